Background: an optimization exercise with open tools, aiming at small area, a short achievable clock period and few clock cycles per item. Do not read the settings as production practice.
RTL that was checked went through simulation tests only; none was proved equivalent to the original.
Order is by start time. A run may have started before the one above it ended, and the first run may already hold edits.
Some runs may be left out. An edit can pass the tests and still lose a function that they never use.
Only the layout flow was run in runs 5 to 11, 14, 16 and 18 to 20; the RTL was not checked for function there.

<file path="flow/design.v">
`timescale 1ns / 1ps
package ctt_pkg;
	localparam int SLOTW   = 4;
	localparam int TASKW   = 8;
	localparam int CNTW    = 16;
	localparam int SLOTINW = 3;
	localparam int STATW   = 2;
	typedef enum logic [1:0] {
		FUNC_TICK     = 2'd0,
		FUNC_ADD      = 2'd1,
		FUNC_DELETE   = 2'd2,
		FUNC_DISPATCH = 2'd3
	} func_t;
	typedef enum logic [STATW-1:0] {
		ST_OK    = 2'd0,
		ST_FULL  = 2'd1,
		ST_EMPTY = 2'd2
	} status_t;
	typedef struct packed {
		logic             valid;
		logic [TASKW-1:0] task_id;
		logic [CNTW-1:0]  delay;
		logic [CNTW-1:0]  period;
		logic             run;
	} slot_rec_t;
endpackage
`timescale 1ns / 1ps
module ctt_cell (
	input  logic               clk,
	input  logic               arst_n,
	input  logic               shift,
	input  ctt_pkg::slot_rec_t d,
	output ctt_pkg::slot_rec_t q
);
	ctt_pkg::slot_rec_t rec_q;
	always_ff @(posedge clk or negedge arst_n) begin
		if (!arst_n) begin
			rec_q <= '0;
		end else if (shift) begin
			rec_q <= d;
		end
	end
	assign q = rec_q;
endmodule
`timescale 1ns / 1ps
module cooperative_task_timer_table #(
	parameter int MAX_TASKS = 8
) (
	input  logic        clk,
	input  logic        arst_n,
	input  logic        s_tvalid,
	output logic        s_tready,
	input  logic [47:0] s_tdata,   
	input  logic [1:0]  s_tuser,   
	output logic        m_tvalid,
	input  logic        m_tready,
	output logic [15:0] m_tdata,   
	output logic [0:0]  m_tuser,   
	output logic        m_tlast
);
	localparam int IDXW = (MAX_TASKS > 1) ? $clog2(MAX_TASKS) : 1;
	localparam int CMPW = (IDXW > ctt_pkg::SLOTINW) ? IDXW : ctt_pkg::SLOTINW;
	localparam int RECW = 1 + ctt_pkg::TASKW + 2 * ctt_pkg::CNTW + 1;   
	logic [MAX_TASKS-1:0][RECW-1:0] cell_q;
	logic [MAX_TASKS-1:0][RECW-1:0] cell_d;
	ctt_pkg::slot_rec_t rec_nx;
	ctt_pkg::slot_rec_t head;
	logic [MAX_TASKS-1:0] due_vec;
	logic                         busy_q;
	ctt_pkg::func_t               op_q;
	logic [ctt_pkg::TASKW-1:0]    ident_q;
	logic [ctt_pkg::CNTW-1:0]     sdelay_q;
	logic [ctt_pkg::CNTW-1:0]     period_q;
	logic [ctt_pkg::SLOTINW-1:0]  slot_in_q;
	logic [IDXW-1:0]              k_q;
	logic                         found_q;
	logic [ctt_pkg::SLOTW-1:0]    add_slot_q;
	logic                         emitted_q;
	logic                         m_valid_q;
	logic [ctt_pkg::SLOTW-1:0]    m_slot_q;
	logic [ctt_pkg::TASKW-1:0]    m_task_q;
	ctt_pkg::status_t             m_status_q;
	logic                         m_due_q;
	logic                         m_last_q;
	logic                         hit;
	logic                         last_step;
	logic                         later_due;
	logic                         emit;
	logic                         step;
	logic                         accept;
	logic [ctt_pkg::SLOTW-1:0]    r_slot;
	logic [ctt_pkg::TASKW-1:0]    r_task;
	ctt_pkg::status_t             r_status;
	logic                         r_due;
	logic                         r_last;
	for (genvar i = 0; i < MAX_TASKS; i++) begin : g_cell
		if (i == MAX_TASKS - 1) begin : g_tail
			assign cell_d[i] = rec_nx;
		end else begin : g_mid
			assign cell_d[i] = cell_q[i+1];
		end
		ctt_pkg::slot_rec_t d_i;
		ctt_pkg::slot_rec_t q_i;
		assign d_i        = cell_d[i];
		assign cell_q[i]  = q_i;
		assign due_vec[i] = q_i.valid & q_i.run;
		ctt_cell u_cell (
			.clk    (clk),
			.arst_n (arst_n),
			.shift  (step),
			.d      (d_i),
			.q      (q_i)
		);
	end
	assign head      = cell_q[0];
	assign later_due = |(due_vec >> 1);
	assign last_step = (k_q == IDXW'(MAX_TASKS - 1));
	assign accept    = s_tvalid && s_tready;
	assign s_tready  = !busy_q;
	always_comb begin
		rec_nx = head;
		hit    = 1'b0;
		case (op_q)
			ctt_pkg::FUNC_TICK: begin
				if (head.valid) begin
					if (head.delay == '0) begin
						rec_nx.run = 1'b1;
						if (head.period != '0) begin
							rec_nx.delay = head.period;
						end
					end else begin
						rec_nx.delay = head.delay - ctt_pkg::CNTW'(1);
					end
				end
			end
			ctt_pkg::FUNC_ADD: begin
				if (!found_q && !head.valid) begin
					rec_nx.valid   = 1'b1;
					rec_nx.task_id = ident_q;
					rec_nx.delay   = sdelay_q;
					rec_nx.period  = period_q;
					rec_nx.run     = 1'b0;
					hit            = 1'b1;
				end
			end
			ctt_pkg::FUNC_DELETE: begin
				if (head.valid && (CMPW'(slot_in_q) == CMPW'(k_q))) begin
					rec_nx = '0;
					hit    = 1'b1;
				end
			end
			ctt_pkg::FUNC_DISPATCH: begin
				if (head.valid && head.run) begin
					rec_nx.run = 1'b0;
					if (head.period == '0) begin
						rec_nx = '0;
					end
					hit = 1'b1;
				end
			end
			default: begin
				rec_nx = head;
			end
		endcase
	end
	always_comb begin
		r_slot   = '0;
		r_task   = '0;
		r_status = ctt_pkg::ST_OK;
		r_due    = 1'b0;
		r_last   = 1'b1;
		case (op_q)
			ctt_pkg::FUNC_ADD: begin
				if (found_q) begin
					r_slot = add_slot_q;
				end else if (hit) begin
					r_slot = ctt_pkg::SLOTW'(k_q);
				end else begin
					r_slot   = ctt_pkg::SLOTW'(MAX_TASKS);
					r_status = ctt_pkg::ST_FULL;
				end
			end
			ctt_pkg::FUNC_DELETE: begin
				r_slot = ctt_pkg::SLOTW'(slot_in_q);
				if (!(found_q || hit)) begin
					r_status = ctt_pkg::ST_EMPTY;
				end
			end
			ctt_pkg::FUNC_DISPATCH: begin
				if (hit) begin
					r_slot = ctt_pkg::SLOTW'(k_q);
					r_task = head.task_id;
					r_due  = 1'b1;
					r_last = !later_due;
				end
			end
			default: begin
				r_slot = '0;
			end
		endcase
	end
	always_comb begin
		if (op_q == ctt_pkg::FUNC_DISPATCH) begin
			emit = busy_q && (hit || (last_step && !emitted_q));
		end else begin
			emit = busy_q && last_step;
		end
		step = busy_q && (!emit || !m_valid_q || m_tready);
	end
	always_ff @(posedge clk or negedge arst_n) begin
		if (!arst_n) begin
			busy_q     <= 1'b0;
			op_q       <= ctt_pkg::FUNC_TICK;
			k_q        <= '0;
			found_q    <= 1'b0;
			emitted_q  <= 1'b0;
			add_slot_q <= '0;
		end else if (accept) begin
			busy_q    <= 1'b1;
			op_q      <= ctt_pkg::func_t'(s_tuser);
			k_q       <= '0;
			found_q   <= 1'b0;
			emitted_q <= 1'b0;
		end else if (step) begin
			if (hit) begin
				found_q    <= 1'b1;
				emitted_q  <= 1'b1;
				add_slot_q <= ctt_pkg::SLOTW'(k_q);
			end
			if (last_step) begin
				busy_q <= 1'b0;
				k_q    <= '0;
			end else begin
				k_q <= k_q + IDXW'(1);
			end
		end
	end
	always_ff @(posedge clk) begin
		if (accept) begin
			ident_q   <= s_tdata[7:0];
			sdelay_q  <= s_tdata[23:8];
			period_q  <= s_tdata[39:24];
			slot_in_q <= s_tdata[42:40];
		end
	end
	always_ff @(posedge clk or negedge arst_n) begin
		if (!arst_n) begin
			m_valid_q <= 1'b0;
		end else if (step && emit) begin
			m_valid_q <= 1'b1;
		end else if (m_tready) begin
			m_valid_q <= 1'b0;
		end
	end
	always_ff @(posedge clk) begin
		if (step && emit) begin
			m_slot_q   <= r_slot;
			m_task_q   <= r_task;
			m_status_q <= r_status;
			m_due_q    <= r_due;
			m_last_q   <= r_last;
		end
	end
	assign m_tvalid   = m_valid_q;
	assign m_tdata    = {2'b00, m_status_q, m_task_q, m_slot_q};
	assign m_tuser[0] = m_due_q;
	assign m_tlast    = m_last_q;
endmodule
</file>
<file path="flow/run.sh">
#!/bin/bash
# synth_recipe.tcl (not shown) runs the flow's synth.tcl, then flattens the netlist and writes it again
# the make line also repeats each setting of config.mk as NAME=value (left out here)
make -C /OpenROAD-flow-scripts/flow DESIGN_CONFIG=/design/flow/config.mk WORK_HOME=/design/flow/orfs CLKGATE_MAP_FILE= SYNTH_SCRIPT=/design/flow/synth_recipe.tcl finish
</file>
<file path="flow/config.mk">
export PLATFORM = sky130hd
export DESIGN_NAME = cooperative_task_timer_table
export DESIGN_NICKNAME = cooperative_task_timer_table
export VERILOG_FILES = /design/flow/design.v
export SDC_FILE = /design/flow/constraint.sdc
export NUM_CORES = 4
export LEC_CHECK = 0
export CAP_MARGIN = 20
export CORE_MARGIN = 2
export CORE_UTILIZATION = 40
export SLEW_MARGIN = 20
</file>
<file path="flow/constraint.sdc">
create_clock -name core_clock -period 4.0 [get_ports {clk}]
set_input_delay 0.8000 -clock core_clock [delete_from_list [all_inputs] [get_ports {clk}]]
set_output_delay 0.8000 -clock core_clock [all_outputs]
set_load 0.01 [all_outputs]
</file>
==> results.py, run 1 <==
metrics = {
    "synthesis": {
        "synth_area_leader_cell": "dfrtp_1",
        "yosysWarnings": 2,
        "async_flop_share_pct": 85.5,
        "netlist_instances": 1800,
        "synth_area_mm2": 0.0167,
        "synth_edf_count": 59,
        "syn_avg_cell_area_um2": 9.29,
        "synth.distinct_cells": 73,
        "ys_top_cells_by_area": "dfrtp_1, nand2_1, edfxtp_1, clkbuf_1, o211ai_1",
        "synth_top_area_share_pct": 51.9,
        "synth_top_cells_by_count": "nand2_1, dfrtp_1, clkbuf_1, edfxtp_1, nand3_1",
        "ys_ff_latch": 406,
        "seq_area_frac_synth_pct": 62.5,
        "synthFlopType": "dfrtp_1",
        "synth_most_common_cell": "nand2_1",
    },
    "critical_path": {
        "start_kind": "flop",
        "end_kind": "flop",
        "cp_num_buf_inv": 1,
        "critPathKind": "reg -> reg",
        "cp_slowest_stage_delay_ps": 530,
        "timing.critical_path.max_delay_family": "compound AO/OA/AOI/OAI gates",
        "worst-r2r-setup-slack_ps": 1150,
        "rr_worst_depth": 7,
        "cp.required_ps": 4450,
        "cpMaxStageDelayCell": "ha_1",
        "rr_startpoint": "op_q[1]",
        "critPathMaxFanout": 136,
        "crit_arrival_ps": 3300,
        "crit_chain": "ha_1 -> a21bo_2 -> nand4b_1 -> o211ai_1 -> buf_12 -> o21ai_0 -> o31ai_1",
        "timing.rr.end": "g_cell[7].u_cell.rec_q[26]",
    },
    "routing": {
        "drtIter0Drc": 946,
        "dr.pass1.iters": 5,
        "via_per_inst": 5.02,
        "ant_nets": 0,
        "route.detailed.drc": 0,
        "via_count": 12000,
        "drt_wl_total_um": 36900,
        "wl_per_cell_um": 15.4,
    },
    "timing": {
        "rsz0062_at_grt": "no",
        "setup_tns_ps": 0,
        "fin_crit_sh_pct": 71.2,
        "drv_slew": 0,
        "max_clock_freq_ghz": 0.351,
        "setup_ws_ps": 1150,
        "finalHoldViolations": 0,
        "clock-skew-final_ps": 11.9,
        "tightestPinTransition_ps": 951,
        "maxSlewHeadroom_pct": 36.0,
        "fin_crit_ps": 2850,
        "setup_viol": 0,
    },
    "clocking": {
        "clk-insertion-delay-late_ps": 540,
        "cts_buffer_depth": 3,
        "cts_buffers": 43,
        "post_cts_buffers": 0,
        "clock-sinks": 406,
        "cts_tree": "built",
        "cts_root_buf": "clkbuf_16",
        "ctsHoldBuffers": 0,
        "clk_pin_slew_ps": 60,
        "cts_resized": 0,
        "htreeDepth": 2,
    },
    "min_path": {
        "worstHoldPathType": "in -> async",
    },
    "cells_and_area": {
        "syn2layout_area_growth_pct": 15.9,
        "diodes": 0,
        "nets": 1893,
        "layout-drive-gt1-share_pct": 6.00,
        "num-fill-cells": 3838,
    },
    "grt": {
        "grt_use_total_pct": 17.4,
        "grt_antenna_before_repair": 0,
        "grt_max_degree": 137,
        "grt_pass1_vias": 11800,
        "grt_pass1_wl_um": 61900,
        "grt_remaining_overflow": 0,
    },
    "floorplanning": {
        "coreArea_mm2": 0.0410,
        "io_pins": 74,
        "rows": 74,
        "die_h_um": 209,
        "dieArea_mm2": 0.0435,
        "die_x_um": 209,
        "start_util_pct": 40.8,
    },
    "placement": {
        "port_buffers": 66,
        "dp_hpwl_um": 23100,
        "routabilityCongestion": 0.849,
        "pre_cts_ws_ps": 1100,
    },
    "run_status": {
        "status": "finished clean",
    },
    "flow_run": {
        "drv_cap": 0,
    },
}
[routing by layer]
metal	vias to the layer above	global-route usage, %	routed length [µm]
li1	5902	-	-
met3	62	2.93	1590
met1	5857	25.1	17700
met5	-	0	0
met4	0	5.33	913
met2	222	27.0	16700
[cells by family (layout without fill, tap and decap cells)]
family          after synthesis  after routing  synth area share [%]
compound gates              165            165                  6.76
simple gates               1078           1078                  26.0
xor+xnor                      4              4                 0.209
flops                       406            406                  62.5
fa+ha+maj                     7              7                 0.523
mux                          11             11                 0.696
other cells                   1              2                0.0224
buf+inv                     128            193                  3.26
[flip-flops by register name, summed over array words and instances (netlist names), 2 cells and up]
register             flops
g_cell.u_cell.rec_q    336
period_q                16
sdelay_q                16
ident_q                  8
m_task_q                 8
m_slot_q                 4
add_slot_q               3
k_q                      3
slot_in_q                3
m_status_q               2
op_q                     2
[how the worst max path moves through the flow]
stage | startpoint | endpoint | slack, ps | cells after the start
CTS | op_q[1] | g_cell[7].u_cell.rec_q[26] | 1150 | 7
global placement | m_tready | g_cell[5].u_cell.rec_q[30] | 1100 | 8
global route | op_q[1] | g_cell[7].u_cell.rec_q[24] | 880 | 7
detailed placement | m_tready | g_cell[5].u_cell.rec_q[27] | 1100 | 8
floorplan | op_q[0] | m_due_q | 1570 | 7
finish | op_q[1] | g_cell[7].u_cell.rec_q[26] | 1150 | 7
[area by class of cell]
type	count	area, µm²	share of cell area (%)
well taps	532	666	3.43
multi-input cells	1267	5760	29.7
flip-flops and latches	406	10500	53.9
repair buffers	96	1040	5.37
clock inverters	7	103	0.529
clock buffers	72	1300	6.69
inverters	18	67.6	0.349
[through the flow]
stage / instance area, µm² / hold WS (ps) / util (%) / std cells
2_1_floorplan: 16700 / 439 / - / 1801
3_3_place_gp: 18000 / 449 / 43.9 / 2319
3_5_place_dp: 18000 / 455 / 43.9 / 2319
4_1_cts: 19400 / 303 / 47.3 / 2398
5_1_grt: 19400 / 330 / 47.3 / 2398
6_report: 19400 / 283 / 47.3 / 2398
[cells in the final DEF, fill, tap and decap left out, types with 3 or more instances in the layout]
cell type / instances
and2_1: 9
nor4_2: 3
buf_12: 12
a31oi_1: 4
o31ai_1: 7
o211ai_1: 28
clkbuf_8: 9
a22oi_1: 6
inv_1: 17
nor3_1: 11
a211oi_1: 7
a221oi_1: 5
nor4_1: 13
nor3b_1: 4
mux2_2: 5
nor2b_1: 3
mux2i_1: 6
clkbuf_16: 44
clkbuf_1: 19
nor2_1: 32
a22o_1: 3
edfxtp_1: 59
xor2_1: 3
a21o_1: 4
nand2b_1: 4
clkdlybuf4s50_1: 65
o21bai_1: 3
o21ai_0: 36
or4_1: 5
o41ai_1: 4
o22ai_1: 4
nand2_1: 935
ha_1: 7
dfrtp_1: 347
a21oi_1: 25
o31a_1: 3
nand3_1: 37
o21ai_1: 3
buf_4: 18
Testbench counts, summed over its fixed seeds: cycles 108,004, items 12,000.
Power of run 1 is not shown: the default activity estimate is doubtful for this run.
==> run 2: changes to the inputs <==
==> flow/design.v (replaced) <==
`timescale 1ns / 1ps
package ctt_pkg;
	localparam int SLOTW   = 4;
	localparam int TASKW   = 8;
	localparam int CNTW    = 16;
	localparam int SLOTINW = 3;
	localparam int STATW   = 2;
	typedef enum logic [1:0] {
		FUNC_TICK     = 2'd0,
		FUNC_ADD      = 2'd1,
		FUNC_DELETE   = 2'd2,
		FUNC_DISPATCH = 2'd3
	} func_t;
	typedef enum logic [STATW-1:0] {
		ST_OK    = 2'd0,
		ST_FULL  = 2'd1,
		ST_EMPTY = 2'd2
	} status_t;
	typedef struct packed {
		logic             valid;
		logic [TASKW-1:0] task_id;
		logic [CNTW-1:0]  delay;
		logic [CNTW-1:0]  period;
		logic             run;
	} slot_rec_t;
endpackage
`timescale 1ns / 1ps
module ctt_cell (
	input  logic               clk,
	input  logic               arst_n,
	input  logic               shift,
	input  ctt_pkg::slot_rec_t d,
	output ctt_pkg::slot_rec_t q
);
	ctt_pkg::slot_rec_t rec_q;
	always_ff @(posedge clk or negedge arst_n) begin
		if (!arst_n) begin
			rec_q <= '0;
		end else if (shift) begin
			rec_q <= d;
		end
	end
	assign q = rec_q;
endmodule
`timescale 1ns / 1ps
module cooperative_task_timer_table #(
	parameter int MAX_TASKS = 8
) (
	input  logic        clk,
	input  logic        arst_n,
	input  logic        s_tvalid,
	output logic        s_tready,
	input  logic [47:0] s_tdata,   
	input  logic [1:0]  s_tuser,   
	output logic        m_tvalid,
	input  logic        m_tready,
	output logic [15:0] m_tdata,   
	output logic [0:0]  m_tuser,   
	output logic        m_tlast
);
	localparam int N    = MAX_TASKS;
	localparam int TW   = ctt_pkg::TASKW;
	localparam int CW   = ctt_pkg::CNTW;
	localparam int SW   = ctt_pkg::SLOTW;
	localparam int BW   = SW + TW + ctt_pkg::STATW + 2;   
	logic [N-1:0]         valid_q;
	logic [N-1:0]         run_q;
	logic [N-1:0][TW-1:0] tid_q;
	logic [N-1:0][CW-1:0] dly_q;
	logic [N-1:0][CW-1:0] per_q;
	logic                 disp_q;    
	logic                 m_v_q;
	logic [BW-1:0]        m_q;
	logic                 sk_v_q;
	logic [BW-1:0]        sk_q;
	logic                 acc;
	logic                 do_tick, do_add, do_del, do_disp;
	logic                 disp_go;
	logic                 push;
	logic [N-1:0]         due;
	logic [N-1:0]         add_sel;
	logic [N-1:0]         disp_sel;
	logic [N-1:0]         del_sel;
	logic [SW-1:0]        add_idx;
	logic [SW-1:0]        disp_idx;
	logic [TW-1:0]        disp_tid;
	logic                 any_free;
	logic                 any_due;
	logic                 more_due;
	logic [BW-1:0]        beat;
	assign s_tready = !disp_q && !sk_v_q;
	assign acc      = s_tvalid && s_tready;
	assign do_tick  = acc && (s_tuser == 2'd0);
	assign do_add   = acc && (s_tuser == 2'd1);
	assign do_del   = acc && (s_tuser == 2'd2);
	assign do_disp  = acc && (s_tuser == 2'd3);
	assign disp_go  = do_disp || (disp_q && !sk_v_q);
	assign push     = acc || (disp_q && !sk_v_q);
	assign due      = valid_q & run_q;
	always_comb begin
		add_sel  = '0;
		disp_sel = '0;
		add_idx  = SW'(N);
		disp_idx = '0;
		disp_tid = '0;
		any_free = 1'b0;
		any_due  = 1'b0;
		more_due = 1'b0;
		for (int i = N - 1; i >= 0; i--) begin
			if (!valid_q[i]) begin
				add_sel  = '0;
				add_sel[i] = 1'b1;
				add_idx  = SW'(i);
				any_free = 1'b1;
			end
		end
		for (int i = N - 1; i >= 0; i--) begin
			if (due[i]) begin
				more_due = any_due;
				disp_sel = '0;
				disp_sel[i] = 1'b1;
				disp_idx = SW'(i);
				disp_tid = tid_q[i];
				any_due  = 1'b1;
			end
		end
	end
	always_comb begin
		del_sel = '0;
		del_sel[s_tdata[42:40]] = 1'b1;
	end
	always_comb begin
		beat = {1'b1, 1'b0, ctt_pkg::ST_OK, TW'(0), SW'(0)};
		if (disp_q || s_tuser == 2'd3) begin
			if (any_due) beat = {!more_due, 1'b1, ctt_pkg::ST_OK, disp_tid, disp_idx};
		end else if (s_tuser == 2'd1) begin
			beat = {1'b1, 1'b0, any_free ? ctt_pkg::ST_OK : ctt_pkg::ST_FULL, TW'(0), add_idx};
		end else if (s_tuser == 2'd2) begin
			beat = {1'b1, 1'b0, valid_q[s_tdata[42:40]] ? ctt_pkg::ST_OK : ctt_pkg::ST_EMPTY,
			        TW'(0), SW'(s_tdata[42:40])};
		end
	end
	for (genvar i = 0; i < N; i++) begin : g_slot
		logic zero;
		assign zero = (dly_q[i] == '0);
		always_ff @(posedge clk or negedge arst_n) begin
			if (!arst_n) begin
				valid_q[i] <= 1'b0;
			end else if (do_add && add_sel[i]) begin
				valid_q[i] <= 1'b1;
			end else if ((do_del && del_sel[i]) || (disp_go && disp_sel[i] && per_q[i] == '0)) begin
				valid_q[i] <= 1'b0;
			end
		end
		always_ff @(posedge clk) begin
			if (do_tick) begin
				dly_q[i] <= zero ? per_q[i] : dly_q[i] - CW'(1);
				if (zero) run_q[i] <= 1'b1;
			end
			if (do_add && add_sel[i]) begin
				tid_q[i] <= s_tdata[7:0];
				dly_q[i] <= s_tdata[23:8];
				per_q[i] <= s_tdata[39:24];
				run_q[i] <= 1'b0;
			end
			if (disp_go && disp_sel[i]) begin
				run_q[i] <= 1'b0;
			end
		end
	end
	always_ff @(posedge clk or negedge arst_n) begin
		if (!arst_n) begin
			disp_q <= 1'b0;
		end else if (disp_go) begin
			disp_q <= more_due;
		end
	end
	always_ff @(posedge clk or negedge arst_n) begin
		if (!arst_n) begin
			m_v_q  <= 1'b0;
			sk_v_q <= 1'b0;
		end else if (!m_v_q || m_tready) begin
			m_v_q  <= sk_v_q || push;
			sk_v_q <= 1'b0;
		end else if (push) begin
			sk_v_q <= 1'b1;
		end
	end
	always_ff @(posedge clk) begin
		if (!m_v_q || m_tready) begin
			m_q <= sk_v_q ? sk_q : beat;
		end
		if (push) begin
			sk_q <= beat;
		end
	end
	assign m_tvalid   = m_v_q;
	assign m_tdata    = {2'b00, m_q[SW+TW+1:0]};
	assign m_tuser[0] = m_q[BW-2];
	assign m_tlast    = m_q[BW-1];
endmodule
==> run 2 against run 1 <==
Count of clock-buffer cells in the layout shrank 15. First-iteration DRC count grew 60%. Wire length is 43% higher. Clock skew increased by 20 ps. Global-route usage rose by 4.8 points. Critical path depth down 3. Sequential share of layout area fell by 2.1 points. Synthesized cell count fell by 8.8%. Final cell count decreased by 2.8%. Non-clock buffer count is 4 higher. Design area is 9.6% higher. Still clean on timing, DRC and antenna. Die area grew 10%.
==> results.py, run 2 <==
metrics = {
    "timing": {
        "max_clock_freq_ghz": 0.338,
        "clock-skew-final_ps": 31.4,
        "tightestPinTransition_ps": 1060,
        "setup_tns_ps": 0,
        "maxSlewHeadroom_pct": 29.1,
        "finalHoldViolations": 0,
        "holdWs_ps": 512,
        "fin_crit_sh_pct": 74.1,
        "rsz0062_at_grt": "no",
        "setup_viol": 0,
        "drv_slew": 0,
        "fin_crit_ps": 2960,
    },
    "critical_path": {
        "end_kind": "flop",
        "critPathMaxFanout": 16,
        "start_kind": "primary input",
        "critPathKind": "in -> reg",
        "crit_arrival_ps": 3150,
        "cp.required_ps": 4190,
    },
    "synthesis": {
        "netlist_instances": 1641,
        "synth_area_mm2": 0.0184,
        "synth_edf_count": 352,
        "ys_ff_latch": 371,
        "synth_area_leader_cell": "edfxtp_1",
        "ys_top_cells_by_area": "edfxtp_1, o21ai_0, nand2_1, mux2i_1, nor4_1",
        "syn_avg_cell_area_um2": 11.2,
        "synth_top_cells_by_count": "edfxtp_1, nand2_1, o21ai_0, nor2_1",
        "yosysWarnings": 1,
        "seq_area_frac_synth_pct": 59.7,
        "synth.distinct_cells": 80,
        "synth_most_common_cell": "edfxtp_1",
        "synth_top_area_share_pct": 57.3,
        "synthFlopType": "edfxtp_1",
        "async_flop_share_pct": 2.96,
    },
    "clocking": {
        "cts_buffer_depth": 3,
        "ctsHoldBuffers": 0,
        "clk-insertion-delay-late_ps": 580,
        "cts_buffers": 42,
        "clk_pin_slew_ps": 60,
        "htreeDepth": 2,
        "clock-sinks": 371,
        "cts_tree": "built",
        "cts_root_buf": "clkbuf_16",
        "post_cts_buffers": 0,
        "cts_resized": 0,
    },
    "grt": {
        "grt_remaining_overflow": 0,
        "grt_antenna_before_repair": 3,
        "grt_max_degree": 52,
        "grt_use_total_pct": 22.2,
        "grt_pass1_wl_um": 79700,
        "grt_pass1_vias": 13100,
    },
    "routing": {
        "ant_nets": 0,
        "top_layer_used": "met4",
        "wl_per_cell_um": 22.7,
        "drt_wl_total_um": 52900,
        "wl_met1_um": 23000,
        "wl_met3_um": 4260,
        "wl_met2_um": 24000,
        "dr.pass1.iters": 7,
        "via_count": 13800,
        "via_per_inst": 5.94,
        "route.detailed.drc": 0,
        "drtIter0Drc": 1517,
    },
    "cells_and_area": {
        "num-fill-cells": 4170,
        "syn2layout_area_growth_pct": 15.2,
        "layout_commonest_cell": "edfxtp_1",
        "nets": 1772,
        "layout-drive-gt1-share_pct": 8.32,
        "largest_registers": "dly_q: 128 flops, per_q: 128 flops, tid_q: 64 flops",
        "mostFrequentLayoutCells": "edfxtp_1, nand2_1, o21ai_0",
        "design_area_mm2": 0.0212,
        "diodes": 0,
    },
    "placement": {
        "dpl_cell_area_mm2": 0.0198,
        "port_buffers": 66,
        "dp_hpwl_um": 35000,
        "routabilityCongestion": 0.904,
    },
    "flow_run": {
        "drv_cap": 0,
    },
    "floorplanning": {
        "dieArea_mm2": 0.0478,
        "io_pins": 74,
        "start_util_pct": 40.5,
        "die_x_um": 219,
        "coreArea_mm2": 0.0455,
        "die_h_um": 219,
        "rows": 78,
    },
    "run_status": {
        "status": "finished clean",
    },
    "min_path": {
        "worstHoldPathType": "reg -> reg",
    },
}
run 2: changes by cell type after synthesis, sizes merged, moves of 19 or more:
| cell | previous run | this run |
|---|---|---|
| mux2i | 6 | 48 |
| nor3 | 13 | 69 |
| edfxtp | 59 | 352 |
| o21ai | 39 | 204 |
| nor2 | 32 | 112 |
| xnor2 | 1 | 40 |
| nand4 | 3 | 22 |
| inv | 18 | 40 |
| buf | 48 | 14 |
| xor2 | 3 | 30 |
| nand2 | 935 | 198 |
| dfrtp | 347 | 11 |
| nor4 | 17 | 71 |
run 2: cell families after synthesis:
group / after synthesis / synth area share, %
adder cells (fa/ha/maj): 20 / 1.36
buffers and inverters: 130 / 3.09
flip-flops: 371 / 59.7
other: 1 / 0.0203
multiplexers: 59 / 3.40
XOR/XNOR: 70 / 3.33
AND/OR/NAND/NOR: 606 / 16.5
AO/OA/AOI/OAI: 384 / 12.7
run 2: final cells by class:
| class | instances | area, µm² | share of cell area (%) |
|---|---|---|---|
| flip-flops and latches | 371 | 11000 | 51.8 |
| multi-input cells | 1141 | 6900 | 32.5 |
| clock buffers | 57 | 1180 | 5.54 |
| repair buffers | 100 | 978 | 4.61 |
| well taps | 600 | 751 | 3.53 |
| clock inverters | 20 | 264 | 1.24 |
| inverters | 42 | 163 | 0.766 |
run 2: worst paths after layout:
kind                                start         end  slack, ps  cells past startpoint
worst max-delay path             s_tvalid   dly_q[30]       1040                      4
max in group asynchronous          arst_n  valid_q[5]       2890                      1
worst min register to register   run_q[0]    run_q[0]        510                      2
min in group asynchronous          arst_n  valid_q[6]        650                      1
worst max register to register  dly_q[82]   dly_q[89]       1110                      5
worst min-delay path             run_q[0]    run_q[0]        510                      2
run 2: per-layer routing:
layer  track usage (%)  vias to the layer above
li1                  -                     6367
met1              31.2                     6829
met2              34.4                      545
met3              3.87                       95
met4              8.04                        0
met5                 0                        -
run 2: critical path, stage by stage:
cell and delay, ps:
clkdlybuf4s50_1 630, nor4b_1 530, nand2b_1 470, nand2_1 710
run 2: through the flow:
step | utilization [%] | instances | setup WS, ps
3_3_place_gp | 43.5 | 2254 | 538
6_report | 46.7 | 2331 | 1040
3_5_place_dp | 43.5 | 2254 | 460
5_1_grt | 46.7 | 2331 | 888
2_1_floorplan | - | 1642 | 370
4_1_cts | 46.7 | 2331 | 1060
Testbench counts for the RTL of run 2, summed over its fixed seeds: cycles 13,323, items 12,000.
Power of run 2 is not shown: the default activity estimate is doubtful for this run.
==> run 3: changes to the inputs <==
--- a/flow/config.mk
+++ b/flow/config.mk
@@ -8,4 +8,5 @@
 export CAP_MARGIN = 20
 export CORE_MARGIN = 2
 export CORE_UTILIZATION = 40
+export SETUP_SLACK_MARGIN = 1.5
 export SLEW_MARGIN = 20
==> run 3 against run 2 <==
Hold slack got worse by 13 ps. Wire length increased by 3.2%. Setup slack improved by 520 ps. First-iteration DRC count decreased by 10%.
==> results.py, run 3 <==
metrics = {
    "run_status": {
        "status": "finished clean",
    },
    "critical_path": {
        "crit_arrival_ps": 2700,
        "worst-r2r-setup-slack_ps": 1570,
        "cp.required_ps": 4250,
        "crit_chain": "dlygate4sd2_1 -> and4bb_2 -> nand3_4 -> nor4_4 -> buf_12 -> nand2b_2",
        "setup.worst_path.start": "s_tuser[1]",
        "critPathCapture": "dly_q[124]",
        "cp_slowest_stage_delay_ps": 430,
        "timing.rr.end": "dly_q[124]",
        "critPathKind": "in -> reg",
        "end_kind": "flop",
        "critPathMaxFanout": 59,
        "start_kind": "primary input",
        "rr_startpoint": "sk_v_q",
        "cpMaxStageDelayCell": "and4bb_2",
        "rr_worst_depth": 6,
    },
    "cells_and_area": {
        "mostFrequentLayoutCells": "edfxtp_1, nand2_1, o21ai_0",
        "layout-drive-gt1-share_pct": 10.6,
        "multiInputGateArea_mm2": 0.00715,
        "syn2layout_area_growth_pct": 16.0,
        "layout_commonest_cell": "edfxtp_1",
        "num-fill-cells": 4198,
        "diodes": 0,
        "nets": 1780,
        "largest_registers": "dly_q: 128 flops, per_q: 128 flops, tid_q: 64 flops",
        "ff_latch_area_mm2": 0.0110,
    },
    "grt": {
        "grt_max_degree": 59,
        "grt_use_total_pct": 22.6,
        "grt_pass1_vias": 13100,
        "grt_pass1_wl_um": 81100,
        "grt_antenna_before_repair": 1,
        "grt_remaining_overflow": 0,
    },
    "synthesis": {
        "synth_area_leader_cell": "edfxtp_1",
        "synth_area_mm2": 0.0184,
        "netlist_instances": 1641,
        "async_flop_share_pct": 2.96,
        "syn_avg_cell_area_um2": 11.2,
        "ys_top_cells_by_area": "edfxtp_1, o21ai_0, nand2_1, mux2i_1, nor4_1",
        "synthFlopType": "edfxtp_1",
        "synth_top_cells_by_count": "edfxtp_1, nand2_1, o21ai_0, nor2_1",
        "yosysWarnings": 1,
        "ys_ff_latch": 371,
        "synth_top_area_share_pct": 57.3,
        "seq_area_frac_synth_pct": 59.7,
        "synth.distinct_cells": 80,
        "synth_most_common_cell": "edfxtp_1",
        "synth_edf_count": 352,
    },
    "floorplanning": {
        "start_util_pct": 40.5,
        "die_x_um": 219,
        "io_pins": 74,
        "die_h_um": 219,
        "coreArea_mm2": 0.0455,
        "dieArea_mm2": 0.0478,
        "rows": 78,
    },
    "clocking": {
        "clock-sinks": 371,
        "clk_pin_slew_ps": 60,
        "clk-insertion-delay-late_ps": 570,
        "cts_buffers": 42,
        "ctsHoldBuffers": 0,
        "cts_buffer_depth": 3,
        "cts_tree": "built",
        "cts_root_buf": "clkbuf_16",
        "htreeDepth": 2,
    },
    "flow_run": {
        "drv_cap": 0,
    },
    "routing": {
        "wl_per_cell_um": 23.3,
        "drt_wl_total_um": 54600,
        "via_per_inst": 5.95,
        "drtIter0Drc": 1362,
        "route.detailed.drc": 0,
        "via_count": 13900,
        "ant_nets": 0,
        "dr.pass1.iters": 5,
    },
    "timing": {
        "tightestPinTransition_ps": 1040,
        "finalHoldViolations": 0,
        "rsz0062_at_grt": "yes",
        "fin_crit_ps": 2450,
        "setup_tns_ps": 0,
        "maxSlewHeadroom_pct": 30.8,
        "drv_slew": 0,
        "clock-skew-final_ps": 20.5,
        "fin_crit_sh_pct": 61.1,
        "setup_viol": 0,
        "max_clock_freq_ghz": 0.409,
    },
    "min_path": {
        "hold_depth": 2,
        "worstHoldPathType": "reg -> reg",
    },
    "placement": {
        "dp_hpwl_um": 35100,
        "port_buffers": 66,
        "routabilityCongestion": 0.907,
    },
}
[run 3: logic make-up after synthesis]
logic type | Yosys count | synth area share (%)
XOR/XNOR | 70 | 3.33
buffers and inverters | 130 | 3.09
flip-flops | 371 | 59.7
adder cells (fa/ha/maj) | 20 | 1.36
multiplexers | 59 | 3.40
other | 1 | 0.0203
AO/OA/AOI/OAI | 384 | 12.7
AND/OR/NAND/NOR | 606 | 16.5
[run 3: final cells by class]
class	instances	share of cell area, %
Inverter	42	0.813
Tap cell	600	3.51
Timing Repair inverter	1	0.0234
Timing Repair Buffer	105	4.57
Multi-Input combinational cell	1143	33.4
Clock buffer	61	5.44
Clock inverter	15	0.720
Sequential cell	371	51.5
[run 3: how the worst min path moves through the flow]
stage / start / slack [ps] / endpoint
floorplan: run_q[0] / 460 / run_q[0]
global placement: run_q[0] / 490 / run_q[0]
detailed placement: run_q[0] / 490 / run_q[0]
CTS: run_q[0] / 500 / run_q[0]
global route: run_q[0] / 530 / run_q[0]
finish: run_q[0] / 500 / run_q[0]
[run 3: repair_timing]
item                                    4_1_cts  5_1_grt
hold endpoints to repair                      0        0
resized for setup                            27       23
gates cloned                                  0        3
endpoints found under the setup margin      382      133
pin swaps                                     2        3
setup buffers                                11        7
[run 3: per-stage QoR]
step	setup slack [ps]	cell area, µm²	hold slack, ps	std cells	utilization (%)
after global routing	1440	21400	529	2338	47.0
final	1550	21400	499	2338	47.0
after floorplan	1170	18500	459	1642	-
after detailed placement	409	19700	490	2241	43.3
after CTS	1510	21200	497	2328	46.6
after global placement	450	19700	487	2241	43.3
[run 3: per-layer routing]
metal	track usage [%]	routed length, µm	up-vias
li1	-	-	6381
met3	3.72	4350	96
met1	31.4	23300	6825
met5	0	0	-
met4	8.36	1700	0
met2	35.8	25300	601
[run 3: worst max-delay path, delay by kind of cell]
family                 cells  cell delay, ps
and+or+nand+nor            4            1170
buffers and inverters      2             680
Power of run 3 is not shown: the default activity estimate is doubtful for this run.
==> run 4: changes to the inputs <==
--- a/flow/config.mk
+++ b/flow/config.mk
@@ -8,5 +8,5 @@
 export CAP_MARGIN = 20
 export CORE_MARGIN = 2
 export CORE_UTILIZATION = 40
-export SETUP_SLACK_MARGIN = 1.5
+export SETUP_SLACK_MARGIN = 2.2
 export SLEW_MARGIN = 20
==> run 4 against run 3 <==
The layout now fails its checks (capacitance limit). Count of clock-buffer cells in the layout is the same. Flip-flop and latch count unchanged. Area after synthesis stayed put. Synthesized cell count did not move. Clock skew is 9.0 ps higher. Highest routed layer unchanged. Sequential share of layout area shrank 11 points. Register-to-register slack improved by 30 ps.
==> results.py, run 4 <==
metrics = {
    "run_status": {
        "status": "finished with violations",
        "violations": "capacitance limit",
    },
    "cells_and_area": {
        "design_area_mm2": 0.0275,
        "ff_latch_area_mm2": 0.0110,
        "multiInputGateArea_mm2": 0.00940,
        "layout_commonest_cell": "edfxtp_1",
        "largest_registers": "dly_q: 128 flops, per_q: 128 flops, tid_q: 64 flops",
        "nets": 2069,
        "syn2layout_area_growth_pct": 49.1,
        "layoutNonFillerInstCount": 2630,
        "mostFrequentLayoutCells": "edfxtp_1, buf_4, nand2_1",
        "layout-drive-gt1-share_pct": 41.0,
        "num-fill-cells": 3362,
    },
    "timing": {
        "max_clock_freq_ghz": 0.418,
        "drv_slew": 9,
        "rsz0062_at_grt": "yes",
        "clock-skew-final_ps": 29.6,
        "fin_crit_ps": 2400,
        "fin_crit_sh_pct": 59.9,
        "setup_viol": 0,
        "tightestPinTransition_ps": 1500,
        "finalHoldViolations": 0,
        "maxSlewHeadroom_pct": -0.524,
        "setup_tns_ps": 0,
    },
    "routing": {
        "top_layer_used": "met4",
        "wl_per_cell_um": 26.3,
        "wl_met2_um": 32900,
        "via_count": 16300,
        "ant_nets": 0,
        "drt_wl_total_um": 69100,
        "wl_met1_um": 25900,
        "dr.pass1.iters": 6,
        "wl_met3_um": 6450,
        "via_per_inst": 6.21,
        "route.detailed.drc": 0,
        "drtIter0Drc": 1811,
    },
    "synthesis": {
        "seq_area_frac_synth_pct": 59.7,
        "syn_avg_cell_area_um2": 11.2,
        "netlist_instances": 1641,
        "synth.distinct_cells": 80,
        "synthFlopType": "edfxtp_1",
        "ys_top_cells_by_area": "edfxtp_1, o21ai_0, nand2_1, mux2i_1, nor4_1",
        "synth_top_area_share_pct": 57.3,
        "yosysWarnings": 1,
        "synth_top_cells_by_count": "edfxtp_1, nand2_1, o21ai_0, nor2_1",
        "ys_ff_latch": 371,
        "async_flop_share_pct": 2.96,
        "synth_area_leader_cell": "edfxtp_1",
        "synth_area_mm2": 0.0184,
        "synth_edf_count": 352,
        "synth_most_common_cell": "edfxtp_1",
    },
    "critical_path": {
        "rr_worst_depth": 5,
        "cp_num_buf_inv": 0,
        "crit_arrival_ps": 2710,
        "cp.required_ps": 4310,
        "critPathMaxFanout": 5,
        "rr_startpoint": "dly_q[74]",
        "cp_slowest_stage_delay_ps": 610,
        "worst-r2r-setup-slack_ps": 1600,
        "critPathKind": "reg -> reg",
        "timing.rr.end": "dly_q[65]",
        "timing.critical_path.max_delay_family": "simple AND/OR/NAND/NOR gates",
        "end_kind": "flop",
        "crit_chain": "or3_4 -> or4_4 -> or2_4 -> o211ai_1 -> o21ai_1",
        "cp.depth": 5,
        "start_kind": "flop",
        "setup.worst_path.start": "dly_q[74]",
        "cpMaxStageDelayCell": "or4_4",
    },
    "min_path": {
        "worstHoldPathType": "reg -> reg",
        "hold_depth": 1,
        "worstHoldEndpoint": "m_q[3]",
        "min_from": "sk_q[3]",
    },
    "placement": {
        "dpl_cell_area_mm2": 0.0199,
        "port_buffers": 66,
        "routabilityCongestion": 0.895,
        "dp_cells": 2243,
        "dp_hpwl_um": 35200,
    },
    "grt": {
        "grt_pass1_wl_um": 96700,
        "grt_pass1_vias": 15700,
        "grt_antenna_before_repair": 3,
        "grt_max_degree": 25,
        "grt_remaining_overflow": 0,
        "grt_use_total_pct": 27.1,
    },
    "clocking": {
        "ctsHoldBuffers": 0,
        "clk_pin_slew_ps": 60,
        "cts_buffer_depth": 3,
        "cts_root_buf": "clkbuf_16",
        "cts_tree": "built",
        "clock-sinks": 371,
        "cts_buffers": 42,
        "clk-insertion-delay-late_ps": 580,
        "htreeDepth": 2,
    },
    "floorplanning": {
        "coreArea_mm2": 0.0455,
        "die_x_um": 219,
        "rows": 78,
        "start_util_pct": 40.5,
        "io_pins": 74,
        "dieArea_mm2": 0.0478,
        "die_h_um": 219,
    },
    "flow_run": {
        "drv_cap": 1,
    },
}
[run 4: cell families (layout without fill, tap and decap cells)]
group	after synthesis	after routing	synth area share, %
simple gates	606	621	16.5
compound gates	384	384	12.7
flops	371	371	59.7
buf+inv	130	502	3.09
xor+xnor	70	70	3.33
mux	59	59	3.40
fa+ha+maj	20	20	1.36
other cells	1	3	0.0203
[run 4: layout make-up]
class	instances	share of cell area [%]
sequential	371	40.1
multi-input combinational	1156	34.2
timing repair buffer	364	15.6
clock buffer	61	4.66
tap	600	2.73
timing repair inverter	18	1.11
inverter	42	0.878
clock inverter	17	0.801
antenna	1	0.00910
[run 4: stage by stage]
| step | setup slack, ps | hold WS (ps) | utilization (%) |
|---|---|---|---|
| finish | 1600 | 526 | 60.5 |
| floorplan | 1170 | 459 | - |
| detailed placement | 563 | 479 | 43.7 |
| CTS | 1570 | 529 | 56.2 |
| global placement | 586 | 476 | 43.7 |
| global route | 1530 | 554 | 60.4 |
[run 4: worst max-delay path by stage]
stage                 endpoint  slack (ps)
floorplan           per_q[100]        1170
global placement     tid_q[16]         590
detailed placement   tid_q[21]         560
CTS                  dly_q[65]        1570
global route         dly_q[65]        1530
finish               dly_q[65]        1600
[run 4: timing repair]
item	in CTS	in global routing
pin swaps	76	90
gates cloned	62	8
gates resized for setup	553	351
setup buffers	178	60
setup endpoints to repair	525	512
[run 4: metal layers]
metal / vias up / track usage (%)
li1: 7033 / -
met1: 8000 / 34.5
met2: 1032 / 44.2
met3: 259 / 5.39
met4: 0 / 13.3
met5: - / 0
Power of run 4 is not shown: the default activity estimate is doubtful for this run.
==> run 5: changes to the inputs <==
--- a/flow/design.v
+++ b/flow/design.v
@@ -71,12 +71,10 @@
 	logic                 disp_q;    
 	logic                 m_v_q;
 	logic [BW-1:0]        m_q;
-	logic                 sk_v_q;
-	logic [BW-1:0]        sk_q;
 	logic                 acc;
 	logic                 do_tick, do_add, do_del, do_disp;
 	logic                 disp_go;
-	logic                 push;
+	logic                 out_rdy;
 	logic [N-1:0]         due;
 	logic [N-1:0]         add_sel;
 	logic [N-1:0]         disp_sel;
@@ -88,14 +86,14 @@
 	logic                 any_due;
 	logic                 more_due;
 	logic [BW-1:0]        beat;
-	assign s_tready = !disp_q && !sk_v_q;
+	assign out_rdy  = !m_v_q || m_tready;
+	assign s_tready = !disp_q && out_rdy;
 	assign acc      = s_tvalid && s_tready;
 	assign do_tick  = acc && (s_tuser == 2'd0);
 	assign do_add   = acc && (s_tuser == 2'd1);
 	assign do_del   = acc && (s_tuser == 2'd2);
 	assign do_disp  = acc && (s_tuser == 2'd3);
-	assign disp_go  = do_disp || (disp_q && !sk_v_q);
-	assign push     = acc || (disp_q && !sk_v_q);
+	assign disp_go  = do_disp || (disp_q && out_rdy);
 	assign due      = valid_q & run_q;
 	always_comb begin
 		add_sel  = '0;
@@ -177,21 +175,14 @@
 	end
 	always_ff @(posedge clk or negedge arst_n) begin
 		if (!arst_n) begin
-			m_v_q  <= 1'b0;
-			sk_v_q <= 1'b0;
-		end else if (!m_v_q || m_tready) begin
-			m_v_q  <= sk_v_q || push;
-			sk_v_q <= 1'b0;
-		end else if (push) begin
-			sk_v_q <= 1'b1;
+			m_v_q <= 1'b0;
+		end else if (out_rdy) begin
+			m_v_q <= acc || disp_q;
 		end
 	end
 	always_ff @(posedge clk) begin
-		if (!m_v_q || m_tready) begin
-			m_q <= sk_v_q ? sk_q : beat;
-		end
-		if (push) begin
-			sk_q <= beat;
+		if (out_rdy) begin
+			m_q <= beat;
 		end
 	end
 	assign m_tvalid   = m_v_q;
--- a/flow/config.mk
+++ b/flow/config.mk
@@ -8,5 +8,5 @@
 export CAP_MARGIN = 20
 export CORE_MARGIN = 2
 export CORE_UTILIZATION = 40
-export SETUP_SLACK_MARGIN = 2.2
+export SETUP_SLACK_MARGIN = 1.8
 export SLEW_MARGIN = 20
==> run 5 against run 4 <==
The run now finishes clean. Sequential share of layout area rose by 8.5 points. Largest cell class unchanged. Wire length fell by 19%. Area after synthesis fell by 3.3%. Via count fell by 14%. Final cell count fell by 11%. Critical path depth did not move. Maximum frequency rose by 6.5%.
==> results.py, run 5 <==
metrics = {
    "clocking": {
        "clk_pin_slew_ps": 60,
        "ctsHoldBuffers": 0,
        "htreeDepth": 2,
        "cts_root_buf": "clkbuf_16",
        "clock-sinks": 354,
        "cts_buffer_depth": 3,
        "cts_buffers": 40,
        "cts_tree": "built",
        "clk-insertion-delay-late_ps": 550,
    },
    "floorplanning": {
        "io_pins": 74,
        "coreArea_mm2": 0.0441,
        "dieArea_mm2": 0.0463,
        "die_h_um": 215,
        "die_x_um": 215,
        "start_util_pct": 40.4,
        "rows": 77,
    },
    "synthesis": {
        "muxShareOfSynthArea_pct": 2.17,
        "synth.distinct_cells": 79,
        "yosysWarnings": 1,
        "ys_ff_latch": 354,
        "synth_compound_area_share_pct": 13.5,
        "synth_top_cells_by_count": "edfxtp_1, nand2_1, o21ai_0, nor2_1, a21oi_1",
        "synth_most_common_cell": "edfxtp_1",
        "synthAdderAreaFrac_pct": 1.40,
        "synth_comb_area_leader": "simple AND/OR/NAND/NOR gates",
        "synthFlopType": "edfxtp_1",
        "syn_avg_cell_area_um2": 11.2,
        "synth_simple_gate_area_share_pct": 17.7,
        "seq_area_frac_synth_pct": 58.9,
        "synth_edf_count": 336,
        "synth_area_mm2": 0.0178,
        "ys_top_cells_by_area": "edfxtp_1, o21ai_0, nand2_1, nor2_1, nor4_1",
        "netlist_instances": 1595,
        "synth_top_area_share_pct": 56.6,
        "async_flop_share_pct": 2.82,
        "synth-xor-area-share_pct": 2.95,
        "synth_area_leader_cell": "edfxtp_1",
    },
    "critical_path": {
        "cpMaxStageDelayCell": "clkdlybuf4s15_1",
        "critPathKind": "in -> out",
        "start_kind": "primary input",
        "timing.critical_path.max_delay_family": "buffers and inverters",
        "cp_slowest_stage_delay_ps": 210,
        "rr_worst_depth": 5,
        "critPathMaxFanout": 2,
        "crit_chain": "clkdlybuf4s15_1 -> nor2b_4 -> buf_6 -> nor2_1 -> buf_2",
        "cp.depth": 5,
        "cp.required_ps": 3200,
        "end_kind": "primary output",
        "crit_arrival_ps": 1450,
        "cp_num_buf_inv": 3,
        "worst-r2r-setup-slack_ps": 1810,
    },
    "routing": {
        "wl_per_cell_um": 24.0,
        "route.detailed.drc": 0,
        "via_count": 14000,
        "dr.pass1.iters": 5,
        "drt_wl_total_um": 56000,
        "ant_nets": 0,
        "drtIter0Drc": 1354,
        "via_per_inst": 5.98,
    },
    "grt": {
        "grt_use_total_pct": 23.4,
        "grt_antenna_before_repair": 1,
        "grt_max_degree": 53,
        "top_usage_layer": "met2",
        "use_met2_pct": 38.3,
        "grt_pass1_vias": 13100,
        "grt_use_met1_pct": 32.0,
        "grt_remaining_overflow": 0,
        "grtUsageMet3_pct": 3.41,
        "grt_pass1_wl_um": 81900,
    },
    "timing": {
        "clock-skew-final_ps": 18.1,
        "drv_slew": 0,
        "tightestPinTransition_ps": 1150,
        "setup_ws_ps": 1750,
        "max_clock_freq_ghz": 0.444,
        "setup_tns_ps": 0,
        "rsz0062_at_grt": "yes",
        "setup_viol": 0,
        "finalHoldViolations": 0,
        "fin_crit_sh_pct": 56.2,
        "fin_crit_ps": 2250,
        "maxSlewHeadroom_pct": 23.1,
    },
    "placement": {
        "pre_cts_ws_ps": 324,
        "dp_hpwl_um": 35800,
        "routabilityCongestion": 0.897,
        "dpl_cell_area_mm2": 0.0192,
        "port_buffers": 66,
    },
    "cells_and_area": {
        "layout_commonest_cell": "edfxtp_1",
        "nets": 1787,
        "syn2layout_area_growth_pct": 21.2,
        "mostFrequentLayoutCells": "edfxtp_1, nand2_1, o21ai_0",
        "layout-drive-gt1-share_pct": 17.4,
        "design_area_mm2": 0.0216,
        "largest_registers": "dly_q: 128 flops, per_q: 128 flops, tid_q: 64 flops",
    },
    "flow_run": {
        "drv_cap": 0,
    },
    "min_path": {
        "hold_depth": 2,
        "worstHoldPathType": "reg -> reg",
    },
    "run_status": {
        "status": "finished clean",
    },
}
==> run 5: cell types whose count changed after synthesis, moves of 10 or more <==
cell / before / now
a21oi_1: 41 / 67
and3_1: 2 / 12
buf_2: 1 / 25
clkbuf_1: 68 / 43
edfxtp_1: 352 / 336
mux2i_1: 48 / 33
nor3_1: 68 / 33
nor4_1: 68 / 57
o21ai_0: 194 / 173
xor2_1: 30 / 20
==> run 5: final timing paths <==
path,startpoint,to
worst min-delay path,run_q[7],run_q[7]
worst max register to register,dly_q[7],dly_q[11]
max in group asynchronous,arst_n,valid_q[6]
min in group asynchronous,arst_n,m_v_q
worst min register to register,run_q[7],run_q[7]
worst max-delay path,m_tready,s_tready
==> run 5: logic make-up after synthesis <==
group,Yosys count
AO/OA/AOI/OAI,392
XOR/XNOR,60
adder cells (fa/ha/maj),20
buffers and inverters,129
flip-flops,354
multiplexers,36
other,1
AND/OR/NAND/NOR,603
==> run 5: area by class of cell <==
cell class                      count  area, µm²
Multi-Input combinational cell   1117       7430
Timing Repair Buffer              156       1380
Clock inverter                     28        259
Fill cell                        3970      22500
Antenna cell                        1       2.50
Timing Repair inverter              4       35.0
Inverter                           40        218
Clock buffer                       44       1040
Sequential cell                   354      10500
Tap cell                          592        741
==> run 5: timing repair <==
action                     in CTS  in global routing
pin swaps                      16                 16
gates cloned                    5                  3
resized for setup              98                 71
setup endpoints to repair     494                322
setup buffers                  35                 33
==> run 5: metal layers <==
layer / wire [µm] / vias to the layer above
met3: 4170 / 105
li1: - / 6344
met5: 0 / -
met2: 26800 / 630
met4: 1750 / 0
met1: 23300 / 6884
==> run 5: tightest hold or removal path: cells and delay by family (launching register included) <==
family	cells	cell delay, ps
flops	1	340
simple gates	2	160
==> run 5: per-stage QoR <==
| stage | hold WS (ps) | utilization, % | std cells |
|---|---|---|---|
| 2_1_floorplan | 489 | - | 1596 |
| 6_report | 546 | 49.0 | 2336 |
| 4_1_cts | 533 | 47.8 | 2299 |
| 3_5_place_dp | 518 | 43.5 | 2187 |
| 5_1_grt | 585 | 49.0 | 2335 |
| 3_3_place_gp | 522 | 43.5 | 2187 |
Power of run 5 is not shown: the default activity estimate is doubtful for this run.
==> run 6: changes to the inputs <==
--- a/flow/design.v
+++ b/flow/design.v
@@ -61,20 +61,22 @@
 	localparam int N    = MAX_TASKS;
 	localparam int TW   = ctt_pkg::TASKW;
 	localparam int CW   = ctt_pkg::CNTW;
+	localparam int NB   = CW / 4;                         
 	localparam int SW   = ctt_pkg::SLOTW;
 	localparam int BW   = SW + TW + ctt_pkg::STATW + 2;   
 	logic [N-1:0]         valid_q;
 	logic [N-1:0]         run_q;
 	logic [N-1:0][TW-1:0] tid_q;
 	logic [N-1:0][CW-1:0] dly_q;
+	logic [N-1:0][NB-1:0] nz_q;      
 	logic [N-1:0][CW-1:0] per_q;
 	logic                 disp_q;    
 	logic                 m_v_q;
 	logic [BW-1:0]        m_q;
+	logic                 out_rdy;
 	logic                 acc;
 	logic                 do_tick, do_add, do_del, do_disp;
 	logic                 disp_go;
-	logic                 out_rdy;
 	logic [N-1:0]         due;
 	logic [N-1:0]         add_sel;
 	logic [N-1:0]         disp_sel;
@@ -86,6 +88,7 @@
 	logic                 any_due;
 	logic                 more_due;
 	logic [BW-1:0]        beat;
+	logic [NB-1:0]        in_nz;
 	assign out_rdy  = !m_v_q || m_tready;
 	assign s_tready = !disp_q && out_rdy;
 	assign acc      = s_tvalid && s_tready;
@@ -95,6 +98,9 @@
 	assign do_disp  = acc && (s_tuser == 2'd3);
 	assign disp_go  = do_disp || (disp_q && out_rdy);
 	assign due      = valid_q & run_q;
+	for (genvar k = 0; k < NB; k++) begin : g_in_nz
+		assign in_nz[k] = (s_tdata[8+4*k +: 4] == 4'd0);
+	end
 	always_comb begin
 		add_sel  = '0;
 		disp_sel = '0;
@@ -139,25 +145,54 @@
 		end
 	end
 	for (genvar i = 0; i < N; i++) begin : g_slot
-		logic zero;
-		assign zero = (dly_q[i] == '0);
+		logic          zero;        
+		logic          load;        
+		logic [NB-1:0] pz;          
+		logic [NB-1:0] bin;         
+		logic [CW-1:0] dec;         
+		logic [NB-1:0] dec_nz;      
+		logic [CW-1:0] tick_d;
+		logic [NB-1:0] tick_nz;
+		logic [CW-1:0] dly_d;
+		logic [NB-1:0] nz_d;
+		assign zero = &nz_q[i];
+		assign load = do_add && add_sel[i];
+		for (genvar k = 0; k < NB; k++) begin : g_nib
+			logic [3:0] d;
+			assign d       = dly_q[i][4*k +: 4];
+			assign pz[k]   = (per_q[i][4*k +: 4] == 4'd0);
+			assign bin[k]  = (k == 0) ? 1'b1 : &nz_q[i][k > 0 ? k - 1 : 0 : 0];
+			assign dec[4*k+0] = d[0] ^ bin[k];
+			assign dec[4*k+1] = d[1] ^ (bin[k] & !d[0]);
+			assign dec[4*k+2] = d[2] ^ (bin[k] & !d[0] & !d[1]);
+			assign dec[4*k+3] = d[3] ^ (bin[k] & !d[0] & !d[1] & !d[2]);
+			assign dec_nz[k]  = bin[k] ? (d == 4'd1) : nz_q[i][k];
+		end
+		assign tick_d  = zero ? per_q[i] : dec;
+		assign tick_nz = zero ? pz : dec_nz;
+		assign dly_d = ({CW{do_tick}} & tick_d) | ({CW{load}} & s_tdata[23:8]) |
+		               ({CW{!do_tick && !load}} & dly_q[i]);
+		assign nz_d  = ({NB{do_tick}} & tick_nz) | ({NB{load}} & in_nz) |
+		               ({NB{!do_tick && !load}} & nz_q[i]);
+		always_ff @(posedge clk) begin
+			dly_q[i] <= dly_d;
+			nz_q[i]  <= nz_d;
+		end
 		always_ff @(posedge clk or negedge arst_n) begin
 			if (!arst_n) begin
 				valid_q[i] <= 1'b0;
-			end else if (do_add && add_sel[i]) begin
+			end else if (load) begin
 				valid_q[i] <= 1'b1;
-			end else if ((do_del && del_sel[i]) || (disp_go && disp_sel[i] && per_q[i] == '0)) begin
+			end else if ((do_del && del_sel[i]) || (disp_go && disp_sel[i] && (&pz))) begin
 				valid_q[i] <= 1'b0;
 			end
 		end
 		always_ff @(posedge clk) begin
-			if (do_tick) begin
-				dly_q[i] <= zero ? per_q[i] : dly_q[i] - CW'(1);
-				if (zero) run_q[i] <= 1'b1;
-			end
-			if (do_add && add_sel[i]) begin
+			if (do_tick && zero) begin
+				run_q[i] <= 1'b1;
+			end
+			if (load) begin
 				tid_q[i] <= s_tdata[7:0];
-				dly_q[i] <= s_tdata[23:8];
 				per_q[i] <= s_tdata[39:24];
 				run_q[i] <= 1'b0;
 			end
@@ -181,9 +216,7 @@
 		end
 	end
 	always_ff @(posedge clk) begin
-		if (out_rdy) begin
-			m_q <= beat;
-		end
+		m_q <= ({BW{out_rdy}} & beat) | ({BW{!out_rdy}} & m_q);
 	end
 	assign m_tvalid   = m_v_q;
 	assign m_tdata    = {2'b00, m_q[SW+TW+1:0]};
--- a/flow/config.mk
+++ b/flow/config.mk
@@ -8,5 +8,5 @@
 export CAP_MARGIN = 20
 export CORE_MARGIN = 2
 export CORE_UTILIZATION = 40
-export SETUP_SLACK_MARGIN = 1.8
+export SETUP_SLACK_MARGIN = 2.0
 export SLEW_MARGIN = 20
==> run 6 against run 5 <==
Synthesized cell count increased by 1.7%. Wire length increased by 4.2%. Design area increased by 4.4%. Hold slack got worse by 61 ps. Count of clock-buffer cells in the layout increased by 17. Critical path depth increased by 3. Flip-flop and latch count increased by 32. Clock skew increased by 1.6 ps. Still clean on timing, DRC and antenna.
==> results.py, run 6 <==
metrics = {
    "cells_and_area": {
        "layout_commonest_cell": "edfxtp_1",
        "num-fill-cells": 3846,
        "post-route-util_pct": 50.9,
        "multiInputGateArea_mm2": 0.00785,
        "mostFrequentLayoutCells": "edfxtp_1, dfxtp_1, nor2_1",
        "syn2layout_area_growth_pct": 25.6,
        "layoutNonFillerInstCount": 2372,
        "layout-drive-gt1-share_pct": 17.5,
        "ff_latch_area_mm2": 0.00987,
        "largest_registers": "dly_q: 128 flops, per_q: 128 flops, tid_q: 64 flops",
        "nets": 1901,
        "diodes": 0,
    },
    "timing": {
        "finalHoldViolations": 0,
        "rsz0062_at_grt": "yes",
        "tightestPinTransition_ps": 822,
        "fin_crit_sh_pct": 53.6,
        "clock-skew-final_ps": 19.7,
        "max_clock_freq_ghz": 0.466,
        "maxSlewHeadroom_pct": 45.2,
        "holdWs_ps": 485,
        "setup_viol": 0,
        "setup_tns_ps": 0,
        "fin_crit_ps": 2150,
        "drv_slew": 0,
    },
    "synthesis": {
        "ys_top_cells_by_area": "edfxtp_1, dfxtp_1, ha_1, a221o_1, a211oi_1",
        "yosysWarnings": 1,
        "synth_area_mm2": 0.0180,
        "synth_most_common_cell": "edfxtp_1",
        "seq_area_frac_synth_pct": 54.9,
        "synth_area_leader_cell": "edfxtp_1",
        "synthFlopType": "edfxtp_1",
        "syn_avg_cell_area_um2": 11.1,
        "async_flop_share_pct": 2.59,
        "synth_edf_count": 208,
        "synth_top_cells_by_count": "edfxtp_1, dfxtp_1, nor2_1, a221o_1, inv_1",
        "synth.distinct_cells": 63,
        "synth_top_area_share_pct": 34.8,
        "netlist_instances": 1622,
        "ys_ff_latch": 386,
    },
    "clocking": {
        "cts_buffers": 42,
        "clk_pin_slew_ps": 60,
        "cts_root_buf": "clkbuf_16",
        "ctsHoldBuffers": 0,
        "cts_tree": "built",
        "cts_buffer_depth": 3,
        "clock-sinks": 386,
        "clk-insertion-delay-late_ps": 570,
        "htreeDepth": 2,
    },
    "floorplanning": {
        "dieArea_mm2": 0.0466,
        "start_util_pct": 40.5,
        "rows": 77,
        "die_h_um": 216,
        "coreArea_mm2": 0.0443,
        "die_x_um": 216,
        "io_pins": 74,
    },
    "grt": {
        "use_met2_pct": 39.0,
        "grt_use_total_pct": 24.2,
        "grt_max_degree": 47,
        "grt_remaining_overflow": 0,
        "top_usage_layer": "met2",
        "grt_pass1_wl_um": 85600,
        "grt_pass1_vias": 13900,
        "grt_use_met1_pct": 32.8,
        "grt_antenna_before_repair": 6,
        "grtUsageMet3_pct": 3.27,
    },
    "routing": {
        "drt_wl_total_um": 58300,
        "via_per_inst": 6.04,
        "drtIter0Drc": 1676,
        "via_count": 14300,
        "dr.pass1.iters": 8,
        "ant_nets": 0,
        "route.detailed.drc": 0,
        "wl_per_cell_um": 24.6,
    },
    "critical_path": {
        "timing.critical_path.max_delay_family": "buffers and inverters",
        "cp_num_buf_inv": 5,
        "cp.required_ps": 4280,
        "cp_slowest_stage_delay_ps": 430,
        "timing.rr.end": "per_q[68]",
        "critPathKind": "reg -> reg",
        "setup.worst_path.start": "valid_q[1]",
        "crit_path_frequent_cell": "buf_12",
        "start_kind": "flop",
        "rr_worst_depth": 8,
        "crit_arrival_ps": 2420,
        "rr_startpoint": "valid_q[1]",
        "end_kind": "flop",
        "cp.depth": 8,
        "crit_chain": "nand4b_1 -> buf_6 -> or3_4 -> nor3_4 -> buf_4 -> buf_12 -> buf_12 -> buf_16",
        "worst-r2r-setup-slack_ps": 1850,
        "critPathMaxFanout": 6,
        "cpMaxStageDelayCell": "or3_4",
    },
    "placement": {
        "routabilityCongestion": 0.851,
        "port_buffers": 66,
        "dp_hpwl_um": 33400,
        "dp_cells": 2206,
    },
    "min_path": {
        "min_from": "dly_q[14]",
        "worstHoldPathType": "reg -> reg",
        "worstHoldEndpoint": "dly_q[14]",
        "hold_depth": 2,
    },
    "run_status": {
        "status": "finished clean",
    },
    "flow_run": {
        "drv_cap": 0,
    },
}
## run 6: worst max-delay path by stage
stage | end | slack, ps
6_report | per_q[68] | 1850
5_1_grt | tid_q[39] | 1810
4_1_cts | nz_q[23] | 1760
3_5_place_dp | nz_q[3] | 640
3_3_place_gp | nz_q[3] | 670
2_1_floorplan | nz_q[27] | 1380
## run 6: metal layers
layer	wire, µm	vias up
met5	13	-
met1	24600	7091
li1	-	6517
met3	4350	125
met2	27000	589
met4	2330	2
## run 6: metrics by stage
stage | cell area (µm²) | setup slack (ps)
global route | 22600 | 1810
CTS | 22000 | 1760
detailed placement | 19400 | 641
global placement | 19400 | 670
floorplan | 18100 | 1380
finish | 22600 | 1850
## run 6: repair_timing
item / in CTS / in global routing
gates resized for setup: 202 / 80
setup buffers: 34 / 17
pin swaps: 19 / 16
setup endpoints to repair: 412 / 294
cloned: 28 / 11
## run 6: kinds of logic after synthesis
| family | count (synthesis) | synth area share, % |
|---|---|---|
| XOR/XNOR | 33 | 1.61 |
| flip-flops | 386 | 54.9 |
| adder cells (fa/ha/maj) | 100 | 6.95 |
| multiplexers | 9 | 0.641 |
| AO/OA/AOI/OAI | 488 | 20.6 |
| buffers and inverters | 234 | 5.06 |
| AND/OR/NAND/NOR | 371 | 10.2 |
| other | 1 | 0.0209 |
## run 6: final cells by class
class,instances,share of cell area (%)
repair buffers,196,10.4
clock inverters,15,0.477
flip-flops and latches,386,43.7
multi-input cells,1010,34.8
clock buffers,61,5.38
well taps,592,3.28
inverters,112,1.88
## run 6: tightest hold or removal path: cells and delay by family (launching register included)
| family | cells | cell delay, ps |
|---|---|---|
| DFF | 1 | 330 |
| AOI/OAI and AO/OA | 2 | 120 |
Power of run 6 is not shown: the default activity estimate is doubtful for this run.
==> run 7: changes to the inputs <==
--- a/flow/design.v
+++ b/flow/design.v
@@ -67,7 +67,7 @@
 	logic [N-1:0]         valid_q;
 	logic [N-1:0]         run_q;
 	logic [N-1:0][TW-1:0] tid_q;
-	logic [N-1:0][CW-1:0] dly_q;
+	logic [N-1:0][CW-1:0] ndly_q;    
 	logic [N-1:0][NB-1:0] nz_q;      
 	logic [N-1:0][CW-1:0] per_q;
 	logic                 disp_q;    
@@ -145,38 +145,39 @@
 		end
 	end
 	for (genvar i = 0; i < N; i++) begin : g_slot
+		logic [CW-1:0] dly;         
 		logic          zero;        
 		logic          load;        
+		logic          t_rl;        
+		logic          t_dec;       
+		logic          keep;        
 		logic [NB-1:0] pz;          
 		logic [NB-1:0] bin;         
-		logic [CW-1:0] dec;         
-		logic [NB-1:0] dec_nz;      
-		logic [CW-1:0] tick_d;
-		logic [NB-1:0] tick_nz;
-		logic [CW-1:0] dly_d;
-		logic [NB-1:0] nz_d;
-		assign zero = &nz_q[i];
-		assign load = do_add && add_sel[i];
+		logic [CW-1:0] bor;         
+		logic [CW-1:0] nxt;         
+		logic [NB-1:0] nxt_nz;      
+		assign dly   = ~ndly_q[i];
+		assign zero  = &nz_q[i];
+		assign load  = do_add && add_sel[i];
+		assign t_rl  = do_tick && zero;
+		assign t_dec = do_tick && !zero;
+		assign keep  = !(t_rl || load);
 		for (genvar k = 0; k < NB; k++) begin : g_nib
 			logic [3:0] d;
-			assign d       = dly_q[i][4*k +: 4];
-			assign pz[k]   = (per_q[i][4*k +: 4] == 4'd0);
-			assign bin[k]  = (k == 0) ? 1'b1 : &nz_q[i][k > 0 ? k - 1 : 0 : 0];
-			assign dec[4*k+0] = d[0] ^ bin[k];
-			assign dec[4*k+1] = d[1] ^ (bin[k] & !d[0]);
-			assign dec[4*k+2] = d[2] ^ (bin[k] & !d[0] & !d[1]);
-			assign dec[4*k+3] = d[3] ^ (bin[k] & !d[0] & !d[1] & !d[2]);
-			assign dec_nz[k]  = bin[k] ? (d == 4'd1) : nz_q[i][k];
-		end
-		assign tick_d  = zero ? per_q[i] : dec;
-		assign tick_nz = zero ? pz : dec_nz;
-		assign dly_d = ({CW{do_tick}} & tick_d) | ({CW{load}} & s_tdata[23:8]) |
-		               ({CW{!do_tick && !load}} & dly_q[i]);
-		assign nz_d  = ({NB{do_tick}} & tick_nz) | ({NB{load}} & in_nz) |
-		               ({NB{!do_tick && !load}} & nz_q[i]);
+			assign d         = dly[4*k +: 4];
+			assign pz[k]     = (per_q[i][4*k +: 4] == 4'd0);
+			assign bin[k]    = (k == 0) ? t_dec : (t_dec && (&nz_q[i][k > 0 ? k - 1 : 0 : 0]));
+			assign bor[4*k+0] = bin[k];
+			assign bor[4*k+1] = bin[k] & !d[0];
+			assign bor[4*k+2] = bin[k] & !d[0] & !d[1];
+			assign bor[4*k+3] = bin[k] & !d[0] & !d[1] & !d[2];
+			assign nxt_nz[k]  = bin[k] ? (d == 4'd1) : nz_q[i][k];
+		end
+		assign nxt = dly ^ bor;
 		always_ff @(posedge clk) begin
-			dly_q[i] <= dly_d;
-			nz_q[i]  <= nz_d;
+			ndly_q[i] <= ~(({CW{t_rl}} & per_q[i]) | ({CW{load}} & s_tdata[23:8]) |
+			               ({CW{keep}} & nxt));
+			nz_q[i]   <= ({NB{t_rl}} & pz) | ({NB{load}} & in_nz) | ({NB{keep}} & nxt_nz);
 		end
 		always_ff @(posedge clk or negedge arst_n) begin
 			if (!arst_n) begin
@@ -188,7 +189,7 @@
 			end
 		end
 		always_ff @(posedge clk) begin
-			if (do_tick && zero) begin
+			if (t_rl) begin
 				run_q[i] <= 1'b1;
 			end
 			if (load) begin
==> run 7 against run 6 <==
Setup slack got worse by 390 ps. First-iteration DRC count increased by 8.3%. Design area rose by 16%. Wire length rose by 14%. Flip-flop and latch count is the same. Core utilization rose by 11 points. Clock skew up 3.0 ps. Critical path type unchanged.
==> results.py, run 7 <==
metrics = {
    "cells_and_area": {
        "layoutNonFillerInstCount": 2319,
        "syn2layout_area_growth_pct": 54.3,
        "mostFrequentLayoutCells": "edfxtp_1, dfxtp_1, buf_4",
        "largest_registers": "ndly_q: 128 flops, per_q: 128 flops, tid_q: 64 flops",
        "layout_commonest_cell": "edfxtp_1",
        "nets": 1900,
        "ff_latch_area_mm2": 0.00987,
        "layout-drive-gt1-share_pct": 41.9,
        "num-fill-cells": 2893,
        "multiInputGateArea_mm2": 0.00935,
    },
    "critical_path": {
        "crit_arrival_ps": 2990,
        "crit_chain": "nor2b_4 -> buf_8 -> nor3_4 -> buf_12 -> buf_6 -> nand2_4 -> a31oi_4 -> and2_4 -> ha_4 -> ha_4 -> ha_4 -> xor2_1 -> nor2_1 -> a221oi_1",
        "worst-r2r-setup-slack_ps": 1460,
        "critPathMaxFanout": 8,
        "cpMaxStageDelayCell": "dfrtp_1",
        "crit_path_frequent_cell": "ha_4",
        "start_kind": "flop",
        "cp_slowest_stage_delay_ps": 400,
        "cp.required_ps": 4450,
        "critPathKind": "reg -> reg",
        "end_kind": "flop",
    },
    "synthesis": {
        "muxShareOfSynthArea_pct": 0.385,
        "synthAdderAreaFrac_pct": 7.39,
        "synth_comb_area_leader": "compound AO/OA/AOI/OAI gates",
        "synth_area_leader_cell": "edfxtp_1",
        "yosysWarnings": 1,
        "seq_area_frac_synth_pct": 58.3,
        "synth_top_cells_by_count": "edfxtp_1, dfxtp_1, nor2_1, ha_1, a221oi_1",
        "synth_edf_count": 208,
        "synth_simple_gate_area_share_pct": 13.7,
        "ys_top_cells_by_area": "edfxtp_1, dfxtp_1, ha_1, a221oi_1, nor2_1",
        "ys_ff_latch": 386,
        "syn_avg_cell_area_um2": 11.8,
        "synth_area_mm2": 0.0169,
        "synth-xor-area-share_pct": 1.71,
        "async_flop_share_pct": 2.59,
        "synth_top_area_share_pct": 37.0,
        "synth.distinct_cells": 69,
        "synth_compound_area_share_pct": 15.4,
        "synthFlopType": "edfxtp_1",
        "netlist_instances": 1429,
        "synth_most_common_cell": "edfxtp_1",
    },
    "run_status": {
        "status": "finished clean",
    },
    "floorplanning": {
        "rows": 75,
        "io_pins": 74,
        "coreArea_mm2": 0.0419,
        "die_x_um": 210,
        "dieArea_mm2": 0.0439,
        "die_h_um": 210,
        "start_util_pct": 40.4,
    },
    "placement": {
        "pre_cts_ws_ps": 324,
        "routabilityCongestion": 0.864,
        "dp_cells": 1990,
        "port_buffers": 66,
        "dp_hpwl_um": 33000,
    },
    "flow_run": {
        "drv_cap": 0,
    },
    "clocking": {
        "ctsHoldBuffers": 0,
        "clk_pin_slew_ps": 60,
        "cts_buffer_depth": 3,
        "htreeDepth": 2,
        "cts_tree": "built",
        "cts_root_buf": "clkbuf_16",
        "cts_buffers": 41,
        "clock-sinks": 386,
        "clk-insertion-delay-late_ps": 560,
    },
    "routing": {
        "ant_nets": 0,
        "dr.pass1.iters": 7,
        "drt_wl_total_um": 66500,
        "drtIter0Drc": 1815,
        "via_count": 15000,
        "wl_per_cell_um": 28.7,
        "route.detailed.drc": 0,
        "via_per_inst": 6.45,
    },
    "grt": {
        "grt_pass1_vias": 14000,
        "grt_remaining_overflow": 0,
        "grt_max_degree": 39,
        "grt_antenna_before_repair": 0,
        "grt_use_total_pct": 26.7,
        "grt_pass1_wl_um": 87600,
    },
    "timing": {
        "setup_tns_ps": 0,
        "rsz0062_at_grt": "yes",
        "max_clock_freq_ghz": 0.394,
        "fin_crit_sh_pct": 63.5,
        "maxSlewHeadroom_pct": 31.4,
        "clock-skew-final_ps": 22.7,
        "tightestPinTransition_ps": 1020,
        "drv_slew": 0,
        "setup_ws_ps": 1460,
        "finalHoldViolations": 0,
        "fin_crit_ps": 2540,
        "setup_viol": 0,
    },
    "min_path": {
        "worstHoldPathType": "reg -> reg",
    },
}
==> run 7: cell types whose count changed in the layout (fill, tap and decap cells not counted), moves of 53 or more <==
cell	delta
a211oi_1	-96
a221o_1	-108
buf_4	+57
buf_6	+56
ha_1	-93
ha_4	+83
inv_1	-91
nor2_1	-53
o21ai_0	-55
==> run 7: kinds of logic (layout without fill, tap and decap cells) <==
group / count (synthesis) / in the layout
flip-flops: 386 / 386
XOR/XNOR: 33 / 33
adder cells (fa/ha/maj): 100 / 100
AO/OA/AOI/OAI: 339 / 343
other: 1 / 3
AND/OR/NAND/NOR: 442 / 446
buffers and inverters: 124 / 465
multiplexers: 4 / 4
==> run 7: critical path: cells and delay by family (launching register included) <==
family	cells	cell delay (ps)
xor gates and xnor gates	1	140
adders and majority gates	3	360
and+or+nand+nor	5	680
DFF	1	400
AOI/OAI and AO/OA	2	430
buffers and inverters	3	420
==> run 7: cell type report <==
type / count / area share (%)
clock inverters: 18 / 0.840
well taps: 539 / 2.59
multi-input cells: 928 / 35.9
inverters: 27 / 0.514
diodes: 1 / 0.00960
clock buffers: 57 / 4.48
flip-flops and latches: 386 / 37.9
repair buffers: 363 / 17.8
==> run 7: path summary, 6_finish.rpt <==
path | startpoint | end | depth (start not counted)
setup / recovery | m_v_q | ndly_q[91] | 14
hold / removal | per_q[48] | ndly_q[48] | 1
setup reg to reg | m_v_q | ndly_q[91] | 14
hold reg to reg | per_q[48] | ndly_q[48] | 1
max in group asynchronous | arst_n | valid_q[0] | 1
min in group asynchronous | arst_n | valid_q[6] | 1
==> run 7: metrics by stage <==
stage | utilization [%] | hold slack, ps | area [µm²]
detailed placement | 44.4 | 452 | 18600
finish | 62.3 | 467 | 26100
floorplan | - | 433 | 17400
CTS | 57.5 | 456 | 24100
global placement | 44.4 | 440 | 18600
global route | 62.3 | 479 | 26100
==> run 7: routing by layer <==
metal	vias to the layer above	global-route usage (%)	wire (µm)
li1	6275	-	-
met1	7435	34.6	24900
met2	994	44.1	31700
met3	260	4.47	5900
met4	0	12.1	3980
met5	-	0	0
==> run 7: repair_timing <==
item | 4_1_cts | 5_1_grt
pin swaps | 143 | 68
setup buffers | 123 | 68
hold endpoints to repair | 0 | 0
gates cloned | 33 | 29
setup endpoints to repair | 397 | 319
gates resized for setup | 515 | 211
Power of run 7 is not shown: the default activity estimate is doubtful for this run.
==> run 8: changes to the inputs <==
--- a/flow/config.mk
+++ b/flow/config.mk
@@ -8,5 +8,7 @@
 export CAP_MARGIN = 20
 export CORE_MARGIN = 2
 export CORE_UTILIZATION = 40
+export CTS_CLUSTER_DIAMETER = 100
+export CTS_CLUSTER_SIZE = 24
 export SETUP_SLACK_MARGIN = 2.0
 export SLEW_MARGIN = 20
==> run 8 against run 7 <==
Register-to-register slack got worse by 50 ps. First-iteration DRC count fell by 4.0%. Synthesized cell count did not move. Critical path depth fell by 1. Count of clock-buffer cells in the layout down 22. Maximum frequency down 2.0%. Area after synthesis unchanged. Clock skew up 7.4 ps. Core utilization down 0.80 points. Setup slack lost 51 ps. Die area is the same. Via count shrank 0.86%. Critical path type unchanged. Largest cell class unchanged. Highest routed layer is now met5.
==> results.py, run 8 <==
metrics = {
    "placement": {
        "dp_hpwl_um": 33000,
        "port_buffers": 66,
        "routabilityCongestion": 0.864,
        "pre_cts_ws_ps": 324,
    },
    "routing": {
        "dr.pass1.iters": 5,
        "route.detailed.drc": 0,
        "via_per_inst": 6.46,
        "ant_nets": 0,
        "wl_per_cell_um": 28.9,
        "drtIter0Drc": 1743,
        "via_count": 14800,
        "drt_wl_total_um": 66400,
    },
    "critical_path": {
        "end_kind": "flop",
        "critPathMaxFanout": 5,
        "cp.required_ps": 4470,
        "critPathKind": "reg -> reg",
        "start_kind": "flop",
        "crit_arrival_ps": 3060,
        "worst-r2r-setup-slack_ps": 1410,
        "rr_startpoint": "m_v_q",
        "rr_worst_depth": 13,
        "timing.rr.end": "ndly_q[36]",
    },
    "timing": {
        "setup_viol": 0,
        "setup_tns_ps": 0,
        "drv_slew": 0,
        "setup_ws_ps": 1410,
        "max_clock_freq_ghz": 0.386,
        "fin_crit_sh_pct": 64.7,
        "clock-skew-final_ps": 30.1,
        "finalHoldViolations": 0,
        "tightestPinTransition_ps": 1060,
        "holdWs_ps": 477,
        "maxSlewHeadroom_pct": 29.4,
        "fin_crit_ps": 2590,
        "rsz0062_at_grt": "yes",
    },
    "synthesis": {
        "synth_top_area_share_pct": 37.0,
        "async_flop_share_pct": 2.59,
        "synth.distinct_cells": 69,
        "syn_avg_cell_area_um2": 11.8,
        "synth_area_leader_cell": "edfxtp_1",
        "ys_top_cells_by_area": "edfxtp_1, dfxtp_1, ha_1, a221oi_1, nor2_1",
        "ys_ff_latch": 386,
        "synthFlopType": "edfxtp_1",
        "yosysWarnings": 1,
        "synth_area_mm2": 0.0169,
        "synth_edf_count": 208,
        "seq_area_frac_synth_pct": 58.3,
        "netlist_instances": 1429,
        "synth_most_common_cell": "edfxtp_1",
        "synth_top_cells_by_count": "edfxtp_1, dfxtp_1, nor2_1, ha_1, a221oi_1",
    },
    "grt": {
        "grt_use_total_pct": 26.9,
        "grt_max_degree": 39,
        "grt_antenna_before_repair": 2,
        "grt_remaining_overflow": 0,
        "grt_pass1_wl_um": 88700,
        "grt_pass1_vias": 14300,
    },
    "cells_and_area": {
        "largest_registers": "ndly_q: 128 flops, per_q: 128 flops, tid_q: 64 flops",
        "layout_commonest_cell": "edfxtp_1",
        "syn2layout_area_growth_pct": 52.3,
        "mostFrequentLayoutCells": "edfxtp_1, dfxtp_1, buf_4",
        "layout-drive-gt1-share_pct": 42.7,
        "nets": 1897,
        "diodes": 0,
        "num-fill-cells": 2944,
    },
    "floorplanning": {
        "io_pins": 74,
        "coreArea_mm2": 0.0419,
        "dieArea_mm2": 0.0439,
        "rows": 75,
        "die_x_um": 210,
        "die_h_um": 210,
        "start_util_pct": 40.4,
    },
    "clocking": {
        "clock-sinks": 386,
        "cts_buffer_depth": 3,
        "cts_tree": "built",
        "ctsHoldBuffers": 0,
        "cts_root_buf": "clkbuf_16",
        "clk_pin_slew_ps": 110,
        "cts_buffers": 20,
        "clk-insertion-delay-late_ps": 560,
        "htreeDepth": 1,
    },
    "min_path": {
        "hold_depth": 1,
        "worstHoldPathType": "reg -> reg",
        "worstHoldEndpoint": "ndly_q[15]",
        "min_from": "per_q[15]",
    },
    "run_status": {
        "status": "finished clean",
    },
    "flow_run": {
        "drv_cap": 0,
    },
}
==> run 8: cell counts after synthesis <==
No cell type changed its count.
==> run 8: worst max-delay path by stage <==
stage / from / end / slack (ps) / depth (start not counted)
after floorplan: m_tready / ndly_q[30] / 1130 / 12
after global placement: s_tvalid / ndly_q[111] / 420 / 11
after detailed placement: s_tvalid / ndly_q[111] / 320 / 11
after CTS: m_v_q / ndly_q[63] / 1620 / 13
after global routing: m_v_q / ndly_q[63] / 1350 / 13
final: m_v_q / ndly_q[36] / 1410 / 13
==> run 8: repair_timing <==
item,in CTS,in global routing
resized for setup,545,263
setup buffers,150,58
endpoints found under the setup margin,398,355
pin swaps,147,92
cloned,41,22
hold endpoints to repair,0,0
==> run 8: layout make-up <==
class | count | area, µm² | share of cell area (%)
clock buffer | 35 | 578 | 2.25
clock inverter | 1 | 30.0 | 0.117
inverter | 27 | 129 | 0.501
multi-input combinational | 924 | 9490 | 36.9
sequential | 386 | 9870 | 38.4
tap | 539 | 674 | 2.62
timing repair buffer | 385 | 4960 | 19.3
==> run 8: logic make-up (layout without fill, tap and decap cells) <==
kind of cell | Yosys count | count (layout) | share of synthesized area (%)
adder cells (fa/ha/maj) | 100 | 100 | 7.39
other | 1 | 2 | 0.0222
XOR/XNOR | 33 | 33 | 1.71
flip-flops | 386 | 386 | 58.3
AO/OA/AOI/OAI | 339 | 341 | 15.4
AND/OR/NAND/NOR | 442 | 444 | 13.7
buffers and inverters | 124 | 448 | 3.10
multiplexers | 4 | 4 | 0.385
==> run 8: per-layer routing <==
metal  GRT usage, %  share of wire [%]  vias up
met2           45.2                 47      907
li1               -                  -     6231
met4           11.6                6.6        2
met1           34.9                 37     7405
met5              0              0.026        -
met3           3.71                8.7      291
==> run 8: worst max-delay path, cell delays in order (launching register included) <==
cell	delay [ps]
dfrtp_1	400
nor2b_4	150
buf_8	120
buf_4	120
buf_6	110
buf_12	120
buf_12	130
nor4_4	530
or2_4	240
buf_6	110
buf_12	100
buf_16	130
nor2_4	50
a221oi_2	190
==> run 8: through the flow <==
stage	area, µm²	utilization, %	instances
2_1_floorplan	17400	-	1430
3_5_place_dp	18600	44.4	1990
6_report	25700	61.5	2297
4_1_cts	23700	56.7	2217
3_3_place_gp	18600	44.4	1990
5_1_grt	25700	61.5	2297
Power of run 8 is not shown: the default activity estimate is doubtful for this run.
==> run 9: changes to the inputs <==
--- a/flow/design.v
+++ b/flow/design.v
@@ -166,14 +166,14 @@
 			logic [3:0] d;
 			assign d         = dly[4*k +: 4];
 			assign pz[k]     = (per_q[i][4*k +: 4] == 4'd0);
-			assign bin[k]    = (k == 0) ? t_dec : (t_dec && (&nz_q[i][k > 0 ? k - 1 : 0 : 0]));
+			assign bin[k]    = (k == 0) ? 1'b1 : (&nz_q[i][k > 0 ? k - 1 : 0 : 0]);
 			assign bor[4*k+0] = bin[k];
 			assign bor[4*k+1] = bin[k] & !d[0];
 			assign bor[4*k+2] = bin[k] & !d[0] & !d[1];
 			assign bor[4*k+3] = bin[k] & !d[0] & !d[1] & !d[2];
-			assign nxt_nz[k]  = bin[k] ? (d == 4'd1) : nz_q[i][k];
-		end
-		assign nxt = dly ^ bor;
+			assign nxt_nz[k]  = (t_dec && bin[k]) ? (d == 4'd1) : nz_q[i][k];
+		end
+		assign nxt = dly ^ ({CW{t_dec}} & bor);
 		always_ff @(posedge clk) begin
 			ndly_q[i] <= ~(({CW{t_rl}} & per_q[i]) | ({CW{load}} & s_tdata[23:8]) |
 			               ({CW{keep}} & nxt));
==> run 9 against run 8 <==
Wire length is 11% lower. Maximum frequency grew 14%. Register-to-register slack gained 310 ps. Flip-flop and latch count is the same. Largest cell class unchanged. Highest routed layer is now met4.
==> results.py, run 9 <==
metrics = {
    "routing": {
        "via_count": 14400,
        "dr.pass1.iters": 5,
        "drtIter0Drc": 1591,
        "via_per_inst": 6.22,
        "wl_per_cell_um": 25.6,
        "route.detailed.drc": 0,
        "drt_wl_total_um": 59200,
        "ant_nets": 0,
    },
    "clocking": {
        "clk_pin_slew_ps": 100,
        "cts_root_buf": "clkbuf_16",
        "cts_tree": "built",
        "clk-insertion-delay-late_ps": 560,
        "cts_buffer_depth": 3,
        "clock-sinks": 386,
        "htreeDepth": 1,
        "ctsHoldBuffers": 0,
        "cts_buffers": 20,
    },
    "critical_path": {
        "cpMaxStageDelayCell": "or4_4",
        "rr_worst_depth": 9,
        "timing.critical_path.max_delay_family": "simple AND/OR/NAND/NOR gates",
        "critPathMaxFanout": 7,
        "critPathKind": "in -> reg",
        "crit_chain": "buf_2 -> buf_6 -> nand2b_4 -> or4_4 -> buf_6 -> o22ai_4 -> buf_4 -> a21oi_1 -> a221oi_1",
        "worst-r2r-setup-slack_ps": 1720,
        "timing.rr.end": "ndly_q[77]",
        "cp_slowest_stage_delay_ps": 630,
        "cp.required_ps": 4450,
        "start_kind": "primary input",
        "crit_path_frequent_cell": "buf_6",
        "end_kind": "flop",
        "cp_num_buf_inv": 4,
        "crit_arrival_ps": 2730,
        "rr_startpoint": "m_v_q",
    },
    "synthesis": {
        "async_flop_share_pct": 2.59,
        "syn_avg_cell_area_um2": 11.5,
        "synth_top_area_share_pct": 36.0,
        "synth.distinct_cells": 82,
        "synth_edf_count": 208,
        "netlist_instances": 1513,
        "synth_area_leader_cell": "edfxtp_1",
        "synth-xor-area-share_pct": 3.94,
        "synthFlopType": "edfxtp_1",
        "ys_ff_latch": 386,
        "synth_area_mm2": 0.0173,
        "seq_area_frac_synth_pct": 56.8,
        "ys_top_cells_by_area": "edfxtp_1, dfxtp_1, a22o_1, a21oi_1, xor2_1",
        "synth_comb_area_leader": "compound AO/OA/AOI/OAI gates",
        "synth_compound_area_share_pct": 19.3,
        "yosysWarnings": 1,
        "synth_simple_gate_area_share_pct": 15.2,
        "synth_top_cells_by_count": "edfxtp_1, dfxtp_1, a21oi_1, nand2_1, a22o_1",
        "synth_most_common_cell": "edfxtp_1",
        "muxShareOfSynthArea_pct": 0.743,
        "synthAdderAreaFrac_pct": 0.793,
    },
    "timing": {
        "setup_viol": 0,
        "fin_crit_sh_pct": 56.9,
        "finalHoldViolations": 0,
        "maxSlewHeadroom_pct": 33.1,
        "rsz0062_at_grt": "yes",
        "setup_tns_ps": 0,
        "clock-skew-final_ps": 14.3,
        "drv_slew": 0,
        "fin_crit_ps": 2280,
        "tightestPinTransition_ps": 1000,
        "max_clock_freq_ghz": 0.439,
    },
    "floorplanning": {
        "dieArea_mm2": 0.0451,
        "start_util_pct": 40.4,
        "io_pins": 74,
        "coreArea_mm2": 0.0430,
        "rows": 76,
        "die_h_um": 212,
        "die_x_um": 212,
    },
    "placement": {
        "port_buffers": 66,
        "dp_cells": 2127,
        "dp_hpwl_um": 34400,
        "routabilityCongestion": 0.840,
    },
    "grt": {
        "grt_pass1_wl_um": 81600,
        "grt_max_degree": 46,
        "grt_antenna_before_repair": 5,
        "grt_pass1_vias": 13100,
        "grt_use_total_pct": 24.5,
        "grt_remaining_overflow": 0,
    },
    "cells_and_area": {
        "layout_commonest_cell": "edfxtp_1",
        "layout-drive-gt1-share_pct": 27.2,
        "mostFrequentLayoutCells": "edfxtp_1, dfxtp_1, buf_4",
        "syn2layout_area_growth_pct": 30.7,
        "largest_registers": "ndly_q: 128 flops, per_q: 128 flops, tid_q: 64 flops",
        "layoutNonFillerInstCount": 2310,
        "nets": 1774,
    },
    "min_path": {
        "hold_depth": 1,
        "worstHoldPathType": "reg -> reg",
        "worstHoldEndpoint": "ndly_q[57]",
        "min_from": "per_q[57]",
    },
    "run_status": {
        "status": "finished clean",
    },
    "flow_run": {
        "drv_cap": 0,
    },
}
## run 9: worst max path at each step
| stage | start | endpoint | cells past startpoint |
|---|---|---|---|
| 6_report | s_tuser[1] | ndly_q[77] | 9 |
| 5_1_grt | m_v_q | ndly_q[115] | 10 |
| 4_1_cts | m_tready | s_tready | 4 |
| 3_5_place_dp | m_tready | ndly_q[31] | 7 |
| 3_3_place_gp | m_tready | valid_q[5] | 7 |
| 2_1_floorplan | s_tuser[1] | nz_q[31] | 7 |
## run 9: repair_timing
item	CTS	global route
cloned	17	25
endpoints found under the setup margin	400	332
setup buffers	74	29
gates resized for setup	197	168
pin swaps	35	53
## run 9: through the flow
stage / hold WS (ps) / util [%] / instance area (µm²) / setup WS (ps)
floorplan: 427 / - / 18100 / 1580
finish: 460 / 52.7 / 22700 / 1720
global route: 492 / 52.7 / 22700 / 1660
global placement: 445 / 44.6 / 19200 / 521
CTS: 465 / 49.6 / 21300 / 1750
detailed placement: 452 / 44.6 / 19200 / 512
## run 9: area by class of cell
cell class                      instances  area, µm²
Antenna cell                            2       5.00
Clock inverter                          2       27.5
Timing Repair inverter                 19        332
Sequential cell                       386       9870
Inverter                               14        138
Tap cell                              585        732
Multi-Input combinational cell       1017       8080
Timing Repair Buffer                  251       2900
Clock buffer                           34        584
Fill cell                            3706      20300
## run 9: layer usage
metal	GRT usage (%)	part of all wire, %	vias to the layer above
met2	39.6	47	655
met5	0	0	-
met4	8.49	3.7	0
met3	3.00	8.4	107
li1	-	-	6379
met1	34.0	41	7227
## run 9: cell families (layout without fill, tap and decap cells)
kind of cell,Yosys count,count (layout)
xor+xnor,78,78
fa+ha+maj,11,11
buf+inv,115,320
mux,10,10
compound gates,467,467
flops,386,386
simple gates,445,449
other cells,1,4
Power of run 9 is not shown: the default activity estimate is doubtful for this run.
==> run 10: changes to the inputs <==
==> flow/flow/run.sh (new file) <==
#!/bin/bash
# Own flow: the standard layout (standard.sh, which runs the standard
# synthesis unchanged), with one change: the port buffers that global
# placement inserts are sky130_fd_sc_hd__buf_2 instead of the cell
# buffer_ports picks by itself. The make output goes to standard.log.
set -euo pipefail
export BUFFER_PORTS_ARGS="-buffer_cell sky130_fd_sc_hd__buf_2"
bash standard.sh > standard.log 2>&1
==> flow/standard.sh (new file) <==
#!/bin/bash
# synth_recipe.tcl (not shown) runs the flow's synth.tcl, then flattens the netlist and writes it again
# the make line also repeats each setting of config.mk as NAME=value (left out here)
make -C /OpenROAD-flow-scripts/flow DESIGN_CONFIG=/design/flow/config.mk WORK_HOME=/design/flow/orfs CLKGATE_MAP_FILE= SYNTH_SCRIPT=/design/flow/synth_recipe.tcl "${@:-finish}"
removed: flow/run.sh
==> run 10 against run 9 <==
First-iteration DRC count shrank 14%. Core utilization fell by 0.59 points. Register-to-register slack about the same. Largest cell class unchanged. Hold slack got worse by 340 ps. Sequential share of layout area grew 0.49 points.
==> results.py, run 10 <==
metrics = {
    "clocking": {
        "clock-sinks": 386,
        "cts_buffer_depth": 3,
        "cts_tree": "built",
        "clk_pin_slew_ps": 100,
        "htreeDepth": 1,
        "cts_root_buf": "clkbuf_16",
        "clk-insertion-delay-late_ps": 550,
        "ctsHoldBuffers": 0,
        "cts_buffers": 20,
    },
    "grt": {
        "grt_remaining_overflow": 0,
        "grt_max_degree": 26,
        "grt_pass1_wl_um": 83900,
        "grt_use_total_pct": 25.2,
        "grt_antenna_before_repair": 2,
        "grt_pass1_vias": 13300,
    },
    "synthesis": {
        "synth.distinct_cells": 82,
        "syn_avg_cell_area_um2": 11.5,
        "ys_ff_latch": 386,
        "synth_most_common_cell": "edfxtp_1",
        "synth_edf_count": 208,
        "synthFlopType": "edfxtp_1",
        "async_flop_share_pct": 2.59,
        "synth_area_leader_cell": "edfxtp_1",
        "yosysWarnings": 1,
        "ys_top_cells_by_area": "edfxtp_1, dfxtp_1, a22o_1, a21oi_1, xor2_1",
        "seq_area_frac_synth_pct": 56.8,
        "synth_top_cells_by_count": "edfxtp_1, dfxtp_1, a21oi_1, nand2_1, a22o_1",
        "synth_area_mm2": 0.0173,
        "netlist_instances": 1513,
        "synth_top_area_share_pct": 36.0,
    },
    "critical_path": {
        "crit_path_frequent_cell": "buf_6",
        "cpMaxStageDelayCell": "or4_4",
        "start_kind": "flop",
        "crit_chain": "nor2b_4 -> buf_6 -> or4_4 -> nor3_4 -> buf_6 -> buf_12 -> mux2_2",
        "cp.required_ps": 4450,
        "worst-r2r-setup-slack_ps": 1730,
        "cp_num_buf_inv": 3,
        "crit_arrival_ps": 2720,
        "cp_slowest_stage_delay_ps": 620,
        "end_kind": "flop",
        "critPathKind": "reg -> reg",
        "critPathMaxFanout": 6,
        "timing.critical_path.max_delay_family": "simple AND/OR/NAND/NOR gates",
    },
    "placement": {
        "routabilityCongestion": 0.909,
        "port_buffers": 66,
        "dp_hpwl_um": 33500,
    },
    "routing": {
        "route.detailed.drc": 0,
        "via_per_inst": 6.17,
        "wl_per_cell_um": 25.3,
        "via_count": 14300,
        "dr.pass1.iters": 6,
        "drt_wl_total_um": 58800,
        "ant_nets": 0,
        "drtIter0Drc": 1368,
    },
    "floorplanning": {
        "coreArea_mm2": 0.0430,
        "rows": 76,
        "io_pins": 74,
        "dieArea_mm2": 0.0451,
        "die_x_um": 212,
        "start_util_pct": 40.4,
        "die_h_um": 212,
    },
    "timing": {
        "drv_slew": 0,
        "fin_crit_ps": 2270,
        "clock-skew-final_ps": 26.2,
        "setup_tns_ps": 0,
        "tightestPinTransition_ps": 1110,
        "finalHoldViolations": 0,
        "maxSlewHeadroom_pct": 25.2,
        "setup_viol": 0,
        "rsz0062_at_grt": "yes",
        "fin_crit_sh_pct": 56.8,
        "max_clock_freq_ghz": 0.440,
    },
    "cells_and_area": {
        "largest_registers": "ndly_q: 128 flops, per_q: 128 flops, tid_q: 64 flops",
        "ff_latch_area_mm2": 0.00987,
        "num-fill-cells": 3673,
        "multiInputGateArea_mm2": 0.00813,
        "layout-drive-gt1-share_pct": 30.6,
        "syn2layout_area_growth_pct": 29.2,
        "mostFrequentLayoutCells": "edfxtp_1, dfxtp_1, buf_4",
        "diodes": 0,
        "layout_commonest_cell": "edfxtp_1",
        "nets": 1785,
    },
    "run_status": {
        "status": "finished clean",
    },
    "flow_run": {
        "drv_cap": 0,
    },
    "min_path": {
        "worstHoldPathType": "in -> async",
    },
}
## run 10: final timing paths
check | start | endpoint | depth (start not counted)
max | m_v_q | nz_q[31] | 7
min | arst_n | disp_q | 1
max reg2reg | m_v_q | nz_q[31] | 7
min reg2reg | per_q[57] | ndly_q[57] | 1
max in group asynchronous | arst_n | valid_q[2] | 1
min in group core_clock | per_q[57] | ndly_q[57] | 1
## run 10: cell type report
| type | instances | area share (%) |
|---|---|---|
| Sequential cell | 386 | 44.0 |
| Multi-Input combinational cell | 1020 | 36.3 |
| Timing Repair Buffer | 261 | 12.0 |
| Tap cell | 585 | 3.26 |
| Clock buffer | 33 | 2.54 |
| Timing Repair inverter | 17 | 1.14 |
| Inverter | 14 | 0.552 |
| Clock inverter | 2 | 0.223 |
## run 10: logic make-up after synthesis
logic type,Yosys count,synth area share (%)
AO/OA/AOI/OAI,467,19.3
other,1,0.0216
buffers and inverters,115,3.12
AND/OR/NAND/NOR,445,15.2
multiplexers,10,0.743
XOR/XNOR,78,3.94
flip-flops,386,56.8
adder cells (fa/ha/maj),11,0.793
## run 10: what timing repair did
action                     in CTS  in global routing
gates resized for setup       181                132
setup buffers                 100                 45
setup endpoints to repair     378                290
gates cloned                   22                 10
pin swaps                      41                 58
## run 10: layer usage
layer | GRT usage [%] | up-vias | wire length, µm
li1 | - | 6401 | -
met1 | 33.3 | 7192 | 24400
met2 | 41.8 | 561 | 28100
met3 | 3.26 | 153 | 3690
met4 | 10.8 | 0 | 2640
met5 | 0 | - | 0
## run 10: metrics by stage
| step | hold slack, ps | setup WS (ps) | instances | area, µm² | util [%] |
|---|---|---|---|---|---|
| final | 121 | 1730 | 2318 | 22400 | 52.2 |
| after detailed placement | 451 | 726 | 2106 | 18700 | 43.4 |
| after global routing | 128 | 1690 | 2318 | 22400 | 52.2 |
| after global placement | 448 | 720 | 2106 | 18700 | 43.4 |
| after floorplan | 427 | 1580 | 1514 | 18100 | - |
| after CTS | 119 | 1780 | 2263 | 21300 | 49.6 |
## run 10: worst reg2reg max path: stages, from the launching register on
cell     delay [ps]
dfrtp_1         390
nor2b_4         150
buf_6           130
or4_4           620
nor3_4          250
buf_6           140
buf_12          130
mux2_2          340
Power of run 10 is not shown: the default activity estimate is doubtful for this run.
==> run 11: changes to the inputs <==
--- a/flow/design.v
+++ b/flow/design.v
@@ -73,7 +73,13 @@
 	logic                 disp_q;    
 	logic                 m_v_q;
 	logic [BW-1:0]        m_q;
-	logic                 out_rdy;
+	logic                 sk_v_q;
+	logic [BW-1:0]        sk_q;
+	logic                 nrdy_q;    
+	logic                 out_free;   
+	logic                 push;       
+	logic                 disp_d;
+	logic                 sk_v_d;
 	logic                 acc;
 	logic                 do_tick, do_add, do_del, do_disp;
 	logic                 disp_go;
@@ -89,14 +95,15 @@
 	logic                 more_due;
 	logic [BW-1:0]        beat;
 	logic [NB-1:0]        in_nz;
-	assign out_rdy  = !m_v_q || m_tready;
-	assign s_tready = !disp_q && out_rdy;
-	assign acc      = s_tvalid && s_tready;
+	assign out_free = !m_v_q || m_tready;
+	assign s_tready = !nrdy_q;
+	assign acc      = s_tvalid && !nrdy_q;
 	assign do_tick  = acc && (s_tuser == 2'd0);
 	assign do_add   = acc && (s_tuser == 2'd1);
 	assign do_del   = acc && (s_tuser == 2'd2);
 	assign do_disp  = acc && (s_tuser == 2'd3);
-	assign disp_go  = do_disp || (disp_q && out_rdy);
+	assign disp_go  = do_disp || (disp_q && !sk_v_q);
+	assign push     = acc || (disp_q && !sk_v_q);
 	assign due      = valid_q & run_q;
 	for (genvar k = 0; k < NB; k++) begin : g_in_nz
 		assign in_nz[k] = (s_tdata[8+4*k +: 4] == 4'd0);
@@ -202,22 +209,29 @@
 			end
 		end
 	end
+	assign disp_d = disp_go ? more_due : disp_q;
+	assign sk_v_d = !out_free && (sk_v_q || push);
 	always_ff @(posedge clk or negedge arst_n) begin
 		if (!arst_n) begin
 			disp_q <= 1'b0;
-		end else if (disp_go) begin
-			disp_q <= more_due;
-		end
-	end
-	always_ff @(posedge clk or negedge arst_n) begin
-		if (!arst_n) begin
-			m_v_q <= 1'b0;
-		end else if (out_rdy) begin
-			m_v_q <= acc || disp_q;
+			m_v_q  <= 1'b0;
+			sk_v_q <= 1'b0;
+			nrdy_q <= 1'b0;
+		end else begin
+			disp_q <= disp_d;
+			if (out_free) begin
+				m_v_q <= sk_v_q || push;
+			end
+			sk_v_q <= sk_v_d;
+			nrdy_q <= disp_d || sk_v_d;
 		end
 	end
 	always_ff @(posedge clk) begin
-		m_q <= ({BW{out_rdy}} & beat) | ({BW{!out_rdy}} & m_q);
+		m_q <= ({BW{out_free && sk_v_q}} & sk_q) | ({BW{out_free && !sk_v_q}} & beat) |
+		       ({BW{!out_free}} & m_q);
+		if (push) begin
+			sk_q <= beat;
+		end
 	end
 	assign m_tvalid   = m_v_q;
 	assign m_tdata    = {2'b00, m_q[SW+TW+1:0]};
==> flow/run.sh (new file) <==
#!/bin/bash
# synth_recipe.tcl (not shown) runs the flow's synth.tcl, then flattens the netlist and writes it again
# the make line also repeats each setting of config.mk as NAME=value (left out here)
make -C /OpenROAD-flow-scripts/flow DESIGN_CONFIG=/design/flow/config.mk WORK_HOME=/design/flow/orfs CLKGATE_MAP_FILE= SYNTH_SCRIPT=/design/flow/synth_recipe.tcl finish
--- a/flow/config.mk
+++ b/flow/config.mk
@@ -10,5 +10,5 @@
 export CORE_UTILIZATION = 40
 export CTS_CLUSTER_DIAMETER = 100
 export CTS_CLUSTER_SIZE = 24
-export SETUP_SLACK_MARGIN = 2.0
+export SETUP_SLACK_MARGIN = 2.1
 export SLEW_MARGIN = 20
removed: flow/flow/run.sh
removed: flow/standard.sh
==> run 11 against run 10 <==
Still clean on timing, DRC and antenna. Maximum frequency decreased by 4.3%. Hold slack improved by 330 ps. Register-to-register slack got worse by 100 ps. Final cell count is 9.0% higher. Sequential share of layout area fell by 4.0 points. Setup slack worse by 100 ps. Critical path type unchanged. Largest cell class unchanged. Highest routed layer unchanged.
==> results.py, run 11 <==
metrics = {
    "floorplanning": {
        "dieArea_mm2": 0.0465,
        "coreArea_mm2": 0.0442,
        "rows": 77,
        "start_util_pct": 40.5,
        "die_x_um": 216,
        "die_h_um": 216,
        "io_pins": 74,
    },
    "synthesis": {
        "synth_most_common_cell": "edfxtp_1",
        "async_flop_share_pct": 2.97,
        "ys_ff_latch": 404,
        "seq_area_frac_synth_pct": 57.1,
        "synth.distinct_cells": 78,
        "netlist_instances": 1637,
        "synth_top_cells_by_count": "edfxtp_1, dfxtp_1, nor2_1, nand2_1, a21oi_1",
        "synth_top_area_share_pct": 34.8,
        "synth_edf_count": 208,
        "synthFlopType": "edfxtp_1",
        "yosysWarnings": 1,
        "synth_area_mm2": 0.0179,
        "synth_area_leader_cell": "edfxtp_1",
        "syn_avg_cell_area_um2": 10.9,
        "ys_top_cells_by_area": "edfxtp_1, dfxtp_1, a221oi_1, nor2_1, a21oi_1",
    },
    "routing": {
        "via_per_inst": 6.30,
        "wl_per_cell_um": 26.7,
        "route.detailed.drc": 0,
        "via_count": 15900,
        "drtIter0Drc": 1863,
        "dr.pass1.iters": 8,
        "drt_wl_total_um": 67400,
        "ant_nets": 0,
    },
    "cells_and_area": {
        "nets": 1985,
        "layoutNonFillerInstCount": 2527,
        "layout_commonest_cell": "edfxtp_1",
        "num-fill-cells": 3409,
        "syn2layout_area_growth_pct": 43.0,
        "layout-drive-gt1-share_pct": 37.6,
        "largest_registers": "ndly_q: 128 flops, per_q: 128 flops, tid_q: 64 flops",
        "mostFrequentLayoutCells": "edfxtp_1, dfxtp_1, buf_4",
    },
    "timing": {
        "drv_slew": 0,
        "setup_viol": 0,
        "finalHoldViolations": 0,
        "fin_crit_sh_pct": 59.4,
        "max_clock_freq_ghz": 0.421,
        "maxSlewHeadroom_pct": 33.3,
        "setup_ws_ps": 1620,
        "fin_crit_ps": 2380,
        "rsz0062_at_grt": "yes",
        "tightestPinTransition_ps": 998,
        "clock-skew-final_ps": 19.9,
        "setup_tns_ps": 0,
    },
    "critical_path": {
        "start_kind": "flop",
        "rr_startpoint": "nrdy_q",
        "setup.worst_path.start": "nrdy_q",
        "critPathMaxFanout": 4,
        "crit_arrival_ps": 2810,
        "end_kind": "flop",
        "critPathKind": "reg -> reg",
        "cp.required_ps": 4440,
    },
    "min_path": {
        "worstHoldPathType": "reg -> reg",
        "min_from": "m_q[14]",
    },
    "grt": {
        "grt_use_total_pct": 26.3,
        "grt_remaining_overflow": 0,
        "grt_pass1_vias": 14700,
        "grt_max_degree": 41,
        "grt_pass1_wl_um": 92700,
        "grt_antenna_before_repair": 2,
    },
    "clocking": {
        "clk_pin_slew_ps": 100,
        "clk-insertion-delay-late_ps": 560,
        "clock-sinks": 404,
        "cts_root_buf": "clkbuf_16",
        "cts_buffers": 20,
        "ctsHoldBuffers": 0,
        "cts_tree": "built",
        "htreeDepth": 1,
        "cts_buffer_depth": 3,
    },
    "placement": {
        "dp_cells": 2244,
        "dp_hpwl_um": 34100,
        "routabilityCongestion": 0.858,
        "port_buffers": 66,
        "pre_cts_ws_ps": 478,
    },
    "run_status": {
        "status": "finished clean",
    },
    "flow_run": {
        "drv_cap": 0,
    },
}
[run 11: cell types whose count changed in the layout (fill, tap and decap cells not counted), sizes merged, moves of 30 or more]
cell / before / now
a21oi: 121 / 91
buf: 257 / 297
a221oi: 42 / 87
a22o: 91 / 44
nor2: 58 / 145
clkdlybuf4s50: 0 / 43
[run 11: cell type report]
cell class	instances	area [µm²]	share of cell area (%)
timing repair buffer	359	4540	17.7
timing repair inverter	2	22.5	0.0878
inverter	27	130	0.508
antenna	1	2.50	0.00976
tap	592	741	2.89
clock buffer	36	603	2.35
sequential	404	10300	40.0
multi-input combinational	1106	9340	36.4
[run 11: path summary, 6_finish.rpt]
| kind | slack [ps] | cells after the start | to |
|---|---|---|---|
| max | 1620 | 8 | ndly_q[105] |
| max in group asynchronous | 2830 | 1 | valid_q[6] |
| min in group asynchronous | 650 | 1 | valid_q[3] |
| min | 450 | 2 | m_q[14] |
| min reg2reg | 450 | 2 | m_q[14] |
| max reg2reg | 1620 | 8 | ndly_q[105] |
[run 11: kinds of logic after synthesis]
kind of cell,synth area share [%]
multiplexers,0.810
flip-flops,57.1
AND/OR/NAND/NOR,17.0
buffers and inverters,3.11
AO/OA/AOI/OAI,16.9
XOR/XNOR,4.35
other,0.0209
adder cells (fa/ha/maj),0.768
[run 11: layer usage]
layer | share of wire (%) | GRT usage [%]
met3 | 9.3 | 3.55
met4 | 6.1 | 12.3
met2 | 46 | 42.9
met5 | 0 | 0
met1 | 38 | 34.8
[run 11: stage by stage]
step	utilization [%]	hold WS (ps)	area, µm²
final	58.0	451	25600
after global placement	44.6	442	19700
after floorplan	-	440	18500
after CTS	52.7	456	23300
after global routing	58.0	470	25600
after detailed placement	44.6	450	19700
[run 11: worst max-delay path, cell delays in order, from the launching register on]
cell and delay, ps:
dfrtp_2 430, buf_6 130, or4b_4 560, buf_12 180
buf_16 150, a2111oi_4 230, xor2_1 190, nor2_1 80
a221oi_1 310
[run 11: repair_timing]
action,CTS,global route
gates resized for setup,418,265
gates cloned,38,16
endpoints found under the setup margin,434,344
endpoints found under the hold margin,0,0
setup buffers,116,76
pin swaps,112,115
Power of run 11 is not shown: the default activity estimate is doubtful for this run.
==> run 12: changes to the inputs <==
--- a/flow/design.v
+++ b/flow/design.v
@@ -68,7 +68,6 @@
 	logic [N-1:0]         run_q;
 	logic [N-1:0][TW-1:0] tid_q;
 	logic [N-1:0][CW-1:0] ndly_q;    
-	logic [N-1:0][NB-1:0] nz_q;      
 	logic [N-1:0][CW-1:0] per_q;
 	logic                 disp_q;    
 	logic                 m_v_q;
@@ -94,7 +93,6 @@
 	logic                 any_due;
 	logic                 more_due;
 	logic [BW-1:0]        beat;
-	logic [NB-1:0]        in_nz;
 	assign out_free = !m_v_q || m_tready;
 	assign s_tready = !nrdy_q;
 	assign acc      = s_tvalid && !nrdy_q;
@@ -105,9 +103,6 @@
 	assign disp_go  = do_disp || (disp_q && !sk_v_q);
 	assign push     = acc || (disp_q && !sk_v_q);
 	assign due      = valid_q & run_q;
-	for (genvar k = 0; k < NB; k++) begin : g_in_nz
-		assign in_nz[k] = (s_tdata[8+4*k +: 4] == 4'd0);
-	end
 	always_comb begin
 		add_sel  = '0;
 		disp_sel = '0;
@@ -158,40 +153,28 @@
 		logic          t_rl;        
 		logic          t_dec;       
 		logic          keep;        
-		logic [NB-1:0] pz;          
-		logic [NB-1:0] bin;         
 		logic [CW-1:0] bor;         
 		logic [CW-1:0] nxt;         
-		logic [NB-1:0] nxt_nz;      
 		assign dly   = ~ndly_q[i];
-		assign zero  = &nz_q[i];
+		assign zero  = (dly == '0);
 		assign load  = do_add && add_sel[i];
 		assign t_rl  = do_tick && zero;
 		assign t_dec = do_tick && !zero;
 		assign keep  = !(t_rl || load);
-		for (genvar k = 0; k < NB; k++) begin : g_nib
-			logic [3:0] d;
-			assign d         = dly[4*k +: 4];
-			assign pz[k]     = (per_q[i][4*k +: 4] == 4'd0);
-			assign bin[k]    = (k == 0) ? 1'b1 : (&nz_q[i][k > 0 ? k - 1 : 0 : 0]);
-			assign bor[4*k+0] = bin[k];
-			assign bor[4*k+1] = bin[k] & !d[0];
-			assign bor[4*k+2] = bin[k] & !d[0] & !d[1];
-			assign bor[4*k+3] = bin[k] & !d[0] & !d[1] & !d[2];
-			assign nxt_nz[k]  = (t_dec && bin[k]) ? (d == 4'd1) : nz_q[i][k];
+		for (genvar j = 0; j < CW; j++) begin : g_bor
+			assign bor[j] = (j == 0) ? 1'b1 : (dly[j > 0 ? j - 1 : 0 : 0] == '0);
 		end
 		assign nxt = dly ^ ({CW{t_dec}} & bor);
 		always_ff @(posedge clk) begin
 			ndly_q[i] <= ~(({CW{t_rl}} & per_q[i]) | ({CW{load}} & s_tdata[23:8]) |
 			               ({CW{keep}} & nxt));
-			nz_q[i]   <= ({NB{t_rl}} & pz) | ({NB{load}} & in_nz) | ({NB{keep}} & nxt_nz);
 		end
 		always_ff @(posedge clk or negedge arst_n) begin
 			if (!arst_n) begin
 				valid_q[i] <= 1'b0;
 			end else if (load) begin
 				valid_q[i] <= 1'b1;
-			end else if ((do_del && del_sel[i]) || (disp_go && disp_sel[i] && (&pz))) begin
+			end else if ((do_del && del_sel[i]) || (disp_go && disp_sel[i] && per_q[i] == '0)) begin
 				valid_q[i] <= 1'b0;
 			end
 		end
--- a/flow/config.mk
+++ b/flow/config.mk
@@ -10,5 +10,5 @@
 export CORE_UTILIZATION = 40
 export CTS_CLUSTER_DIAMETER = 100
 export CTS_CLUSTER_SIZE = 24
-export SETUP_SLACK_MARGIN = 2.1
+export SETUP_SLACK_MARGIN = 2.0
 export SLEW_MARGIN = 20
==> run 12 against run 11 <==
Non-clock buffer count down 98. Area after synthesis shrank 7.9%. Core utilization is 5.0 points lower. First-iteration DRC count decreased by 36%. Flip-flop and latch count down 32. Still clean. Sequential share of layout area rose by 4.4 points. Setup slack worse by 9.6 ps. Final cell count down 12%. Synthesized cell count shrank 10%. Count of clock-buffer cells in the layout shrank 5. Clock skew up 4.3 ps.
==> results.py, run 12 <==
metrics = {
    "min_path": {
        "hold_depth": 1,
        "min_from": "per_q[105]",
        "worstHoldPathType": "reg -> reg",
        "worstHoldEndpoint": "ndly_q[105]",
    },
    "routing": {
        "drtIter0Drc": 1190,
        "drt_wl_total_um": 53300,
        "ant_nets": 0,
        "via_per_inst": 6.13,
        "dr.pass1.iters": 5,
        "route.detailed.drc": 0,
        "via_count": 13600,
        "wl_per_cell_um": 24.0,
    },
    "cells_and_area": {
        "nets": 1739,
        "layout_commonest_cell": "edfxtp_1",
        "syn2layout_area_growth_pct": 31.1,
        "mostFrequentLayoutCells": "edfxtp_1, dfxtp_1, buf_4",
        "layout-drive-gt1-share_pct": 26.7,
        "largest_registers": "ndly_q: 128 flops, per_q: 128 flops, tid_q: 64 flops",
        "diodes": 0,
        "num-fill-cells": 3411,
    },
    "clocking": {
        "cts_tree": "built",
        "cts_root_buf": "clkbuf_16",
        "clk_pin_slew_ps": 110,
        "cts_buffer_depth": 3,
        "clock-sinks": 372,
        "cts_buffers": 19,
        "htreeDepth": 1,
        "ctsHoldBuffers": 0,
        "clk-insertion-delay-late_ps": 550,
    },
    "critical_path": {
        "rr_startpoint": "nrdy_q",
        "timing.rr.end": "ndly_q[62]",
        "end_kind": "flop",
        "critPathKind": "reg -> reg",
        "critPathMaxFanout": 8,
        "rr_worst_depth": 7,
        "cp.required_ps": 4440,
        "start_kind": "flop",
        "crit_arrival_ps": 2820,
        "worst-r2r-setup-slack_ps": 1610,
    },
    "placement": {
        "dp_hpwl_um": 31800,
        "port_buffers": 66,
        "routabilityCongestion": 0.849,
    },
    "grt": {
        "grt_pass1_vias": 12800,
        "grt_use_total_pct": 23.4,
        "grt_pass1_wl_um": 77600,
        "grt_remaining_overflow": 0,
        "grt_antenna_before_repair": 0,
        "grt_max_degree": 26,
    },
    "synthesis": {
        "synth_area_mm2": 0.0165,
        "netlist_instances": 1468,
        "yosysWarnings": 1,
        "synth_top_area_share_pct": 37.8,
        "synth.distinct_cells": 84,
        "synth_most_common_cell": "edfxtp_1",
        "async_flop_share_pct": 3.23,
        "synthFlopType": "edfxtp_1",
        "ys_top_cells_by_area": "edfxtp_1, dfxtp_1, a22o_1, a21oi_1, xnor2_1",
        "synth_edf_count": 208,
        "ys_ff_latch": 372,
        "synth_top_cells_by_count": "edfxtp_1, dfxtp_1, a21oi_1, nand2_1, a22o_1",
        "synth_area_leader_cell": "edfxtp_1",
        "syn_avg_cell_area_um2": 11.2,
        "seq_area_frac_synth_pct": 58.1,
    },
    "timing": {
        "finalHoldViolations": 0,
        "max_clock_freq_ghz": 0.419,
        "maxSlewHeadroom_pct": 34.7,
        "tightestPinTransition_ps": 977,
        "setup_viol": 0,
        "fin_crit_ps": 2390,
        "clock-skew-final_ps": 24.2,
        "drv_slew": 0,
        "setup_tns_ps": 0,
        "fin_crit_sh_pct": 59.7,
        "rsz0062_at_grt": "yes",
    },
    "floorplanning": {
        "start_util_pct": 40.4,
        "die_x_um": 207,
        "io_pins": 74,
        "die_h_um": 207,
        "rows": 74,
        "coreArea_mm2": 0.0408,
        "dieArea_mm2": 0.0429,
    },
    "run_status": {
        "status": "finished clean",
    },
    "flow_run": {
        "drv_cap": 0,
    },
}
## run 12: routing by layer
layer	wire length (µm)	vias to the layer above	GRT usage [%]	part of all wire (%)
li1	-	6167	-	-
met2	25400	542	38.7	48
met1	22000	6811	32.2	41
met5	0	-	0	0
met4	1910	0	7.81	3.6
met3	3980	92	2.64	7.5
## run 12: worst max path at each step
stage / start / end
final: nrdy_q / ndly_q[62]
after global routing: ndly_q[57] / ndly_q[49]
after CTS: nrdy_q / ndly_q[54]
after detailed placement: s_tvalid / ndly_q[54]
after global placement: s_tvalid / ndly_q[54]
after floorplan: s_tuser[1] / ndly_q[53]
## run 12: kinds of logic (layout without fill, tap and decap cells)
logic type / count (synthesis) / after routing / share of synthesized area, %
simple gates: 485 / 487 / 16.6
compound gates: 420 / 420 / 17.7
flops: 372 / 372 / 58.1
buf+inv: 110 / 326 / 2.83
xor+xnor: 55 / 55 / 2.92
mux: 14 / 14 / 1.01
fa+ha+maj: 11 / 11 / 0.833
other cells: 1 / 2 / 0.0227
## run 12: critical path: stages, from the launching register on
cell,delay [ps]
dfrtp_2,440
or4b_4,510
buf_12,160
or4_4,630
nor2_8,190
buf_12,150
a22o_1,160
a21oi_1,40
## run 12: metrics by stage
stage               cell area, µm²  hold WS, ps  cells  setup slack [ps]  util (%)
finish                       21600          468   2219              1610      53.0
global route                 21600          483   2219              1550      53.0
CTS                          20700          460   2180              1600      50.7
detailed placement           18100          452   2022               443      44.3
global placement             18100          437   2022               472      44.3
floorplan                    17000          432   1469              1320         -
## run 12: timing repair
action	in CTS	in global routing
resized for setup	233	139
setup endpoints to repair	402	301
gates cloned	16	4
pin swaps	54	48
setup buffers	108	35
## run 12: layout make-up
cell class | count | area (µm²) | area share [%]
multi-input combinational | 989 | 7670 | 35.5
clock buffer | 31 | 520 | 2.40
timing repair buffer | 261 | 2940 | 13.6
sequential | 372 | 9620 | 44.4
clock inverter | 3 | 25.0 | 0.116
timing repair inverter | 6 | 75.1 | 0.347
tap | 532 | 666 | 3.08
inverter | 25 | 130 | 0.601
Testbench counts for the RTL of run 12, summed over its fixed seeds: cycles 13,323, items 12,000.
Power of run 12 is not shown: the default activity estimate is doubtful for this run.
==> run 13: changes to the inputs <==
--- a/flow/config.mk
+++ b/flow/config.mk
@@ -10,5 +10,5 @@
 export CORE_UTILIZATION = 40
 export CTS_CLUSTER_DIAMETER = 100
 export CTS_CLUSTER_SIZE = 24
-export SETUP_SLACK_MARGIN = 2.0
+export SETUP_SLACK_MARGIN = 1.7
 export SLEW_MARGIN = 20
==> run 13 against run 12 <==
Design area is 11% lower. Die area stayed put. Non-clock buffer count is 131 lower. Via count fell by 7.4%. Critical path depth unchanged. Maximum frequency shrank 0.82%. Hold slack improved by 4.1 ps. Wire length is 8.5% lower. Core utilization fell by 5.9 points. Critical endpoint is now ndly_q[50].
==> results.py, run 13 <==
metrics = {
    "synthesis": {
        "synth_area_leader_cell": "edfxtp_1",
        "ys_ff_latch": 372,
        "synth_top_cells_by_count": "edfxtp_1, dfxtp_1, a21oi_1, nand2_1, a22o_1",
        "netlist_instances": 1468,
        "ys_top_cells_by_area": "edfxtp_1, dfxtp_1, a22o_1, a21oi_1, xnor2_1",
        "syn_avg_cell_area_um2": 11.2,
        "async_flop_share_pct": 3.23,
        "synth_most_common_cell": "edfxtp_1",
        "synth.distinct_cells": 84,
        "synth_area_mm2": 0.0165,
        "synth_edf_count": 208,
        "synth_top_area_share_pct": 37.8,
        "yosysWarnings": 1,
        "seq_area_frac_synth_pct": 58.1,
        "synthFlopType": "edfxtp_1",
    },
    "routing": {
        "wl_per_cell_um": 23.4,
        "via_per_inst": 6.06,
        "drt_wl_total_um": 48800,
        "dr.pass1.iters": 5,
        "route.detailed.drc": 0,
        "drtIter0Drc": 1117,
        "via_count": 12600,
        "ant_nets": 0,
    },
    "critical_path": {
        "end_kind": "flop",
        "cp.required_ps": 4440,
        "crit_arrival_ps": 2840,
        "start_kind": "primary input",
        "critPathKind": "in -> reg",
        "critPathMaxFanout": 8,
    },
    "placement": {
        "dp_hpwl_um": 31500,
        "routabilityCongestion": 0.804,
        "port_buffers": 66,
        "dpl_cell_area_mm2": 0.0180,
    },
    "floorplanning": {
        "dieArea_mm2": 0.0429,
        "io_pins": 74,
        "die_h_um": 207,
        "rows": 74,
        "die_x_um": 207,
        "start_util_pct": 40.4,
        "coreArea_mm2": 0.0408,
    },
    "timing": {
        "tightestPinTransition_ps": 975,
        "fin_crit_sh_pct": 60.1,
        "finalHoldViolations": 0,
        "maxSlewHeadroom_pct": 34.8,
        "drv_slew": 0,
        "rsz0062_at_grt": "yes",
        "max_clock_freq_ghz": 0.416,
        "holdWs_ps": 472,
        "setup_viol": 0,
        "clock-skew-final_ps": 14.4,
        "setup_tns_ps": 0,
        "fin_crit_ps": 2410,
    },
    "clocking": {
        "cts_buffer_depth": 3,
        "ctsHoldBuffers": 0,
        "htreeDepth": 1,
        "clock-sinks": 372,
        "cts_tree": "built",
        "cts_buffers": 19,
        "clk-insertion-delay-late_ps": 540,
        "clk_pin_slew_ps": 100,
        "cts_root_buf": "clkbuf_16",
    },
    "grt": {
        "grt_pass1_wl_um": 72600,
        "grt_max_degree": 45,
        "grt_use_total_pct": 21.9,
        "grt_remaining_overflow": 0,
        "grt_antenna_before_repair": 0,
        "grt_pass1_vias": 12000,
    },
    "cells_and_area": {
        "layout-drive-gt1-share_pct": 12.5,
        "largest_registers": "ndly_q: 128 flops, per_q: 128 flops, tid_q: 64 flops",
        "mostFrequentLayoutCells": "edfxtp_1, dfxtp_1, a21oi_1",
        "post-route-util_pct": 47.1,
        "design_area_mm2": 0.0192,
        "layout_commonest_cell": "edfxtp_1",
        "nets": 1602,
        "syn2layout_area_growth_pct": 16.5,
        "diodes": 0,
    },
    "flow_run": {
        "drv_cap": 0,
    },
    "run_status": {
        "status": "finished clean",
    },
    "min_path": {
        "worstHoldPathType": "reg -> reg",
    },
}
-- run 13: cell counts after synthesis --
Identical to the previous run, type by type.
-- run 13: cell type report --
cell class | instances | area (µm²)
fill | 3667 | 21600
sequential | 372 | 9600
multi-input combinational | 988 | 6960
timing repair buffer | 130 | 1340
tap | 532 | 666
clock buffer | 31 | 520
inverter | 25 | 110
clock inverter | 2 | 38.8
timing repair inverter | 1 | 8.76
-- run 13: path summary, 6_finish.rpt --
| path | startpoint | to | slack (ps) | cells past startpoint |
|---|---|---|---|---|
| worst max-delay path | s_tuser[0] | ndly_q[50] | 1590 | 7 |
| worst min-delay path | per_q[99] | ndly_q[99] | 470 | 1 |
| worst max register to register | nrdy_q | ndly_q[50] | 1600 | 6 |
| worst min register to register | per_q[99] | ndly_q[99] | 470 | 1 |
| max in group asynchronous | arst_n | valid_q[3] | 2790 | 1 |
| min in group asynchronous | arst_n | valid_q[2] | 680 | 1 |
-- run 13: routing by layer --
| layer | GRT usage (%) | wire (µm) | up-vias |
|---|---|---|---|
| li1 | - | - | 5879 |
| met1 | 30.1 | 20900 | 6192 |
| met2 | 35.6 | 22500 | 432 |
| met3 | 2.65 | 3060 | 102 |
| met4 | 8.30 | 2290 | 0 |
| met5 | 0 | 0 | - |
-- run 13: logic make-up (layout without fill, tap and decap cells) --
group / Yosys count / in the layout / synth area share, %
and+or+nand+nor: 485 / 486 / 16.6
adders and majority gates: 11 / 11 / 0.833
other: 1 / 2 / 0.0227
muxes: 14 / 14 / 1.01
DFF: 372 / 372 / 58.1
buffers and inverters: 110 / 189 / 2.83
xor gates and xnor gates: 55 / 55 / 2.92
AOI/OAI and AO/OA: 420 / 420 / 17.7
-- run 13: through the flow --
stage | setup slack, ps | instances
floorplan | 1320 | 1469
finish | 1590 | 2081
CTS | 1580 | 2072
global route | 1540 | 2081
detailed placement | 441 | 2018
global placement | 456 | 2018
-- run 13: critical path, cell delays in order --
cell,delay (ps)
buf_2,140
or4b_4,690
or4_4,670
nor2_8,160
buf_12,160
a22o_1,160
a21oi_1,50
-- run 13: timing repair --
action | CTS | global route
setup buffers | 19 | 7
resized for setup | 52 | 46
gates cloned | 2 | 2
pin swaps | 20 | 20
endpoints found under the setup margin | 310 | 134
Power of run 13 is not shown: the default activity estimate is doubtful for this run.
==> run 14: changes to the inputs <==
--- a/flow/design.v
+++ b/flow/design.v
@@ -69,6 +69,7 @@
 	logic [N-1:0][TW-1:0] tid_q;
 	logic [N-1:0][CW-1:0] ndly_q;    
 	logic [N-1:0][CW-1:0] per_q;
+	logic [N-1:0]         z_q;       
 	logic                 disp_q;    
 	logic                 m_v_q;
 	logic [BW-1:0]        m_q;
@@ -93,6 +94,7 @@
 	logic                 any_due;
 	logic                 more_due;
 	logic [BW-1:0]        beat;
+	logic                 in_z;      
 	assign out_free = !m_v_q || m_tready;
 	assign s_tready = !nrdy_q;
 	assign acc      = s_tvalid && !nrdy_q;
@@ -103,6 +105,7 @@
 	assign disp_go  = do_disp || (disp_q && !sk_v_q);
 	assign push     = acc || (disp_q && !sk_v_q);
 	assign due      = valid_q & run_q;
+	assign in_z     = (s_tdata[23:8] == '0);
 	always_comb begin
 		add_sel  = '0;
 		disp_sel = '0;
@@ -155,11 +158,15 @@
 		logic          keep;        
 		logic [CW-1:0] bor;         
 		logic [CW-1:0] nxt;         
+		logic          pzero;       
+		logic          one;         
 		assign dly   = ~ndly_q[i];
-		assign zero  = (dly == '0);
+		assign zero  = z_q[i];
+		assign pzero = (per_q[i] == '0);
+		assign one   = (dly == CW'(1));
 		assign load  = do_add && add_sel[i];
 		assign t_rl  = do_tick && zero;
-		assign t_dec = do_tick && !zero;
+		assign t_dec = do_tick;
 		assign keep  = !(t_rl || load);
 		for (genvar j = 0; j < CW; j++) begin : g_bor
 			assign bor[j] = (j == 0) ? 1'b1 : (dly[j > 0 ? j - 1 : 0 : 0] == '0);
@@ -168,13 +175,14 @@
 		always_ff @(posedge clk) begin
 			ndly_q[i] <= ~(({CW{t_rl}} & per_q[i]) | ({CW{load}} & s_tdata[23:8]) |
 			               ({CW{keep}} & nxt));
+			z_q[i]    <= (t_rl && pzero) || (load && in_z) || (keep && (do_tick ? one : zero));
 		end
 		always_ff @(posedge clk or negedge arst_n) begin
 			if (!arst_n) begin
 				valid_q[i] <= 1'b0;
 			end else if (load) begin
 				valid_q[i] <= 1'b1;
-			end else if ((do_del && del_sel[i]) || (disp_go && disp_sel[i] && per_q[i] == '0)) begin
+			end else if ((do_del && del_sel[i]) || (disp_go && disp_sel[i] && pzero)) begin
 				valid_q[i] <= 1'b0;
 			end
 		end
==> run 14 against run 13 <==
Count of clock-buffer cells in the layout rose by 2. Final cell count increased by 0.14%. Area after synthesis down 0.38%. Design area rose by 1.0%. Register-to-register slack improved by 40 ps. Critical endpoint is now ndly_q[25]. Sequential share of layout area is 0.32 points higher.
==> results.py, run 14 <==
metrics = {
    "placement": {
        "port_buffers": 66,
        "dp_hpwl_um": 30600,
        "routabilityCongestion": 0.842,
    },
    "routing": {
        "via_per_inst": 5.94,
        "via_count": 12400,
        "drt_wl_total_um": 48300,
        "ant_nets": 0,
        "dr.pass1.iters": 5,
        "wl_per_cell_um": 23.2,
        "drtIter0Drc": 1229,
        "route.detailed.drc": 0,
    },
    "clocking": {
        "cts_buffers": 19,
        "clk-insertion-delay-late_ps": 550,
        "clock-sinks": 380,
        "clk_pin_slew_ps": 100,
        "htreeDepth": 1,
        "cts_root_buf": "clkbuf_16",
        "cts_tree": "built",
        "cts_buffer_depth": 3,
    },
    "synthesis": {
        "synth_top_cells_by_count": "edfxtp_1, dfxtp_1, nor2_1, nand2_1, a21oi_1",
        "synthFlopType": "edfxtp_1",
        "netlist_instances": 1441,
        "syn_avg_cell_area_um2": 11.4,
        "synth_area_leader_cell": "edfxtp_1",
        "seq_area_frac_synth_pct": 59.3,
        "synth_most_common_cell": "edfxtp_1",
        "yosysWarnings": 1,
        "synth.distinct_cells": 75,
        "synth_edf_count": 208,
        "ys_ff_latch": 380,
        "async_flop_share_pct": 3.16,
        "synth_top_area_share_pct": 38.0,
        "synth_area_mm2": 0.0165,
        "ys_top_cells_by_area": "edfxtp_1, dfxtp_1, a221oi_1, a21oi_1, xor2_1",
    },
    "min_path": {
        "hold_depth": 1,
        "min_from": "per_q[68]",
        "worstHoldEndpoint": "ndly_q[68]",
        "worstHoldPathType": "reg -> reg",
    },
    "timing": {
        "fin_crit_ps": 2360,
        "setup_tns_ps": 0,
        "tightestPinTransition_ps": 945,
        "fin_crit_sh_pct": 59.0,
        "rsz0062_at_grt": "yes",
        "setup_viol": 0,
        "maxSlewHeadroom_pct": 36.8,
        "max_clock_freq_ghz": 0.424,
        "finalHoldViolations": 0,
        "clock-skew-final_ps": 23.0,
        "drv_slew": 0,
    },
    "cells_and_area": {
        "largest_registers": "ndly_q: 128 flops, per_q: 128 flops, tid_q: 64 flops",
        "diodes": 0,
        "mostFrequentLayoutCells": "edfxtp_1, dfxtp_1, nand2_1, nor2_1, a21oi_1",
        "layout_commonest_cell": "edfxtp_1",
        "num-fill-cells": 3641,
        "syn2layout_area_growth_pct": 18.1,
        "nets": 1605,
        "layout-drive-gt1-share_pct": 16.4,
    },
    "floorplanning": {
        "die_h_um": 207,
        "dieArea_mm2": 0.0428,
        "coreArea_mm2": 0.0407,
        "die_x_um": 207,
        "io_pins": 74,
        "rows": 74,
        "start_util_pct": 40.4,
    },
    "critical_path": {
        "setup.worst_path.start": "nrdy_q",
        "critPathKind": "reg -> reg",
        "cp.required_ps": 4460,
        "start_kind": "flop",
        "critPathMaxFanout": 4,
        "timing.rr.end": "ndly_q[25]",
        "end_kind": "flop",
        "crit_arrival_ps": 2820,
        "rr_worst_depth": 9,
        "worst-r2r-setup-slack_ps": 1640,
        "rr_startpoint": "nrdy_q",
    },
    "grt": {
        "grt_pass1_wl_um": 70100,
        "grt_antenna_before_repair": 2,
        "use_met2_pct": 36.2,
        "grt_pass1_vias": 11400,
        "grtUsageMet3_pct": 2.57,
        "grt_max_degree": 47,
        "top_usage_layer": "met2",
        "grt_use_total_pct": 21.9,
        "grt_remaining_overflow": 0,
        "grt_use_met1_pct": 30.3,
    },
    "run_status": {
        "status": "finished clean",
    },
    "flow_run": {
        "drv_cap": 0,
    },
}
-- run 14: logic make-up (layout without fill, tap and decap cells) --
logic type / Yosys count / after routing / synth area share (%)
XOR/XNOR: 103 / 103 / 5.48
adder cells (fa/ha/maj): 12 / 12 / 0.913
flip-flops: 380 / 380 / 59.3
AND/OR/NAND/NOR: 499 / 500 / 16.2
buffers and inverters: 106 / 215 / 2.83
AO/OA/AOI/OAI: 337 / 337 / 14.9
other: 1 / 2 / 0.0228
multiplexers: 3 / 3 / 0.335
-- run 14: worst max-delay path, cell delays in order, from the launching register on --
cell and delay, ps:
dfrtp_2 440, or4b_4 600, buf_12 160, buf_12 120, nor4_4 320, buf_4 190, nand2_4 50, xnor2_2 150
nor2_1 60, a221oi_1 190
-- run 14: final cells by class --
cell class              instances  area (µm²)  area share (%)
clock buffers                  33         549            2.83
clock inverters                 1        8.76          0.0451
inverters                      20         113           0.579
multi-input cells             957        6780            34.9
flip-flops and latches        380        9760            50.2
well taps                     532         666            3.43
repair buffers                159        1540            7.91
repair inverters                2        22.5           0.116
-- run 14: per-layer routing --
metal / wire (µm) / up-vias
met3: 2960 / 65
met2: 23300 / 410
met5: 0 / -
met1: 20800 / 6214
li1: - / 5683
met4: 1330 / 0
-- run 14: metrics by stage --
stage | std cells | utilization, % | hold slack (ps) | setup WS [ps] | cell area [µm²]
after global routing | 2084 | 47.7 | 475 | 1530 | 19400
after detailed placement | 2012 | 44.2 | 454 | 563 | 18000
after CTS | 2066 | 46.3 | 466 | 1600 | 18900
after global placement | 2012 | 44.2 | 445 | 550 | 18000
after floorplan | 1442 | - | 427 | 1430 | 16800
final | 2084 | 47.7 | 465 | 1640 | 19400
-- run 14: worst max path at each step --
stage	to	slack, ps	cells past startpoint
after floorplan	ndly_q[96]	1430	8
after global placement	ndly_q[28]	550	8
after detailed placement	run_q[5]	560	7
after CTS	ndly_q[10]	1600	8
after global routing	ndly_q[25]	1530	9
final	ndly_q[25]	1640	9
-- run 14: timing repair --
action                                 in CTS  in global routing
endpoints found under the hold margin       0                  0
pin swaps                                  18                 42
setup buffers                              19                 15
cloned                                      1                  3
hold buffers                                0                  0
setup endpoints to repair                 258                148
resized for setup                          47                 86
Power of run 14 is not shown: the default activity estimate is doubtful for this run.
==> run 15: changes to the inputs <==
--- a/flow/design.v
+++ b/flow/design.v
@@ -73,13 +73,7 @@
 	logic                 disp_q;    
 	logic                 m_v_q;
 	logic [BW-1:0]        m_q;
-	logic                 sk_v_q;
-	logic [BW-1:0]        sk_q;
-	logic                 nrdy_q;    
 	logic                 out_free;   
-	logic                 push;       
-	logic                 disp_d;
-	logic                 sk_v_d;
 	logic                 acc;
 	logic                 do_tick, do_add, do_del, do_disp;
 	logic                 disp_go;
@@ -96,14 +90,13 @@
 	logic [BW-1:0]        beat;
 	logic                 in_z;      
 	assign out_free = !m_v_q || m_tready;
-	assign s_tready = !nrdy_q;
-	assign acc      = s_tvalid && !nrdy_q;
+	assign s_tready = !disp_q && out_free;
+	assign acc      = s_tvalid && s_tready;
 	assign do_tick  = acc && (s_tuser == 2'd0);
 	assign do_add   = acc && (s_tuser == 2'd1);
 	assign do_del   = acc && (s_tuser == 2'd2);
 	assign do_disp  = acc && (s_tuser == 2'd3);
-	assign disp_go  = do_disp || (disp_q && !sk_v_q);
-	assign push     = acc || (disp_q && !sk_v_q);
+	assign disp_go  = do_disp || (disp_q && out_free);
 	assign due      = valid_q & run_q;
 	assign in_z     = (s_tdata[23:8] == '0);
 	always_comb begin
@@ -200,28 +193,22 @@
 			end
 		end
 	end
-	assign disp_d = disp_go ? more_due : disp_q;
-	assign sk_v_d = !out_free && (sk_v_q || push);
 	always_ff @(posedge clk or negedge arst_n) begin
 		if (!arst_n) begin
 			disp_q <= 1'b0;
 			m_v_q  <= 1'b0;
-			sk_v_q <= 1'b0;
-			nrdy_q <= 1'b0;
 		end else begin
-			disp_q <= disp_d;
+			if (disp_go) begin
+				disp_q <= more_due;
+			end
 			if (out_free) begin
-				m_v_q <= sk_v_q || push;
-			end
-			sk_v_q <= sk_v_d;
-			nrdy_q <= disp_d || sk_v_d;
+				m_v_q <= acc || disp_q;
+			end
 		end
 	end
 	always_ff @(posedge clk) begin
-		m_q <= ({BW{out_free && sk_v_q}} & sk_q) | ({BW{out_free && !sk_v_q}} & beat) |
-		       ({BW{!out_free}} & m_q);
-		if (push) begin
-			sk_q <= beat;
+		if (out_free) begin
+			m_q <= beat;
 		end
 	end
 	assign m_tvalid   = m_v_q;
==> run 15 against run 14 <==
Now fails the layout checks on antenna rules. Setup slack better by 11 ps. Clock skew is 2.5 ps higher. Hold slack worse by 9.3 ps. Flip-flop and latch count is 18 lower. Die area is 2.7% lower. First-iteration DRC count is 11% higher. Synthesized cell count is 5.2% lower. Critical path type is now reg -> out.
==> results.py, run 15 <==
metrics = {
    "critical_path": {
        "timing.critical_path.max_delay_family": "flip-flops",
        "timing.rr.end": "valid_q[3]",
        "cp_slowest_stage_delay_ps": 440,
        "setup.worst_path.start": "m_v_q",
        "rr_worst_depth": 6,
        "start_kind": "flop",
        "crit_chain": "nor2b_4 -> buf_6 -> nor2_4 -> buf_6",
        "crit_path_frequent_cell": "buf_6",
        "cp_num_buf_inv": 2,
        "cpMaxStageDelayCell": "dfrtp_1",
        "cp.required_ps": 3200,
        "rr_startpoint": "valid_q[0]",
        "crit_arrival_ps": 1550,
        "end_kind": "primary output",
        "worst-r2r-setup-slack_ps": 1780,
        "critPathMaxFanout": 3,
        "critPathKind": "reg -> out",
    },
    "synthesis": {
        "ys_top_cells_by_area": "edfxtp_1, dfxtp_1, a22o_1, xor2_1, a21oi_1",
        "synth_edf_count": 208,
        "synth_area_mm2": 0.0160,
        "async_flop_share_pct": 2.76,
        "synth.distinct_cells": 73,
        "synthFlopType": "edfxtp_1",
        "yosysWarnings": 1,
        "synth_top_cells_by_count": "edfxtp_1, dfxtp_1, nand2_1, a21oi_1, a22o_1",
        "synth_most_common_cell": "edfxtp_1",
        "syn_avg_cell_area_um2": 11.7,
        "synth_area_leader_cell": "edfxtp_1",
        "seq_area_frac_synth_pct": 58.6,
        "synth_top_area_share_pct": 39.0,
        "ys_ff_latch": 362,
        "netlist_instances": 1366,
    },
    "routing": {
        "via_count": 12200,
        "via_per_inst": 6.09,
        "dr.pass1.iters": 9,
        "drt_wl_total_um": 48600,
        "wl_per_cell_um": 24.4,
        "ant_nets": 1,
        "drtIter0Drc": 1363,
        "route.detailed.drc": 0,
    },
    "clocking": {
        "cts_buffer_depth": 3,
        "cts_root_buf": "clkbuf_16",
        "clock-sinks": 362,
        "cts_buffers": 19,
        "cts_tree": "built",
        "htreeDepth": 1,
        "ctsHoldBuffers": 0,
        "clk-insertion-delay-late_ps": 540,
        "clk_pin_slew_ps": 100,
    },
    "cells_and_area": {
        "ff_latch_area_mm2": 0.00938,
        "mostFrequentLayoutCells": "edfxtp_1, dfxtp_1, nand2_1",
        "num-fill-cells": 3643,
        "layout_commonest_cell": "edfxtp_1",
        "syn2layout_area_growth_pct": 16.6,
        "nets": 1520,
        "layout-drive-gt1-share_pct": 13.9,
        "largest_registers": "ndly_q: 128 flops, per_q: 128 flops, tid_q: 64 flops",
        "multiInputGateArea_mm2": 0.00647,
    },
    "min_path": {
        "hold_depth": 1,
        "min_from": "per_q[6]",
        "worstHoldEndpoint": "ndly_q[6]",
        "worstHoldPathType": "reg -> reg",
    },
    "placement": {
        "port_buffers": 66,
        "routabilityCongestion": 0.907,
        "dp_hpwl_um": 31900,
    },
    "run_status": {
        "status": "finished with violations",
        "violations": "antenna rules",
    },
    "timing": {
        "maxSlewHeadroom_pct": 39.7,
        "setup_tns_ps": 0,
        "fin_crit_sh_pct": 58.7,
        "finalHoldViolations": 0,
        "setup_viol": 0,
        "fin_crit_ps": 2350,
        "drv_slew": 0,
        "clock-skew-final_ps": 25.5,
        "rsz0062_at_grt": "yes",
        "tightestPinTransition_ps": 901,
        "max_clock_freq_ghz": 0.426,
    },
    "floorplanning": {
        "dieArea_mm2": 0.0416,
        "io_pins": 74,
        "rows": 73,
        "start_util_pct": 40.4,
        "die_h_um": 204,
        "die_x_um": 204,
        "coreArea_mm2": 0.0396,
    },
    "grt": {
        "grt_pass1_wl_um": 72500,
        "grt_antenna_before_repair": 3,
        "grt_remaining_overflow": 0,
        "grt_use_total_pct": 23.1,
        "grt_pass1_vias": 11700,
        "grt_max_degree": 45,
    },
    "flow_run": {
        "drv_cap": 0,
    },
}
[run 15: worst register-to-register path, stage by stage (launching register included)]
cell     delay (ps)
dfrtp_1         510
and2_1          360
nor2_4          230
buf_4           230
nand2_1         140
or4_1           410
a31o_2          250
[run 15: repair_timing]
action,in CTS,in global routing
resized for setup,51,35
setup endpoints to repair,349,144
gates cloned,2,1
setup buffers,19,6
pin swaps,6,5
[run 15: how the worst max path moves through the flow]
stage | slack, ps | endpoint | depth (start not counted)
finish | 1650 | s_tready | 4
global route | 1650 | s_tready | 4
detailed placement | 390 | ndly_q[126] | 6
global placement | 480 | ndly_q[117] | 6
CTS | 1630 | s_tready | 5
floorplan | 1610 | per_q[100] | 6
[run 15: layer usage]
metal,global-route usage (%),wire [µm],vias up
met5,0,0,-
met4,8.13,1510,0
met3,3.13,3390,92
met2,37.8,23000,475
met1,31.6,20700,6055
li1,-,-,5530
[run 15: stage by stage]
| step | std cells | cell area, µm² | hold slack, ps | utilization, % | setup WS (ps) |
|---|---|---|---|---|---|
| 2_1_floorplan | 1367 | 16200 | 427 | - | 1610 |
| 3_3_place_gp | 1931 | 17500 | 449 | 44.3 | 481 |
| 3_5_place_dp | 1931 | 17500 | 449 | 44.3 | 387 |
| 4_1_cts | 1983 | 18400 | 446 | 46.5 | 1630 |
| 5_1_grt | 1990 | 18600 | 476 | 47.0 | 1650 |
| 6_report | 1995 | 18700 | 456 | 47.1 | 1650 |
[run 15: final cells by class]
class                   instances  area share (%)
flip-flops and latches        362            50.3
repair inverters                1          0.0470
multi-input cells             896            34.7
inverters                      20           0.590
repair buffers                155            7.77
clock buffers                  29            2.80
diodes                          5          0.0671
clock inverters                 2           0.201
well taps                     525            3.52
[run 15: logic make-up (layout without fill, tap and decap cells)]
family                   Yosys count  count (layout)  synth area share [%]
adder cells (fa/ha/maj)           12              12                 0.923
other                              1               7                0.0234
flip-flops                       362             362                  58.6
buffers and inverters            109             207                  3.02
AO/OA/AOI/OAI                    323             323                  15.7
XOR/XNOR                         105             105                  5.75
AND/OR/NAND/NOR                  452             452                  15.7
multiplexers                       2               2                 0.282
Testbench counts for the RTL of run 15, summed over its fixed seeds: cycles 13,323, items 12,000.
Power of run 15 is not shown: the default activity estimate is doubtful for this run.
==> run 16: changes to the inputs <==
--- a/flow/design.v
+++ b/flow/design.v
@@ -73,7 +73,13 @@
 	logic                 disp_q;    
 	logic                 m_v_q;
 	logic [BW-1:0]        m_q;
+	logic                 sk_v_q;
+	logic [BW-1:0]        sk_q;
+	logic                 nrdy_q;    
 	logic                 out_free;   
+	logic                 push;       
+	logic                 disp_d;
+	logic                 sk_v_d;
 	logic                 acc;
 	logic                 do_tick, do_add, do_del, do_disp;
 	logic                 disp_go;
@@ -90,13 +96,14 @@
 	logic [BW-1:0]        beat;
 	logic                 in_z;      
 	assign out_free = !m_v_q || m_tready;
-	assign s_tready = !disp_q && out_free;
-	assign acc      = s_tvalid && s_tready;
+	assign s_tready = !nrdy_q;
+	assign acc      = s_tvalid && !nrdy_q;
 	assign do_tick  = acc && (s_tuser == 2'd0);
 	assign do_add   = acc && (s_tuser == 2'd1);
 	assign do_del   = acc && (s_tuser == 2'd2);
 	assign do_disp  = acc && (s_tuser == 2'd3);
-	assign disp_go  = do_disp || (disp_q && out_free);
+	assign disp_go  = do_disp || (disp_q && !sk_v_q);
+	assign push     = acc || (disp_q && !sk_v_q);
 	assign due      = valid_q & run_q;
 	assign in_z     = (s_tdata[23:8] == '0);
 	always_comb begin
@@ -193,22 +200,28 @@
 			end
 		end
 	end
+	assign disp_d = disp_go ? more_due : disp_q;
+	assign sk_v_d = !out_free && (sk_v_q || push);
 	always_ff @(posedge clk or negedge arst_n) begin
 		if (!arst_n) begin
 			disp_q <= 1'b0;
 			m_v_q  <= 1'b0;
+			sk_v_q <= 1'b0;
+			nrdy_q <= 1'b0;
 		end else begin
-			if (disp_go) begin
-				disp_q <= more_due;
-			end
+			disp_q <= disp_d;
 			if (out_free) begin
-				m_v_q <= acc || disp_q;
-			end
+				m_v_q <= sk_v_q || push;
+			end
+			sk_v_q <= sk_v_d;
+			nrdy_q <= disp_d || sk_v_d;
 		end
 	end
 	always_ff @(posedge clk) begin
-		if (out_free) begin
-			m_q <= beat;
+		m_q <= ({BW{out_free && sk_v_q}} & sk_q) | ({BW{out_free && !sk_v_q}} & beat) |
+		       ({BW{!out_free}} & m_q);
+		if (push) begin
+			sk_q <= beat;
 		end
 	end
 	assign m_tvalid   = m_v_q;
--- a/flow/config.mk
+++ b/flow/config.mk
@@ -7,7 +7,7 @@
 export LEC_CHECK = 0
 export CAP_MARGIN = 20
 export CORE_MARGIN = 2
-export CORE_UTILIZATION = 40
+export CORE_UTILIZATION = 60
 export CTS_CLUSTER_DIAMETER = 100
 export CTS_CLUSTER_SIZE = 24
 export SETUP_SLACK_MARGIN = 1.7
==> run 16 against run 15 <==
Now clean on timing, DRC and antenna. Sequential share of layout area up 0.85 points. Setup slack better by 6.1 ps. Non-clock buffer count increased by 6. Global-route usage rose by 7.6 points. Final cell count fell by 4.9%. Die area is 31% lower. First-iteration DRC count grew 17%. Wire length is 7.4% lower. Synthesized cell count up 5.5%. Critical path type is now reg -> reg. Largest cell class unchanged.
==> results.py, run 16 <==
metrics = {
    "run_status": {
        "status": "finished clean",
    },
    "synthesis": {
        "synth_compound_area_share_pct": 14.9,
        "synth_top_cells_by_count": "edfxtp_1, dfxtp_1, nor2_1, nand2_1, a21oi_1",
        "synth_edf_count": 208,
        "synth_area_leader_cell": "edfxtp_1",
        "synth_most_common_cell": "edfxtp_1",
        "synthFlopType": "edfxtp_1",
        "synth_area_mm2": 0.0165,
        "seq_area_frac_synth_pct": 59.3,
        "syn_avg_cell_area_um2": 11.4,
        "synth.distinct_cells": 75,
        "muxShareOfSynthArea_pct": 0.335,
        "synth-xor-area-share_pct": 5.48,
        "synth_simple_gate_area_share_pct": 16.2,
        "ys_ff_latch": 380,
        "async_flop_share_pct": 3.16,
        "synth_comb_area_leader": "simple AND/OR/NAND/NOR gates",
        "synth_top_area_share_pct": 38.0,
        "synthAdderAreaFrac_pct": 0.913,
        "netlist_instances": 1441,
        "yosysWarnings": 1,
        "ys_top_cells_by_area": "edfxtp_1, dfxtp_1, a221oi_1, a21oi_1, xor2_1",
    },
    "placement": {
        "port_buffers": 66,
        "routabilityCongestion": 0.887,
        "dp_hpwl_um": 28600,
    },
    "clocking": {
        "clk-insertion-delay-late_ps": 540,
        "cts_root_buf": "clkbuf_16",
        "cts_tree": "built",
        "cts_buffers": 19,
        "cts_buffer_depth": 3,
        "clock-sinks": 380,
        "clk_pin_slew_ps": 100,
        "ctsHoldBuffers": 0,
        "htreeDepth": 1,
    },
    "critical_path": {
        "rr_startpoint": "nrdy_q",
        "crit_arrival_ps": 2780,
        "start_kind": "flop",
        "cp_slowest_stage_delay_ps": 640,
        "cp.required_ps": 4440,
        "rr_worst_depth": 8,
        "critPathKind": "reg -> reg",
        "timing.rr.end": "ndly_q[6]",
        "end_kind": "flop",
        "critPathMaxFanout": 6,
        "crit_chain": "or4b_4 -> buf_12 -> buf_6 -> nor3_4 -> and3_4 -> xor2_1 -> nor2_1 -> a221oi_1",
        "worst-r2r-setup-slack_ps": 1660,
        "cpMaxStageDelayCell": "or4b_4",
    },
    "cells_and_area": {
        "multiInputGateArea_mm2": 0.00660,
        "largest_registers": "ndly_q: 128 flops, per_q: 128 flops, tid_q: 64 flops",
        "layout-drive-gt1-share_pct": 14.7,
        "syn2layout_area_growth_pct": 16.0,
        "ff_latch_area_mm2": 0.00976,
        "layout_commonest_cell": "edfxtp_1",
        "nets": 1609,
        "mostFrequentLayoutCells": "edfxtp_1, dfxtp_1, nor2_1",
        "num-fill-cells": 1973,
    },
    "min_path": {
        "hold_depth": 1,
        "worstHoldEndpoint": "ndly_q[27]",
        "min_from": "per_q[27]",
        "worstHoldPathType": "reg -> reg",
    },
    "timing": {
        "maxSlewHeadroom_pct": 41.9,
        "tightestPinTransition_ps": 869,
        "clock-skew-final_ps": 22.9,
        "fin_crit_ps": 2340,
        "setup_tns_ps": 0,
        "drv_slew": 0,
        "rsz0062_at_grt": "yes",
        "max_clock_freq_ghz": 0.427,
        "setup_viol": 0,
        "finalHoldViolations": 0,
        "fin_crit_sh_pct": 58.6,
    },
    "grt": {
        "grt_max_degree": 47,
        "grt_pass1_vias": 11400,
        "grt_use_total_pct": 30.8,
        "grt_antenna_before_repair": 1,
        "grt_remaining_overflow": 0,
        "grt_pass1_wl_um": 66500,
    },
    "routing": {
        "top_layer_used": "met5",
        "wl_met3_um": 4340,
        "wl_met1_um": 19400,
        "via_per_inst": 6.57,
        "wl_per_cell_um": 23.7,
        "ant_nets": 0,
        "wl_met2_um": 19900,
        "route.detailed.drc": 0,
        "drt_wl_total_um": 45000,
        "via_count": 12500,
        "drtIter0Drc": 1597,
        "dr.pass1.iters": 6,
    },
    "floorplanning": {
        "start_util_pct": 61.0,
        "coreArea_mm2": 0.0270,
        "die_x_um": 170,
        "io_pins": 74,
        "die_h_um": 170,
        "dieArea_mm2": 0.0288,
        "rows": 60,
    },
    "flow_run": {
        "drv_cap": 0,
    },
}
==> run 16: routing by layer <==
metal  vias up  GRT usage (%)
met1      6033           46.8
met2       633           46.4
li1       5697              -
met5         -              0
met3       102           4.17
met4         4           8.84
==> run 16: cells by family after synthesis <==
kind of cell,count (synthesis)
compound gates,337
xor+xnor,103
fa+ha+maj,12
buf+inv,106
flops,380
mux,3
other cells,1
simple gates,499
==> run 16: final cells by class <==
| cell class | count | area share (%) |
|---|---|---|
| Timing Repair inverter | 3 | 0.216 |
| Sequential cell | 380 | 51.1 |
| Timing Repair Buffer | 161 | 8.30 |
| Inverter | 20 | 0.603 |
| Clock inverter | 1 | 0.0459 |
| Clock buffer | 33 | 2.88 |
| Antenna cell | 1 | 0.0131 |
| Tap cell | 341 | 2.24 |
| Multi-Input combinational cell | 958 | 34.6 |
==> run 16: worst max-delay path by stage <==
| stage | end | slack, ps | startpoint |
|---|---|---|---|
| global placement | ndly_q[59] | 490 | s_tuser[1] |
| floorplan | ndly_q[96] | 1430 | s_tuser[0] |
| global route | ndly_q[6] | 1570 | nrdy_q |
| CTS | ndly_q[10] | 1670 | nrdy_q |
| detailed placement | ndly_q[61] | 470 | s_tuser[1] |
| finish | ndly_q[6] | 1660 | nrdy_q |
==> run 16: what timing repair did <==
action / 4_1_cts / 5_1_grt
setup buffers: 16 / 25
pin swaps: 11 / 25
gates resized for setup: 52 / 41
cloned: 5 / 2
endpoints found under the setup margin: 295 / 149
==> run 16: per-stage QoR <==
stage | cells | area, µm² | utilization [%] | setup WS, ps | hold WS (ps)
detailed placement | 1815 | 17800 | 65.9 | 470 | 446
finish | 1898 | 19100 | 70.8 | 1660 | 459
CTS | 1870 | 18700 | 69.3 | 1670 | 461
floorplan | 1442 | 16800 | - | 1430 | 427
global placement | 1815 | 17800 | 65.9 | 492 | 433
global route | 1897 | 19100 | 70.8 | 1570 | 485
==> run 16: worst max-delay path, delay by kind of cell (launching register included) <==
family / cells / cell delay [ps]
flip-flops: 1 / 440
AND/OR/NAND/NOR: 4 / 1160
buffers and inverters: 2 / 310
XOR/XNOR: 1 / 140
AO/OA/AOI/OAI: 1 / 200
Power of run 16 is not shown: the default activity estimate is doubtful for this run.
==> run 17: changes to the inputs <==
--- a/flow/design.v
+++ b/flow/design.v
@@ -73,13 +73,7 @@
 	logic                 disp_q;    
 	logic                 m_v_q;
 	logic [BW-1:0]        m_q;
-	logic                 sk_v_q;
-	logic [BW-1:0]        sk_q;
-	logic                 nrdy_q;    
 	logic                 out_free;   
-	logic                 push;       
-	logic                 disp_d;
-	logic                 sk_v_d;
 	logic                 acc;
 	logic                 do_tick, do_add, do_del, do_disp;
 	logic                 disp_go;
@@ -96,14 +90,13 @@
 	logic [BW-1:0]        beat;
 	logic                 in_z;      
 	assign out_free = !m_v_q || m_tready;
-	assign s_tready = !nrdy_q;
-	assign acc      = s_tvalid && !nrdy_q;
+	assign s_tready = !disp_q && out_free;
+	assign acc      = s_tvalid && s_tready;
 	assign do_tick  = acc && (s_tuser == 2'd0);
 	assign do_add   = acc && (s_tuser == 2'd1);
 	assign do_del   = acc && (s_tuser == 2'd2);
 	assign do_disp  = acc && (s_tuser == 2'd3);
-	assign disp_go  = do_disp || (disp_q && !sk_v_q);
-	assign push     = acc || (disp_q && !sk_v_q);
+	assign disp_go  = do_disp || (disp_q && out_free);
 	assign due      = valid_q & run_q;
 	assign in_z     = (s_tdata[23:8] == '0);
 	always_comb begin
@@ -200,28 +193,22 @@
 			end
 		end
 	end
-	assign disp_d = disp_go ? more_due : disp_q;
-	assign sk_v_d = !out_free && (sk_v_q || push);
 	always_ff @(posedge clk or negedge arst_n) begin
 		if (!arst_n) begin
 			disp_q <= 1'b0;
 			m_v_q  <= 1'b0;
-			sk_v_q <= 1'b0;
-			nrdy_q <= 1'b0;
 		end else begin
-			disp_q <= disp_d;
+			if (disp_go) begin
+				disp_q <= more_due;
+			end
 			if (out_free) begin
-				m_v_q <= sk_v_q || push;
-			end
-			sk_v_q <= sk_v_d;
-			nrdy_q <= disp_d || sk_v_d;
+				m_v_q <= acc || disp_q;
+			end
 		end
 	end
 	always_ff @(posedge clk) begin
-		m_q <= ({BW{out_free && sk_v_q}} & sk_q) | ({BW{out_free && !sk_v_q}} & beat) |
-		       ({BW{!out_free}} & m_q);
-		if (push) begin
-			sk_q <= beat;
+		if (out_free) begin
+			m_q <= beat;
 		end
 	end
 	assign m_tvalid   = m_v_q;
==> flow/flow/run.sh (new file) <==
#!/bin/bash
# Own flow: the standard layout (standard.sh, which runs the standard
# synthesis unchanged), with one change: the port buffers that global
# placement inserts are sky130_fd_sc_hd__buf_2 instead of the cell
# buffer_ports picks by itself. The make output goes to standard.log.
set -euo pipefail
export BUFFER_PORTS_ARGS="-buffer_cell sky130_fd_sc_hd__buf_2"
bash standard.sh > standard.log 2>&1
==> flow/standard.sh (new file) <==
#!/bin/bash
# synth_recipe.tcl (not shown) runs the flow's synth.tcl, then flattens the netlist and writes it again
# the make line also repeats each setting of config.mk as NAME=value (left out here)
make -C /OpenROAD-flow-scripts/flow DESIGN_CONFIG=/design/flow/config.mk WORK_HOME=/design/flow/orfs CLKGATE_MAP_FILE= SYNTH_SCRIPT=/design/flow/synth_recipe.tcl "${@:-finish}"
--- a/flow/config.mk
+++ b/flow/config.mk
@@ -7,8 +7,8 @@
 export LEC_CHECK = 0
 export CAP_MARGIN = 20
 export CORE_MARGIN = 2
-export CORE_UTILIZATION = 60
+export CORE_UTILIZATION = 40
 export CTS_CLUSTER_DIAMETER = 100
 export CTS_CLUSTER_SIZE = 24
-export SETUP_SLACK_MARGIN = 1.7
+export SETUP_SLACK_MARGIN = 1.8
 export SLEW_MARGIN = 20
removed: flow/run.sh
==> run 17 against run 16 <==
Still clean on timing, DRC and antenna. Wire length is 5.0% higher. Global-route usage is 8.4 points lower. First-iteration DRC count is 25% lower. Design area is 5.8% lower. Final cell count is 3.1% higher. Die area is 45% higher. Non-clock buffer count is 44 lower. Synthesized cell count is 5.2% lower. Flip-flop and latch count is 18 lower. Critical endpoint is now valid_q[3].
==> results.py, run 17 <==
metrics = {
    "run_status": {
        "status": "finished clean",
    },
    "timing": {
        "setup_tns_ps": 0,
        "maxSlewHeadroom_pct": 52.5,
        "fin_crit_sh_pct": 57.2,
        "holdWs_ps": 116,
        "fin_crit_ps": 2290,
        "max_clock_freq_ghz": 0.437,
        "finalHoldViolations": 0,
        "drv_slew": 0,
        "clock-skew-final_ps": 37.3,
        "setup_viol": 0,
        "rsz0062_at_grt": "yes",
        "tightestPinTransition_ps": 706,
    },
    "clocking": {
        "clock-sinks": 362,
        "cts_tree": "built",
        "clk-insertion-delay-late_ps": 560,
        "htreeDepth": 1,
        "cts_root_buf": "clkbuf_16",
        "clk_pin_slew_ps": 110,
        "cts_buffer_depth": 3,
        "cts_buffers": 19,
    },
    "synthesis": {
        "synth_most_common_cell": "edfxtp_1",
        "netlist_instances": 1366,
        "ys_ff_latch": 362,
        "seq_area_frac_synth_pct": 58.6,
        "synth_area_leader_cell": "edfxtp_1",
        "yosysWarnings": 1,
        "async_flop_share_pct": 2.76,
        "synthFlopType": "edfxtp_1",
        "synth.distinct_cells": 73,
        "synth_top_cells_by_count": "edfxtp_1, dfxtp_1, nand2_1, a21oi_1, a22o_1",
        "syn_avg_cell_area_um2": 11.7,
        "synth_edf_count": 208,
        "synth_top_area_share_pct": 39.0,
        "synth_area_mm2": 0.0160,
        "ys_top_cells_by_area": "edfxtp_1, dfxtp_1, a22o_1, xor2_1, a21oi_1",
    },
    "floorplanning": {
        "rows": 73,
        "start_util_pct": 40.4,
        "dieArea_mm2": 0.0416,
        "io_pins": 74,
        "die_x_um": 204,
        "coreArea_mm2": 0.0396,
        "die_h_um": 204,
    },
    "routing": {
        "drt_wl_total_um": 47300,
        "wl_per_cell_um": 24.2,
        "via_count": 12000,
        "via_per_inst": 6.12,
        "route.detailed.drc": 0,
        "drtIter0Drc": 1198,
        "ant_nets": 0,
        "dr.pass1.iters": 9,
    },
    "critical_path": {
        "rr_worst_depth": 5,
        "start_kind": "flop",
        "cpMaxStageDelayCell": "dfrtp_2",
        "cp.required_ps": 4440,
        "timing.rr.end": "valid_q[3]",
        "critPathKind": "reg -> reg",
        "crit_chain": "and2_1 -> nor2_1 -> nand2_1 -> or4_1 -> a31o_2",
        "end_kind": "flop",
        "critPathMaxFanout": 9,
        "timing.critical_path.max_delay_family": "simple AND/OR/NAND/NOR gates",
        "cp_num_buf_inv": 0,
        "crit_arrival_ps": 2720,
        "rr_startpoint": "valid_q[0]",
        "cp_slowest_stage_delay_ps": 490,
        "worst-r2r-setup-slack_ps": 1710,
    },
    "grt": {
        "grt_antenna_before_repair": 6,
        "grt_use_total_pct": 22.4,
        "grt_pass1_vias": 11200,
        "grt_pass1_wl_um": 70000,
        "grt_max_degree": 47,
        "grt_remaining_overflow": 0,
    },
    "cells_and_area": {
        "largest_registers": "ndly_q: 128 flops, per_q: 128 flops, tid_q: 64 flops",
        "multiInputGateArea_mm2": 0.00642,
        "syn2layout_area_growth_pct": 12.3,
        "layout-drive-gt1-share_pct": 16.2,
        "nets": 1482,
        "mostFrequentLayoutCells": "edfxtp_1, dfxtp_1, nand2_1",
        "layout_commonest_cell": "edfxtp_1",
        "num-fill-cells": 3678,
        "ff_latch_area_mm2": 0.00938,
    },
    "placement": {
        "port_buffers": 66,
        "dp_hpwl_um": 30600,
        "routabilityCongestion": 0.934,
    },
    "min_path": {
        "worstHoldPathType": "in -> async",
    },
    "flow_run": {
        "drv_cap": 0,
    },
}
-- run 17: changes by cell type in the layout (fill, tap and decap cells not counted), sizes merged, moves of 16 or more --
cell,before,now
dfxtp,160,144
a222oi,0,27
nand4,31,52
nand2,117,97
a32o,16,0
a21oi,103,86
clkdlybuf4s50,60,0
a22o,43,69
a221oi,74,33
nor2,120,47
buf,95,117
-- run 17: cell families (layout without fill, tap and decap cells) --
| family | count (synthesis) | in the layout | synth area share, % |
|---|---|---|---|
| other | 1 | 4 | 0.0234 |
| XOR/XNOR | 105 | 105 | 5.75 |
| adder cells (fa/ha/maj) | 12 | 12 | 0.923 |
| AND/OR/NAND/NOR | 452 | 452 | 15.7 |
| flip-flops | 362 | 362 | 58.6 |
| AO/OA/AOI/OAI | 323 | 323 | 15.7 |
| buffers and inverters | 109 | 172 | 3.02 |
| multiplexers | 2 | 2 | 0.282 |
-- run 17: metal layers --
layer  vias to the layer above  share of wire (%)  global-route usage [%]  routed length, µm
met4                         4                4.0                    8.28               1910
met5                         -              0.068                       0                 32
met1                      5902                 41                    30.4              19400
li1                       5460                  -                       -                  -
met3                       107                8.4                    3.09               3970
met2                       508                 46                    36.5              22000
-- run 17: worst max-delay path by stage --
stage	startpoint	to	cells past startpoint
after CTS	m_v_q	s_tready	4
after floorplan	s_tuser[1]	per_q[100]	6
final	valid_q[0]	valid_q[3]	5
after global placement	s_tuser[0]	ndly_q[78]	7
after global routing	m_v_q	s_tready	4
after detailed placement	s_tuser[0]	ndly_q[79]	7
-- run 17: final cells by class --
cell class / instances / share of cell area [%]
diodes: 2 / 0.0279
clock buffers: 31 / 2.90
clock inverters: 3 / 0.188
inverters: 20 / 0.613
multi-input cells: 896 / 35.7
flip-flops and latches: 362 / 52.2
well taps: 525 / 3.66
repair buffers: 117 / 4.60
repair inverters: 1 / 0.0487
-- run 17: stage by stage --
| step | instances | util (%) | area, µm² | setup slack (ps) |
|---|---|---|---|---|
| after CTS | 1934 | 44.6 | 17700 | 1600 |
| after global placement | 1894 | 42.8 | 17000 | 885 |
| after global routing | 1956 | 45.3 | 18000 | 1700 |
| after detailed placement | 1894 | 42.8 | 17000 | 785 |
| final | 1957 | 45.3 | 18000 | 1710 |
| after floorplan | 1367 | - | 16300 | 1610 |
-- run 17: timing repair --
| item | 4_1_cts | 5_1_grt |
|---|---|---|
| hold buffers | 0 | 0 |
| gates cloned | 0 | 1 |
| gates resized for setup | 38 | 32 |
| setup buffers | 6 | 20 |
| endpoints found under the setup margin | 239 | 122 |
| pin swaps | 2 | 5 |
Testbench counts for the RTL of run 17, summed over its fixed seeds: cycles 13,323, items 12,000.
Power of run 17 is not shown: the default activity estimate is doubtful for this run.
==> run 18: changes to the inputs <==
--- a/flow/design.v
+++ b/flow/design.v
@@ -65,7 +65,7 @@
 	localparam int SW   = ctt_pkg::SLOTW;
 	localparam int BW   = SW + TW + ctt_pkg::STATW + 2;   
 	logic [N-1:0]         valid_q;
-	logic [N-1:0]         run_q;
+	logic [N-1:0]         run_q;     
 	logic [N-1:0][TW-1:0] tid_q;
 	logic [N-1:0][CW-1:0] ndly_q;    
 	logic [N-1:0][CW-1:0] per_q;
@@ -97,7 +97,7 @@
 	assign do_del   = acc && (s_tuser == 2'd2);
 	assign do_disp  = acc && (s_tuser == 2'd3);
 	assign disp_go  = do_disp || (disp_q && out_free);
-	assign due      = valid_q & run_q;
+	assign due      = run_q;
 	assign in_z     = (s_tdata[23:8] == '0);
 	always_comb begin
 		add_sel  = '0;
@@ -179,17 +179,19 @@
 				valid_q[i] <= 1'b0;
 			end
 		end
+		always_ff @(posedge clk or negedge arst_n) begin
+			if (!arst_n) begin
+				run_q[i] <= 1'b0;
+			end else if (load || (do_del && del_sel[i]) || (disp_go && disp_sel[i])) begin
+				run_q[i] <= 1'b0;
+			end else if (t_rl && valid_q[i]) begin
+				run_q[i] <= 1'b1;
+			end
+		end
 		always_ff @(posedge clk) begin
-			if (t_rl) begin
-				run_q[i] <= 1'b1;
-			end
 			if (load) begin
 				tid_q[i] <= s_tdata[7:0];
 				per_q[i] <= s_tdata[39:24];
-				run_q[i] <= 1'b0;
-			end
-			if (disp_go && disp_sel[i]) begin
-				run_q[i] <= 1'b0;
 			end
 		end
 	end
--- a/flow/config.mk
+++ b/flow/config.mk
@@ -7,7 +7,7 @@
 export LEC_CHECK = 0
 export CAP_MARGIN = 20
 export CORE_MARGIN = 2
-export CORE_UTILIZATION = 40
+export CORE_UTILIZATION = 60
 export CTS_CLUSTER_DIAMETER = 100
 export CTS_CLUSTER_SIZE = 24
 export SETUP_SLACK_MARGIN = 1.8
==> run 18 against run 17 <==
Still clean. Die area is 33% lower. Non-clock buffer count is 41 higher. Setup slack worse by 13 ps. Global-route usage is 9.8 points higher. Via count is 1.1% higher. Count of clock-buffer cells in the layout is 1 higher. Synthesized cell count stayed put. Largest cell class unchanged. Area after synthesis is 1.0% lower. Clock skew is 13 ps lower. Register-to-register slack better by 40 ps. Core utilization is 25 points higher. Critical path depth is 3 higher.
==> results.py, run 18 <==
metrics = {
    "run_status": {
        "status": "finished clean",
    },
    "grt": {
        "grt_antenna_before_repair": 2,
        "grt_pass1_wl_um": 67600,
        "grt_max_degree": 46,
        "grt_pass1_vias": 11300,
        "grt_remaining_overflow": 0,
        "grt_use_total_pct": 32.2,
    },
    "timing": {
        "fin_crit_ps": 2300,
        "drv_slew": 0,
        "fin_crit_sh_pct": 57.5,
        "clock-skew-final_ps": 24.3,
        "setup_viol": 0,
        "maxSlewHeadroom_pct": 47.6,
        "setup_tns_ps": 0,
        "tightestPinTransition_ps": 786,
        "rsz0062_at_grt": "yes",
        "max_clock_freq_ghz": 0.435,
        "finalHoldViolations": 0,
    },
    "flow_run": {
        "drv_cap": 0,
    },
    "floorplanning": {
        "die_x_um": 166,
        "start_util_pct": 60.9,
        "dieArea_mm2": 0.0277,
        "die_h_um": 166,
        "rows": 59,
        "coreArea_mm2": 0.0260,
        "io_pins": 74,
    },
    "synthesis": {
        "ys_top_cells_by_area": "edfxtp_1, dfxtp_1, xor2_1, a21oi_1, dfrtp_1",
        "synth_area_leader_cell": "edfxtp_1",
        "ys_ff_latch": 362,
        "syn_avg_cell_area_um2": 11.6,
        "synth.distinct_cells": 79,
        "synth_top_cells_by_count": "edfxtp_1, dfxtp_1, nor2_1, a21oi_1, nand2_1",
        "synthFlopType": "edfxtp_1",
        "yosysWarnings": 1,
        "synth_top_area_share_pct": 39.4,
        "synth_area_mm2": 0.0158,
        "async_flop_share_pct": 4.97,
        "synth_most_common_cell": "edfxtp_1",
        "synth_edf_count": 208,
        "netlist_instances": 1366,
        "seq_area_frac_synth_pct": 59.5,
    },
    "placement": {
        "dp_cells": 1709,
        "routabilityCongestion": 0.900,
        "dp_hpwl_um": 28800,
        "port_buffers": 66,
        "dpl_cell_area_mm2": 0.0167,
    },
    "cells_and_area": {
        "layoutNonFillerInstCount": 1806,
        "syn2layout_area_growth_pct": 15.1,
        "layout-drive-gt1-share_pct": 20.2,
        "num-fill-cells": 1906,
        "mostFrequentLayoutCells": "edfxtp_1, dfxtp_1, a21oi_1",
        "diodes": 0,
        "layout_commonest_cell": "edfxtp_1",
        "nets": 1523,
        "post-route-util_pct": 70.1,
        "design_area_mm2": 0.0182,
        "largest_registers": "ndly_q: 128 flops, per_q: 128 flops, tid_q: 64 flops",
    },
    "critical_path": {
        "start_kind": "primary input",
        "crit_chain": "buf_12 -> or2_4 -> or3_4 -> buf_16 -> or4_4 -> o21a_1 -> nor3_2 -> a221oi_2",
        "critPathKind": "in -> reg",
        "end_kind": "flop",
        "cp.required_ps": 4410,
        "crit_arrival_ps": 2710,
        "critPathMaxFanout": 6,
        "cp_slowest_stage_delay_ps": 560,
        "cpMaxStageDelayCell": "or4_4",
    },
    "clocking": {
        "ctsHoldBuffers": 0,
        "htreeDepth": 1,
        "clk-insertion-delay-late_ps": 540,
        "cts_root_buf": "clkbuf_16",
        "clk_pin_slew_ps": 100,
        "cts_tree": "built",
        "cts_buffers": 19,
        "clock-sinks": 362,
        "cts_buffer_depth": 3,
    },
    "routing": {
        "drt_wl_total_um": 46300,
        "wl_per_cell_um": 25.7,
        "via_per_inst": 6.71,
        "ant_nets": 0,
        "dr.pass1.iters": 7,
        "via_count": 12100,
        "drtIter0Drc": 1502,
        "route.detailed.drc": 0,
    },
    "min_path": {
        "worstHoldPathType": "in -> async",
    },
}
-- run 18: cell types whose count changed after synthesis, sizes merged, moves of 13 or more --
cell    delta
a22oi     +13
a32o      +17
a22o      -21
nand3     -14
a221oi    +20
nand4     -15
nor2      +58
-- run 18: cells by family (layout without fill, tap and decap cells) --
group           Yosys count  in the layout  share of synthesized area [%]
flops                   362            362                           59.5
simple gates            451            451                           15.3
mux                       4              4                          0.340
buf+inv                 114            218                           3.18
xor+xnor                107            107                           5.92
compound gates          315            315                           14.8
fa+ha+maj                12             12                          0.933
other cells               1              2                         0.0237
-- run 18: timing repair --
item	CTS	global route
setup buffers	28	29
pin swaps	15	31
endpoints found under the hold margin	0	0
endpoints found under the setup margin	345	102
gates cloned	3	3
gates resized for setup	56	62
-- run 18: final cells by class --
class / count / area (µm²) / share of cell area [%]
Sequential cell: 362 / 9430 / 51.8
Timing Repair Buffer: 158 / 1250 / 6.88
Tap cell: 335 / 419 / 2.30
Inverter: 26 / 110 / 0.604
Clock inverter: 2 / 38.8 / 0.213
Multi-Input combinational cell: 891 / 6440 / 35.4
Clock buffer: 32 / 524 / 2.88
-- run 18: final timing paths --
| kind | depth (start not counted) | slack [ps] | end | from |
|---|---|---|---|---|
| max reg2reg | 7 | 1750 | ndly_q[59] | disp_q |
| max in group asynchronous | 1 | 3460 | run_q[3] | arst_n |
| min in group core_clock | 2 | 440 | z_q[3] | z_q[3] |
| min | 1 | 200 | run_q[4] | arst_n |
| min reg2reg | 2 | 440 | z_q[3] | z_q[3] |
| max | 8 | 1700 | ndly_q[59] | s_tuser[0] |
-- run 18: routing by layer --
layer	share of wire [%]	GRT usage [%]
met1	41	45.8
met2	47	51.5
met3	8.4	3.83
met4	3.8	12.0
met5	0	0
-- run 18: critical path: cells and delay by family --
kind            cells  cell delay [ps]
compound gates      2              270
buf+inv             2              270
simple gates        4             1360
-- run 18: per-stage QoR --
step	hold WS, ps	setup slack [ps]
floorplan	416	1130
global placement	435	641
detailed placement	432	630
CTS	196	1720
global route	220	1660
finish	200	1700
Power of run 18 is not shown: the default activity estimate is doubtful for this run.
==> run 19: changes to the inputs <==
--- a/flow/design.v
+++ b/flow/design.v
@@ -26,21 +26,35 @@
 endpackage
 `timescale 1ns / 1ps
 module ctt_cell (
-	input  logic               clk,
-	input  logic               arst_n,
-	input  logic               shift,
-	input  ctt_pkg::slot_rec_t d,
-	output ctt_pkg::slot_rec_t q
+	input  logic                      tick,     
+	input  logic                      load,     
+	input  logic [ctt_pkg::CNTW-1:0]  in_dly,   
+	input  logic                      in_z,     
+	input  logic [ctt_pkg::CNTW-1:0]  ndly,     
+	input  logic                      z,        
+	input  logic [ctt_pkg::CNTW-1:0]  per,      
+	output logic [ctt_pkg::CNTW-1:0]  ndly_d,   
+	output logic                      z_d,      
+	output logic                      reload,   
+	output logic                      pzero     
 );
-	ctt_pkg::slot_rec_t rec_q;
-	always_ff @(posedge clk or negedge arst_n) begin
-		if (!arst_n) begin
-			rec_q <= '0;
-		end else if (shift) begin
-			rec_q <= d;
-		end
-	end
-	assign q = rec_q;
+	localparam int CW = ctt_pkg::CNTW;
+	logic [CW-1:0] dly;
+	logic          keep;
+	logic          one;
+	logic [CW-1:0] bor;
+	logic [CW-1:0] nxt;
+	assign dly    = ~ndly;
+	assign reload = tick && z;
+	assign keep   = !(reload || load);
+	assign pzero  = (per == '0);
+	assign one    = (dly == CW'(1));
+	for (genvar j = 0; j < CW; j++) begin : g_bor
+		assign bor[j] = (j == 0) ? 1'b1 : (dly[j > 0 ? j - 1 : 0 : 0] == '0);
+	end
+	assign nxt    = dly ^ ({CW{tick}} & bor);
+	assign ndly_d = ~(({CW{reload}} & per) | ({CW{load}} & in_dly) | ({CW{keep}} & nxt));
+	assign z_d    = (reload && pzero) || (load && in_z) || (keep && (tick ? one : z));
 endmodule
 `timescale 1ns / 1ps
 module cooperative_task_timer_table #(
@@ -143,32 +157,28 @@
 		end
 	end
 	for (genvar i = 0; i < N; i++) begin : g_slot
-		logic [CW-1:0] dly;         
-		logic          zero;        
 		logic          load;        
 		logic          t_rl;        
-		logic          t_dec;       
-		logic          keep;        
-		logic [CW-1:0] bor;         
-		logic [CW-1:0] nxt;         
 		logic          pzero;       
-		logic          one;         
-		assign dly   = ~ndly_q[i];
-		assign zero  = z_q[i];
-		assign pzero = (per_q[i] == '0);
-		assign one   = (dly == CW'(1));
-		assign load  = do_add && add_sel[i];
-		assign t_rl  = do_tick && zero;
-		assign t_dec = do_tick;
-		assign keep  = !(t_rl || load);
-		for (genvar j = 0; j < CW; j++) begin : g_bor
-			assign bor[j] = (j == 0) ? 1'b1 : (dly[j > 0 ? j - 1 : 0 : 0] == '0);
-		end
-		assign nxt = dly ^ ({CW{t_dec}} & bor);
+		logic [CW-1:0] ndly_d;
+		logic          z_d;
+		assign load = do_add && add_sel[i];
+		ctt_cell u_cell (
+			.tick   (do_tick),
+			.load   (load),
+			.in_dly (s_tdata[23:8]),
+			.in_z   (in_z),
+			.ndly   (ndly_q[i]),
+			.z      (z_q[i]),
+			.per    (per_q[i]),
+			.ndly_d (ndly_d),
+			.z_d    (z_d),
+			.reload (t_rl),
+			.pzero  (pzero)
+		);
 		always_ff @(posedge clk) begin
-			ndly_q[i] <= ~(({CW{t_rl}} & per_q[i]) | ({CW{load}} & s_tdata[23:8]) |
-			               ({CW{keep}} & nxt));
-			z_q[i]    <= (t_rl && pzero) || (load && in_z) || (keep && (do_tick ? one : zero));
+			ndly_q[i] <= ndly_d;
+			z_q[i]    <= z_d;
 		end
 		always_ff @(posedge clk or negedge arst_n) begin
 			if (!arst_n) begin
--- a/flow/config.mk
+++ b/flow/config.mk
@@ -12,3 +12,5 @@
 export CTS_CLUSTER_SIZE = 24
 export SETUP_SLACK_MARGIN = 1.8
 export SLEW_MARGIN = 20
+export SYNTH_HIERARCHICAL = 1
+export SYNTH_MINIMUM_KEEP_SIZE = 0
==> run 19 against run 18 <==
Synthesized cell count about the same. Maximum frequency up 1.3%. Non-clock buffer count up 31. Critical path depth up 2. Die area up 3.8%. Wire length up 5.7%. Hold slack better by 26 ps. Sequential share of layout area down 2.3 points. Still clean. First-iteration DRC count down 12%.
==> results.py, run 19 <==
metrics = {
    "routing": {
        "drt_wl_total_um": 48900,
        "wl_met3_um": 4560,
        "wl_per_cell_um": 26.3,
        "ant_nets": 0,
        "via_per_inst": 6.83,
        "top_layer_used": "met4",
        "dr.pass1.iters": 5,
        "wl_met1_um": 20100,
        "wl_met2_um": 22700,
        "drtIter0Drc": 1325,
        "route.detailed.drc": 0,
        "via_count": 12700,
    },
    "critical_path": {
        "rr_startpoint": "disp_q",
        "setup.worst_path.start": "disp_q",
        "critPathMaxFanout": 7,
        "timing.rr.end": "ndly_q[91]",
        "cp.required_ps": 4470,
        "worst-r2r-setup-slack_ps": 1730,
        "crit_chain": "nor2b_4 -> nand2_8 -> nor3_4 -> buf_6 -> buf_12 -> buf_8 -> nand3_4 -> or4_4 -> xor2_2 -> a21oi_2",
        "crit_arrival_ps": 2740,
        "rr_worst_depth": 10,
        "cp_slowest_stage_delay_ps": 450,
        "cpMaxStageDelayCell": "or4_4",
        "start_kind": "flop",
        "end_kind": "flop",
        "critPathKind": "reg -> reg",
    },
    "placement": {
        "port_buffers": 66,
        "dp_hpwl_um": 29200,
        "routabilityCongestion": 0.883,
    },
    "floorplanning": {
        "coreArea_mm2": 0.0270,
        "rows": 60,
        "start_util_pct": 61.0,
        "die_x_um": 170,
        "dieArea_mm2": 0.0288,
        "die_h_um": 170,
        "io_pins": 74,
    },
    "timing": {
        "tightestPinTransition_ps": 720,
        "fin_crit_sh_pct": 56.8,
        "setup_tns_ps": 0,
        "clock-skew-final_ps": 31.0,
        "max_clock_freq_ghz": 0.441,
        "rsz0062_at_grt": "yes",
        "finalHoldViolations": 0,
        "maxSlewHeadroom_pct": 52.0,
        "setup_viol": 0,
        "fin_crit_ps": 2270,
        "drv_slew": 0,
    },
    "synthesis": {
        "ys_top_cells_by_area": "edfxtp_1, dfxtp_1, a22o_1, xor2_1, dfrtp_1",
        "synth.distinct_cells": 76,
        "synth_area_mm2": 0.0165,
        "synth_edf_count": 208,
        "yosysWarnings": 7,
        "async_flop_share_pct": 4.97,
        "synth_area_leader_cell": "edfxtp_1",
        "ys_ff_latch": 362,
        "synthFlopType": "edfxtp_1",
        "synth_top_area_share_pct": 38.0,
        "syn_avg_cell_area_um2": 12.0,
        "synth_most_common_cell": "edfxtp_1",
        "synth_top_cells_by_count": "edfxtp_1, dfxtp_1, a22o_1, a21oi_1, xor2_1",
        "seq_area_frac_synth_pct": 57.3,
        "netlist_instances": 1367,
    },
    "grt": {
        "grt_pass1_wl_um": 70100,
        "grt_pass1_vias": 11500,
        "grt_antenna_before_repair": 0,
        "grt_remaining_overflow": 0,
        "grt_use_total_pct": 32.4,
        "grt_max_degree": 48,
    },
    "cells_and_area": {
        "ff_latch_area_mm2": 0.00943,
        "nets": 1570,
        "mostFrequentLayoutCells": "edfxtp_1, dfxtp_1, a22o_1, buf_4, a21oi_1",
        "largest_registers": "ndly_q: 128 flops, per_q: 128 flops, tid_q: 64 flops",
        "layout_commonest_cell": "edfxtp_1",
        "num-fill-cells": 1967,
        "multiInputGateArea_mm2": 0.00695,
        "layout-drive-gt1-share_pct": 27.4,
        "syn2layout_area_growth_pct": 15.9,
    },
    "clocking": {
        "htreeDepth": 1,
        "cts_tree": "built",
        "cts_buffer_depth": 3,
        "ctsHoldBuffers": 0,
        "clock-sinks": 362,
        "clk_pin_slew_ps": 110,
        "clk-insertion-delay-late_ps": 530,
        "cts_root_buf": "clkbuf_16",
        "cts_buffers": 19,
    },
    "run_status": {
        "status": "finished clean",
    },
    "flow_run": {
        "drv_cap": 0,
    },
    "min_path": {
        "worstHoldPathType": "in -> async",
    },
}
## run 19: changes by cell type in the layout (fill, tap and decap cells not counted), moves of 14 or more
| cell | change |
|---|---|
| xor2_2 | +17 |
| a22o_1 | +48 |
| nor2_1 | -43 |
| nand3_1 | -21 |
| xnor2_1 | -25 |
| or4_4 | +19 |
| buf_4 | +23 |
| nand2_1 | -30 |
| a32o_1 | -16 |
| nand3_2 | +14 |
| a21oi_2 | +21 |
## run 19: worst max-delay path by stage
stage,endpoint,slack (ps),depth (start not counted)
floorplan,ndly_q[108],570,9
global placement,ndly_q[53],710,9
detailed placement,ndly_q[62],670,9
CTS,z_q[2],1740,12
global route,ndly_q[91],1690,10
finish,ndly_q[91],1730,10
## run 19: critical path: cells and delay by family (launching register included)
family / cells / cell delay (ps)
and+or+nand+nor: 5 / 990
buffers and inverters: 3 / 430
AOI/OAI and AO/OA: 1 / 130
xor gates and xnor gates: 1 / 200
DFF: 1 / 440
## run 19: cell families after synthesis
group / synth area share, %
AOI/OAI and AO/OA: 16.9
xor gates and xnor gates: 5.16
and+or+nand+nor: 15.0
adders and majority gates: 0.837
muxes: 0.274
buffers and inverters: 4.54
DFF: 57.3
other: 0.0228
## run 19: final cells by class
class	count	area share (%)
Antenna cell	1	0.0131
Clock buffer	32	2.75
Clock inverter	1	0.157
Inverter	39	0.827
Multi-Input combinational cell	893	36.4
Sequential cell	362	49.4
Tap cell	341	2.24
Timing Repair Buffer	189	8.10
Timing Repair inverter	1	0.0394
## run 19: repair_timing
item                                    in CTS  in global routing
pin swaps                                    9                 13
cloned                                       7                  4
gates resized for setup                     41                 87
endpoints found under the setup margin     316                184
hold endpoints to repair                     0                  0
setup buffers                               30                 49
## run 19: routing by layer
layer,vias up,global-route usage (%)
met3,114,4.59
met5,-,0
li1,5668,-
met1,6249,45.9
met2,663,52.0
met4,0,10.5
## run 19: metrics by stage
step           utilization (%)  setup slack [ps]  hold slack (ps)  cells  cell area, µm²
2_1_floorplan                -               574              443   1368           16900
3_3_place_gp              63.7               707              448   1735           17200
3_5_place_dp              63.7               672              454   1735           17200
4_1_cts                   67.6              1740              227   1805           18200
5_1_grt                   70.7              1690              240   1858           19100
6_report                  70.8              1730              226   1859           19100
## run 19: per-module statistics from Yosys, one instance, submodules excluded
module | flops+latches | area (µm²) | times used | cells
ctt_cell | 0 | 672 | 8 | 94
cooperative_task_timer_table | 362 | 11100 | 1 | 615
Power of run 19 is not shown: the default activity estimate is doubtful for this run.
==> run 20: changes to the inputs <==
==> flow/design.v: back to that of run 18 <==
==> flow/run.sh (new file) <==
#!/bin/bash
# synth_recipe.tcl (not shown) runs the flow's synth.tcl, then flattens the netlist and writes it again
# the make line also repeats each setting of config.mk as NAME=value (left out here)
make -C /OpenROAD-flow-scripts/flow DESIGN_CONFIG=/design/flow/config.mk WORK_HOME=/design/flow/orfs CLKGATE_MAP_FILE= SYNTH_SCRIPT=/design/flow/synth_recipe.tcl finish
--- a/flow/config.mk
+++ b/flow/config.mk
@@ -12,5 +12,3 @@
 export CTS_CLUSTER_SIZE = 24
 export SETUP_SLACK_MARGIN = 1.8
 export SLEW_MARGIN = 20
-export SYNTH_HIERARCHICAL = 1
-export SYNTH_MINIMUM_KEEP_SIZE = 0
removed: flow/flow/run.sh
removed: flow/standard.sh
==> run 20 against run 19 <==
Setup slack lost 1.1 ps. First-iteration DRC count grew 28%. Critical path depth decreased by 2. Final cell count down 1.8%. Area after synthesis is 3.8% lower. Non-clock buffer count decreased by 11. Maximum frequency barely moved. Core utilization grew 1.4 points. Synthesized cell count hardly changed. Via count is 4.3% lower. Hold slack improved by 230 ps. Highest routed layer unchanged.
==> results.py, run 20 <==
metrics = {
    "run_status": {
        "status": "finished clean",
    },
    "clocking": {
        "cts_root_buf": "clkbuf_16",
        "clk_pin_slew_ps": 90,
        "cts_buffers": 19,
        "cts_buffer_depth": 3,
        "clock-sinks": 362,
        "htreeDepth": 1,
        "cts_tree": "built",
        "clk-insertion-delay-late_ps": 550,
    },
    "synthesis": {
        "synth_top_cells_by_count": "edfxtp_1, dfxtp_1, nor2_1, a21oi_1, nand2_1",
        "ys_ff_latch": 362,
        "netlist_instances": 1366,
        "synth_top_area_share_pct": 39.4,
        "yosysWarnings": 1,
        "synth_edf_count": 208,
        "synth_area_mm2": 0.0158,
        "synth.distinct_cells": 79,
        "seq_area_frac_synth_pct": 59.5,
        "async_flop_share_pct": 4.97,
        "syn_avg_cell_area_um2": 11.6,
        "synthFlopType": "edfxtp_1",
        "synth_area_leader_cell": "edfxtp_1",
        "synth_most_common_cell": "edfxtp_1",
        "ys_top_cells_by_area": "edfxtp_1, dfxtp_1, xor2_1, a21oi_1, dfrtp_1",
    },
    "grt": {
        "grt_pass1_vias": 11500,
        "grt_use_total_pct": 32.6,
        "grt_remaining_overflow": 0,
        "grt_max_degree": 46,
        "grt_pass1_wl_um": 68500,
        "grt_antenna_before_repair": 1,
    },
    "critical_path": {
        "critPathMaxFanout": 5,
        "critPathKind": "in -> reg",
        "cp_num_buf_inv": 2,
        "cp.required_ps": 4420,
        "crit_arrival_ps": 2690,
        "start_kind": "primary input",
        "cpMaxStageDelayCell": "or4_4",
        "end_kind": "flop",
        "timing.critical_path.max_delay_family": "simple AND/OR/NAND/NOR gates",
        "cp_slowest_stage_delay_ps": 550,
        "crit_chain": "buf_6 -> or2_4 -> or3_4 -> buf_12 -> or4_4 -> o21a_1 -> nor3_2 -> a221oi_2",
    },
    "timing": {
        "tightestPinTransition_ps": 929,
        "fin_crit_ps": 2270,
        "rsz0062_at_grt": "yes",
        "setup_viol": 0,
        "fin_crit_sh_pct": 56.8,
        "drv_slew": 0,
        "clock-skew-final_ps": 30.4,
        "finalHoldViolations": 0,
        "setup_tns_ps": 0,
        "maxSlewHeadroom_pct": 37.9,
        "max_clock_freq_ghz": 0.440,
        "holdWs_ps": 457,
    },
    "floorplanning": {
        "start_util_pct": 60.9,
        "coreArea_mm2": 0.0260,
        "rows": 59,
        "io_pins": 74,
        "die_h_um": 166,
        "dieArea_mm2": 0.0277,
        "die_x_um": 166,
    },
    "routing": {
        "drtIter0Drc": 1694,
        "via_per_inst": 6.65,
        "drt_wl_total_um": 46900,
        "ant_nets": 0,
        "wl_per_cell_um": 25.7,
        "route.detailed.drc": 0,
        "dr.pass1.iters": 6,
        "via_count": 12100,
    },
    "placement": {
        "port_buffers": 66,
        "dpl_cell_area_mm2": 0.0173,
        "dp_hpwl_um": 29700,
        "routabilityCongestion": 0.919,
    },
    "cells_and_area": {
        "diodes": 0,
        "layout_commonest_cell": "edfxtp_1",
        "nets": 1543,
        "syn2layout_area_growth_pct": 18.5,
        "mostFrequentLayoutCells": "edfxtp_1, dfxtp_1, nor2_1",
        "layout-drive-gt1-share_pct": 16.9,
        "design_area_mm2": 0.0188,
        "largest_registers": "ndly_q: 128 flops, per_q: 128 flops, tid_q: 64 flops",
    },
    "flow_run": {
        "drv_cap": 0,
    },
    "min_path": {
        "worstHoldPathType": "reg -> reg",
    },
}
run 20: cell families after synthesis:
| group | after synthesis | synth area share (%) |
|---|---|---|
| AO/OA/AOI/OAI | 315 | 14.8 |
| XOR/XNOR | 107 | 5.92 |
| adder cells (fa/ha/maj) | 12 | 0.933 |
| buffers and inverters | 114 | 3.18 |
| flip-flops | 362 | 59.5 |
| multiplexers | 4 | 0.340 |
| other | 1 | 0.0237 |
| AND/OR/NAND/NOR | 451 | 15.3 |
run 20: repair_timing:
| action | in CTS | in global routing |
|---|---|---|
| setup buffers | 21 | 30 |
| hold buffers | 0 | 0 |
| endpoints found under the setup margin | 355 | 159 |
| pin swaps | 15 | 18 |
| cloned | 3 | 3 |
| gates resized for setup | 93 | 45 |
run 20: metrics by stage:
stage                     setup slack (ps)  util (%)  std cells
after floorplan                       1130         -       1367
after global placement                 451      66.4       1735
after detailed placement               436      66.4       1735
after CTS                             1710      70.1       1793
after global routing                  1700      72.2       1826
final                                 1730      72.2       1826
run 20: path summary, 6_finish.rpt:
check	end	depth (start not counted)	from	slack, ps
setup / recovery	ndly_q[59]	8	s_tuser[1]	1730
min in group asynchronous	valid_q[3]	1	arst_n	760
max in group asynchronous	disp_q	1	arst_n	2590
hold / removal	z_q[3]	2	z_q[3]	460
hold reg to reg	z_q[3]	2	z_q[3]	460
setup reg to reg	ndly_q[59]	7	disp_q	1780
run 20: worst min-delay path, stage by stage, from the launching register on:
cell and delay, ps:
dfxtp_1 320, nand2_1 50, nand2_1 40
run 20: final cells by class:
class	instances	area, µm²
sequential	362	9430
fill	1854	7220
multi-input combinational	891	6430
timing repair buffer	178	1810
clock buffer	32	524
tap	335	419
inverter	26	110
clock inverter	2	38.8
run 20: layer usage:
metal	up-vias	share of wire (%)	track usage, %
met1	5932	41	46.3
met5	-	0	0
met4	0	4.0	13.0
li1	5452	-	-
met3	117	9.1	5.70
met2	642	46	50.5
Power of run 20 is not shown: the default activity estimate is doubtful for this run.
==> run 21: changes to the inputs <==
--- a/flow/design.v
+++ b/flow/design.v
@@ -65,7 +65,7 @@
 	localparam int SW   = ctt_pkg::SLOTW;
 	localparam int BW   = SW + TW + ctt_pkg::STATW + 2;   
 	logic [N-1:0]         valid_q;
-	logic [N-1:0]         run_q;     
+	logic [N-1:0]         run_q;
 	logic [N-1:0][TW-1:0] tid_q;
 	logic [N-1:0][CW-1:0] ndly_q;    
 	logic [N-1:0][CW-1:0] per_q;
@@ -97,7 +97,7 @@
 	assign do_del   = acc && (s_tuser == 2'd2);
 	assign do_disp  = acc && (s_tuser == 2'd3);
 	assign disp_go  = do_disp || (disp_q && out_free);
-	assign due      = run_q;
+	assign due      = valid_q & run_q;
 	assign in_z     = (s_tdata[23:8] == '0);
 	always_comb begin
 		add_sel  = '0;
@@ -179,19 +179,17 @@
 				valid_q[i] <= 1'b0;
 			end
 		end
-		always_ff @(posedge clk or negedge arst_n) begin
-			if (!arst_n) begin
-				run_q[i] <= 1'b0;
-			end else if (load || (do_del && del_sel[i]) || (disp_go && disp_sel[i])) begin
-				run_q[i] <= 1'b0;
-			end else if (t_rl && valid_q[i]) begin
+		always_ff @(posedge clk) begin
+			if (t_rl) begin
 				run_q[i] <= 1'b1;
 			end
-		end
-		always_ff @(posedge clk) begin
 			if (load) begin
 				tid_q[i] <= s_tdata[7:0];
 				per_q[i] <= s_tdata[39:24];
+				run_q[i] <= 1'b0;
+			end
+			if (disp_go && disp_sel[i]) begin
+				run_q[i] <= 1'b0;
 			end
 		end
 	end
==> run 21 against run 20 <==
Critical path depth decreased by 4. Setup slack improved by 35 ps. Non-clock buffer count decreased by 20. Largest cell class unchanged. Global-route usage increased by 0.46 points. Hold slack improved by 9.4 ps.
==> results.py, run 21 <==
metrics = {
    "run_status": {
        "status": "finished clean",
    },
    "floorplanning": {
        "rows": 59,
        "dieArea_mm2": 0.0280,
        "io_pins": 74,
        "die_x_um": 167,
        "start_util_pct": 61.2,
        "coreArea_mm2": 0.0261,
        "die_h_um": 167,
    },
    "timing": {
        "finalHoldViolations": 0,
        "tightestPinTransition_ps": 892,
        "clock-skew-final_ps": 25.7,
        "setup_viol": 0,
        "fin_crit_ps": 2240,
        "fin_crit_sh_pct": 55.9,
        "max_clock_freq_ghz": 0.447,
        "rsz0062_at_grt": "yes",
        "drv_slew": 0,
        "maxSlewHeadroom_pct": 40.4,
        "setup_tns_ps": 0,
    },
    "min_path": {
        "worstHoldPathType": "reg -> reg",
    },
    "routing": {
        "via_per_inst": 6.80,
        "route.detailed.drc": 0,
        "ant_nets": 0,
        "drt_wl_total_um": 46900,
        "drtIter0Drc": 1581,
        "via_count": 12300,
        "wl_per_cell_um": 25.9,
        "dr.pass1.iters": 22,
    },
    "synthesis": {
        "synth_top_area_share_pct": 39.0,
        "synth_area_leader_cell": "edfxtp_1",
        "synth_edf_count": 208,
        "synth_area_mm2": 0.0160,
        "async_flop_share_pct": 2.76,
        "ys_top_cells_by_area": "edfxtp_1, dfxtp_1, a22o_1, xor2_1, a21oi_1",
        "seq_area_frac_synth_pct": 58.6,
        "netlist_instances": 1366,
        "synth.distinct_cells": 73,
        "synth_most_common_cell": "edfxtp_1",
        "synthFlopType": "edfxtp_1",
        "syn_avg_cell_area_um2": 11.7,
        "ys_ff_latch": 362,
        "yosysWarnings": 1,
        "synth_top_cells_by_count": "edfxtp_1, dfxtp_1, nand2_1, a21oi_1, a22o_1",
    },
    "clocking": {
        "ctsHoldBuffers": 0,
        "clk-insertion-delay-late_ps": 540,
        "htreeDepth": 1,
        "cts_tree": "built",
        "cts_root_buf": "clkbuf_16",
        "cts_buffer_depth": 3,
        "clk_pin_slew_ps": 100,
        "cts_buffers": 19,
        "clock-sinks": 362,
    },
    "cells_and_area": {
        "nets": 1525,
        "mostFrequentLayoutCells": "edfxtp_1, dfxtp_1, nand2_1",
        "largest_registers": "ndly_q: 128 flops, per_q: 128 flops, tid_q: 64 flops",
        "layout_commonest_cell": "edfxtp_1",
        "diodes": 0,
        "layout-drive-gt1-share_pct": 14.3,
        "syn2layout_area_growth_pct": 15.0,
    },
    "critical_path": {
        "critPathCapture": "s_tready",
        "timing.rr.end": "m_q[0]",
        "cp_slowest_stage_delay_ps": 400,
        "rr_startpoint": "valid_q[4]",
        "critPathMaxFanout": 3,
        "start_kind": "flop",
        "critPathKind": "reg -> out",
        "crit_path_frequent_cell": "buf_6",
        "setup.worst_path.start": "m_v_q",
        "worst-r2r-setup-slack_ps": 1840,
        "rr_worst_depth": 6,
        "crit_arrival_ps": 1440,
        "cp.required_ps": 3200,
        "crit_chain": "nor2b_4 -> buf_6 -> nor2_4 -> buf_6",
        "cpMaxStageDelayCell": "dfrtp_1",
        "end_kind": "primary output",
    },
    "grt": {
        "grt_antenna_before_repair": 1,
        "grt_max_degree": 45,
        "grt_use_total_pct": 33.1,
        "grt_remaining_overflow": 0,
        "grt_pass1_vias": 11400,
        "grt_pass1_wl_um": 69700,
    },
    "placement": {
        "routabilityCongestion": 0.962,
        "port_buffers": 66,
        "dp_hpwl_um": 30500,
    },
    "flow_run": {
        "drv_cap": 0,
    },
}
[run 21: cell count changes in the layout (fill, tap and decap cells not counted), moves of 15 or more]
cell	delta
nor2_1	-52
a22o_1	+21
a221oi_1	-18
a32o_1	-17
nand4_1	+15
[run 21: metrics by stage]
stage	hold WS, ps	util, %	instance area, µm²	cells	setup WS, ps
5_1_grt	474	70.4	18400	1808	1730
3_3_place_gp	448	66.1	17300	1735	356
3_5_place_dp	454	66.1	17300	1735	338
4_1_cts	467	69.6	18200	1795	1690
2_1_floorplan	427	-	16300	1367	1610
6_report	466	70.4	18400	1808	1760
[run 21: kinds of logic after synthesis]
family,Yosys count,synth area share (%)
simple gates,452,15.7
fa+ha+maj,12,0.923
xor+xnor,105,5.75
flops,362,58.6
compound gates,323,15.7
other cells,1,0.0234
mux,2,0.282
buf+inv,109,3.02
[run 21: repair_timing]
| item | 4_1_cts | 5_1_grt |
|---|---|---|
| cloned | 2 | 1 |
| setup endpoints to repair | 364 | 171 |
| pin swaps | 7 | 5 |
| gates resized for setup | 76 | 31 |
| setup buffers | 24 | 12 |
[run 21: layout make-up]
class,count,area (µm²)
Timing Repair inverter,3,36.3
Multi-Input combinational cell,896,6500
Clock inverter,2,38.8
Timing Repair Buffer,158,1370
Fill cell,1982,7730
Sequential cell,362,9380
Tap cell,335,419
Inverter,20,130
Clock buffer,32,524
[run 21: worst max-delay path, delay by kind of cell (launching register included)]
family / cells / cell delay [ps]
buffers and inverters: 2 / 240
DFF: 1 / 400
and+or+nand+nor: 2 / 250
[run 21: how the worst min path moves through the flow]
stage                         from   endpoint  cells after the start
after floorplan             z_q[2]     z_q[2]                      2
after global placement      z_q[2]     z_q[2]                      2
after detailed placement  per_q[5]  ndly_q[5]                      1
after CTS                 per_q[5]  ndly_q[5]                      1
after global routing      per_q[5]  ndly_q[5]                      1
final                     per_q[5]  ndly_q[5]                      1
[run 21: layer usage]
layer	up-vias	share of wire (%)	global-route usage, %
li1	5543	-	-
met1	6058	41	46.9
met2	598	47	53.5
met3	98	9.2	5.63
met4	2	2.7	8.70
met5	-	0.026	0
Testbench counts for the RTL of run 21, summed over its fixed seeds: cycles 13,323, items 12,000.
Power of run 21 is not shown: the default activity estimate is doubtful for this run.
==> run 22: changes to the inputs <==
==> flow/flow/run.sh (new file) <==
#!/bin/bash
# Own flow: the standard layout (standard.sh, which runs the standard
# synthesis unchanged), with one change: the port buffers that global
# placement inserts are sky130_fd_sc_hd__buf_2 instead of the cell
# buffer_ports picks by itself. The make output goes to standard.log.
set -euo pipefail
export BUFFER_PORTS_ARGS="-buffer_cell sky130_fd_sc_hd__buf_2"
bash standard.sh > standard.log 2>&1
==> flow/standard.sh (new file) <==
#!/bin/bash
# synth_recipe.tcl (not shown) runs the flow's synth.tcl, then flattens the netlist and writes it again
# the make line also repeats each setting of config.mk as NAME=value (left out here)
make -C /OpenROAD-flow-scripts/flow DESIGN_CONFIG=/design/flow/config.mk WORK_HOME=/design/flow/orfs CLKGATE_MAP_FILE= SYNTH_SCRIPT=/design/flow/synth_recipe.tcl "${@:-finish}"
removed: flow/run.sh
==> run 22 against run 21 <==
Final cell count is 1.9% lower. Still clean. First-iteration DRC count is 0.51% lower. Sequential share of layout area is 1.5 points higher. Wire length is 0.32% lower. Setup slack worse by 74 ps. Design area is 2.8% lower. Via count is 0.62% lower. Flip-flop and latch count stayed put. Core utilization is 1.9 points lower. Count of clock-buffer cells in the layout stayed put. Area after synthesis stayed put.
==> results.py, run 22 <==
metrics = {
    "run_status": {
        "status": "finished clean",
    },
    "flow_run": {
        "drv_cap": 0,
    },
    "cells_and_area": {
        "layout_commonest_cell": "edfxtp_1",
        "syn2layout_area_growth_pct": 11.8,
        "num-fill-cells": 1963,
        "nets": 1492,
        "largest_registers": "ndly_q: 128 flops, per_q: 128 flops, tid_q: 64 flops",
        "layout-drive-gt1-share_pct": 16.5,
        "mostFrequentLayoutCells": "edfxtp_1, dfxtp_1, nand2_1",
        "diodes": 0,
    },
    "clocking": {
        "htreeDepth": 1,
        "ctsHoldBuffers": 0,
        "cts_buffers": 19,
        "cts_buffer_depth": 3,
        "cts_tree": "built",
        "clk-insertion-delay-late_ps": 530,
        "clk_pin_slew_ps": 100,
        "cts_root_buf": "clkbuf_16",
        "clock-sinks": 362,
    },
    "timing": {
        "setup_ws_ps": 1690,
        "fin_crit_sh_pct": 57.8,
        "fin_crit_ps": 2310,
        "setup_viol": 0,
        "finalHoldViolations": 0,
        "max_clock_freq_ghz": 0.433,
        "maxSlewHeadroom_pct": 50.0,
        "drv_slew": 0,
        "setup_tns_ps": 0,
        "tightestPinTransition_ps": 747,
        "clock-skew-final_ps": 30.9,
        "rsz0062_at_grt": "yes",
    },
    "grt": {
        "grt_remaining_overflow": 0,
        "grt_use_total_pct": 32.6,
        "grt_pass1_vias": 11200,
        "grt_pass1_wl_um": 68300,
        "grt_antenna_before_repair": 3,
        "grt_max_degree": 47,
    },
    "synthesis": {
        "synthAdderAreaFrac_pct": 0.923,
        "synthFlopType": "edfxtp_1",
        "synth_top_area_share_pct": 39.0,
        "synth_comb_area_leader": "simple AND/OR/NAND/NOR gates",
        "synth_edf_count": 208,
        "seq_area_frac_synth_pct": 58.6,
        "yosysWarnings": 1,
        "synth.distinct_cells": 73,
        "synth_area_mm2": 0.0160,
        "muxShareOfSynthArea_pct": 0.282,
        "synth-xor-area-share_pct": 5.75,
        "synth_simple_gate_area_share_pct": 15.7,
        "ys_top_cells_by_area": "edfxtp_1, dfxtp_1, a22o_1, xor2_1, a21oi_1",
        "synth_compound_area_share_pct": 15.7,
        "synth_most_common_cell": "edfxtp_1",
        "synth_area_leader_cell": "edfxtp_1",
        "syn_avg_cell_area_um2": 11.7,
        "synth_top_cells_by_count": "edfxtp_1, dfxtp_1, nand2_1, a21oi_1, a22o_1",
        "ys_ff_latch": 362,
        "netlist_instances": 1366,
        "async_flop_share_pct": 2.76,
    },
    "routing": {
        "drt_wl_total_um": 46700,
        "dr.pass1.iters": 17,
        "ant_nets": 0,
        "via_per_inst": 6.89,
        "via_count": 12200,
        "wl_per_cell_um": 26.3,
        "route.detailed.drc": 0,
        "drtIter0Drc": 1573,
    },
    "floorplanning": {
        "dieArea_mm2": 0.0280,
        "coreArea_mm2": 0.0261,
        "io_pins": 74,
        "die_h_um": 167,
        "die_x_um": 167,
        "rows": 59,
        "start_util_pct": 61.2,
    },
    "min_path": {
        "worstHoldPathType": "in -> async",
    },
    "critical_path": {
        "end_kind": "primary output",
        "critPathKind": "reg -> out",
        "cp.required_ps": 3200,
        "critPathMaxFanout": 4,
        "crit_arrival_ps": 1510,
        "start_kind": "flop",
    },
    "placement": {
        "routabilityCongestion": 0.969,
        "pre_cts_ws_ps": 606,
        "dp_hpwl_um": 29600,
        "port_buffers": 66,
    },
}
run 22: layout make-up:
cell class	instances	area, µm²	share of cell area, %
Clock buffer	32	524	2.93
Clock inverter	1	30.0	0.168
Inverter	20	134	0.748
Multi-Input combinational cell	896	6470	36.2
Sequential cell	362	9380	52.4
Tap cell	335	419	2.34
Timing Repair Buffer	124	895	5.00
Timing Repair inverter	4	37.5	0.210
run 22: worst paths after layout:
check	endpoint	start	depth (start not counted)	slack (ps)
worst max-delay path	s_tready	m_v_q	4	1690
max in group asynchronous	valid_q[0]	arst_n	1	3610
min in group core_clock	ndly_q[4]	per_q[4]	1	440
worst max register to register	m_q[0]	valid_q[4]	6	1840
worst min-delay path	valid_q[7]	arst_n	1	140
worst min register to register	ndly_q[4]	per_q[4]	1	440
run 22: metal layers:
| layer | GRT usage, % | part of all wire, % | vias up | wire [µm] |
|---|---|---|---|---|
| met1 | 44.2 | 39 | 5992 | 18300 |
| met5 | 0 | 0.058 | - | 27 |
| met2 | 53.1 | 47 | 642 | 21900 |
| li1 | - | - | 5472 | - |
| met4 | 11.3 | 4.1 | 4 | 1920 |
| met3 | 6.29 | 9.8 | 113 | 4580 |
run 22: kinds of logic after synthesis:
logic type,count (synthesis)
simple gates,452
mux,2
fa+ha+maj,12
compound gates,323
buf+inv,109
xor+xnor,105
flops,362
other cells,1
run 22: metrics by stage:
stage	cells	area (µm²)	utilization, %	hold slack (ps)
floorplan	1367	16300	-	427
global placement	1702	16700	63.9	447
detailed placement	1702	16700	63.9	448
CTS	1749	17500	67.0	131
global route	1774	17900	68.5	140
finish	1774	17900	68.5	137
run 22: timing repair:
action,CTS,global route
setup buffers,13,21
pin swaps,4,6
endpoints found under the setup margin,248,124
cloned,1,4
resized for setup,39,38
run 22: critical path, cell delays in order (launching register included):
cell and delay (ps):
dfrtp_1 400, nor2b_4 270, buf_12 140, nor2_4 40, buf_6 120
Power of run 22 is not shown: the default activity estimate is doubtful for this run.
==> run 23: changes to the inputs <==
==> flow/run.sh (new file) <==
#!/bin/bash
# synth_recipe.tcl (not shown) runs the flow's synth.tcl, then flattens the netlist and writes it again
# the make line also repeats each setting of config.mk as NAME=value (left out here)
make -C /OpenROAD-flow-scripts/flow DESIGN_CONFIG=/design/flow/config.mk WORK_HOME=/design/flow/orfs CLKGATE_MAP_FILE= SYNTH_SCRIPT=/design/flow/synth_recipe.tcl finish
--- a/flow/config.mk
+++ b/flow/config.mk
@@ -10,5 +10,5 @@
 export CORE_UTILIZATION = 60
 export CTS_CLUSTER_DIAMETER = 100
 export CTS_CLUSTER_SIZE = 24
-export SETUP_SLACK_MARGIN = 1.8
+export SETUP_SLACK_MARGIN = 1.6
 export SLEW_MARGIN = 20
removed: flow/flow/run.sh
removed: flow/standard.sh
==> run 23 against run 22 <==
Still clean. Sequential share of layout area is 0.75 points lower. Wire length increased by 0.39%. Design area is 1.4% higher. Maximum frequency decreased by 1.5%.
==> results.py, run 23 <==
metrics = {
    "synthesis": {
        "synth_area_mm2": 0.0160,
        "synth_most_common_cell": "edfxtp_1",
        "ys_top_cells_by_area": "edfxtp_1, dfxtp_1, a22o_1, xor2_1, a21oi_1",
        "async_flop_share_pct": 2.76,
        "synth_edf_count": 208,
        "synth_top_area_share_pct": 39.0,
        "synth.distinct_cells": 73,
        "seq_area_frac_synth_pct": 58.6,
        "yosysWarnings": 1,
        "synth_area_leader_cell": "edfxtp_1",
        "syn_avg_cell_area_um2": 11.7,
        "ys_ff_latch": 362,
        "netlist_instances": 1366,
        "synth_top_cells_by_count": "edfxtp_1, dfxtp_1, nand2_1, a21oi_1, a22o_1",
        "synthFlopType": "edfxtp_1",
    },
    "routing": {
        "wl_met2_um": 22000,
        "wl_per_cell_um": 26.2,
        "drt_wl_total_um": 46900,
        "route.detailed.drc": 0,
        "drtIter0Drc": 1345,
        "via_per_inst": 6.86,
        "via_count": 12300,
        "dr.pass1.iters": 19,
        "top_layer_used": "met4",
        "ant_nets": 0,
        "wl_met1_um": 18500,
        "wl_met3_um": 4400,
    },
    "critical_path": {
        "critPathMaxFanout": 19,
        "crit_chain": "clkdlybuf4s15_1 -> nor2b_4 -> buf_4 -> nand3_2 -> inv_6 -> buf_4 -> and2_1 -> buf_6 -> a222oi_1",
        "crit_path_frequent_cell": "buf_4",
        "start_kind": "primary input",
        "critPathKind": "in -> reg",
        "cp_slowest_stage_delay_ps": 350,
        "cp.required_ps": 4360,
        "end_kind": "flop",
        "crit_arrival_ps": 2700,
        "cpMaxStageDelayCell": "clkdlybuf4s15_1",
    },
    "timing": {
        "maxSlewHeadroom_pct": 36.2,
        "setup_tns_ps": 0,
        "drv_slew": 0,
        "max_clock_freq_ghz": 0.427,
        "fin_crit_sh_pct": 58.6,
        "fin_crit_ps": 2340,
        "finalHoldViolations": 0,
        "rsz0062_at_grt": "yes",
        "clock-skew-final_ps": 25.1,
        "tightestPinTransition_ps": 954,
        "setup_viol": 0,
    },
    "grt": {
        "grt_use_total_pct": 33.3,
        "grt_remaining_overflow": 0,
        "grt_antenna_before_repair": 0,
        "grt_pass1_vias": 11500,
        "grt_pass1_wl_um": 69600,
        "grt_max_degree": 45,
    },
    "cells_and_area": {
        "num-fill-cells": 1975,
        "nets": 1503,
        "design_area_mm2": 0.0181,
        "layout-drive-gt1-share_pct": 11.3,
        "largest_registers": "ndly_q: 128 flops, per_q: 128 flops, tid_q: 64 flops",
        "ff_latch_area_mm2": 0.00938,
        "mostFrequentLayoutCells": "edfxtp_1, dfxtp_1, nand2_1",
        "multiInputGateArea_mm2": 0.00632,
        "syn2layout_area_growth_pct": 13.4,
        "layout_commonest_cell": "edfxtp_1",
    },
    "placement": {
        "dpl_cell_area_mm2": 0.0173,
        "dp_hpwl_um": 30900,
        "port_buffers": 66,
        "routabilityCongestion": 0.963,
    },
    "run_status": {
        "status": "finished clean",
    },
    "floorplanning": {
        "start_util_pct": 61.2,
        "coreArea_mm2": 0.0261,
        "dieArea_mm2": 0.0280,
        "rows": 59,
        "die_x_um": 167,
        "io_pins": 74,
        "die_h_um": 167,
    },
    "clocking": {
        "ctsHoldBuffers": 0,
        "clock-sinks": 362,
        "cts_tree": "built",
        "cts_root_buf": "clkbuf_16",
        "clk-insertion-delay-late_ps": 530,
        "clk_pin_slew_ps": 90,
        "cts_buffer_depth": 3,
        "cts_buffers": 19,
        "htreeDepth": 1,
    },
    "flow_run": {
        "drv_cap": 0,
    },
    "min_path": {
        "worstHoldPathType": "reg -> reg",
    },
}
==> run 23: area by class of cell <==
cell class	instances	share of cell area, %
inverter	20	0.524
sequential	362	51.7
timing repair buffer	139	7.53
clock buffer	32	2.89
antenna	1	0.0138
tap	335	2.31
multi-input combinational	896	34.8
clock inverter	2	0.214
==> run 23: kinds of logic (layout without fill, tap and decap cells) <==
logic type | Yosys count | in the layout | synth area share (%)
flip-flops | 362 | 362 | 58.6
XOR/XNOR | 105 | 105 | 5.75
AO/OA/AOI/OAI | 323 | 323 | 15.7
buffers and inverters | 109 | 193 | 3.02
other | 1 | 3 | 0.0234
adder cells (fa/ha/maj) | 12 | 12 | 0.923
multiplexers | 2 | 2 | 0.282
AND/OR/NAND/NOR | 452 | 452 | 15.7
==> run 23: worst paths after layout <==
path | from | end | slack (ps) | cells after the start
setup / recovery | s_tvalid | ndly_q[12] | 1660 | 9
hold / removal | per_q[6] | ndly_q[6] | 440 | 1
setup reg to reg | valid_q[1] | ndly_q[108] | 1730 | 7
hold reg to reg | per_q[6] | ndly_q[6] | 440 | 1
max in group asynchronous | arst_n | valid_q[0] | 2860 | 1
min in group asynchronous | arst_n | valid_q[7] | 670 | 1
==> run 23: critical path, delay by kind of cell <==
kind,cells,cell delay [ps]
buf+inv,5,1160
simple gates,3,650
compound gates,1,80
==> run 23: per-stage QoR <==
stage / hold slack [ps] / utilization, % / cells / worst slack, ps
6_report: 436 / 69.4 / 1787 / 1660
5_1_grt: 435 / 69.4 / 1786 / 1550
4_1_cts: 430 / 69.3 / 1786 / 1440
3_5_place_dp: 440 / 66.1 / 1741 / 467
3_3_place_gp: 446 / 66.1 / 1741 / 513
2_1_floorplan: 427 / - / 1367 / 1590
==> run 23: per-layer routing <==
layer	global-route usage, %	vias up
met5	0	-
met4	13.1	0
met3	6.45	111
met2	53.9	589
met1	44.7	6055
li1	-	5497
==> run 23: repair_timing <==
action / in CTS / in global routing
pin swaps: 4 / 0
setup buffers: 8 / 0
gates cloned: 3 / 0
gates resized for setup: 56 / 11
setup endpoints to repair: 305 / 77
Power of run 23 is not shown: the default activity estimate is doubtful for this run.
==> run 24: changes to the inputs <==
==> flow/flow/run.sh (new file) <==
#!/bin/bash
# Own flow: the standard layout (standard.sh, which runs the standard
# synthesis unchanged), with one change: the port buffers that global
# placement inserts are sky130_fd_sc_hd__buf_2 instead of the cell
# buffer_ports picks by itself. The make output goes to standard.log.
set -euo pipefail
export BUFFER_PORTS_ARGS="-buffer_cell sky130_fd_sc_hd__buf_2"
bash standard.sh > standard.log 2>&1
==> flow/standard.sh (new file) <==
#!/bin/bash
# synth_recipe.tcl (not shown) runs the flow's synth.tcl, then flattens the netlist and writes it again
# the make line also repeats each setting of config.mk as NAME=value (left out here)
make -C /OpenROAD-flow-scripts/flow DESIGN_CONFIG=/design/flow/config.mk WORK_HOME=/design/flow/orfs CLKGATE_MAP_FILE= SYNTH_SCRIPT=/design/flow/synth_recipe.tcl "${@:-finish}"
--- a/flow/config.mk
+++ b/flow/config.mk
@@ -10,5 +10,5 @@
 export CORE_UTILIZATION = 60
 export CTS_CLUSTER_DIAMETER = 100
 export CTS_CLUSTER_SIZE = 24
-export SETUP_SLACK_MARGIN = 1.6
+export SETUP_SLACK_MARGIN = 1.9
 export SLEW_MARGIN = 20
removed: flow/run.sh
==> run 24 against run 23 <==
Flip-flop and latch count unchanged. Count of clock-buffer cells in the layout stayed put. Synthesized cell count stayed put. Die area is the same. Core utilization is 3.2 points higher. Wire length increased by 6.1%. Hold slack worse by 300 ps. Critical path type is now reg -> out. Critical endpoint is now s_tready.
==> results.py, run 24 <==
metrics = {
    "placement": {
        "routabilityCongestion": 0.932,
        "dp_hpwl_um": 30100,
        "dpl_cell_area_mm2": 0.0168,
        "port_buffers": 66,
    },
    "grt": {
        "grt_pass1_wl_um": 70600,
        "grt_antenna_before_repair": 6,
        "grt_pass1_vias": 11400,
        "grt_use_total_pct": 33.7,
        "grt_remaining_overflow": 0,
        "grt_max_degree": 47,
    },
    "run_status": {
        "status": "finished clean",
    },
    "synthesis": {
        "seq_area_frac_synth_pct": 58.6,
        "yosysWarnings": 1,
        "synth.distinct_cells": 73,
        "synth_top_area_share_pct": 39.0,
        "synth_area_mm2": 0.0160,
        "async_flop_share_pct": 2.76,
        "netlist_instances": 1366,
        "ys_top_cells_by_area": "edfxtp_1, dfxtp_1, a22o_1, xor2_1, a21oi_1",
        "synth_edf_count": 208,
        "synth_most_common_cell": "edfxtp_1",
        "ys_ff_latch": 362,
        "synth_area_leader_cell": "edfxtp_1",
        "synthFlopType": "edfxtp_1",
        "syn_avg_cell_area_um2": 11.7,
        "synth_top_cells_by_count": "edfxtp_1, dfxtp_1, nand2_1, a21oi_1, a22o_1",
    },
    "flow_run": {
        "drv_cap": 0,
    },
    "timing": {
        "setup_viol": 0,
        "drv_slew": 0,
        "finalHoldViolations": 0,
        "maxSlewHeadroom_pct": 48.1,
        "tightestPinTransition_ps": 771,
        "setup_tns_ps": 0,
        "rsz0062_at_grt": "yes",
        "max_clock_freq_ghz": 0.435,
        "clock-skew-final_ps": 38.2,
        "fin_crit_sh_pct": 57.5,
        "fin_crit_ps": 2300,
    },
    "critical_path": {
        "setup.worst_path.start": "m_v_q",
        "rr_startpoint": "m_v_q",
        "cp.required_ps": 3200,
        "end_kind": "primary output",
        "crit_arrival_ps": 1500,
        "critPathMaxFanout": 3,
        "critPathKind": "reg -> out",
        "start_kind": "flop",
    },
    "clocking": {
        "cts_tree": "built",
        "clk-insertion-delay-late_ps": 550,
        "htreeDepth": 1,
        "cts_root_buf": "clkbuf_16",
        "cts_buffer_depth": 3,
        "clock-sinks": 362,
        "cts_buffers": 19,
        "clk_pin_slew_ps": 100,
    },
    "routing": {
        "via_count": 12500,
        "drt_wl_total_um": 49800,
        "wl_per_cell_um": 27.4,
        "via_per_inst": 6.89,
        "drtIter0Drc": 1543,
        "ant_nets": 0,
        "route.detailed.drc": 0,
        "dr.pass1.iters": 19,
    },
    "cells_and_area": {
        "mostFrequentLayoutCells": "edfxtp_1, dfxtp_1, nand2_1",
        "design_area_mm2": 0.0190,
        "nets": 1534,
        "largest_registers": "ndly_q: 128 flops, per_q: 128 flops, tid_q: 64 flops",
        "layout_commonest_cell": "edfxtp_1",
        "syn2layout_area_growth_pct": 18.7,
        "layout-drive-gt1-share_pct": 22.2,
        "num-fill-cells": 1836,
    },
    "floorplanning": {
        "start_util_pct": 61.2,
        "die_x_um": 167,
        "rows": 59,
        "coreArea_mm2": 0.0261,
        "dieArea_mm2": 0.0280,
        "io_pins": 74,
        "die_h_um": 167,
    },
    "min_path": {
        "worstHoldPathType": "in -> async",
    },
}
-- run 24: path summary, 6_finish.rpt --
| path | end | slack, ps | cells after the start |
|---|---|---|---|
| worst max-delay path | s_tready | 1700 | 4 |
| worst min-delay path | disp_q | 140 | 1 |
| worst max register to register | ndly_q[98] | 1710 | 11 |
| worst min register to register | ndly_q[14] | 450 | 1 |
| max in group asynchronous | valid_q[2] | 3550 | 1 |
| min in group core_clock | ndly_q[14] | 450 | 1 |
-- run 24: layout make-up --
cell class	count	area, µm²	area share, %
diodes	1	2.50	0.0132
clock buffers	32	524	2.76
clock inverters	2	38.8	0.204
inverters	20	144	0.758
multi-input cells	899	6910	36.4
flip-flops and latches	362	9390	49.4
well taps	335	419	2.21
repair buffers	159	1460	7.68
repair inverters	8	105	0.554
-- run 24: layer usage --
layer  up-vias  part of all wire (%)  GRT usage [%]
met3       151                    11           6.43
met5         -                 0.026              0
met2       691                    48           55.2
met1      6119                    37           44.6
met4         2                   4.6           14.0
li1       5571                     -              -
-- run 24: stage by stage --
step           instances  utilization, %  hold slack, ps  setup slack [ps]
6_report            1818            72.6             136              1700
5_1_grt             1818            72.6             136              1660
4_1_cts             1776            69.6             133              1710
3_5_place_dp        1699            64.4             455               562
3_3_place_gp        1699            64.4             449               587
2_1_floorplan       1367               -             427              1610
-- run 24: logic make-up (layout without fill, tap and decap cells) --
kind of cell / Yosys count / after routing / synth area share, %
and+or+nand+nor: 452 / 455 / 15.7
adders and majority gates: 12 / 12 / 0.923
xor gates and xnor gates: 105 / 105 / 5.75
muxes: 2 / 2 / 0.282
other: 1 / 3 / 0.0234
buffers and inverters: 109 / 221 / 3.02
AOI/OAI and AO/OA: 323 / 323 / 15.7
DFF: 362 / 362 / 58.6
-- run 24: worst max-delay path, cell delays in order (launching register included) --
cell and delay (ps):
dfrtp_1 430, nor2b_4 160, buf_12 120, nor2_4 110
buf_6 120
-- run 24: repair_timing --
action	4_1_cts	5_1_grt
hold buffers	0	0
resized for setup	92	68
endpoints found under the setup margin	332	225
setup buffers	36	30
pin swaps	15	38
gates cloned	7	11
Power of run 24 is not shown: the default activity estimate is doubtful for this run.
==> run 25: changes to the inputs <==
==> flow/run.sh (new file) <==
#!/bin/bash
# synth_recipe.tcl (not shown) runs the flow's synth.tcl, then flattens the netlist and writes it again
# the make line also repeats each setting of config.mk as NAME=value (left out here)
make -C /OpenROAD-flow-scripts/flow DESIGN_CONFIG=/design/flow/config.mk WORK_HOME=/design/flow/orfs CLKGATE_MAP_FILE= SYNTH_SCRIPT=/design/flow/synth_recipe.tcl finish
removed: flow/flow/run.sh
removed: flow/standard.sh
==> run 25 against run 24 <==
Count of clock-buffer cells in the layout did not move. Final cell count rose by 2.6%. Via count rose by 3.8%. Synthesized cell count did not move. Design area rose by 5.8%. Area after synthesis did not move. Non-clock buffer count rose by 49. Wire length rose by 3.2%. Critical path depth did not move. Maximum frequency barely moved. Critical endpoint unchanged. Largest cell class unchanged.
==> results.py, run 25 <==
metrics = {
    "run_status": {
        "status": "finished clean",
    },
    "placement": {
        "routabilityCongestion": 0.969,
        "pre_cts_ws_ps": 500,
        "port_buffers": 66,
        "dp_hpwl_um": 31100,
    },
    "critical_path": {
        "critPathKind": "reg -> out",
        "start_kind": "flop",
        "cpMaxStageDelayCell": "dfrtp_1",
        "cp.required_ps": 3200,
        "crit_chain": "nor2b_4 -> buf_8 -> nor2_4 -> buf_6",
        "crit_arrival_ps": 1500,
        "end_kind": "primary output",
        "cp_slowest_stage_delay_ps": 420,
        "critPathMaxFanout": 2,
    },
    "routing": {
        "drt_wl_total_um": 51400,
        "via_per_inst": 6.97,
        "wl_per_cell_um": 27.5,
        "route.detailed.drc": 0,
        "dr.pass1.iters": 19,
        "via_count": 13000,
        "drtIter0Drc": 1839,
        "ant_nets": 0,
    },
    "clocking": {
        "htreeDepth": 1,
        "ctsHoldBuffers": 0,
        "cts_tree": "built",
        "cts_buffers": 19,
        "cts_buffer_depth": 3,
        "cts_root_buf": "clkbuf_16",
        "clk-insertion-delay-late_ps": 540,
        "clock-sinks": 362,
        "clk_pin_slew_ps": 100,
    },
    "synthesis": {
        "seq_area_frac_synth_pct": 58.6,
        "netlist_instances": 1366,
        "synth_edf_count": 208,
        "synth_top_cells_by_count": "edfxtp_1, dfxtp_1, nand2_1, a21oi_1, a22o_1",
        "synthFlopType": "edfxtp_1",
        "synth_area_leader_cell": "edfxtp_1",
        "synth.distinct_cells": 73,
        "async_flop_share_pct": 2.76,
        "synth_most_common_cell": "edfxtp_1",
        "yosysWarnings": 1,
        "synth_area_mm2": 0.0160,
        "ys_ff_latch": 362,
        "synth_top_area_share_pct": 39.0,
        "ys_top_cells_by_area": "edfxtp_1, dfxtp_1, a22o_1, xor2_1, a21oi_1",
        "syn_avg_cell_area_um2": 11.7,
    },
    "timing": {
        "setup_viol": 0,
        "finalHoldViolations": 0,
        "rsz0062_at_grt": "yes",
        "fin_crit_ps": 2300,
        "max_clock_freq_ghz": 0.435,
        "setup_tns_ps": 0,
        "fin_crit_sh_pct": 57.4,
        "maxSlewHeadroom_pct": 35.8,
        "setup_ws_ps": 1700,
        "drv_slew": 0,
        "tightestPinTransition_ps": 960,
        "clock-skew-final_ps": 43.5,
    },
    "cells_and_area": {
        "nets": 1583,
        "ff_latch_area_mm2": 0.00939,
        "multiInputGateArea_mm2": 0.00726,
        "largest_registers": "ndly_q: 128 flops, per_q: 128 flops, tid_q: 64 flops",
        "layout-drive-gt1-share_pct": 23.7,
        "mostFrequentLayoutCells": "edfxtp_1, dfxtp_1, nand2_1",
        "layout_commonest_cell": "edfxtp_1",
        "diodes": 0,
        "syn2layout_area_growth_pct": 25.6,
        "num-fill-cells": 1679,
    },
    "grt": {
        "grt_remaining_overflow": 0,
        "grt_use_total_pct": 34.0,
        "grt_antenna_before_repair": 5,
        "grt_pass1_wl_um": 71400,
        "grt_max_degree": 47,
        "grt_pass1_vias": 11900,
    },
    "floorplanning": {
        "rows": 59,
        "coreArea_mm2": 0.0261,
        "die_x_um": 167,
        "io_pins": 74,
        "start_util_pct": 61.2,
        "die_h_um": 167,
        "dieArea_mm2": 0.0280,
    },
    "flow_run": {
        "drv_cap": 0,
    },
    "min_path": {
        "worstHoldPathType": "reg -> reg",
    },
}
-- run 25: cell counts after synthesis --
No cell type changed its count.
-- run 25: area by class of cell --
class | instances | share of cell area, %
sequential | 362 | 46.7
multi-input combinational | 904 | 36.1
timing repair buffer | 208 | 11.5
clock buffer | 32 | 2.61
tap | 335 | 2.09
inverter | 20 | 0.648
timing repair inverter | 3 | 0.218
clock inverter | 1 | 0.149
-- run 25: logic make-up (layout without fill, tap and decap cells) --
kind of cell | Yosys count | in the layout | share of synthesized area, %
AO/OA/AOI/OAI | 323 | 323 | 15.7
XOR/XNOR | 105 | 105 | 5.75
adder cells (fa/ha/maj) | 12 | 12 | 0.923
buffers and inverters | 109 | 264 | 3.02
flip-flops | 362 | 362 | 58.6
multiplexers | 2 | 2 | 0.282
other | 1 | 2 | 0.0234
AND/OR/NAND/NOR | 452 | 460 | 15.7
-- run 25: layer usage --
metal  up-vias  global-route usage (%)  part of all wire [%]
met3       150                    4.28                    10
met5         -                       0                     0
met4         0                    12.3                   4.9
met2       758                    56.8                    47
met1      6429                    46.3                    38
li1       5668                       -                     -
-- run 25: path summary, 6_finish.rpt --
path | startpoint | end | slack, ps | depth (start not counted)
max | m_v_q | s_tready | 1700 | 4
min | per_q[13] | ndly_q[13] | 470 | 1
max reg2reg | m_v_q | ndly_q[109] | 1740 | 10
min reg2reg | per_q[13] | ndly_q[13] | 470 | 1
max in group asynchronous | arst_n | valid_q[1] | 2900 | 1
min in group asynchronous | arst_n | valid_q[5] | 650 | 1
-- run 25: repair_timing --
| action | in CTS | in global routing |
|---|---|---|
| setup buffers | 41 | 40 |
| resized for setup | 117 | 160 |
| hold endpoints to repair | 0 | 0 |
| pin swaps | 18 | 71 |
| endpoints found under the setup margin | 376 | 210 |
| cloned | 7 | 15 |
-- run 25: per-stage QoR --
step	instances	hold WS, ps	area, µm²	util (%)
6_report	1865	469	20100	76.9
5_1_grt	1865	491	20100	76.9
4_1_cts	1810	468	18800	71.8
3_5_place_dp	1729	456	17400	66.6
3_3_place_gp	1729	451	17400	66.6
2_1_floorplan	1367	427	16500	-
-- run 25: critical path: cells and delay by family, from the launching register on --
family / cells / cell delay, ps
buffers and inverters: 2 / 260
DFF: 1 / 420
and+or+nand+nor: 2 / 290
Power of run 25 is not shown: the default activity estimate is doubtful for this run.

==> afterwards: timing with drivers on the ports <==
No port has a modelled driver above. Below, the same layouts with a new extraction and two added sets of constraints.
Step 1 sets driving cells, clkbuf_16 on the clock port and buf_2 on the other inputs (assumed; they add their load-dependent delay and slew).
Step 2 also shifts input and output timing later by t, the mid clock arrival at the registers, as if the neighbouring blocks saw the same clock.
Slacks: ideal / step 1 / step 2; pairs: ideal / step 1.
run | t (ns) | setup slack, ns | worst hold slack (ns) | clock arrival spread, ns
run 1 | 0.589 | 1.152 / 1.152 / 1.087 | 0.283 / 0.283 / 0.463 | 0.013 / 0.013
run 2 | 0.623 | 1.038 / 1.061 / 0.438 | 0.512 / 0.512 / 0.512 | 0.033 / 0.033
run 3 | 0.619 | 1.554 / 1.573 / 0.967 | 0.499 / 0.499 / 0.499 | 0.024 / 0.025
run 4 | 0.619 | 1.605 / 1.605 / 1.158 | 0.526 / 0.526 / 0.526 | 0.030 / 0.031
run 5 | 0.601 | 1.750 / 1.727 / 1.238 | 0.546 / 0.546 / 0.546 | 0.020 / 0.020
run 6 | 0.619 | 1.855 / 1.855 / 1.269 | 0.485 / 0.485 / 0.485 | 0.020 / 0.020
run 7 | 0.600 | 1.461 / 1.461 / 0.969 | 0.467 / 0.467 / 0.467 | 0.024 / 0.024
run 8 | 0.601 | 1.410 / 1.410 / 0.889 | 0.477 / 0.477 / 0.477 | 0.038 / 0.038
run 9 | 0.599 | 1.723 / 1.724 / 1.154 | 0.460 / 0.460 / 0.460 | 0.017 / 0.017
run 10 | 0.595 | 1.726 / 1.726 / 1.238 | 0.121 / 0.095 / 0.464 | 0.027 / 0.028
run 11 | 0.600 | 1.623 / 1.623 / 1.119 | 0.451 / 0.451 / 0.451 | 0.022 / 0.022
run 12 | 0.582 | 1.614 / 1.614 / 1.043 | 0.468 / 0.468 / 0.468 | 0.030 / 0.030
run 13 | 0.582 | 1.594 / 1.602 / 1.044 | 0.472 / 0.472 / 0.472 | 0.022 / 0.022
run 14 | 0.595 | 1.641 / 1.641 / 1.078 | 0.465 / 0.465 / 0.465 | 0.026 / 0.025
run 15 | 0.575 | 1.652 / 1.601 / 1.222 | 0.456 / 0.456 / 0.456 | 0.029 / 0.030
run 16 | 0.581 | 1.658 / 1.658 / 1.122 | 0.459 / 0.459 / 0.459 | 0.028 / 0.028
run 17 | 0.589 | 1.713 / 1.697 / 1.230 | 0.116 / 0.129 / 0.436 | 0.038 / 0.037
run 18 | 0.575 | 1.699 / 1.689 / 1.114 | 0.200 / 0.171 / 0.444 | 0.025 / 0.026
run 19 | 0.568 | 1.730 / 1.730 / 1.213 | 0.226 / 0.199 / 0.469 | 0.031 / 0.031
run 20 | 0.581 | 1.729 / 1.742 / 1.161 | 0.457 / 0.457 / 0.457 | 0.031 / 0.030
run 21 | 0.579 | 1.764 / 1.712 / 1.296 | 0.466 / 0.466 / 0.466 | 0.030 / 0.030
run 22 | 0.566 | 1.690 / 1.639 / 1.292 | 0.137 / 0.133 / 0.444 | 0.031 / 0.031
run 23 | 0.571 | 1.656 / 1.634 / 1.089 | 0.436 / 0.436 / 0.436 | 0.025 / 0.026
run 24 | 0.585 | 1.702 / 1.652 / 1.276 | 0.136 / 0.120 / 0.451 | 0.039 / 0.039
run 25 | 0.568 | 1.704 / 1.650 / 1.214 | 0.469 / 0.469 / 0.469 | 0.044 / 0.044
The setup slack of run 2, which loses most, moves by +0.023 ns with the drivers and by -0.600 ns with both steps.
